This design comes from an exercise in tuning for small area on the open sky130 flow, not from production work.
RTL that was checked went through simulation tests only; none was proved equivalent to the original.
The runs stand in the order in which they began. Some may have run side by side, so a run need not build on the results above it, and the first need not be the original design.
The series may have gaps, and a smaller design here may also do less where the tests do not look.
No functional check of the RTL was part of run 10.
The clock cells of runs 9 to 19 come from the design's own scripts or RTL, not from TritonCTS.
The flow treats the clock pin as an ideal source. Dropping or thinning the clock tree relies on that and would not hold on a real chip.
Power and IR drop assume default switching activity.

## flow/constraint.sdc

```tcl
create_clock -name core_clock -period 8.0 [get_ports {ce_clk}]
set_input_delay 1.6000 -clock core_clock [delete_from_list [all_inputs] [get_ports {ce_clk}]]
set_output_delay 1.6000 -clock core_clock [all_outputs]
set_load 0.01 [all_outputs]
```

## flow/design.v

```verilog
module atsc_dc_blocker #(
    parameter int LOG2_LEN = 6,
    parameter int SR_CTRL  = 132
) (
    input  logic        ce_clk,
    input  logic        ce_rst,
    input  logic        set_stb,
    input  logic [7:0]  set_addr,
    input  logic [31:0] set_data,
    input  logic [31:0] in_tdata,
    input  logic        in_tlast,
    input  logic        in_tvalid,
    output logic        in_tready,
    output logic [31:0] out_tdata,
    output logic        out_tlast,
    output logic        out_tvalid,
    input  logic        out_tready
);
    localparam int N  = 1 << LOG2_LEN;
    localparam int SW = 16 + LOG2_LEN;
    localparam int FW = LOG2_LEN + 1;
    localparam logic [7:0] CTRL_ADDR = 8'(SR_CTRL);
    logic                    out_tvalid_q, out_tvalid_d;
    logic [31:0]             out_tdata_q, out_tdata_d;
    logic                    out_tlast_q, out_tlast_d;
    logic signed [SW-1:0]    sum_i_q, sum_i_d, sum_q_q, sum_q_d;
    logic [FW-1:0]           fill_q, fill_d;
    logic [LOG2_LEN-1:0]     ptr_q, ptr_d;
    logic                    bypass_q, bypass_d;
    logic                    clear_q, clear_d;
    logic [31:0]             win_mem [N];
    logic                    accept, ctrl_wr;
    logic signed [SW-1:0]    sum_i_eff, sum_q_eff, mean_i, mean_q;
    logic [FW-1:0]           fill_eff;
    logic [LOG2_LEN-1:0]     ptr_eff;
    logic [31:0]             oldest;
    logic signed [15:0]      x_i, x_q, old_i, old_q;
    logic [16:0]             diff_i, diff_q;
    logic [15:0]             res_i, res_q;
    logic                    unused_bits;
    assign in_tready  = ~out_tvalid_q | out_tready;
    assign accept     = in_tvalid & in_tready;
    assign ctrl_wr    = set_stb & (set_addr == CTRL_ADDR);
    assign out_tdata  = out_tdata_q;
    assign out_tlast  = out_tlast_q;
    assign out_tvalid = out_tvalid_q;
    assign sum_i_eff = clear_q ? '0 : sum_i_q;
    assign sum_q_eff = clear_q ? '0 : sum_q_q;
    assign fill_eff  = clear_q ? '0 : fill_q;
    assign ptr_eff   = clear_q ? '0 : ptr_q;
    assign oldest = (fill_eff == FW'(N)) ? win_mem[ptr_eff] : '0;
    assign x_i    = in_tdata[31:16];
    assign x_q    = in_tdata[15:0];
    assign old_i  = oldest[31:16];
    assign old_q  = oldest[15:0];
    assign mean_i = sum_i_eff >>> LOG2_LEN;
    assign mean_q = sum_q_eff >>> LOG2_LEN;
    assign diff_i = 17'(x_i) - mean_i[16:0];
    assign diff_q = 17'(x_q) - mean_q[16:0];
    assign res_i = (diff_i[16] != diff_i[15]) ? (diff_i[16] ? 16'h8000 : 16'h7fff) : diff_i[15:0];
    assign res_q = (diff_q[16] != diff_q[15]) ? (diff_q[16] ? 16'h8000 : 16'h7fff) : diff_q[15:0];
    assign unused_bits = ^{set_data[31:2], mean_i[SW-1:17], mean_q[SW-1:17], diff_i[16], diff_q[16]};
    always_comb begin
        out_tvalid_d = out_tvalid_q;
        out_tdata_d  = out_tdata_q;
        out_tlast_d  = out_tlast_q;
        sum_i_d      = sum_i_eff;
        sum_q_d      = sum_q_eff;
        fill_d       = fill_eff;
        ptr_d        = ptr_eff;
        bypass_d     = ctrl_wr ? set_data[0] : bypass_q;
        clear_d      = ctrl_wr & set_data[1];
        if (accept) begin
            out_tvalid_d = 1'b1;
            out_tdata_d  = bypass_q ? in_tdata : {res_i, res_q};
            out_tlast_d  = in_tlast;
            sum_i_d      = sum_i_eff + SW'(x_i) - SW'(old_i);
            sum_q_d      = sum_q_eff + SW'(x_q) - SW'(old_q);
            ptr_d        = ptr_eff + LOG2_LEN'(1);
            if (fill_eff != FW'(N)) begin
                fill_d = fill_eff + FW'(1);
            end
        end else if (out_tready) begin
            out_tvalid_d = 1'b0;
        end
    end
    always_ff @(posedge ce_clk or posedge ce_rst) begin
        if (ce_rst) begin
            out_tvalid_q <= 1'b0;
            out_tdata_q  <= '0;
            out_tlast_q  <= 1'b0;
            sum_i_q      <= '0;
            sum_q_q      <= '0;
            fill_q       <= '0;
            ptr_q        <= '0;
            bypass_q     <= 1'b0;
            clear_q      <= 1'b0;
        end else begin
            out_tvalid_q <= out_tvalid_d;
            out_tdata_q  <= out_tdata_d;
            out_tlast_q  <= out_tlast_d;
            sum_i_q      <= sum_i_d;
            sum_q_q      <= sum_q_d;
            fill_q       <= fill_d;
            ptr_q        <= ptr_d;
            bypass_q     <= bypass_d;
            clear_q      <= clear_d;
        end
    end
    always_ff @(posedge ce_clk) begin
        if (accept) begin
            win_mem[ptr_eff] <= in_tdata;
        end
    end
endmodule
```

## flow/run.sh

```bash
#!/bin/bash
# synth_recipe.tcl (not shown) runs the flow's synth.tcl, then flattens the netlist and writes it again
# the make line also repeats each setting of config.mk as NAME=value (left out here)
make -C /OpenROAD-flow-scripts/flow DESIGN_CONFIG=/design/flow/config.mk WORK_HOME=/design/flow/orfs CLKGATE_MAP_FILE= SYNTH_SCRIPT=/design/flow/synth_recipe.tcl finish
```

## flow/config.mk

```make
export PLATFORM = sky130hd
export DESIGN_NAME = atsc_dc_blocker
export DESIGN_NICKNAME = atsc_dc_blocker
export VERILOG_FILES = /design/flow/design.v
export SDC_FILE = /design/flow/constraint.sdc
export NUM_CORES = 4
export LEC_CHECK = 0
export CAP_MARGIN = 20
export CORE_MARGIN = 2
export CORE_UTILIZATION = 40
export SLEW_MARGIN = 20
```

==> impl_metrics.py, run 1 <==
metrics = {
    "sta": {
        "clock.fmax_mhz": 141.0,
        "tns_ns": 0,
        "hold_violations": 0,
        "drv_slew": 0,
        "min_period_ns": 7.091,
        "relSlewSlack": 0.1762,
        "finalSetupViolCount": 0,
        "fin_skew_ns": 0.04287,
        "final.period_utilization": 0.8864,
        "tightest_slew_ns": 1.226,
        "setup_ws_ns": 0.9091,
        "rsz0062_at_grt": "false",
    },
    "finish": {
        "post-route-util": 0.4605,
        "area_delta_synth_final_pct": 14.63,
        "fill_cells": 18020,
        "seqCellArea_sq_mm": 0.06383,
        "nets": 6124,
        "final_common_cell": "edfxtp_1",
        "layout_common_cells": "2048 x edfxtp_1, 637 x nand2_1, 464 x o22ai_1",
        "multiInputGateArea_sq_mm": 0.01877,
        "final_area_sq_mm": 0.09630,
        "drive_above_1_share": 0.1136,
    },
    "place": {
        "gp_congestion": 0.8585,
        "place_ws_ns": 1.137,
        "place_area_sq_mm": 0.08955,
        "dp_hpwl_um": 149900,
        "port_buffers": 82,
    },
    "clock_tree": {
        "cts_made_buffers": 207,
        "cts_tree": "done",
        "root_buffer": "clkbuf_16",
        "postCtsSetupRepairBufs": 0,
        "post_cts_resized": 0,
        "cts.htree.levels": 4,
        "cts.sinks": 2141,
        "clkTransAtPathRegs_ns": 0.07,
        "clockBufferDepth": 3,
        "clock_latency_ns": 0.87,
        "hold_buffers": 0,
    },
    "yosys": {
        "ys.flop_type": "edfxtp_1",
        "yosysSeqAreaShare": 0.7597,
        "syn-num-nets": 5911,
        "synthCells": 5706,
        "synth-edff-count": 2048,
        "synth_cell_types": 83,
        "synth_area_sq_mm": 0.08402,
        "ys_ff_latch": 2141,
        "async_flop_share": 0.04344,
        "yosys_warnings": 1,
        "syn_area_per_cell_sq_um": 14.72,
    },
    "setup_path": {
        "timing.critical_path.buf_inv": 2,
        "cp.arrival_ns": 7.80,
        "slowest_stage": "dfrtp_1",
        "cp_top_family": "compound AO/OA/AOI/OAI gates",
        "crit_chain": "nand2b_4, or3_4, buf_12, o22a_1, o21ai_0, o21ai_0, o311ai_0, nor4_1, fa_1, inv_1, ha_1, a21o_1, a21o_1, a221o_1, a221oi_1, a21boi_0, o31ai_1, mux2i_1, o211ai_1",
        "worstPathRequired_ns": 8.71,
        "cpPeakStageDelay_ns": 0.75,
        "critPathCaptureType": "register",
        "critical_path_class": "reg -> reg",
        "start_kind": "register",
        "cp_max_fo": 83,
    },
    "detailed_routing": {
        "viasPerCell": 5.959,
        "first_pass_iters": 8,
        "num_vias": 53000,
        "wirelength_um": 259500,
        "drc_errors": 0,
        "dr_wl_met3_um": 27580,
        "antenna_left": 0,
        "met2WireLength_um": 117300,
        "m1WireLength_um": 106900,
        "drt-initial-drc-count": 7398,
        "avgRoutedWirePerCell_um": 29.18,
        "top_layer_used": "met5",
    },
    "floorplanning": {
        "rows": 168,
        "ioPinCount": 113,
        "core_sq_mm": 0.2092,
        "die_w_um": 462.3,
        "start_util": 0.4017,
        "die_h_um": 462.3,
        "dieArea_sq_mm": 0.2137,
    },
    "grt": {
        "grt_use_total": 0.2361,
        "grt_pass1_wl_um": 368400,
        "gr-total-overflow": 0,
        "antenna_found_initial": 14,
        "grt_max_degree": 84,
        "grt_pass1_vias": 50640,
    },
    "run_status": {
        "status": "complete, no violations",
    },
    "power_and_ir_drop": {
        "ir_worst_vdd_uv": 229.4,
        "power_density_mw_per_mm2": 348.9,
        "leakagePower_uw": 0.03162,
    },
    "min_path": {
        "hold_path_class": "reg -> reg",
    },
    "run": {
        "maxCapViolations": 0,
    },
}
[final timing paths]
kind                        startpoint              end  slack [ns]  cells after the start
setup / recovery               clear_q      sum_i_q[20]        0.91                     19
hold / removal             out_tlast_q      out_tlast_q        0.47                      2
setup reg to reg               clear_q      sum_i_q[20]        0.91                     19
hold reg to reg            out_tlast_q      out_tlast_q        0.47                      2
max in group asynchronous       ce_rst         ptr_q[5]        5.53                      3
min in group asynchronous       ce_rst  out_tdata_q[28]        1.13                      2
[cell usage after synthesis, drive strengths merged (10+ instances only)]
library cell / number / area share
a211oi: 18 / 0.0016
a21o: 18 / 0.0016
a21oi: 133 / 0.0084
a222oi: 16 / 0.0019
a22o: 13 / 0.0014
a311oi: 26 / 0.0027
a31oi: 192 / 0.014
and3: 11 / 0.00082
buf: 154 / 0.0092
clkbuf: 178 / 0.0080
dfrtp: 93 / 0.028
edfxtp: 2048 / 0.73
fa: 44 / 0.010
ha: 83 / 0.012
inv: 146 / 0.0065
mux2i: 26 / 0.0031
nand2: 638 / 0.029
nand2b: 24 / 0.0018
nand3: 71 / 0.0043
nand4: 12 / 0.00089
nor2: 332 / 0.015
nor2b: 19 / 0.0014
nor3: 189 / 0.011
nor4: 40 / 0.0032
o2111ai: 10 / 0.0010
o211ai: 28 / 0.0026
o21a: 25 / 0.0022
o21ai: 374 / 0.022
o221ai: 47 / 0.0049
o22a: 13 / 0.0014
o22ai: 464 / 0.035
o311ai: 18 / 0.0021
o31ai: 32 / 0.0029
or3: 20 / 0.0015
xnor2: 36 / 0.0038
xor2: 16 / 0.0017
[report_power, final]
part,internal (uW),switching (uW),total [uW]
sequential,12700,170,12900
combinational,3430,7470,10900
clock,5600,4240,9830
total,21700,11900,33600
[final cells by class]
| cell class | count | share of cell area |
|---|---|---|
| repair buffers | 336 | 0.02995 |
| multi-input cells | 3086 | 0.1949 |
| clock inverters | 128 | 0.01423 |
| inverters | 147 | 0.005834 |
| diodes | 3 | 0.00007795 |
| clock buffers | 247 | 0.05579 |
| well taps | 2805 | 0.03644 |
| flip-flops and latches | 2141 | 0.6628 |
[state kept, by name, summed over array words and instances (netlist names)]
signal	cells
bypass_q	1
clear_q	1
fill_q	7
out_tdata_q	32
out_tlast_q	1
out_tvalid_q	1
ptr_q	6
sum_i_q	22
sum_q_q	22
win_mem	2048
[worst register-to-register path: cells and delay by family (launching register included)]
family / cells / cell delay, ns
buffers and inverters: 2 / 0.53
adder cells (fa/ha/maj): 2 / 0.81
AO/OA/AOI/OAI: 11 / 2.79
multiplexers: 1 / 0.22
AND/OR/NAND/NOR: 3 / 1.83
flip-flops: 1 / 0.75
[cell families after synthesis]
kind of cell | share of synthesized area
xor gates and xnor gates | 0.005421
DFF | 0.7597
adders and majority gates | 0.02285
muxes | 0.004974
buffers and inverters | 0.02374
and+or+nand+nor | 0.07122
AOI/OAI and AO/OA | 0.1121
[through the flow]
step / std cells / power [uW] / hold slack, ns
global placement: 8514 / 23660 / 0.4626
global route: 8890 / 34900 / 0.5107
detailed placement: 8515 / 23780 / 0.4652
finish: 8893 / 33600 / 0.4725
CTS: 8890 / 33520 / 0.4798
floorplan: 5706 / 19450 / 0.4788
[per-layer routing]
metal  track usage  vias up
met5             0        -
met4       0.07268       10
met3       0.04908      400
met2        0.3634     2954
met1        0.3369    27000
li1              -    22630
==> inputs of run 2 (changes only) <==
==> flow/design.v (replaced) <==
module atsc_dc_blocker #(
    parameter int LOG2_LEN = 6,
    parameter int SR_CTRL  = 132
) (
    input  logic        ce_clk,
    input  logic        ce_rst,
    input  logic        set_stb,
    input  logic [7:0]  set_addr,
    input  logic [31:0] set_data,
    input  logic [31:0] in_tdata,
    input  logic        in_tlast,
    input  logic        in_tvalid,
    output logic        in_tready,
    output logic [31:0] out_tdata,
    output logic        out_tlast,
    output logic        out_tvalid,
    input  logic        out_tready
);
    localparam int N  = 1 << LOG2_LEN;
    localparam int SW = 16 + LOG2_LEN;
    localparam logic [7:0] CTRL_ADDR = 8'(SR_CTRL);
    logic                    out_tvalid_q;
    logic [31:0]             out_tdata_q;
    logic                    out_tlast_q;
    logic signed [SW-1:0]    sum_i_q, sum_q_q;
    logic [LOG2_LEN-1:0]     cnt_q;
    logic                    full_q;
    logic                    bypass_q;
    logic                    clear_q;
    logic [31:0]             win [N];
    logic                    accept, ctrl_wr, old_vld;
    logic signed [SW-1:0]    base_i, base_q;
    logic signed [15:0]      x_i, x_q, old_i, old_q, mean_i, mean_q;
    logic signed [16:0]      diff_i, diff_q;
    logic [15:0]             res_i, res_q;
    logic                    unused_bits;
    assign in_tready  = ~out_tvalid_q | out_tready;
    assign accept     = in_tvalid & in_tready;
    assign ctrl_wr    = set_stb & (set_addr == CTRL_ADDR);
    assign out_tdata  = out_tdata_q;
    assign out_tlast  = out_tlast_q;
    assign out_tvalid = out_tvalid_q;
    assign old_vld = full_q & ~clear_q;
    assign base_i  = clear_q ? '0 : sum_i_q;
    assign base_q  = clear_q ? '0 : sum_q_q;
    assign x_i    = in_tdata[31:16];
    assign x_q    = in_tdata[15:0];
    assign old_i  = old_vld ? win[N-1][31:16] : '0;
    assign old_q  = old_vld ? win[N-1][15:0]  : '0;
    assign mean_i = base_i[SW-1:LOG2_LEN];
    assign mean_q = base_q[SW-1:LOG2_LEN];
    assign diff_i = 17'(x_i) - 17'(mean_i);
    assign diff_q = 17'(x_q) - 17'(mean_q);
    assign res_i = (diff_i[16] != diff_i[15]) ? (diff_i[16] ? 16'h8000 : 16'h7fff) : diff_i[15:0];
    assign res_q = (diff_q[16] != diff_q[15]) ? (diff_q[16] ? 16'h8000 : 16'h7fff) : diff_q[15:0];
    assign unused_bits = ^{set_data[31:2]};
    always_ff @(posedge ce_clk or posedge ce_rst) begin
        if (ce_rst) begin
            out_tvalid_q <= 1'b0;
            bypass_q     <= 1'b0;
            clear_q      <= 1'b1;
        end else begin
            out_tvalid_q <= accept | (out_tvalid_q & ~out_tready);
            if (ctrl_wr) bypass_q <= set_data[0];
            clear_q      <= (ctrl_wr & set_data[1]) | (clear_q & ~accept);
        end
    end
    always_ff @(posedge ce_clk) begin
        if (accept) begin
            out_tdata_q <= bypass_q ? in_tdata : {res_i, res_q};
            out_tlast_q <= in_tlast;
            sum_i_q     <= base_i + SW'(x_i) - SW'(old_i);
            sum_q_q     <= base_q + SW'(x_q) - SW'(old_q);
            cnt_q       <= clear_q ? LOG2_LEN'(1) : cnt_q + LOG2_LEN'(1);
            full_q      <= ~clear_q & (full_q | (&cnt_q));
            win[0]      <= in_tdata;
            for (int k = 1; k < N; k++) win[k] <= win[k-1];
        end
    end
endmodule
==> impl_metrics.py, run 2 <==
metrics = {
    "finish": {
        "multiInputGateArea_sq_mm": 0.005505,
        "seqCellArea_sq_mm": 0.06410,
        "reg_top3": "win (2048), out_tdata_q (32)",
        "drive_above_1_share": 0.09693,
        "largest_register_ffs": 2048,
        "post-route-util": 0.4635,
        "diodes": 0,
        "fill_cells": 14310,
        "layout_common_cells": "2132 x edfxtp_1, 203 x clkbuf_16, 139 x inv_1",
        "nets": 3499,
        "area_delta_synth_final_pct": 14.97,
        "final_area_sq_mm": 0.08074,
        "largest-register": "win",
        "final_common_cell": "edfxtp_1",
    },
    "yosys": {
        "async_flop_share": 0.001405,
        "synth_top_cell_by_area": "edfxtp_1",
        "ys_ff_latch": 2135,
        "synth-edff-count": 2132,
        "syn-num-nets": 3204,
        "synth_area_sq_mm": 0.07023,
        "yosysSeqAreaShare": 0.9127,
        "synthCells": 3001,
        "synth_cell_types": 76,
        "syn_area_per_cell_sq_um": 23.40,
        "synth_common_cells": "2132 x edfxtp_1, 139 x inv_1, 92 x nand2_1",
        "synth_top_area_frac": 0.9116,
        "synth_most_common_cell": "edfxtp_1",
        "ys.flop_type": "edfxtp_1",
        "yosys_warnings": 2,
        "synth_area_leaders": "edfxtp_1 91%, ha_1 1.4%, fa_1 1.3%",
    },
    "detailed_routing": {
        "first_pass_iters": 5,
        "antenna_left": 0,
        "drc_errors": 0,
        "avgRoutedWirePerCell_um": 17.02,
        "wirelength_um": 98410,
        "viasPerCell": 4.595,
        "drt-initial-drc-count": 2527,
        "num_vias": 26560,
    },
    "setup_path": {
        "reg2regPathDepth": 16,
        "timing.critical_path.buf_inv": 2,
        "critical_path_class": "in -> reg",
        "cp_top_family": "adder cells",
        "r2r-end": "out_tdata_q[12]",
        "cp_max_fo": 16,
        "critPathCaptureType": "register",
        "slowest_stage": "ha_1",
        "path_depth": 15,
        "cp.arrival_ns": 5.82,
        "crit_chain": "clkdlybuf4s50_1, inv_1, ha_1, fa_1, nor2b_1, o21a_1, o21ai_0, a31o_2, nor3_1, nor2_1, ha_1, or3_1, o32ai_4, and2_4, a221o_1",
        "timing.rr.start": "clear_q",
        "cpPeakStageDelay_ns": 0.69,
        "start_kind": "primary input",
        "r2r_slack_ns": 3.16,
        "worstPathRequired_ns": 8.57,
        "crit_top_cell": "ha_1",
    },
    "floorplanning": {
        "die_w_um": 423.0,
        "ioPinCount": 113,
        "dieArea_sq_mm": 0.1789,
        "die_h_um": 423.0,
        "start_util": 0.4031,
        "core_sq_mm": 0.1742,
        "rows": 153,
    },
    "clock_tree": {
        "cts_made_buffers": 203,
        "clock_latency_ns": 0.82,
        "cts.sinks": 2135,
        "clockBufferDepth": 3,
        "clkTransAtPathRegs_ns": 0.06,
        "root_buffer": "clkbuf_16",
        "cts.htree.levels": 4,
        "hold_buffers": 0,
        "postCtsSetupRepairBufs": 0,
        "post_cts_resized": 0,
        "cts_tree": "done",
    },
    "run": {
        "maxCapViolations": 0,
    },
    "power_and_ir_drop": {
        "pwr-share-clk": 0.351,
        "combPwrFrac": 0.133,
        "internal-power_uw": 19840,
        "power.sequential.fraction": 0.516,
        "leakagePower_uw": 0.02710,
        "sw_frac_of_total": 0.2427,
        "power_density_mw_per_mm2": 324.5,
        "ir_worst_vdd_uv": 223.6,
        "power.switching_uw": 6359,
    },
    "place": {
        "port_buffers": 82,
        "place_area_sq_mm": 0.07425,
        "gp_congestion": 0.8152,
        "dp_hpwl_um": 53070,
    },
    "sta": {
        "relSlewSlack": 0.2914,
        "drv_slew": 0,
        "fin_skew_ns": 0.05360,
        "final.period_utilization": 0.6570,
        "finalSetupViolCount": 0,
        "tns_ns": 0,
        "rsz0062_at_grt": "false",
        "clock.fmax_mhz": 190.3,
        "min_period_ns": 5.256,
        "hold_violations": 0,
        "tightest_slew_ns": 1.063,
    },
    "grt": {
        "grt_pass1_wl_um": 150200,
        "antenna_found_initial": 5,
        "grt_use_total": 0.1079,
        "grt_pass1_vias": 25640,
        "gr-total-overflow": 0,
        "grt_max_degree": 209,
    },
    "min_path": {
        "min_path_cells": 0,
        "hold_path_class": "reg -> reg",
        "hold_end": "win[15][17]",
        "worstHoldStart": "win[14][17]",
    },
    "run_status": {
        "status": "complete, no violations",
    },
}
-- run 2: cells by family after synthesis --
family                     share of synthesized area
DFF                                           0.9127
muxes                                      0.0005166
AOI/OAI and AO/OA                            0.02364
xor gates and xnor gates                    0.007982
buffers and inverters                       0.009175
and+or+nand+nor                              0.01883
adders and majority gates                    0.02713
-- run 2: through the flow --
stage,std cells,setup WS [ns],total power [uW],hold slack [ns]
floorplan,3001,-8.932,16700,0.4003
global placement,5415,1.873,17140,0.4008
detailed placement,5415,1.885,17220,0.4045
CTS,5780,2.791,26560,0.3544
global route,5781,2.577,27440,0.3739
finish,5781,2.744,26200,0.3658
-- run 2: final cells by class --
cell class | count | area share
sequential | 2135 | 0.7939
clock inverter | 114 | 0.01492
tap | 2325 | 0.03603
multi-input combinational | 699 | 0.06819
clock buffer | 251 | 0.06515
inverter | 142 | 0.006602
timing repair buffer | 115 | 0.01519
-- run 2: how the worst max path moves through the flow --
stage	end	from
global route	out_tdata_q[11]	in_tdata[0]
floorplan	clear_q	out_tready
finish	out_tdata_q[12]	in_tdata[0]
global placement	out_tdata_q[13]	in_tdata[0]
CTS	out_tdata_q[11]	in_tdata[0]
detailed placement	out_tdata_q[12]	in_tdata[0]
-- run 2: layer usage --
metal,wire [um],track usage,vias up
li1,-,-,12340
met1,47930,0.1600,13580
met2,42960,0.1529,438
met3,3991,0.02299,202
met4,3537,0.05000,0
met5,0,0,-
-- run 2: power groups by stage --
stage / logic [uW] / registers [uW] / clock network (uW)
floorplan: 2660 / 14000 / 0
finish: 3490 / 13500 / 9190
global route: 3900 / 13600 / 9950
global placement: 3410 / 13700 / 0
CTS: 3490 / 13500 / 9530
detailed placement: 3470 / 13800 / 0
-- run 2: worst reg2reg max path, delay by kind of cell (launching register included) --
kind	cells	cell delay [ns]
buffers and inverters	2	0.35
and+or+nand+nor	6	1.22
DFF	1	0.64
AOI/OAI and AO/OA	5	1.09
adders and majority gates	3	1.32
==> inputs of run 3 (changes only) <==
==> flow/design.v (replaced) <==
module atsc_dc_blocker #(
    parameter int LOG2_LEN = 6,
    parameter int SR_CTRL  = 132
) (
    input  logic        ce_clk,
    input  logic        ce_rst,
    input  logic        set_stb,
    input  logic [7:0]  set_addr,
    input  logic [31:0] set_data,
    input  logic [31:0] in_tdata,
    input  logic        in_tlast,
    input  logic        in_tvalid,
    output logic        in_tready,
    output logic [31:0] out_tdata,
    output logic        out_tlast,
    output logic        out_tvalid,
    input  logic        out_tready
);
    localparam int N  = 1 << LOG2_LEN;
    localparam int SW = 16 + LOG2_LEN;
    localparam logic [7:0] CTRL_ADDR = 8'(SR_CTRL);
    localparam int KS = 11;   
    localparam int KD = 9;    
    function automatic logic [SW-1:0] csadd(input logic [SW-1:0] a, input logic [SW-1:0] b,
                                            input logic cin, input int K);
        logic c, h, run;
        logic [SW-1:0] r;
        c = cin;
        h = 1'b0;
        for (int k = 0; k < SW; k++) begin
            if (k == K) begin
                h = c;
                c = 1'b0;
            end
            r[k] = a[k] ^ b[k] ^ c;
            c    = (a[k] & b[k]) | (c & (a[k] ^ b[k]));
        end
        run = 1'b1;
        for (int k = 0; k < SW; k++) begin
            if (k < K) begin
                csadd[k] = r[k];
            end else begin
                csadd[k] = r[k] ^ (h & run);
                run      = run & r[k];
            end
        end
    endfunction
    function automatic logic [SW+15:0] comp(input logic [15:0] x, input logic [SW-1:0] base,
                                            input logic mean_en, input logic [15:0] nold);
        logic [SW-1:0] xe, me, s, c, t, d;
        logic [15:0]   mean, res;
        logic          e, g;
        mean = base[SW-1:LOG2_LEN] & {16{mean_en}};
        xe   = {{(SW-16){x[15]}}, x};
        me   = ~{{(SW-16){mean[15]}}, mean};
        d    = csadd(xe, me, 1'b1, KD);
        if (d[16] != d[15]) res = d[16] ? 16'h8000 : 16'h7fff;
        else                res = d[15:0];
        e = x[15] ^ nold[15];
        g = x[15] & nold[15];
        for (int k = 0; k < SW; k++) begin
            if (k < 16) begin
                s[k] = base[k] ^ x[k] ^ nold[k];
                c[k] = (base[k] & x[k]) | (base[k] & nold[k]) | (x[k] & nold[k]);
            end else begin
                s[k] = base[k] ^ e;
                c[k] = g | (base[k] & e);
            end
        end
        t = csadd(s, {c[SW-2:0], 1'b1}, 1'b0, KS);
        comp = {res, t};
    endfunction
    function automatic logic [5:0] lfsr_next(input logic [5:0] v);
        lfsr_next = {v[4:0], v[5] ^ v[4]};
    endfunction
    localparam logic [5:0] CNT_ONE = 6'b000001;   
    function automatic logic [5:0] lfsr_after(input int n);
        logic [5:0] v;
        v = CNT_ONE;
        for (int k = 0; k < n; k++) v = lfsr_next(v);
        lfsr_after = v;
    endfunction
    localparam logic [5:0] CNT_LAST = lfsr_after(62);
    logic                    out_tvalid_q;
    logic [31:0]             out_tdata_q;
    logic                    out_tlast_q;
    logic [SW-1:0]           sum_i_q, sum_q_q;
    logic [5:0]              cnt_q;
    logic                    full_q;
    logic                    bypass_q;
    logic                    clear_q;
    logic [31:0]             win [N];
    logic                    accept, ctrl_wr, old_vld;
    logic [SW-1:0]           base_i, base_q;
    logic [15:0]             nold_i, nold_q;
    logic [SW+15:0]          r_i, r_q;
    logic                    unused_bits;
    assign in_tready  = ~out_tvalid_q | out_tready;
    assign accept     = in_tvalid & in_tready;
    assign ctrl_wr    = set_stb & (set_addr == CTRL_ADDR);
    assign out_tdata  = out_tdata_q;
    assign out_tlast  = out_tlast_q;
    assign out_tvalid = out_tvalid_q;
    assign old_vld = full_q & ~clear_q;
    assign base_i  = clear_q ? '0 : sum_i_q;
    assign base_q  = clear_q ? '0 : sum_q_q;
    assign nold_i  = ~({16{old_vld}} & win[N-1][31:16]);
    assign nold_q  = ~({16{old_vld}} & win[N-1][15:0]);
    assign r_i     = comp(in_tdata[31:16], base_i, ~bypass_q, nold_i);
    assign r_q     = comp(in_tdata[15:0],  base_q, ~bypass_q, nold_q);
    assign unused_bits = ^{set_data[31:2]};
    always_ff @(posedge ce_clk or posedge ce_rst) begin
        if (ce_rst) begin
            out_tvalid_q <= 1'b0;
            bypass_q     <= 1'b0;
            clear_q      <= 1'b1;
        end else begin
            out_tvalid_q <= accept | (out_tvalid_q & ~out_tready);
            if (ctrl_wr) bypass_q <= set_data[0];
            clear_q      <= (ctrl_wr & set_data[1]) | (clear_q & ~accept);
        end
    end
    always_ff @(posedge ce_clk) begin
        if (accept) begin
            out_tdata_q <= {r_i[SW+15:SW], r_q[SW+15:SW]};
            out_tlast_q <= in_tlast;
            sum_i_q     <= r_i[SW-1:0];
            sum_q_q     <= r_q[SW-1:0];
            cnt_q       <= clear_q ? CNT_ONE : lfsr_next(cnt_q);
            full_q      <= ~clear_q & (full_q | (cnt_q == CNT_LAST));
            win[0]      <= in_tdata;
            for (int k = 1; k < N; k++) win[k] <= win[k-1];
        end
    end
endmodule
==> flow/flow/run.sh (new file) <==
#!/bin/bash
# Layout flow: the standard flow (standard.sh), with the clock tree built from smaller
# clock buffers in larger clusters and no dummy loads, and one-unit buffers on the ports.
# ORFS reads CTS_ARGS and BUFFER_PORTS_ARGS from the environment.
set -e
export CTS_ARGS="-sink_clustering_enable -repair_clock_nets -dont_use_dummy_load -buf_list sky130_fd_sc_hd__clkbuf_8 -sink_clustering_size 18 -sink_clustering_max_diameter 40"
export BUFFER_PORTS_ARGS="-buffer_cell sky130_fd_sc_hd__buf_1"
bash standard.sh > standard.log 2>&1
==> flow/standard.sh (new file) <==
#!/bin/bash
# synth_recipe.tcl (not shown) runs the flow's synth.tcl, then flattens the netlist and writes it again
# the make line also repeats each setting of config.mk as NAME=value (left out here)
make -C /OpenROAD-flow-scripts/flow DESIGN_CONFIG=/design/flow/config.mk WORK_HOME=/design/flow/orfs CLKGATE_MAP_FILE= SYNTH_SCRIPT=/design/flow/synth_recipe.tcl "${@:-finish}"
--- a/flow/config.mk
+++ b/flow/config.mk
@@ -7,5 +7,5 @@
 export LEC_CHECK = 0
 export CAP_MARGIN = 20
 export CORE_MARGIN = 2
-export CORE_UTILIZATION = 40
+export CORE_UTILIZATION = 70
 export SLEW_MARGIN = 20
removed: flow/run.sh
==> impl_metrics.py, run 3 <==
metrics = {
    "sta": {
        "rsz0062_at_grt": "false",
        "clock.fmax_mhz": 152.5,
        "hold_violations": 0,
        "finalSetupViolCount": 0,
        "final.period_utilization": 0.8199,
        "relSlewSlack": 0.2766,
        "hold_ws_ns": 0.3608,
        "setup_ws_ns": 1.441,
        "fin_skew_ns": 0.06345,
        "tns_ns": 0,
        "min_period_ns": 6.559,
        "tightest_slew_ns": 1.085,
        "drv_slew": 0,
    },
    "grt": {
        "grt_pass1_wl_um": 130000,
        "gr-total-overflow": 0,
        "grt_use_total": 0.1726,
        "grt_max_degree": 209,
        "grt_pass1_vias": 23320,
        "antenna_found_initial": 3,
    },
    "min_path": {
        "hold_end": "win[38][10]",
        "min_path_cells": 0,
        "worstHoldStart": "win[37][10]",
        "hold_path_class": "reg -> reg",
    },
    "clock_tree": {
        "root_buffer": "clkbuf_8",
        "cts.htree.levels": 4,
        "clockBufferDepth": 3,
        "clock_latency_ns": 0.86,
        "cts_made_buffers": 182,
        "postCtsSetupRepairBufs": 0,
        "cts.sinks": 2135,
        "post_cts_resized": 0,
        "hold_buffers": 0,
        "cts_tree": "done",
        "clkTransAtPathRegs_ns": 0.10,
    },
    "detailed_routing": {
        "drc_errors": 0,
        "met2WireLength_um": 35590,
        "drt-initial-drc-count": 2406,
        "viasPerCell": 5.628,
        "num_vias": 23790,
        "dr_wl_met3_um": 4528,
        "m1WireLength_um": 42760,
        "top_layer_used": "met5",
        "first_pass_iters": 5,
        "avgRoutedWirePerCell_um": 20.18,
        "wirelength_um": 85340,
        "antenna_left": 0,
    },
    "power_and_ir_drop": {
        "ir_worst_vdd_uv": 195.9,
        "sw_frac_of_total": 0.2296,
        "p_total_uw": 21420,
        "internal-power_uw": 16500,
        "leakagePower_uw": 0.02415,
        "power.switching_uw": 4918,
        "power_density_mw_per_mm2": 291.6,
        "combPwrFrac": 0.126,
        "pwr-share-clk": 0.234,
        "power.sequential.fraction": 0.640,
    },
    "setup_path": {
        "cpPeakStageDelay_ns": 0.64,
        "timing.critical_path.buf_inv": 4,
        "start_kind": "register",
        "cp_max_fo": 22,
        "crit_top_cell": "fa_1",
        "worstPathRequired_ns": 8.56,
        "reg2regPathDepth": 20,
        "crit_chain": "inv_1, buf_4, nand2_1, fa_1, inv_1, ha_1, inv_1, fa_1, fa_1, fa_1, fa_1, fa_1, fa_1, fa_1, fa_1, fa_1, xnor2_1, xnor2_1, xnor2_1, xor2_1",
        "critical_path_class": "reg -> reg",
        "critPathCaptureType": "register",
        "r2r-end": "sum_q_q[21]",
        "slowest_stage": "inv_1",
        "cp_top_family": "adder cells",
        "timing.rr.start": "clear_q",
        "cp.arrival_ns": 7.12,
        "r2r_slack_ns": 1.44,
    },
    "place": {
        "place_area_sq_mm": 0.07093,
        "port_buffers": 82,
        "dp_hpwl_um": 44810,
        "gp_congestion": 0.8050,
        "place_ws_ns": 0.6725,
    },
    "yosys": {
        "synth_top_cell_by_area": "edfxtp_1",
        "synth_area_sq_mm": 0.06865,
        "yosys_warnings": 2,
        "synthCells": 2661,
        "ys_ff_latch": 2135,
        "synth_top_area_frac": 0.9325,
        "synth_most_common_cell": "edfxtp_1",
        "synth_cell_types": 47,
        "syn_area_per_cell_sq_um": 25.80,
        "syn-num-nets": 2862,
        "ys.flop_type": "edfxtp_1",
        "synth_common_cells": "2132 x edfxtp_1, 110 x fa_1, 96 x inv_1",
        "async_flop_share": 0.001405,
        "yosysSeqAreaShare": 0.9337,
        "synth_area_leaders": "edfxtp_1 93%, fa_1 3.2%, inv_1 0.52%",
        "synth-edff-count": 2132,
    },
    "floorplanning": {
        "core_sq_mm": 0.09699,
        "rows": 114,
        "dieArea_sq_mm": 0.1006,
        "start_util": 0.7078,
        "die_h_um": 317.2,
        "die_w_um": 317.2,
        "ioPinCount": 113,
    },
    "run": {
        "maxCapViolations": 0,
    },
    "run_status": {
        "status": "complete, no violations",
    },
    "finish": {
        "area_delta_synth_final_pct": 7.008,
        "reg_top3": "win (2048), out_tdata_q (32)",
        "nets": 3153,
        "layout_common_cells": "2132 x edfxtp_1, 182 x clkbuf_8, 110 x fa_1",
        "final_area_sq_mm": 0.07346,
        "largest_register_ffs": 2048,
        "largest-register": "win",
        "final_common_cell": "edfxtp_1",
        "drive_above_1_share": 0.08407,
    },
}
-- run 3: cell types whose count changed in the layout (fill, tap and decap cells not counted), moves of 66 or more --
cell,change
fa_1,+66
clkbuf_8,+182
buf_1,+82
clkbuf_16,-203
clkdlybuf4s50_1,-82
ha_1,-68
-- run 3: how the worst max path moves through the flow --
stage | startpoint | to | slack (ns) | cells after the start
2_1_floorplan | out_tready | cnt_q[0] | -8.90 | 2
3_3_place_gp | in_tdata[18] | sum_i_q[21] | 0.82 | 18
3_5_place_dp | in_tdata[11] | sum_q_q[21] | 0.67 | 19
4_1_cts | clear_q | sum_q_q[21] | 1.38 | 20
5_1_grt | clear_q | sum_q_q[21] | 1.11 | 20
6_report | clear_q | sum_q_q[21] | 1.44 | 20
-- run 3: power by group through the flow --
stage / Clock [uW] / Combinational [uW] / Sequential, uW
floorplan: 0 / 1960 / 14200
global placement: 0 / 2520 / 13900
detailed placement: 0 / 2720 / 13900
CTS: 5270 / 2720 / 13700
global route: 5650 / 3050 / 13800
finish: 5020 / 2700 / 13700
-- run 3: routing by layer --
metal  track usage  vias to the layer above
met3       0.03874                      171
met1        0.2891                    12310
li1              -                    10770
met2        0.2274                      542
met4       0.06765                        2
met5             0                        -
-- run 3: layout make-up --
| class | count | area, sq um |
|---|---|---|
| Clock buffer | 182 | 2505 |
| Fill cell | 5045 | 23530 |
| Tap cell | 1276 | 1597 |
| Antenna cell | 2 | 5.005 |
| Sequential cell | 2135 | 64100 |
| Multi-Input combinational cell | 412 | 4135 |
| Timing Repair Buffer | 125 | 763.2 |
| Inverter | 96 | 360.3 |
-- run 3: worst reg2reg max path, cell delays in order (launching register included) --
cell and delay, ns:
dfstp_2 0.41, inv_1 0.64, buf_4 0.31, nand2_1 0.12, fa_1 0.39, inv_1 0.06
ha_1 0.14, inv_1 0.05, fa_1 0.38, fa_1 0.40, fa_1 0.40, fa_1 0.40
fa_1 0.41, fa_1 0.42, fa_1 0.41, fa_1 0.39, fa_1 0.39, xnor2_1 0.19
xnor2_1 0.16, xnor2_1 0.16, xor2_1 0.09
-- run 3: per-stage QoR --
| stage | std cells | utilization |
|---|---|---|
| floorplan | 2661 | - |
| global placement | 4043 | 0.7312 |
| detailed placement | 4043 | 0.7312 |
| CTS | 4225 | 0.7571 |
| global route | 4227 | 0.7574 |
| finish | 4228 | 0.7574 |
-- run 3: kinds of logic (layout without fill, tap and decap cells) --
family,Yosys count,in the layout,share of synthesized area
adder cells (fa/ha/maj),123,123,0.03445
buffers and inverters,114,403,0.006288
other,0,2,0
flip-flops,2135,2135,0.9337
XOR/XNOR,27,27,0.003445
multiplexers,1,1,0.0001640
AO/OA/AOI/OAI,56,56,0.005468
AND/OR/NAND/NOR,205,205,0.01653
==> inputs of run 4 (changes only) <==
==> flow/flow/run.sh (replaced) <==
#!/bin/bash
# Layout flow: the standard flow (standard.sh), with the clock tree built from smaller
# clock buffers in larger clusters and no dummy loads, and one-unit buffers on the ports.
# ORFS reads CTS_ARGS and BUFFER_PORTS_ARGS from the environment.
set -e
export CTS_ARGS="-sink_clustering_enable -repair_clock_nets -dont_use_dummy_load -buf_list sky130_fd_sc_hd__clkbuf_8 -sink_clustering_buffer sky130_fd_sc_hd__clkbuf_8 -sink_clustering_size 20 -sink_clustering_max_diameter 45"
export BUFFER_PORTS_ARGS="-buffer_cell sky130_fd_sc_hd__buf_1"
bash standard.sh > standard.log 2>&1
--- a/flow/config.mk
+++ b/flow/config.mk
@@ -5,7 +5,8 @@
 export SDC_FILE = /design/flow/constraint.sdc
 export NUM_CORES = 4
 export LEC_CHECK = 0
-export CAP_MARGIN = 20
+export CAP_MARGIN = 0
 export CORE_MARGIN = 2
-export CORE_UTILIZATION = 70
-export SLEW_MARGIN = 20
+export CORE_UTILIZATION = 80
+export PLACE_DENSITY = 0.85
+export SLEW_MARGIN = 0
==> impl_metrics.py, run 4 <==
metrics = {
    "run_status": {
        "error_line": "Error: detail_place.tcl, 38 bad optional access",
        "status": "aborted with a tool error",
        "stop_stage": "3_5_place_dp",
    },
    "yosys": {
        "yosys_warnings": 2,
        "syn_area_per_cell_sq_um": 25.80,
        "async_flop_share": 0.001405,
        "synth-edff-count": 2132,
        "ys_ff_latch": 2135,
        "synth_top_area_frac": 0.9325,
        "synth_area_sq_mm": 0.06865,
        "synth_area_leaders": "edfxtp_1 93%, fa_1 3.2%, inv_1 0.52%",
        "yosysSeqAreaShare": 0.9337,
        "synth_common_cells": "2132 x edfxtp_1, 110 x fa_1, 96 x inv_1",
        "synthCells": 2661,
        "synth_most_common_cell": "edfxtp_1",
        "synth_top_cell_by_area": "edfxtp_1",
        "syn-num-nets": 2862,
        "ys.flop_type": "edfxtp_1",
        "synth_cell_types": 47,
    },
    "floorplanning": {
        "die_w_um": 296.9,
        "rows": 107,
        "die_h_um": 296.9,
        "ioPinCount": 113,
        "start_util": 0.8063,
    },
    "place": {
        "port_buffers": 82,
        "gp_congestion": 0.8173,
    },
}
-- run 4: kinds of logic after synthesis --
family | Yosys count | share of synthesized area
compound gates | 56 | 0.005468
xor+xnor | 27 | 0.003445
fa+ha+maj | 123 | 0.03445
buf+inv | 114 | 0.006288
flops | 2135 | 0.9337
mux | 1 | 0.0001640
simple gates | 205 | 0.01653
-- run 4: how the worst max path moves through the flow --
stage / slack [ns] / cells past startpoint / from / endpoint
floorplan: -8.90 / 2 / out_tready / cnt_q[0]
global placement: 0.89 / 19 / in_tdata[17] / sum_i_q[21]
-- run 4: power by group through the flow --
| stage | logic, uW | clock network [uW] | registers, uW |
|---|---|---|---|
| 2_1_floorplan | 1960 | 0 | 14200 |
| 3_3_place_gp | 2480 | 0 | 13900 |
-- run 4: through the flow --
step	power [uW]	area, sq um	setup WS, ns	cells
after floorplan	16190	68660	-8.898	2661
after global placement	16380	70730	0.8881	3903
==> inputs of run 5 (changes only) <==
--- a/flow/config.mk
+++ b/flow/config.mk
@@ -7,6 +7,5 @@
 export LEC_CHECK = 0
 export CAP_MARGIN = 0
 export CORE_MARGIN = 2
-export CORE_UTILIZATION = 80
-export PLACE_DENSITY = 0.85
+export CORE_UTILIZATION = 70
 export SLEW_MARGIN = 0
==> impl_metrics.py, run 5 <==
metrics = {
    "setup_path": {
        "worstPathRequired_ns": 8.53,
        "crit_top_cell": "fa_1",
        "cp.arrival_ns": 7.10,
        "slowest_stage": "inv_1",
        "start_kind": "register",
        "r2r-end": "sum_i_q[21]",
        "critical_path_class": "reg -> reg",
        "startpoint": "clear_q",
        "cp_max_fo": 22,
        "r2r_slack_ns": 1.43,
        "reg2regPathDepth": 20,
        "timing.rr.start": "clear_q",
        "crit_chain": "inv_1, buf_4, nand2_1, fa_1, fa_1, inv_1, fa_1, fa_1, fa_1, fa_1, fa_1, fa_1, fa_1, fa_1, inv_1, fa_1, nor4b_4, nand4b_1, nor3_2, xor2_1",
        "critPathCaptureType": "register",
        "cpPeakStageDelay_ns": 0.64,
    },
    "grt": {
        "grt_use_total": 0.1707,
        "antenna_found_initial": 3,
        "gr-total-overflow": 0,
        "grt_pass1_wl_um": 128800,
        "grt_max_degree": 209,
        "grt_pass1_vias": 23130,
    },
    "finish": {
        "post-route-util": 0.7536,
        "layout_common_cells": "2132 x edfxtp_1, 157 x clkbuf_8, 110 x fa_1",
        "reg_top3": "win (2048), out_tdata_q (32)",
        "final_area_sq_mm": 0.07309,
        "drive_above_1_share": 0.07592,
        "final_common_cell": "edfxtp_1",
        "largest_register_ffs": 2048,
        "area_delta_synth_final_pct": 6.466,
        "largest-register": "win",
        "nets": 3127,
    },
    "run_status": {
        "status": "complete, no violations",
    },
    "run": {
        "maxCapViolations": 0,
    },
    "detailed_routing": {
        "first_pass_iters": 5,
        "avgRoutedWirePerCell_um": 20.12,
        "antenna_left": 0,
        "wirelength_um": 84530,
        "drt-initial-drc-count": 2398,
        "viasPerCell": 5.637,
        "num_vias": 23690,
        "drc_errors": 0,
    },
    "place": {
        "place_area_sq_mm": 0.07093,
        "dp_hpwl_um": 44810,
        "port_buffers": 82,
        "gp_congestion": 0.8050,
    },
    "sta": {
        "tightest_slew_ns": 1.310,
        "hold_violations": 0,
        "fin_skew_ns": 0.07350,
        "hold_ws_ns": 0.3686,
        "final.period_utilization": 0.8208,
        "finalSetupViolCount": 0,
        "clock.fmax_mhz": 152.3,
        "min_period_ns": 6.567,
        "relSlewSlack": 0.1264,
        "rsz0062_at_grt": "false",
        "tns_ns": 0,
        "drv_slew": 0,
    },
    "power_and_ir_drop": {
        "combPwrFrac": 0.128,
        "sw_frac_of_total": 0.2297,
        "internal-power_uw": 16230,
        "pwr-share-clk": 0.222,
        "power.switching_uw": 4841,
        "leakagePower_uw": 0.02396,
        "power.sequential.fraction": 0.650,
        "power_density_mw_per_mm2": 288.3,
        "ir_worst_vdd_uv": 181.3,
    },
    "floorplanning": {
        "die_w_um": 317.2,
        "dieArea_sq_mm": 0.1006,
        "core_sq_mm": 0.09699,
        "die_h_um": 317.2,
        "start_util": 0.7078,
        "rows": 114,
        "ioPinCount": 113,
    },
    "min_path": {
        "min_path_cells": 0,
        "hold_end": "win[18][23]",
        "hold_path_class": "reg -> reg",
        "worstHoldStart": "win[17][23]",
    },
    "clock_tree": {
        "post_cts_resized": 0,
        "cts.sinks": 2135,
        "root_buffer": "clkbuf_8",
        "cts_made_buffers": 157,
        "clkTransAtPathRegs_ns": 0.10,
        "cts_tree": "done",
        "cts.htree.levels": 4,
        "hold_buffers": 0,
        "clock_latency_ns": 0.85,
        "clockBufferDepth": 3,
        "postCtsSetupRepairBufs": 0,
    },
    "yosys": {
        "synth_most_common_cell": "edfxtp_1",
        "synth-xor-area-share": 0.003445,
        "yosysSeqAreaShare": 0.9337,
        "async_flop_share": 0.001405,
        "synth_cell_types": 47,
        "ys.flop_type": "edfxtp_1",
        "syn-num-nets": 2862,
        "synth-edff-count": 2132,
        "yosys_warnings": 2,
        "ys_ff_latch": 2135,
        "synthMuxAreaShare": 0.0001640,
        "yosys.area_share.adder": 0.03445,
        "synthCells": 2661,
        "synthSimpleGateAreaFrac": 0.01653,
        "synth_area_sq_mm": 0.06865,
        "synth_compound_area_frac": 0.005468,
        "synth_common_cells": "2132 x edfxtp_1, 110 x fa_1, 96 x inv_1",
        "synth_area_leaders": "edfxtp_1 93%, fa_1 3.2%, inv_1 0.52%",
        "syn_area_per_cell_sq_um": 25.80,
        "synth_top_area_frac": 0.9325,
        "synth_top_cell_by_area": "edfxtp_1",
        "synth_comb_area_leader": "adder cells",
    },
}
## run 5: worst max-delay path: cells and delay by family, from the launching register on
| family | cells | cell delay (ns) |
|---|---|---|
| xor+xnor | 1 | 0.16 |
| flops | 1 | 0.41 |
| buf+inv | 4 | 1.10 |
| fa+ha+maj | 11 | 4.11 |
| simple gates | 4 | 0.50 |
## run 5: cell families after synthesis
kind of cell	count (synthesis)
flip-flops	2135
AND/OR/NAND/NOR	205
AO/OA/AOI/OAI	56
adder cells (fa/ha/maj)	123
XOR/XNOR	27
multiplexers	1
buffers and inverters	114
## run 5: stage by stage
| stage | std cells | worst slack (ns) | power [uW] |
|---|---|---|---|
| 2_1_floorplan | 2661 | -8.898 | 16190 |
| 3_3_place_gp | 4043 | 0.8170 | 16440 |
| 3_5_place_dp | 4043 | 0.6725 | 16660 |
| 4_1_cts | 4200 | 1.350 | 21360 |
| 5_1_grt | 4201 | 1.110 | 22100 |
| 6_report | 4202 | 1.433 | 21070 |
## run 5: final cells by class
cell class,count,area [sq um]
Inverter,96,360.3
Tap cell,1276,1597
Antenna cell,2,5.005
Multi-Input combinational cell,412,4135
Fill cell,5068,23900
Timing Repair Buffer,124,735.7
Clock buffer,157,2161
Sequential cell,2135,64100
## run 5: worst max path at each step
stage,to,slack (ns)
6_report,sum_i_q[21],1.43
5_1_grt,sum_q_q[21],1.11
4_1_cts,sum_i_q[21],1.35
3_5_place_dp,sum_q_q[21],0.67
3_3_place_gp,sum_i_q[21],0.82
2_1_floorplan,cnt_q[0],-8.90
## run 5: power by group through the flow
stage	clock [uW]	combinational, uW	sequential, uW
floorplan	0	1960	14200
global placement	0	2520	13900
detailed placement	0	2720	13900
CTS	4930	2720	13700
global route	5270	3050	13800
finish	4680	2700	13700
## run 5: routing by layer
layer / part of all wire / GRT usage / vias to the layer above
met5: 0.00012 / 0 / -
met4: 0.028 / 0.06381 / 2
met3: 0.054 / 0.03659 / 175
met2: 0.42 / 0.2276 / 511
met1: 0.50 / 0.2859 / 12280
li1: - / - / 10720
==> inputs of run 6 (changes only) <==
--- a/flow/design.v
+++ b/flow/design.v
@@ -47,27 +47,21 @@
     endfunction
     function automatic logic [SW+15:0] comp(input logic [15:0] x, input logic [SW-1:0] base,
                                             input logic mean_en, input logic [15:0] nold);
-        logic [SW-1:0] xe, me, s, c, t, d;
-        logic [15:0]   mean, res;
-        logic          e, g;
+        logic [SW-1:0] s, c, t, r;
+        logic [15:0]   mean, xo, mo, no, res;
         mean = base[SW-1:LOG2_LEN] & {16{mean_en}};
-        xe   = {{(SW-16){x[15]}}, x};
-        me   = ~{{(SW-16){mean[15]}}, mean};
-        d    = csadd(xe, me, 1'b1, KD);
-        if (d[16] != d[15]) res = d[16] ? 16'h8000 : 16'h7fff;
-        else                res = d[15:0];
-        e = x[15] ^ nold[15];
-        g = x[15] & nold[15];
-        for (int k = 0; k < SW; k++) begin
-            if (k < 16) begin
-                s[k] = base[k] ^ x[k] ^ nold[k];
-                c[k] = (base[k] & x[k]) | (base[k] & nold[k]) | (x[k] & nold[k]);
-            end else begin
-                s[k] = base[k] ^ e;
-                c[k] = g | (base[k] & e);
-            end
+        xo   = x ^ 16'h8000;
+        mo   = ~(mean ^ 16'h8000);
+        no   = nold ^ 16'h8000;
+        r    = csadd({{(SW-16){1'b0}}, xo}, {{(SW-16){1'b0}}, mo}, 1'b1, KD);
+        if (r[16] == r[15]) res = r[16] ? 16'h7fff : 16'h8000;
+        else                res = r[15:0];
+        for (int k = 0; k < 16; k++) begin
+            s[k] = base[k] ^ xo[k] ^ no[k];
+            c[k] = (base[k] & xo[k]) | (base[k] & no[k]) | (xo[k] & no[k]);
         end
-        t = csadd(s, {c[SW-2:0], 1'b1}, 1'b0, KS);
+        s[SW-1:16] = base[SW-1:16];
+        t = csadd(s, {{(SW-16){~c[15]}}, c[14:0], 1'b1}, 1'b0, KS);
         comp = {res, t};
     endfunction
     function automatic logic [5:0] lfsr_next(input logic [5:0] v);
--- a/flow/config.mk
+++ b/flow/config.mk
@@ -8,4 +8,5 @@
 export CAP_MARGIN = 0
 export CORE_MARGIN = 2
 export CORE_UTILIZATION = 70
+export GPL_TIMING_DRIVEN = 0
 export SLEW_MARGIN = 0
==> impl_metrics.py, run 6 <==
metrics = {
    "run_status": {
        "status": "complete, no violations",
    },
    "detailed_routing": {
        "first_pass_iters": 5,
        "avgRoutedWirePerCell_um": 20.14,
        "antenna_left": 0,
        "num_vias": 23190,
        "drc_errors": 0,
        "wirelength_um": 83900,
        "viasPerCell": 5.569,
        "drt-initial-drc-count": 2270,
    },
    "power_and_ir_drop": {
        "ir_worst_vdd_uv": 185.3,
        "leakagePower_uw": 0.02394,
        "power_density_mw_per_mm2": 287.5,
    },
    "setup_path": {
        "reg2regPathDepth": 21,
        "cpPeakStageDelay_ns": 0.59,
        "cp_max_fo": 10,
        "critical_path_class": "reg -> reg",
        "r2r-end": "sum_i_q[19]",
        "timing.rr.start": "clear_q",
        "r2r_slack_ns": 1.12,
        "slowest_stage": "fa_1",
        "worstPathRequired_ns": 8.55,
        "crit_chain": "inv_1, clkbuf_1, buf_1, nand2_1, fa_1, fa_1, inv_1, fa_1, fa_1, fa_1, fa_1, fa_1, fa_1, fa_1, fa_1, inv_1, fa_1, nor4b_4, nand2_1, nor2_1, xnor2_1",
        "critPathCaptureType": "register",
        "cp.arrival_ns": 7.43,
        "start_kind": "register",
        "startpoint": "clear_q",
        "crit_top_cell": "fa_1",
    },
    "finish": {
        "largest-register": "win",
        "final_cells": 4165,
        "drive_above_1_share": 0.07620,
        "reg_top3": "win (2048), out_tdata_q (32)",
        "layout_common_cells": "2132 x edfxtp_1, 155 x clkbuf_8, 98 x fa_1",
        "fill_cells": 5035,
        "nets": 3076,
        "area_delta_synth_final_pct": 7.167,
        "multiInputGateArea_sq_mm": 0.003714,
        "final_common_cell": "edfxtp_1",
        "largest_register_ffs": 2048,
        "seqCellArea_sq_mm": 0.06410,
    },
    "clock_tree": {
        "clockBufferDepth": 3,
        "cts_tree": "done",
        "cts.sinks": 2135,
        "cts_made_buffers": 155,
        "clock_latency_ns": 0.83,
        "post_cts_resized": 0,
        "cts.htree.levels": 4,
        "root_buffer": "clkbuf_8",
        "postCtsSetupRepairBufs": 0,
        "clkTransAtPathRegs_ns": 0.08,
        "hold_buffers": 0,
    },
    "sta": {
        "final.period_utilization": 0.8599,
        "tns_ns": 0,
        "hold_violations": 0,
        "min_period_ns": 6.879,
        "fin_skew_ns": 0.08366,
        "drv_slew": 0,
        "clock.fmax_mhz": 145.4,
        "rsz0062_at_grt": "false",
        "tightest_slew_ns": 0.7365,
        "relSlewSlack": 0.5090,
        "finalSetupViolCount": 0,
    },
    "yosys": {
        "synth_cell_types": 53,
        "synth-edff-count": 2132,
        "ys.flop_type": "edfxtp_1",
        "syn-num-nets": 2806,
        "synth_common_cells": "2132 x edfxtp_1, 98 x fa_1, 89 x inv_1",
        "yosysSeqAreaShare": 0.9393,
        "synth_area_sq_mm": 0.06824,
        "synth_most_common_cell": "edfxtp_1",
        "synth_top_cell_by_area": "edfxtp_1",
        "async_flop_share": 0.001405,
        "ys_ff_latch": 2135,
        "synth_area_leaders": "edfxtp_1 94%, fa_1 2.9%, inv_1 0.49%",
        "syn_area_per_cell_sq_um": 26.06,
        "yosys_warnings": 2,
        "synthCells": 2619,
        "synth_top_area_frac": 0.9382,
    },
    "floorplanning": {
        "start_util": 0.7056,
        "ioPinCount": 113,
        "die_h_um": 316.2,
        "dieArea_sq_mm": 0.1000,
        "die_w_um": 316.2,
        "core_sq_mm": 0.09671,
        "rows": 114,
    },
    "place": {
        "gp_congestion": 0.8121,
        "port_buffers": 82,
        "dp_hpwl_um": 45880,
        "dp_cells": 4008,
    },
    "min_path": {
        "worstHoldStart": "win[55][25]",
        "min_path_cells": 0,
        "hold_path_class": "reg -> reg",
        "hold_end": "win[56][25]",
    },
    "grt": {
        "gr-total-overflow": 0,
        "grt_pass1_wl_um": 128700,
        "grt_use_total": 0.1714,
        "grt_max_degree": 84,
        "antenna_found_initial": 5,
        "grt_pass1_vias": 23060,
    },
    "run": {
        "maxCapViolations": 0,
    },
}
[run 6: changes by cell type after synthesis, sizes merged, moves of 7 or more]
cell | before | now
a2111oi | 8 | 0
fa | 110 | 98
inv | 96 | 89
nand2b | 11 | 4
o21a | 1 | 11
o21ai | 11 | 2
[run 6: worst max-delay path by stage]
stage | endpoint | slack (ns) | cells after the start
6_report | sum_i_q[19] | 1.12 | 21
5_1_grt | sum_i_q[19] | 0.75 | 21
4_1_cts | sum_i_q[19] | 1.01 | 21
3_5_place_dp | sum_i_q[21] | 0.68 | 17
3_3_place_gp | win[30][30] | -12.83 | 3
2_1_floorplan | cnt_q[0] | -8.90 | 2
[run 6: final cells by class]
class                   instances  share of cell area
multi-input cells             373             0.05078
inverters                      89            0.004568
repair buffers                113             0.01567
well taps                    1276             0.02183
flip-flops and latches       2135              0.8765
diodes                          2          0.00006843
clock buffers                 155             0.02917
plain buffers                  22            0.001454
[run 6: stage by stage]
stage | hold slack [ns] | instance area [sq um] | total power, uW | util | setup WS [ns]
after floorplan | 0.4003 | 68250 | 16090 | - | -8.898
after global placement | 0.4015 | 70160 | 16840 | 0.7254 | -12.83
after detailed placement | 0.4045 | 70990 | 16630 | 0.7341 | 0.6790
after CTS | 0.3724 | 73130 | 21310 | 0.7562 | 1.009
after global routing | 0.3621 | 73130 | 22020 | 0.7562 | 0.7496
final | 0.3742 | 73130 | 21020 | 0.7562 | 1.121
[run 6: critical path, delay by kind of cell (launching register included)]
family	cells	cell delay (ns)
xor+xnor	1	0.13
fa+ha+maj	11	4.15
buf+inv	5	1.33
flops	1	0.47
simple gates	4	0.53
[run 6: cells by family after synthesis]
family | Yosys count | synth area share
flops | 2135 | 0.9393
xor+xnor | 30 | 0.003850
simple gates | 185 | 0.01421
mux | 1 | 0.0002200
compound gates | 48 | 0.005226
buf+inv | 111 | 0.006454
fa+ha+maj | 109 | 0.03077
[run 6: where the power goes]
part	total [uW]	switching, uW	internal [uW]	leakage, uW
clock network	4640	2910	1740	0.00111
registers	13600	227	13400	0.0203
logic	2750	1700	1040	0.00248
[run 6: per-layer routing]
metal / vias to the layer above / track usage / routed length, um
li1: 10580 / - / -
met1: 12020 / 0.2784 / 40670
met2: 438 / 0.2384 / 37000
met3: 147 / 0.04035 / 4326
met4: 2 / 0.05650 / 1889
met5: - / 0 / 9
==> inputs of run 7 (changes only) <==
--- a/flow/config.mk
+++ b/flow/config.mk
@@ -7,6 +7,6 @@
 export LEC_CHECK = 0
 export CAP_MARGIN = 0
 export CORE_MARGIN = 2
-export CORE_UTILIZATION = 70
+export CORE_UTILIZATION = 75
 export GPL_TIMING_DRIVEN = 0
 export SLEW_MARGIN = 0
==> impl_metrics.py, run 7 <==
metrics = {
    "setup_path": {
        "cpPeakStageDelay_ns": 0.58,
        "r2r-end": "sum_i_q[19]",
        "worstPathRequired_ns": 8.54,
        "slowest_stage": "clkbuf_1",
        "timing.critical_path.buf_inv": 5,
        "start_kind": "register",
        "cp_max_fo": 10,
        "timing.rr.start": "clear_q",
        "critical_path_class": "reg -> reg",
        "cp.arrival_ns": 7.48,
        "reg2regPathDepth": 21,
        "crit_top_cell": "fa_1",
        "crit_chain": "inv_1, clkbuf_1, buf_1, nand2_1, fa_1, fa_1, inv_1, fa_1, fa_1, fa_1, fa_1, fa_1, fa_1, fa_1, fa_1, inv_1, fa_1, nor4b_4, nand2_1, nor2_1, xnor2_1",
        "cp_top_family": "adder cells",
        "critPathCaptureType": "register",
        "r2r_slack_ns": 1.06,
    },
    "sta": {
        "drv_slew": 0,
        "hold_ws_ns": 0.3786,
        "relSlewSlack": 0.4698,
        "final.period_utilization": 0.8674,
        "hold_violations": 0,
        "setup_ws_ns": 1.061,
        "rsz0062_at_grt": "false",
        "fin_skew_ns": 0.05028,
        "tns_ns": 0,
        "finalSetupViolCount": 0,
        "tightest_slew_ns": 0.7953,
        "min_period_ns": 6.939,
        "clock.fmax_mhz": 144.1,
    },
    "grt": {
        "grt_use_total": 0.1800,
        "grt_pass1_wl_um": 127000,
        "gr-total-overflow": 0,
        "grt_max_degree": 86,
        "grt_pass1_vias": 23010,
        "antenna_found_initial": 5,
    },
    "power_and_ir_drop": {
        "power_density_mw_per_mm2": 287.7,
        "leakagePower_uw": 0.02391,
        "ir_worst_vdd_uv": 191.3,
    },
    "yosys": {
        "synthSimpleGateAreaFrac": 0.01421,
        "synth_area_leaders": "edfxtp_1 94%, fa_1 2.9%, inv_1 0.49%",
        "synthCells": 2619,
        "synth_comb_area_leader": "adder cells",
        "yosys.area_share.adder": 0.03077,
        "synth_top_area_frac": 0.9382,
        "synth-xor-area-share": 0.003850,
        "synth_most_common_cell": "edfxtp_1",
        "synth_area_sq_mm": 0.06824,
        "async_flop_share": 0.001405,
        "synth-edff-count": 2132,
        "synth_top_cell_by_area": "edfxtp_1",
        "ys_ff_latch": 2135,
        "yosysSeqAreaShare": 0.9393,
        "synthMuxAreaShare": 0.0002200,
        "syn-num-nets": 2806,
        "syn_area_per_cell_sq_um": 26.06,
        "yosys_warnings": 2,
        "synth_common_cells": "2132 x edfxtp_1, 98 x fa_1, 89 x inv_1",
        "synth_cell_types": 53,
        "synth_compound_area_frac": 0.005225,
        "ys.flop_type": "edfxtp_1",
    },
    "detailed_routing": {
        "antenna_left": 0,
        "drc_errors": 0,
        "wirelength_um": 82500,
        "top_layer_used": "met4",
        "viasPerCell": 5.718,
        "first_pass_iters": 6,
        "drt-initial-drc-count": 2181,
        "dr_wl_met3_um": 4388,
        "met2WireLength_um": 36150,
        "num_vias": 23220,
        "m1WireLength_um": 39760,
        "avgRoutedWirePerCell_um": 20.32,
    },
    "finish": {
        "layout_common_cells": "2132 x edfxtp_1, 153 x clkbuf_8, 98 x fa_1",
        "drive_above_1_share": 0.07492,
        "reg_top3": "win (2048), out_tdata_q (32)",
        "largest_register_ffs": 2048,
        "nets": 3072,
        "fill_cells": 3934,
        "largest-register": "win",
        "final_common_cell": "edfxtp_1",
        "area_delta_synth_final_pct": 6.885,
        "post-route-util": 0.8091,
    },
    "place": {
        "dp_hpwl_um": 44730,
        "place_ws_ns": 0.7274,
        "gp_congestion": 0.8063,
        "port_buffers": 82,
    },
    "clock_tree": {
        "clock_latency_ns": 0.83,
        "postCtsSetupRepairBufs": 0,
        "clkTransAtPathRegs_ns": 0.10,
        "root_buffer": "clkbuf_8",
        "clockBufferDepth": 3,
        "hold_buffers": 0,
        "post_cts_resized": 0,
        "cts.htree.levels": 4,
        "cts_made_buffers": 153,
        "cts.sinks": 2135,
        "cts_tree": "done",
    },
    "floorplanning": {
        "die_h_um": 305.6,
        "core_sq_mm": 0.09015,
        "start_util": 0.7570,
        "dieArea_sq_mm": 0.09342,
        "rows": 110,
        "ioPinCount": 113,
        "die_w_um": 305.6,
    },
    "min_path": {
        "hold_path_class": "reg -> reg",
        "worstHoldStart": "win[12][24]",
        "hold_end": "win[13][24]",
        "min_path_cells": 0,
    },
    "run": {
        "maxCapViolations": 0,
    },
    "run_status": {
        "status": "complete, no violations",
    },
}
==> run 7: how the worst max path moves through the flow <==
stage                  end  slack (ns)         start  depth (start not counted)
4_1_cts        sum_i_q[19]        0.97       clear_q                         21
5_1_grt        sum_i_q[21]        0.61       clear_q                         21
3_5_place_dp   sum_i_q[21]        0.73  in_tdata[27]                         17
3_3_place_gp   win[38][20]      -12.57    out_tready                          3
6_report       sum_i_q[19]        1.06       clear_q                         21
2_1_floorplan     cnt_q[0]       -8.90    out_tready                          2
==> run 7: where the power goes <==
part / internal [uW] / switching, uW / total (uW) / leakage (uW)
Clock: 1720 / 2880 / 4590 / 0.00110
Combinational: 1030 / 1720 / 2750 / 0.00247
Sequential: 13400 / 228 / 13600 / 0.0203
Total: 16200 / 4830 / 21000 / 0.0239
==> run 7: metrics by stage <==
step	instances	cell area, sq um	total power, uW
3_3_place_gp	3877	70030	16840
5_1_grt	4060	72940	21920
3_5_place_dp	3906	70830	16630
6_report	4061	72940	20980
2_1_floorplan	2619	68250	16090
4_1_cts	4059	72940	21230
==> run 7: logic make-up after synthesis <==
group / Yosys count
DFF: 2135
and+or+nand+nor: 185
buffers and inverters: 111
adders and majority gates: 109
AOI/OAI and AO/OA: 48
xor gates and xnor gates: 30
muxes: 1
==> run 7: worst register-to-register path, delay by kind of cell (launching register included) <==
family	cells	cell delay, ns
buffers and inverters	5	1.36
adders and majority gates	11	4.13
xor gates and xnor gates	1	0.13
DFF	1	0.49
and+or+nand+nor	4	0.55
==> run 7: routing by layer <==
metal  up-vias  track usage
li1      10580            -
met1     12000       0.2892
met2       485       0.2552
met3       153      0.03765
met4         0      0.06576
met5         -            0
==> run 7: layout make-up <==
class	instances	area, sq um	area share
Multi-Input combinational cell	373	3714	0.05091
Buffer	22	106.4	0.001458
Clock buffer	153	2106	0.02887
Sequential cell	2135	64100	0.8788
Timing Repair Buffer	111	1106	0.01516
Tap cell	1176	1471	0.02017
Inverter	89	334.1	0.004580
Antenna cell	2	5.005	0.00006862
==> inputs of run 8 (changes only) <==
--- a/flow/config.mk
+++ b/flow/config.mk
@@ -7,6 +7,5 @@
 export LEC_CHECK = 0
 export CAP_MARGIN = 0
 export CORE_MARGIN = 2
-export CORE_UTILIZATION = 75
-export GPL_TIMING_DRIVEN = 0
+export CORE_UTILIZATION = 70
 export SLEW_MARGIN = 0
==> impl_metrics.py, run 8 <==
metrics = {
    "run_status": {
        "status": "complete, no violations",
    },
    "floorplanning": {
        "ioPinCount": 113,
        "dieArea_sq_mm": 0.1000,
        "die_h_um": 316.2,
        "die_w_um": 316.2,
        "core_sq_mm": 0.09671,
        "start_util": 0.7056,
        "rows": 114,
    },
    "finish": {
        "final_common_cell": "edfxtp_1",
        "post-route-util": 0.7508,
        "largest_register_ffs": 2048,
        "final_area_sq_mm": 0.07261,
        "area_delta_synth_final_pct": 6.403,
        "largest-register": "win",
        "nets": 3060,
        "layout_common_cells": "2132 x edfxtp_1, 155 x clkbuf_8, 98 x fa_1",
        "fill_cells": 5060,
        "drive_above_1_share": 0.07663,
        "reg_top3": "win (2048), out_tdata_q (32)",
    },
    "sta": {
        "tns_ns": 0,
        "rsz0062_at_grt": "false",
        "final.period_utilization": 0.8396,
        "finalSetupViolCount": 0,
        "min_period_ns": 6.717,
        "tightest_slew_ns": 1.086,
        "fin_skew_ns": 0.08743,
        "clock.fmax_mhz": 148.9,
        "hold_violations": 0,
        "drv_slew": 0,
        "setup_ws_ns": 1.283,
        "relSlewSlack": 0.2758,
    },
    "detailed_routing": {
        "avgRoutedWirePerCell_um": 20.21,
        "drc_errors": 0,
        "antenna_left": 0,
        "num_vias": 23310,
        "wirelength_um": 83900,
        "first_pass_iters": 5,
        "drt-initial-drc-count": 2185,
        "viasPerCell": 5.616,
    },
    "clock_tree": {
        "clock_latency_ns": 0.85,
        "clockBufferDepth": 3,
        "cts.htree.levels": 4,
        "hold_buffers": 0,
        "cts.sinks": 2135,
        "postCtsSetupRepairBufs": 0,
        "cts_tree": "done",
        "root_buffer": "clkbuf_8",
        "cts_made_buffers": 155,
        "clkTransAtPathRegs_ns": 0.10,
        "post_cts_resized": 0,
    },
    "yosys": {
        "yosys_warnings": 2,
        "synth_cell_types": 53,
        "synth-edff-count": 2132,
        "synth_area_sq_mm": 0.06824,
        "synth_area_leaders": "edfxtp_1 94%, fa_1 2.9%, inv_1 0.49%",
        "syn_area_per_cell_sq_um": 26.06,
        "synth_common_cells": "2132 x edfxtp_1, 98 x fa_1, 89 x inv_1",
        "async_flop_share": 0.001405,
        "synthCells": 2619,
        "ys_ff_latch": 2135,
        "synth_most_common_cell": "edfxtp_1",
        "yosysSeqAreaShare": 0.9393,
        "synth_top_area_frac": 0.9382,
        "syn-num-nets": 2806,
        "ys.flop_type": "edfxtp_1",
        "synth_top_cell_by_area": "edfxtp_1",
    },
    "power_and_ir_drop": {
        "ir_worst_vdd_uv": 177.5,
        "leakagePower_uw": 0.02374,
        "p_total_uw": 20870,
        "power_density_mw_per_mm2": 287.4,
    },
    "setup_path": {
        "critPathCaptureType": "register",
        "cp_max_fo": 23,
        "r2r_slack_ns": 1.28,
        "critical_path_class": "reg -> reg",
        "worstPathRequired_ns": 8.55,
        "r2r-end": "sum_q_q[21]",
        "start_kind": "register",
        "reg2regPathDepth": 21,
        "cp.arrival_ns": 7.26,
        "timing.rr.start": "full_q",
    },
    "place": {
        "gp_congestion": 0.8158,
        "place_ws_ns": 0.8595,
        "port_buffers": 82,
        "place_area_sq_mm": 0.07047,
        "dp_hpwl_um": 44460,
    },
    "min_path": {
        "hold_end": "win[38][7]",
        "hold_path_class": "reg -> reg",
        "min_path_cells": 0,
        "worstHoldStart": "win[37][7]",
    },
    "grt": {
        "grt_max_degree": 212,
        "gr-total-overflow": 0,
        "grt_pass1_wl_um": 127800,
        "antenna_found_initial": 6,
        "grt_use_total": 0.1700,
        "grt_pass1_vias": 22740,
    },
    "run": {
        "maxCapViolations": 0,
    },
}
[run 8: through the flow]
step / std cells / hold WS, ns
2_1_floorplan: 2619 / 0.4003
3_3_place_gp: 3992 / 0.4003
3_5_place_dp: 3992 / 0.4045
4_1_cts: 4147 / 0.3618
5_1_grt: 4151 / 0.3639
6_report: 4151 / 0.3559
[run 8: worst max-delay path by stage]
stage	depth (start not counted)	to	slack, ns	start
floorplan	2	cnt_q[0]	-8.90	out_tready
global placement	19	sum_i_q[21]	0.94	in_tdata[17]
detailed placement	17	sum_i_q[21]	0.86	in_tdata[27]
CTS	21	sum_q_q[21]	1.18	full_q
global route	21	sum_q_q[21]	0.95	full_q
finish	21	sum_q_q[21]	1.28	full_q
[run 8: where the power goes]
group / switching [uW] / internal [uW]
clock network: 2920 / 1740
registers: 270 / 13400
logic: 1530 / 990
total: 4720 / 16100
[run 8: per-layer routing]
| layer | vias up | global-route usage | wire length [um] |
|---|---|---|---|
| met5 | - | 0 | 12 |
| met4 | 2 | 0.05875 | 1984 |
| met3 | 157 | 0.03885 | 4725 |
| met2 | 504 | 0.2317 | 36520 |
| met1 | 12110 | 0.2804 | 40660 |
| li1 | 10540 | - | - |
[run 8: cell type report]
cell class                      count  area [sq um]  area share
Antenna cell                        4         10.01   0.0001379
Clock buffer                      155          2133     0.02938
Inverter                           89         334.1    0.004601
Multi-Input combinational cell    373          3716     0.05118
Sequential cell                  2135         64100      0.8828
Tap cell                         1276          1597     0.02199
Timing Repair Buffer              119         723.2    0.009960
[run 8: kinds of logic (layout without fill, tap and decap cells)]
family | after synthesis | count (layout) | synth area share
compound gates | 48 | 48 | 0.005226
buf+inv | 111 | 363 | 0.006454
xor+xnor | 30 | 30 | 0.003850
other cells | 0 | 4 | 0
simple gates | 185 | 185 | 0.01421
fa+ha+maj | 109 | 109 | 0.03077
flops | 2135 | 2135 | 0.9393
mux | 1 | 1 | 0.0002200
[run 8: critical path, stage by stage (launching register included)]
cell      delay (ns)
edfxtp_1        0.44
nor2b_2         0.85
buf_4           0.29
nand2_1         0.09
fa_1            0.45
inv_1           0.11
fa_1            0.17
inv_1           0.05
fa_1            0.38
fa_1            0.39
fa_1            0.39
fa_1            0.39
fa_1            0.40
fa_1            0.40
fa_1            0.40
fa_1            0.38
inv_1           0.08
fa_1            0.26
nor4b_4         0.09
nand2_1         0.19
nor4_2          0.08
xnor2_1         0.15
==> inputs of run 9 (changes only) <==
==> flow/flow/run.sh (replaced) <==
#!/bin/bash
# Layout flow: the standard flow (standard.sh) with its own clock tree. Before ORFS's CTS
# step, flow/clock_tree.tcl (through the PRE_CTS_TCL hook, flow/cts_hook.tcl) clusters the
# flip-flops by recursive bisection of their placement and drives each cluster from one clock
# buffer, sized to keep the flip-flop clock-pin slew low; the leaf buffers are driven the same
# way by a balanced tree whose top buffers the clock port drives. Ports get one-unit buffers.
# ORFS reads these settings from the environment. standard.sh's output goes to standard.log
# and each ORFS step keeps its own log under orfs/logs.
set -e
HERE=$(cd "$(dirname "${BASH_SOURCE[0]}")" && pwd)
export PRE_CTS_TCL="$HERE/cts_hook.tcl"
export CT_LEVELS="sky130_fd_sc_hd__clkbuf_8:20:60 sky130_fd_sc_hd__clkbuf_8:8 sky130_fd_sc_hd__clkbuf_16:6 sky130_fd_sc_hd__clkbuf_16:4"
export CT_ROOT_MAX=4
export CT_SLEW_LEAF=0.112
export CT_SLEW_MID=0.150
export BUFFER_PORTS_ARGS="-buffer_cell sky130_fd_sc_hd__buf_1"
bash standard.sh > standard.log 2>&1
==> flow/flow/clock_tree.tcl (new file) <==
# Builds the clock tree by hand: the clock's flip-flops are split by recursive bisection of
# their placement into groups of at most LEAF_N, each driven by one LEAF_BUF placed at the
# group's centre; the leaf buffers are grouped the same way under MID_BUF buffers, and so on
# until at most ROOT_MAX drivers remain, which the clock port drives.
proc ct_env {name default} {
  if {[info exists ::env($name)] && $::env($name) ne ""} { return $::env($name) }
  return $default
}
set ct_levels [ct_env CT_LEVELS "sky130_fd_sc_hd__clkbuf_4:12 sky130_fd_sc_hd__clkbuf_8:14 sky130_fd_sc_hd__clkbuf_16:16"]
set ct_root_max [ct_env CT_ROOT_MAX 1]

proc ct_hp {items} {
  set xs [lmap it $items {lindex $it 0}]
  set ys [lmap it $items {lindex $it 1}]
  return [expr {[tcl::mathfunc::max {*}$xs] - [tcl::mathfunc::min {*}$xs] + [tcl::mathfunc::max {*}$ys] - [tcl::mathfunc::min {*}$ys]}]
}

# Groups of at most maxn items whose bounding box half-perimeter is at most maxhp (dbu).
proc ct_cluster {items maxn maxhp} {
  set n [llength $items]
  if {$n <= 1 || ($n <= $maxn && [ct_hp $items] <= $maxhp)} { return [list $items] }
  set k [expr {max(2, int(ceil(double($n) / $maxn)))}]
  set halves [ct_split $items 2 $k]
  set out {}
  foreach h $halves { set out [concat $out [ct_cluster $h $maxn $maxhp]] }
  return $out
}

proc ct_split {items k {kk 0}} {
  # with kk > 0: split into two parts in the ratio floor(kk/2) : kk - floor(kk/2)
  if {$kk > 0} {
    set xs [lmap it $items {lindex $it 0}]
    set ys [lmap it $items {lindex $it 1}]
    set dx [expr {[tcl::mathfunc::max {*}$xs] - [tcl::mathfunc::min {*}$xs]}]
    set dy [expr {[tcl::mathfunc::max {*}$ys] - [tcl::mathfunc::min {*}$ys]}]
    set idx [expr {$dx >= $dy ? 0 : 1}]
    set sorted [lsort -real -index $idx $items]
    set n [llength $sorted]
    set n1 [expr {int(round(double($n) * ($kk / 2) / $kk))}]
    return [list [lrange $sorted 0 [expr {$n1 - 1}]] [lrange $sorted $n1 end]]
  }
  # items: list of {x y obj}; k: number of groups wanted
  if {$k <= 1} { return [list $items] }
  set xs [lmap it $items {lindex $it 0}]
  set ys [lmap it $items {lindex $it 1}]
  set dx [expr {[tcl::mathfunc::max {*}$xs] - [tcl::mathfunc::min {*}$xs]}]
  set dy [expr {[tcl::mathfunc::max {*}$ys] - [tcl::mathfunc::min {*}$ys]}]
  set idx [expr {$dx >= $dy ? 0 : 1}]
  set sorted [lsort -real -index $idx $items]
  set n [llength $sorted]
  set k1 [expr {$k / 2}]
  set k2 [expr {$k - $k1}]
  set n1 [expr {int(round(double($n) * $k1 / $k))}]
  set a [lrange $sorted 0 [expr {$n1 - 1}]]
  set b [lrange $sorted $n1 end]
  return [concat [ct_split $a $k1] [ct_split $b $k2]]
}

set block [ord::get_db_block]
set db [ord::get_db]
set clk_net [$block findNet [ct_env CT_NET ce_clk]]
# items are {x y iterm}
set items {}
foreach it [$clk_net getITerms] {
  set inst [$it getInst]
  set bb [$inst getBBox]
  lappend items [list [expr {([$bb xMin] + [$bb xMax]) / 2}] [expr {([$bb yMin] + [$bb yMax]) / 2}] $it]
}
puts "clock tree: [llength $items] sinks on [$clk_net getName]"
set lvl 0
set nbuf 0
set specs $ct_levels
while {[llength $items] > $ct_root_max} {
  if {[llength $specs] > 1} {
    set spec [lindex $specs 0]
    set specs [lrange $specs 1 end]
  } else {
    set spec [lindex $specs 0]
  }
  lassign [split $spec :] master_name maxn maxhp
  if {$maxhp eq ""} { set maxhp 1e12 } else { set maxhp [expr {$maxhp * 1000}] }
  set master [$db findMaster $master_name]
  set groups [ct_cluster $items $maxn $maxhp]
  set next {}
  set gi 0
  foreach g $groups {
    set sx 0; set sy 0
    foreach it $g { set sx [expr {$sx + [lindex $it 0]}]; set sy [expr {$sy + [lindex $it 1]}] }
    set cx [expr {int($sx / [llength $g])}]
    set cy [expr {int($sy / [llength $g])}]
    set name "ctbuf_${lvl}_${gi}"
    set inst [odb::dbInst_create $block $master $name]
    $inst setLocation [expr {$cx - [$master getWidth] / 2}] [expr {$cy - [$master getHeight] / 2}]
    $inst setPlacementStatus PLACED
    set net [odb::dbNet_create $block "ctnet_${lvl}_${gi}"]
    $net setSigType CLOCK
    foreach it $g {
      set iterm [lindex $it 2]
      $iterm disconnect
      $iterm connect $net
    }
    [$inst findITerm X] connect $net
    set a [$inst findITerm A]
    $a connect $clk_net
    lappend next [list $cx $cy $a]
    incr gi
    incr nbuf
  }
  puts "clock tree level $lvl: [llength $groups] x $master_name (at most $maxn loads each)"
  set items $next
  incr lvl
}
puts "clock tree: $nbuf buffers, [llength $items] driven by the port"

# Size each buffer, from the leaves up, to the smallest clock buffer whose output slew, with
# placement-estimated parasitics, is at most CT_SLEW_LEAF (leaves) or CT_SLEW_MID (above).
set ct_sizes [ct_env CT_SIZES "sky130_fd_sc_hd__clkbuf_2 sky130_fd_sc_hd__clkbuf_4 sky130_fd_sc_hd__clkbuf_8 sky130_fd_sc_hd__clkbuf_16"]
set ct_slew_leaf [ct_env CT_SLEW_LEAF 0.105]
set ct_slew_mid [ct_env CT_SLEW_MID 0.150]
set_propagated_clock [all_clocks]
estimate_parasitics -placement
proc ct_load_slew {inst} {
  set mx 0
  foreach it [[[$inst findITerm X] getNet] getITerms] {
    if {[$it isInputSignal] || [[$it getMTerm] getName] eq "CLK"} {
      set p [get_pins "[[$it getInst] getName]/[[$it getMTerm] getName]"]
      set s [get_property $p slew_max]
      if {$s > $mx} { set mx $s }
    }
  }
  return $mx
}
set ct_order {}
for {set l 0} {$l < $lvl} {incr l} { lappend ct_order $l }
lappend ct_order 0
foreach l $ct_order {
  set target [expr {$l == 0 ? $ct_slew_leaf : $ct_slew_mid}]
  set nsz 0
  foreach inst [$block getInsts] {
    if {![string match "ctbuf_${l}_*" [$inst getName]]} { continue }
    foreach m $ct_sizes {
      $inst swapMaster [$db findMaster $m]
      if {[ct_load_slew $inst] <= $target} { break }
    }
    incr nsz
  }
  puts "clock tree level $l: sized $nsz buffers"
}
==> flow/flow/cts_hook.tcl (new file) <==
# PRE_CTS_TCL hook for ORFS's cts.tcl: build the clock tree with clock_tree.tcl, then make
# cts.tcl's clock_tree_synthesis call a no-op; the rest of cts.tcl (legalisation, timing
# repair) runs as usual.
source [file join [file dirname [info script]] clock_tree.tcl]
rename clock_tree_synthesis ct_unused_clock_tree_synthesis
proc clock_tree_synthesis {args} {
  puts "clock tree built by cts_hook.tcl; clock_tree_synthesis $args skipped"
}
==> impl_metrics.py, run 9 <==
metrics = {
    "yosys": {
        "synth_common_cells": "2132 x edfxtp_1, 98 x fa_1, 89 x inv_1",
        "synth-xor-area-share": 0.003850,
        "synth_top_area_frac": 0.9382,
        "synth-edff-count": 2132,
        "synth_comb_area_leader": "adder cells",
        "synth_top_cell_by_area": "edfxtp_1",
        "yosys_warnings": 2,
        "async_flop_share": 0.001405,
        "synth_cell_types": 53,
        "synthMuxAreaShare": 0.0002200,
        "syn-num-nets": 2806,
        "synth_area_sq_mm": 0.06824,
        "ys_ff_latch": 2135,
        "synth_most_common_cell": "edfxtp_1",
        "ys.flop_type": "edfxtp_1",
        "synthSimpleGateAreaFrac": 0.01421,
        "yosys.area_share.adder": 0.03077,
        "synthCells": 2619,
        "synth_area_leaders": "edfxtp_1 94%, fa_1 2.9%, inv_1 0.49%",
        "yosysSeqAreaShare": 0.9393,
        "synth_compound_area_frac": 0.005225,
        "syn_area_per_cell_sq_um": 26.06,
    },
    "detailed_routing": {
        "drt-initial-drc-count": 1970,
        "wirelength_um": 82570,
        "first_pass_iters": 5,
        "antenna_left": 0,
        "avgRoutedWirePerCell_um": 19.94,
        "viasPerCell": 5.570,
        "num_vias": 23070,
        "drc_errors": 0,
    },
    "setup_path": {
        "cp_max_fo": 23,
        "critPathCaptureType": "register",
        "start_kind": "register",
        "worstPathRequired_ns": 8.70,
        "critical_path_class": "reg -> reg",
        "cp.arrival_ns": 7.34,
    },
    "finish": {
        "layout_common_cells": "2132 x edfxtp_1, 98 x fa_1, 89 x inv_1",
        "final_common_cell": "edfxtp_1",
        "nets": 3050,
        "fill_cells": 5112,
        "drive_above_1_share": 0.07340,
        "reg_top3": "win (2048), out_tdata_q (32)",
        "largest_register_ffs": 2048,
        "largest-register": "win",
        "area_delta_synth_final_pct": 6.210,
    },
    "sta": {
        "drv_slew": 0,
        "rsz0062_at_grt": "false",
        "relSlewSlack": 0.2333,
        "tns_ns": 0,
        "clock.fmax_mhz": 150.6,
        "hold_violations": 0,
        "final.period_utilization": 0.8303,
        "tightest_slew_ns": 1.150,
        "min_period_ns": 6.642,
        "fin_skew_ns": 0.1704,
        "finalSetupViolCount": 0,
        "setup_ws_ns": 1.358,
    },
    "grt": {
        "antenna_found_initial": 8,
        "grt_max_degree": 212,
        "grt_pass1_wl_um": 125400,
        "grt_use_total": 0.1617,
        "gr-total-overflow": 0,
        "grt_pass1_vias": 22310,
    },
    "place": {
        "place_ws_ns": 0.8595,
        "dp_hpwl_um": 44460,
        "port_buffers": 82,
        "gp_congestion": 0.8158,
    },
    "min_path": {
        "hold_path_class": "reg -> reg",
    },
    "floorplanning": {
        "rows": 114,
        "ioPinCount": 113,
        "start_util": 0.7056,
        "die_h_um": 316.2,
        "die_w_um": 316.2,
        "dieArea_sq_mm": 0.1000,
        "core_sq_mm": 0.09671,
    },
    "power_and_ir_drop": {
        "ir_worst_vdd_uv": 186.4,
        "power_density_mw_per_mm2": 285.4,
        "leakagePower_uw": 0.02370,
    },
    "clock_tree": {
        "clkTransAtPathRegs_ns": 0.11,
        "post_cts_resized": 0,
        "postCtsSetupRepairBufs": 0,
        "hold_buffers": 0,
        "clock_latency_ns": 0.98,
    },
    "run_status": {
        "status": "complete, no violations",
    },
    "run": {
        "maxCapViolations": 0,
    },
}
## run 9: cell count changes in the layout (fill, tap and decap cells not counted), sizes merged
cell / change
clkbuf: -10
## run 9: area by class of cell
cell class	count	area (sq um)	area share
Antenna cell	4	10.01	0.0001381
Buffer	145	2002	0.02762
Inverter	89	334.1	0.004609
Multi-Input combinational cell	373	3716	0.05127
Sequential cell	2135	64100	0.8844
Tap cell	1276	1597	0.02203
Timing Repair Buffer	119	723.2	0.009978
## run 9: metal layers
metal	track usage	vias to the layer above	wire length (um)	part of all wire
li1	-	10550	-	-
met1	0.2715	11940	39730	0.48
met2	0.2304	407	36040	0.44
met3	0.02459	163	4477	0.054
met4	0.04460	2	2304	0.028
met5	0	-	14	0.00017
## run 9: path summary, 6_finish.rpt
kind                       slack, ns  depth (start not counted)           end   startpoint
max in group asynchronous       7.22                          2       clear_q       ce_rst
setup reg to reg                1.36                         21   sum_q_q[21]       full_q
hold / removal                  0.32                          0   win[58][25]  win[57][25]
min in group asynchronous       0.44                          2  out_tvalid_q       ce_rst
hold reg to reg                 0.32                          0   win[58][25]  win[57][25]
setup / recovery                1.36                         21   sum_q_q[21]       full_q
## run 9: worst max-delay path: stages (launching register included)
cell,delay [ns]
edfxtp_1,0.43
nor2b_2,0.85
buf_4,0.29
nand2_1,0.09
fa_1,0.44
inv_1,0.10
fa_1,0.17
inv_1,0.05
fa_1,0.38
fa_1,0.39
fa_1,0.39
fa_1,0.39
fa_1,0.40
fa_1,0.40
fa_1,0.40
fa_1,0.38
inv_1,0.08
fa_1,0.26
nor4b_4,0.09
nand2_1,0.19
nor4_2,0.08
xnor2_1,0.14
## run 9: through the flow
stage	total power [uW]	utilization	cells	hold slack [ns]	instance area [sq um]
floorplan	16090	-	2619	0.4003	68250
global placement	16260	0.7287	3992	0.4003	70470
detailed placement	16470	0.7287	3992	0.4045	70470
CTS	20950	0.7494	4137	0.2787	72470
global route	21650	0.7494	4140	0.2590	72480
finish	20690	0.7495	4141	0.3238	72480
## run 9: cell families after synthesis
| family | Yosys count |
|---|---|
| simple gates | 185 |
| flops | 2135 |
| compound gates | 48 |
| buf+inv | 111 |
| xor+xnor | 30 |
| fa+ha+maj | 109 |
| mux | 1 |
## run 9: power by group
part	total, uW	internal (uW)	switching [uW]
combinational	2520	988	1530
sequential	13700	13400	270
clock	4480	1650	2840
==> inputs of run 10 (changes only) <==
--- a/flow/design.v
+++ b/flow/design.v
@@ -19,8 +19,8 @@
     localparam int N  = 1 << LOG2_LEN;
     localparam int SW = 16 + LOG2_LEN;
     localparam logic [7:0] CTRL_ADDR = 8'(SR_CTRL);
-    localparam int KS = 11;   
-    localparam int KD = 9;    
+    localparam int KS = 13;   
+    localparam int KD = 12;   
     function automatic logic [SW-1:0] csadd(input logic [SW-1:0] a, input logic [SW-1:0] b,
                                             input logic cin, input int K);
         logic c, h, run;
==> impl_metrics.py, run 10 <==
metrics = {
    "run_status": {
        "status": "complete, no violations",
    },
    "sta": {
        "relSlewSlack": 0.3211,
        "drv_slew": 0,
        "tightest_slew_ns": 1.018,
        "clock.fmax_mhz": 136.5,
        "tns_ns": 0,
        "final.period_utilization": 0.9160,
        "hold_violations": 0,
        "finalSetupViolCount": 0,
        "fin_skew_ns": 0.2203,
        "rsz0062_at_grt": "false",
        "min_period_ns": 7.328,
        "setup_ws_ns": 0.6723,
    },
    "place": {
        "dp_cells": 3950,
        "gp_congestion": 0.7817,
        "port_buffers": 82,
        "dp_hpwl_um": 43340,
        "place_ws_ns": 0.1627,
    },
    "detailed_routing": {
        "wirelength_um": 81560,
        "viasPerCell": 5.585,
        "drc_errors": 0,
        "drt-initial-drc-count": 2354,
        "avgRoutedWirePerCell_um": 19.89,
        "num_vias": 22910,
        "first_pass_iters": 5,
        "antenna_left": 0,
    },
    "setup_path": {
        "timing.rr.start": "clear_q",
        "cpPeakStageDelay_ns": 0.60,
        "cp.arrival_ns": 7.96,
        "reg2regPathDepth": 22,
        "crit_chain": "nor2b_2, buf_4, nand2_1, fa_1, inv_1, fa_1, inv_1, fa_1, fa_1, fa_1, fa_1, fa_1, fa_1, fa_1, fa_1, fa_1, fa_1, inv_1, fa_1, nand4bb_1, nor4_1, xnor2_1",
        "crit_top_cell": "fa_1",
        "critical_path_class": "reg -> reg",
        "r2r-end": "sum_q_q[19]",
        "slowest_stage": "nor2b_2",
        "start_kind": "register",
        "cp_max_fo": 17,
        "r2r_slack_ns": 0.67,
        "critPathCaptureType": "register",
        "worstPathRequired_ns": 8.64,
    },
    "grt": {
        "grt_pass1_wl_um": 123400,
        "gr-total-overflow": 0,
        "antenna_found_initial": 10,
        "grt_max_degree": 200,
        "grt_use_total": 0.1603,
        "grt_pass1_vias": 21990,
    },
    "clock_tree": {
        "postCtsSetupRepairBufs": 0,
        "clkTransAtPathRegs_ns": 0.10,
        "post_cts_resized": 0,
        "clock_latency_ns": 1.04,
        "hold_buffers": 0,
    },
    "yosys": {
        "ys.flop_type": "edfxtp_1",
        "synth_most_common_cell": "edfxtp_1",
        "ys_ff_latch": 2135,
        "synth_top_cell_by_area": "edfxtp_1",
        "yosys_warnings": 2,
        "synth_area_leaders": "edfxtp_1 94%, fa_1 2.9%, inv_1 0.51%",
        "yosysSeqAreaShare": 0.9426,
        "synthCells": 2573,
        "syn-num-nets": 2760,
        "synth_top_area_frac": 0.9415,
        "synth-edff-count": 2132,
        "async_flop_share": 0.001405,
        "synth_area_sq_mm": 0.06800,
        "synth_cell_types": 37,
        "synth_common_cells": "2132 x edfxtp_1, 98 x fa_1, 93 x inv_1",
        "syn_area_per_cell_sq_um": 26.43,
    },
    "finish": {
        "nets": 3010,
        "post-route-util": 0.7490,
        "layout_common_cells": "2132 x edfxtp_1, 98 x fa_1, 92 x inv_1",
        "drive_above_1_share": 0.07090,
        "final_common_cell": "edfxtp_1",
        "fill_cells": 5194,
        "reg_top3": "win (2048), out_tdata_q (32)",
        "area_delta_synth_final_pct": 6.199,
        "final_cells": 4101,
        "largest-register": "win",
        "largest_register_ffs": 2048,
    },
    "power_and_ir_drop": {
        "leakagePower_uw": 0.02354,
        "p_total_uw": 20300,
        "ir_worst_vdd_uv": 213.7,
        "power_density_mw_per_mm2": 281.1,
    },
    "floorplanning": {
        "rows": 114,
        "die_w_um": 315.7,
        "start_util": 0.7053,
        "core_sq_mm": 0.09642,
        "dieArea_sq_mm": 0.09966,
        "die_h_um": 315.7,
        "ioPinCount": 113,
    },
    "min_path": {
        "worstHoldStart": "win[35][20]",
        "min_path_cells": 0,
        "hold_end": "win[36][20]",
        "hold_path_class": "reg -> reg",
    },
    "run": {
        "maxCapViolations": 0,
    },
}
[run 10: cell count changes in the layout (fill, tap and decap cells not counted), moves of 8 or more]
cell      before  now
nor2_1        46   29
xnor2_1       22   14
clkbuf_4      38   52
nand2_1       55   15
nand2b_1       3   37
o21a_1        11    2
a21oi_1       12    1
o22ai_1        1   28
[run 10: how the worst max path moves through the flow]
stage,start,to,slack [ns],cells past startpoint
detailed placement,in_tdata[1],sum_q_q[19],0.16,21
global placement,in_tdata[1],sum_q_q[19],0.35,21
global route,clear_q,sum_q_q[19],0.41,22
finish,clear_q,sum_q_q[19],0.67,22
floorplan,out_tready,cnt_q[0],-26.42,3
CTS,clear_q,sum_q_q[19],0.59,22
[run 10: layer usage]
layer | GRT usage | up-vias | routed length, um
met5 | 0 | - | 35
met4 | 0.04104 | 6 | 2143
met3 | 0.02499 | 161 | 4438
met2 | 0.2148 | 479 | 33870
met1 | 0.2845 | 11840 | 41070
li1 | - | 10420 | -
[run 10: cells by family (layout without fill, tap and decap cells)]
| kind of cell | after synthesis | after routing | share of synthesized area |
|---|---|---|---|
| multiplexers | 3 | 3 | 0.0004600 |
| adder cells (fa/ha/maj) | 109 | 109 | 0.03087 |
| AND/OR/NAND/NOR | 152 | 152 | 0.01316 |
| flip-flops | 2135 | 2135 | 0.9426 |
| AO/OA/AOI/OAI | 38 | 38 | 0.003698 |
| buffers and inverters | 114 | 362 | 0.006403 |
| other | 0 | 4 | 0 |
| XOR/XNOR | 22 | 22 | 0.002834 |
[run 10: metrics by stage]
stage                     area, sq um  hold slack, ns
after global placement          70290          0.4004
after CTS                       72210          0.2490
final                           72220          0.2758
after floorplan                 68010          0.4003
after global routing            72220          0.2818
after detailed placement        70290          0.4045
[run 10: report_power, final]
part	total, uW	switching (uW)	internal (uW)	leakage (uW)
Clock	4410	2840	1570	0.00103
Sequential	13700	275	13400	0.0203
Combinational	2200	1340	854	0.00218
[run 10: area by class of cell]
| type | instances | area [sq um] | area share |
|---|---|---|---|
| antenna | 4 | 10.01 | 0.0001386 |
| multi-input combinational | 324 | 3472 | 0.04808 |
| inverter | 93 | 352.8 | 0.004886 |
| buffer | 147 | 1918 | 0.02656 |
| timing repair buffer | 122 | 770.7 | 0.01067 |
| sequential | 2135 | 64100 | 0.8876 |
| tap | 1276 | 1597 | 0.02211 |
[run 10: critical path, delay by kind of cell (launching register included)]
kind / cells / cell delay, ns
buf+inv: 4 / 0.55
simple gates: 4 / 1.12
xor+xnor: 1 / 0.15
flops: 1 / 0.42
fa+ha+maj: 13 / 4.74
==> inputs of run 11 (changes only) <==
--- a/flow/design.v
+++ b/flow/design.v
@@ -19,7 +19,7 @@
     localparam int N  = 1 << LOG2_LEN;
     localparam int SW = 16 + LOG2_LEN;
     localparam logic [7:0] CTRL_ADDR = 8'(SR_CTRL);
-    localparam int KS = 13;   
+    localparam int KS = 14;   
     localparam int KD = 12;   
     function automatic logic [SW-1:0] csadd(input logic [SW-1:0] a, input logic [SW-1:0] b,
                                             input logic cin, input int K);
==> impl_metrics.py, run 11 <==
metrics = {
    "run_status": {
        "status": "complete, no violations",
    },
    "yosys": {
        "syn-num-nets": 2765,
        "ys_ff_latch": 2135,
        "synth_area_sq_mm": 0.06797,
        "synthCells": 2578,
        "synth_area_leaders": "edfxtp_1 94%, fa_1 2.9%, inv_1 0.56%",
        "synth_most_common_cell": "edfxtp_1",
        "ys.flop_type": "edfxtp_1",
        "synth_common_cells": "2132 x edfxtp_1, 102 x inv_1, 98 x fa_1",
        "synth-edff-count": 2132,
        "synth_top_cell_by_area": "edfxtp_1",
        "synth_top_area_frac": 0.9419,
        "synth_cell_types": 40,
        "yosysSeqAreaShare": 0.9430,
        "async_flop_share": 0.001405,
        "yosys_warnings": 2,
        "syn_area_per_cell_sq_um": 26.37,
    },
    "sta": {
        "tightest_slew_ns": 1.199,
        "finalSetupViolCount": 0,
        "min_period_ns": 7.489,
        "hold_violations": 0,
        "fin_skew_ns": 0.2026,
        "rsz0062_at_grt": "false",
        "drv_slew": 0,
        "final.period_utilization": 0.9361,
        "relSlewSlack": 0.2008,
        "clock.fmax_mhz": 133.5,
    },
    "finish": {
        "fill_cells": 5201,
        "final_common_cell": "edfxtp_1",
        "post-route-util": 0.7483,
        "largest_register_ffs": 2048,
        "drive_above_1_share": 0.07229,
        "final_cells": 4106,
        "reg_top3": "win (2048), out_tdata_q (32)",
        "largest-register": "win",
        "area_delta_synth_final_pct": 6.148,
        "layout_common_cells": "2132 x edfxtp_1, 102 x inv_1, 98 x fa_1",
        "nets": 3011,
    },
    "detailed_routing": {
        "antenna_left": 0,
        "num_vias": 22890,
        "wirelength_um": 81680,
        "first_pass_iters": 5,
        "avgRoutedWirePerCell_um": 19.89,
        "drt-initial-drc-count": 2311,
        "viasPerCell": 5.575,
        "drc_errors": 0,
    },
    "grt": {
        "grt_use_total": 0.1614,
        "grt_pass1_wl_um": 124700,
        "grt_pass1_vias": 22120,
        "gr-total-overflow": 0,
        "grt_max_degree": 220,
        "antenna_found_initial": 5,
    },
    "power_and_ir_drop": {
        "ir_worst_vdd_uv": 244.3,
        "p_total_uw": 20300,
        "sw_frac_of_total": 0.2215,
        "internal-power_uw": 15800,
        "pwr-share-clk": 0.217,
        "power.switching_uw": 4497,
        "power_density_mw_per_mm2": 281.4,
        "combPwrFrac": 0.109,
        "power.sequential.fraction": 0.674,
        "leakagePower_uw": 0.02363,
    },
    "floorplanning": {
        "core_sq_mm": 0.09642,
        "rows": 114,
        "ioPinCount": 113,
        "dieArea_sq_mm": 0.09961,
        "start_util": 0.7049,
        "die_w_um": 315.6,
        "die_h_um": 315.6,
    },
    "clock_tree": {
        "clkTransAtPathRegs_ns": 0.11,
        "hold_buffers": 0,
        "post_cts_resized": 0,
        "postCtsSetupRepairBufs": 0,
        "clock_latency_ns": 1.03,
    },
    "setup_path": {
        "critical_path_class": "reg -> reg",
        "r2r_slack_ns": 0.51,
        "critPathCaptureType": "register",
        "cp.arrival_ns": 8.11,
        "worstPathRequired_ns": 8.62,
        "start_kind": "register",
        "cp_max_fo": 16,
    },
    "place": {
        "dp_cells": 3951,
        "port_buffers": 82,
        "gp_congestion": 0.8030,
        "dp_hpwl_um": 42800,
    },
    "min_path": {
        "hold_path_class": "reg -> reg",
    },
    "run": {
        "maxCapViolations": 0,
    },
}
-- run 11: worst paths after layout --
kind,startpoint,end,cells past startpoint
setup / recovery,clear_q,sum_i_q[19],21
hold / removal,win[18][22],win[19][22],0
setup reg to reg,clear_q,sum_i_q[19],21
hold reg to reg,win[18][22],win[19][22],0
max in group asynchronous,ce_rst,clear_q,2
min in group asynchronous,ce_rst,bypass_q,2
-- run 11: power by group through the flow --
stage               Combinational [uW]  Clock (uW)  Sequential, uW
finish                            2220        4400           13700
global route                      2510        4970           13800
CTS                               2250        4620           13700
detailed placement                2250           0           13900
global placement                  2050           0           13900
floorplan                         1580           0           14200
-- run 11: logic make-up after synthesis --
logic type               synth area share
multiplexers                    0.0007178
flip-flops                         0.9430
adder cells (fa/ha/maj)           0.03089
AND/OR/NAND/NOR                   0.01191
AO/OA/AOI/OAI                    0.003866
buffers and inverters            0.007013
XOR/XNOR                         0.002577
-- run 11: layout make-up --
| type | instances | area, sq um | area share |
|---|---|---|---|
| diodes | 8 | 20.02 | 0.0002775 |
| plain buffers | 147 | 1916 | 0.02655 |
| inverters | 102 | 382.9 | 0.005307 |
| multi-input cells | 325 | 3408 | 0.04724 |
| flip-flops and latches | 2135 | 64100 | 0.8884 |
| well taps | 1276 | 1597 | 0.02213 |
| repair buffers | 113 | 728.2 | 0.01009 |
-- run 11: critical path, cell delays in order (launching register included) --
cell	delay, ns
dfstp_2	0.96
nor2b_2	0.27
and2_1	0.25
fa_1	0.52
fa_1	0.18
inv_1	0.05
fa_1	0.39
fa_1	0.39
fa_1	0.39
fa_1	0.39
fa_1	0.39
fa_1	0.38
fa_1	0.38
fa_1	0.38
fa_1	0.39
fa_1	0.38
fa_1	0.37
inv_1	0.08
fa_1	0.19
nand4bb_1	0.24
nor3_1	0.11
xnor2_1	0.14
-- run 11: routing by layer --
metal	up-vias	GRT usage	share of wire
met1	11890	0.2855	0.51
met2	420	0.2162	0.41
met4	2	0.04061	0.027
met5	-	0	0.00015
li1	10410	-	-
met3	169	0.02663	0.050
-- run 11: metrics by stage --
step / hold WS, ns / setup TNS (ns) / instance area, sq um / setup WS (ns)
after floorplan: 0.4003 / - / 67980 / -8.898
after global placement: 0.4010 / 0 / 70210 / 0.04886
after detailed placement: 0.4045 / -0.4122 / 70210 / -0.1153
after CTS: 0.2544 / 0 / 72130 / 0.4525
after global routing: 0.2723 / 0 / 72140 / 0.2703
final: 0.2705 / 0 / 72150 / 0.5109
==> inputs of run 12 (changes only) <==
==> flow/flow/run.sh (replaced) <==
#!/bin/bash
# Layout flow: the standard flow (standard.sh) with its own clock tree. Before ORFS's CTS
# step, flow/clock_tree.tcl (through the PRE_CTS_TCL hook, flow/cts_hook.tcl) clusters the
# flip-flops by recursive bisection of their placement and drives each cluster from one clock
# buffer, sized to keep the flip-flop clock-pin slew low; the leaf buffers are driven the same
# way by a balanced tree whose top buffers the clock port drives. Before ORFS's resize step,
# flow/enable_tree.tcl (through the PRE_RESIZE_TCL hook, flow/resize_hook.tcl) replaces the
# buffers placement put on the sample-accept net, which drives every window register's enable,
# with a two-level tree over placement clusters. Ports get one-unit buffers.
# ORFS reads these settings from the environment. standard.sh's output goes to standard.log
# and each ORFS step keeps its own log under orfs/logs.
set -e
HERE=$(cd "$(dirname "${BASH_SOURCE[0]}")" && pwd)
export PRE_CTS_TCL="$HERE/cts_hook.tcl"
export CT_LEVELS="sky130_fd_sc_hd__clkbuf_8:20:60 sky130_fd_sc_hd__clkbuf_8:8 sky130_fd_sc_hd__clkbuf_16:6 sky130_fd_sc_hd__clkbuf_16:4"
export CT_ROOT_MAX=4
export PRE_RESIZE_TCL="$HERE/resize_hook.tcl"
export DT_LEVELS="sky130_fd_sc_hd__buf_6:200 sky130_fd_sc_hd__buf_8:40"
export CT_SLEW_LEAF=0.116
export CT_SLEW_MID=0.150
export BUFFER_PORTS_ARGS="-buffer_cell sky130_fd_sc_hd__buf_1"
bash standard.sh > standard.log 2>&1
==> flow/flow/enable_tree.tcl (new file) <==
# Rebuilds the buffer tree of the net that drives the window's enable pins (the accept
# signal): the buffers that placement put on it are removed and its loads are split by
# recursive bisection of their placement into groups of at most DT_LEAF_N, each driven by one
# DT_LEAF_BUF at the group's centre; the leaf buffers are driven by DT_TOP_BUF buffers in
# groups of at most DT_TOP_N, which the original driver drives.
proc dt_env {name default} {
  if {[info exists ::env($name)] && $::env($name) ne ""} { return $::env($name) }
  return $default
}
proc dt_split2 {items} {
  set xs [lmap it $items {lindex $it 0}]
  set ys [lmap it $items {lindex $it 1}]
  set dx [expr {[tcl::mathfunc::max {*}$xs] - [tcl::mathfunc::min {*}$xs]}]
  set dy [expr {[tcl::mathfunc::max {*}$ys] - [tcl::mathfunc::min {*}$ys]}]
  set idx [expr {$dx >= $dy ? 0 : 1}]
  set sorted [lsort -real -index $idx $items]
  set n1 [expr {[llength $sorted] / 2}]
  return [list [lrange $sorted 0 [expr {$n1 - 1}]] [lrange $sorted $n1 end]]
}
proc dt_cluster {items maxn} {
  if {[llength $items] <= $maxn} { return [list $items] }
  set out {}
  foreach h [dt_split2 $items] { set out [concat $out [dt_cluster $h $maxn]] }
  return $out
}
proc dt_is_buf {inst} {
  set m [[$inst getMaster] getName]
  return [expr {[string match sky130_fd_sc_hd__buf_* $m] || [string match sky130_fd_sc_hd__clkbuf_* $m]}]
}
proc dt_driver {net} {
  foreach it [$net getITerms] { if {[$it isOutputSignal]} { return $it } }
  return ""
}

set block [ord::get_db_block]
set db [ord::get_db]
# the root: walk back from an enable pin through buffers
set de ""
foreach inst [$block getInsts] {
  if {[[$inst getMaster] getName] eq "sky130_fd_sc_hd__edfxtp_1"} { set de [$inst findITerm DE]; break }
}
set net [$de getNet]
while {1} {
  set d [dt_driver $net]
  if {$d eq "" || ![dt_is_buf [$d getInst]]} { break }
  set net [[[$d getInst] findITerm A] getNet]
}
set root $net
# collect the loads through buffers and the buffers themselves
set sinks {}
set bufs {}
set todo [list $root]
while {[llength $todo]} {
  set n [lindex $todo 0]
  set todo [lrange $todo 1 end]
  foreach it [$n getITerms] {
    if {[$it isOutputSignal]} { continue }
    set inst [$it getInst]
    if {[dt_is_buf $inst] && [[$it getMTerm] getName] eq "A"} {
      lappend bufs $inst
      lappend todo [[$inst findITerm X] getNet]
    } else {
      lappend sinks $it
    }
  }
}
puts "enable tree: root [$root getName], [llength $sinks] loads, [llength $bufs] buffers removed"
foreach b $bufs {
  set on [[$b findITerm X] getNet]
  foreach it [$b getITerms] { $it disconnect }
  odb::dbInst_destroy $b
  if {$on ne "NULL" && $on ne "" && [llength [$on getITerms]] == 0 && [llength [$on getBTerms]] == 0} { odb::dbNet_destroy $on }
}
foreach it $sinks { $it disconnect; $it connect $root }
set items {}
foreach it $sinks {
  set bb [[$it getInst] getBBox]
  lappend items [list [expr {([$bb xMin] + [$bb xMax]) / 2}] [expr {([$bb yMin] + [$bb yMax]) / 2}] $it]
}
set lvl 0
set gi 0
foreach spec [dt_env DT_LEVELS "sky130_fd_sc_hd__buf_8:120 sky130_fd_sc_hd__buf_8:20"] {
  lassign [split $spec :] mname maxn
  if {[llength $items] <= 2} { break }
  set master [$db findMaster $mname]
  set next {}
  foreach g [dt_cluster $items $maxn] {
    set sx 0; set sy 0
    foreach it $g { set sx [expr {$sx + [lindex $it 0]}]; set sy [expr {$sy + [lindex $it 1]}] }
    set cx [expr {int($sx / [llength $g])}]
    set cy [expr {int($sy / [llength $g])}]
    set inst [odb::dbInst_create $block $master "dtbuf_${lvl}_${gi}"]
    $inst setLocation [expr {$cx - [$master getWidth] / 2}] [expr {$cy - [$master getHeight] / 2}]
    $inst setPlacementStatus PLACED
    set n [odb::dbNet_create $block "dtnet_${lvl}_${gi}"]
    foreach it $g { [lindex $it 2] disconnect; [lindex $it 2] connect $n }
    [$inst findITerm X] connect $n
    [$inst findITerm A] connect $root
    lappend next [list $cx $cy [$inst findITerm A]]
    incr gi
  }
  puts "enable tree level $lvl: [llength $next] x $mname"
  set items $next
  incr lvl
}
==> flow/flow/resize_hook.tcl (new file) <==
# PRE_RESIZE_TCL hook for ORFS's resize.tcl: rebuild the enable net's buffer tree with
# enable_tree.tcl before ORFS's repair_design checks the design.
source [file join [file dirname [info script]] enable_tree.tcl]
==> impl_metrics.py, run 12 <==
metrics = {
    "finish": {
        "final_cells": 4097,
        "layout_common_cells": "2132 x edfxtp_1, 102 x inv_1, 98 x fa_1",
        "final_area_sq_mm": 0.07172,
        "largest_register_ffs": 2048,
        "nets": 3026,
        "drive_above_1_share": 0.07064,
        "final_common_cell": "edfxtp_1",
        "reg_top3": "win (2048), out_tdata_q (32)",
        "largest-register": "win",
        "area_delta_synth_final_pct": 5.521,
    },
    "yosys": {
        "synth_top_area_frac": 0.9419,
        "yosys_warnings": 2,
        "synth_cell_types": 40,
        "ys_ff_latch": 2135,
        "synth_area_leaders": "edfxtp_1 94%, fa_1 2.9%, inv_1 0.56%",
        "synth_most_common_cell": "edfxtp_1",
        "syn-num-nets": 2765,
        "yosysSeqAreaShare": 0.9430,
        "syn_area_per_cell_sq_um": 26.37,
        "synth_top_cell_by_area": "edfxtp_1",
        "synth_common_cells": "2132 x edfxtp_1, 102 x inv_1, 98 x fa_1",
        "ys.flop_type": "edfxtp_1",
        "synth-edff-count": 2132,
        "synth_area_sq_mm": 0.06797,
        "synthCells": 2578,
        "async_flop_share": 0.001405,
    },
    "place": {
        "place_area_sq_mm": 0.07007,
        "gp_congestion": 0.8030,
        "dp_cells": 3948,
        "port_buffers": 82,
        "dp_hpwl_um": 42210,
    },
    "floorplanning": {
        "ioPinCount": 113,
        "die_w_um": 315.6,
        "die_h_um": 315.6,
        "dieArea_sq_mm": 0.09961,
        "start_util": 0.7049,
        "core_sq_mm": 0.09642,
        "rows": 114,
    },
    "setup_path": {
        "cp.arrival_ns": 8.25,
        "cpPeakStageDelay_ns": 0.94,
        "r2r_slack_ns": 0.42,
        "start_kind": "register",
        "cp_top_family": "adder cells",
        "crit_top_cell": "fa_1",
        "crit_chain": "nor2b_2, and2_1, fa_1, fa_1, inv_1, fa_1, fa_1, fa_1, fa_1, fa_1, fa_1, fa_1, fa_1, fa_1, fa_1, fa_1, inv_1, fa_1, nand4bb_1, nor3_1, xnor2_1",
        "worstPathRequired_ns": 8.68,
        "cp_max_fo": 16,
        "critPathCaptureType": "register",
        "slowest_stage": "dfstp_2",
        "timing.critical_path.buf_inv": 2,
        "critical_path_class": "reg -> reg",
    },
    "power_and_ir_drop": {
        "sw_frac_of_total": 0.2225,
        "combPwrFrac": 0.111,
        "power_density_mw_per_mm2": 278.9,
        "ir_worst_vdd_uv": 194.3,
        "leakagePower_uw": 0.02345,
        "internal-power_uw": 15550,
        "power.switching_uw": 4450,
        "pwr-share-clk": 0.205,
        "p_total_uw": 20000,
        "power.sequential.fraction": 0.684,
    },
    "grt": {
        "grt_pass1_vias": 21850,
        "grt_pass1_wl_um": 123400,
        "grt_use_total": 0.1605,
        "antenna_found_initial": 5,
        "grt_max_degree": 135,
        "gr-total-overflow": 0,
    },
    "min_path": {
        "hold_path_class": "reg -> reg",
    },
    "sta": {
        "clock.fmax_mhz": 132.0,
        "hold_violations": 0,
        "rsz0062_at_grt": "false",
        "final.period_utilization": 0.9470,
        "drv_slew": 0,
        "min_period_ns": 7.576,
        "tightest_slew_ns": 1.180,
        "relSlewSlack": 0.2132,
        "fin_skew_ns": 0.1268,
        "finalSetupViolCount": 0,
        "hold_ws_ns": 0.3419,
    },
    "detailed_routing": {
        "viasPerCell": 5.591,
        "first_pass_iters": 5,
        "antenna_left": 0,
        "drt-initial-drc-count": 2437,
        "avgRoutedWirePerCell_um": 19.96,
        "wirelength_um": 81770,
        "num_vias": 22910,
        "drc_errors": 0,
    },
    "run": {
        "maxCapViolations": 0,
    },
    "clock_tree": {
        "hold_buffers": 0,
        "clock_latency_ns": 0.92,
        "post_cts_resized": 0,
        "clkTransAtPathRegs_ns": 0.11,
        "postCtsSetupRepairBufs": 0,
    },
    "run_status": {
        "status": "complete, no violations",
    },
}
run 12: cell counts after synthesis:
No cell type changed its count.
run 12: layout make-up:
cell class	instances	area, sq um
buffer	162	1837
timing repair buffer	93	390.4
multi-input combinational	325	3408
tap	1276	1597
fill	5252	24700
inverter	102	382.9
antenna	4	10.01
sequential	2135	64100
run 12: power groups by stage:
stage	combinational (uW)	clock (uW)	sequential, uW
floorplan	1580	0	14200
global placement	2050	0	13900
detailed placement	2240	0	13900
CTS	2240	4310	13700
global route	2510	4660	13800
finish	2210	4100	13700
run 12: logic make-up after synthesis:
group	synth area share
flops	0.9430
buf+inv	0.007013
xor+xnor	0.002577
compound gates	0.003866
fa+ha+maj	0.03089
simple gates	0.01191
mux	0.0007178
run 12: per-stage QoR:
stage / TNS (ns) / setup slack [ns] / utilization
finish: 0 / 0.4240 / 0.7438
global route: 0 / 0.1936 / 0.7438
CTS: 0 / 0.3671 / 0.7437
detailed placement: -0.5994 / -0.1398 / 0.7267
global placement: 0 / 0.04886 / 0.7282
floorplan: - / -8.898 / -
run 12: final timing paths:
path / from / end / cells past startpoint
hold / removal: win[16][22] / win[17][22] / 0
setup / recovery: clear_q / sum_q_q[19] / 21
min in group asynchronous: ce_rst / out_tvalid_q / 2
hold reg to reg: win[16][22] / win[17][22] / 0
max in group asynchronous: ce_rst / clear_q / 2
setup reg to reg: clear_q / sum_q_q[19] / 21
run 12: layer usage:
metal,routed length (um),share of wire,GRT usage,vias to the layer above
li1,-,-,-,10380
met1,41490,0.51,0.2854,11880
met2,34130,0.42,0.2161,505
met3,4086,0.050,0.02328,144
met4,2028,0.025,0.04007,6
met5,39,0.00048,0,-
==> inputs of run 13 (changes only) <==
--- a/flow/flow/run.sh
+++ b/flow/flow/run.sh
@@ -17,6 +17,6 @@
 export PRE_RESIZE_TCL="$HERE/resize_hook.tcl"
 export DT_LEVELS="sky130_fd_sc_hd__buf_6:200 sky130_fd_sc_hd__buf_8:40"
 export CT_SLEW_LEAF=0.116
-export CT_SLEW_MID=0.150
+export CT_SLEW_MID=0.100
 export BUFFER_PORTS_ARGS="-buffer_cell sky130_fd_sc_hd__buf_1"
 bash standard.sh > standard.log 2>&1
==> impl_metrics.py, run 13 <==
metrics = {
    "yosys": {
        "synth-edff-count": 2132,
        "ys_ff_latch": 2135,
        "syn_area_per_cell_sq_um": 26.37,
        "synth_area_leaders": "edfxtp_1 94%, fa_1 2.9%, inv_1 0.56%",
        "synth_cell_types": 40,
        "syn-num-nets": 2765,
        "synth_top_cell_by_area": "edfxtp_1",
        "yosys_warnings": 2,
        "synth_common_cells": "2132 x edfxtp_1, 102 x inv_1, 98 x fa_1",
        "synth_top_area_frac": 0.9419,
        "synth_most_common_cell": "edfxtp_1",
        "ys.flop_type": "edfxtp_1",
        "synth_area_sq_mm": 0.06797,
        "async_flop_share": 0.001405,
        "yosysSeqAreaShare": 0.9430,
        "synthCells": 2578,
    },
    "sta": {
        "hold_ws_ns": 0.3255,
        "fin_skew_ns": 0.1454,
        "relSlewSlack": 0.2337,
        "drv_slew": 0,
        "finalSetupViolCount": 0,
        "setup_ws_ns": 0.4688,
        "tns_ns": 0,
        "final.period_utilization": 0.9414,
        "tightest_slew_ns": 1.149,
        "clock.fmax_mhz": 132.8,
        "rsz0062_at_grt": "false",
        "min_period_ns": 7.531,
        "hold_violations": 0,
    },
    "finish": {
        "largest_register_ffs": 2048,
        "layout_common_cells": "2132 x edfxtp_1, 102 x inv_1, 99 x clkbuf_8",
        "nets": 3026,
        "largest-register": "win",
        "final_area_sq_mm": 0.07180,
        "final_common_cell": "edfxtp_1",
        "drive_above_1_share": 0.07064,
        "area_delta_synth_final_pct": 5.640,
        "reg_top3": "win (2048), out_tdata_q (32)",
    },
    "floorplanning": {
        "start_util": 0.7049,
        "ioPinCount": 113,
        "die_h_um": 315.6,
        "core_sq_mm": 0.09642,
        "rows": 114,
        "die_w_um": 315.6,
        "dieArea_sq_mm": 0.09961,
    },
    "power_and_ir_drop": {
        "power_density_mw_per_mm2": 280.0,
        "ir_worst_vdd_uv": 194.8,
        "leakagePower_uw": 0.02348,
    },
    "clock_tree": {
        "hold_buffers": 0,
        "clkTransAtPathRegs_ns": 0.11,
        "post_cts_resized": 0,
        "clock_latency_ns": 0.80,
        "postCtsSetupRepairBufs": 0,
    },
    "grt": {
        "met1_usage": 0.2854,
        "antenna_found_initial": 5,
        "grt_max_degree": 135,
        "grt_pass1_vias": 21850,
        "met2_usage": 0.2161,
        "grt_use_total": 0.1604,
        "grt_pass1_wl_um": 123400,
        "gr-total-overflow": 0,
        "busiest_layer": "met1",
        "met3_usage": 0.02374,
    },
    "detailed_routing": {
        "first_pass_iters": 5,
        "drc_errors": 0,
        "drt-initial-drc-count": 2521,
        "viasPerCell": 5.599,
        "wirelength_um": 81840,
        "antenna_left": 0,
        "num_vias": 22930,
        "avgRoutedWirePerCell_um": 19.98,
    },
    "setup_path": {
        "crit_chain": "nor2b_2, and2_1, fa_1, fa_1, inv_1, fa_1, fa_1, fa_1, fa_1, fa_1, fa_1, fa_1, fa_1, fa_1, fa_1, fa_1, inv_1, fa_1, nand4bb_1, nor3_1, xnor2_1",
        "cp.arrival_ns": 8.05,
        "timing.critical_path.buf_inv": 2,
        "slowest_stage": "dfstp_2",
        "cp_top_family": "adder cells",
        "crit_top_cell": "fa_1",
        "cpPeakStageDelay_ns": 0.94,
        "cp_max_fo": 16,
        "critPathCaptureType": "register",
        "worstPathRequired_ns": 8.51,
        "critical_path_class": "reg -> reg",
        "start_kind": "register",
    },
    "place": {
        "port_buffers": 82,
        "dp_hpwl_um": 42210,
        "place_ws_ns": -0.1398,
        "place_area_sq_mm": 0.07007,
        "gp_congestion": 0.8030,
    },
    "run": {
        "maxCapViolations": 0,
    },
    "min_path": {
        "hold_path_class": "reg -> reg",
    },
    "run_status": {
        "status": "complete, no violations",
    },
}
run 13: cell counts after synthesis:
No cell type changed its count.
run 13: final timing paths:
| path | startpoint | end | slack (ns) | depth (start not counted) |
|---|---|---|---|---|
| hold reg to reg | win[31][23] | win[32][23] | 0.33 | 0 |
| min in group asynchronous | ce_rst | out_tvalid_q | 0.77 | 2 |
| setup reg to reg | clear_q | sum_q_q[19] | 0.47 | 21 |
| setup / recovery | clear_q | sum_q_q[19] | 0.47 | 21 |
| max in group asynchronous | ce_rst | clear_q | 7.02 | 2 |
| hold / removal | win[31][23] | win[32][23] | 0.33 | 0 |
run 13: final cells by class:
type                    instances  area, sq um
plain buffers                 162         1921
multi-input cells             325         3408
fillers                      5229        24620
diodes                          3        7.507
repair buffers                 93        390.4
well taps                    1276         1597
flip-flops and latches       2135        64100
inverters                     102        382.9
run 13: routing by layer:
metal  vias up  routed length [um]  part of all wire
met5         -                  45           0.00055
met4         6                1965             0.024
met3       147                4096             0.050
met2       495               34150              0.42
met1     11900               41580              0.51
li1      10380                   -                 -
run 13: logic make-up after synthesis:
logic type | synth area share
mux | 0.0007178
xor+xnor | 0.002577
flops | 0.9430
fa+ha+maj | 0.03089
compound gates | 0.003866
buf+inv | 0.007013
simple gates | 0.01191
run 13: where the power goes:
part	leakage, uW	switching, uW	internal [uW]	total, uW
Sequential	0.0203	264	13400	13700
Combinational	0.00221	1400	815	2220
Clock	0.000931	2800	1400	4200
run 13: through the flow:
step / util / power [uW] / instances
global placement: 0.7282 / 15960 / 3951
global route: 0.7447 / 21030 / 4096
floorplan: - / 15800 / 2578
CTS: 0.7446 / 20350 / 4093
detailed placement: 0.7267 / 16160 / 3948
finish: 0.7447 / 20100 / 4096
==> inputs of run 14 (changes only) <==
==> flow/flow/run.sh (replaced) <==
#!/bin/bash
# Layout flow: the standard flow (standard.sh) with two nets buffered by hand, through
# ORFS's step hooks (ORFS reads the hooks and settings below from the environment).
# - Clock: before ORFS's CTS step, flow/clock_tree.tcl (hook flow/cts_hook.tcl) clusters the
#   flip-flops by recursive bisection of their placement and drives each cluster from one
#   clock buffer at its centre; the leaf buffers are driven the same way by a balanced tree
#   whose top buffers the clock port drives, so every flip-flop is the same number of buffers
#   from the port. Buffers are sized to keep the flip-flop clock-pin slew low, and after
#   legalisation flow/cts_post_hook.tcl upsizes any that are still over the limit.
#   ORFS's clock_tree_synthesis call is skipped.
# - Sample-accept net (the enable of every window register): before ORFS's resize step,
#   flow/enable_tree.tcl (hook flow/resize_hook.tcl) replaces the buffers placement put on
#   it with a two-level tree over placement clusters.
# - Ports get one-unit buffers.
# standard.sh's output goes to standard.log; each ORFS step keeps its own log under orfs/logs.
set -e
HERE=$(cd "$(dirname "${BASH_SOURCE[0]}")" && pwd)
export PRE_CTS_TCL="$HERE/cts_hook.tcl"
export POST_CTS_TCL="$HERE/cts_post_hook.tcl"
export CT_LEVELS="sky130_fd_sc_hd__clkbuf_8:20:60 sky130_fd_sc_hd__clkbuf_8:8 sky130_fd_sc_hd__clkbuf_16:6 sky130_fd_sc_hd__clkbuf_16:4"
export CT_ROOT_MAX=4
export CT_SLEW_LEAF=0.116
export CT_SLEW_MID=0.100
export CT_FIX_LEAF=0.118
export CT_FIX_MID=0.130
export PRE_RESIZE_TCL="$HERE/resize_hook.tcl"
export DT_LEVELS="sky130_fd_sc_hd__buf_6:200 sky130_fd_sc_hd__buf_8:40"
export BUFFER_PORTS_ARGS="-buffer_cell sky130_fd_sc_hd__buf_1"
bash standard.sh > standard.log 2>&1
--- a/flow/flow/clock_tree.tcl
+++ b/flow/flow/clock_tree.tcl
@@ -1,7 +1,11 @@
-# Builds the clock tree by hand: the clock's flip-flops are split by recursive bisection of
-# their placement into groups of at most LEAF_N, each driven by one LEAF_BUF placed at the
-# group's centre; the leaf buffers are grouped the same way under MID_BUF buffers, and so on
-# until at most ROOT_MAX drivers remain, which the clock port drives.
+# Builds the clock tree by hand. CT_LEVELS lists, from the leaves up, "cell:N:HP" per level:
+# the clock's flip-flops are split by recursive bisection of their placement into groups of at
+# most N whose bounding box half-perimeter is at most HP um, each group driven by one buffer
+# placed at its centre; the level's buffers are grouped the same way by the next level, and so
+# on until at most CT_ROOT_MAX buffers remain, which the clock port drives. Every flip-flop is
+# then the same number of buffers from the port. The buffers are then sized to the smallest
+# clock buffer that keeps their loads' slew within a target (ct_size); ct_fix upsizes where
+# the slew is still over a limit after legalisation.
 proc ct_env {name default} {
   if {[info exists ::env($name)] && $::env($name) ne ""} { return $::env($name) }
   return $default
@@ -112,11 +116,15 @@
 }
 puts "clock tree: $nbuf buffers, [llength $items] driven by the port"
 
-# Size each buffer, from the leaves up, to the smallest clock buffer whose output slew, with
-# placement-estimated parasitics, is at most CT_SLEW_LEAF (leaves) or CT_SLEW_MID (above).
+# Size each buffer to the smallest of CT_SIZES whose loads' slew, with placement-estimated
+# parasitics, is at most CT_SLEW_LEAF (leaves) or CT_SLEW_MID (above). Two passes from the
+# leaves up, so each level sees its loads' final input capacitance.
+# ORFS sources hooks inside a procedure; the procedures below read these as globals.
+global ct_sizes ct_slew_leaf ct_slew_mid ct_nlevels
 set ct_sizes [ct_env CT_SIZES "sky130_fd_sc_hd__clkbuf_2 sky130_fd_sc_hd__clkbuf_4 sky130_fd_sc_hd__clkbuf_8 sky130_fd_sc_hd__clkbuf_16"]
 set ct_slew_leaf [ct_env CT_SLEW_LEAF 0.105]
 set ct_slew_mid [ct_env CT_SLEW_MID 0.150]
+set ct_nlevels $lvl
 set_propagated_clock [all_clocks]
 estimate_parasitics -placement
 proc ct_load_slew {inst} {
@@ -130,19 +138,50 @@
   }
   return $mx
 }
-set ct_order {}
-for {set l 0} {$l < $lvl} {incr l} { lappend ct_order $l }
-lappend ct_order 0
-foreach l $ct_order {
-  set target [expr {$l == 0 ? $ct_slew_leaf : $ct_slew_mid}]
-  set nsz 0
-  foreach inst [$block getInsts] {
-    if {![string match "ctbuf_${l}_*" [$inst getName]]} { continue }
-    foreach m $ct_sizes {
-      $inst swapMaster [$db findMaster $m]
-      if {[ct_load_slew $inst] <= $target} { break }
+proc ct_level_insts {l} {
+  set out {}
+  foreach inst [[ord::get_db_block] getInsts] {
+    if {[string match "ctbuf_${l}_*" [$inst getName]]} { lappend out $inst }
+  }
+  return $out
+}
+proc ct_size {} {
+  for {set pass 0} {$pass < 2} {incr pass} {
+    for {set l 0} {$l < $::ct_nlevels} {incr l} {
+      set target [expr {$l == 0 ? $::ct_slew_leaf : $::ct_slew_mid}]
+      foreach inst [ct_level_insts $l] {
+        foreach m $::ct_sizes {
+          $inst swapMaster [[ord::get_db] findMaster $m]
+          if {[ct_load_slew $inst] <= $target} { break }
+        }
+      }
     }
-    incr nsz
   }
-  puts "clock tree level $l: sized $nsz buffers"
+  puts "clock tree: sized"
 }
+# Upsize, one step at a time, every buffer whose loads' slew is over limit (CT_FIX_LEAF for
+# leaves, CT_FIX_MID above), from the top level down, until none is or no size is left.
+proc ct_next_size {m} {
+  set i [lsearch $::ct_sizes $m]
+  if {$i < 0 || $i + 1 >= [llength $::ct_sizes]} { return "" }
+  return [lindex $::ct_sizes [expr {$i + 1}]]
+}
+proc ct_fix {} {
+  set fix_leaf [ct_env CT_FIX_LEAF 0.118]
+  set fix_mid [ct_env CT_FIX_MID 0.130]
+  set n 0
+  for {set l [expr {$::ct_nlevels - 1}]} {$l >= 0} {incr l -1} {
+    set limit [expr {$l == 0 ? $fix_leaf : $fix_mid}]
+    foreach inst [ct_level_insts $l] {
+      while {[ct_load_slew $inst] > $limit} {
+        set m [ct_next_size [[$inst getMaster] getName]]
+        if {$m eq ""} { break }
+        $inst swapMaster [[ord::get_db] findMaster $m]
+        incr n
+      }
+    }
+  }
+  puts "clock tree: upsized $n times"
+  return $n
+}
+ct_size
==> flow/flow/cts_post_hook.tcl (new file) <==
# POST_CTS_TCL hook for ORFS's cts.tcl: after legalisation, upsize any clock buffer whose
# loads' slew is over limit (ct_fix in clock_tree.tcl), then legalise again.
estimate_parasitics -placement
if {[ct_fix] > 0} {
  detailed_placement
  check_placement -verbose
  estimate_parasitics -placement
}
set mx 0
foreach pin [all_registers -clock_pins -edge_triggered] {
  set s [get_property $pin slew_max]
  if {$s > $mx} { set mx $s }
}
puts "clock tree: largest flip-flop clock-pin slew after CTS $mx"
--- a/flow/flow/enable_tree.tcl
+++ b/flow/flow/enable_tree.tcl
@@ -1,8 +1,9 @@
 # Rebuilds the buffer tree of the net that drives the window's enable pins (the accept
-# signal): the buffers that placement put on it are removed and its loads are split by
-# recursive bisection of their placement into groups of at most DT_LEAF_N, each driven by one
-# DT_LEAF_BUF at the group's centre; the leaf buffers are driven by DT_TOP_BUF buffers in
-# groups of at most DT_TOP_N, which the original driver drives.
+# signal): the buffers that placement put on it are removed, and DT_LEVELS lists, from the
+# leaves up, "cell:N" per level: the net's loads are split by recursive bisection of their
+# placement into groups of at most N, each driven by one buffer at the group's centre; that
+# level's buffers are grouped the same way by the next level, whose buffers the net's
+# original driver drives.
 proc dt_env {name default} {
   if {[info exists ::env($name)] && $::env($name) ne ""} { return $::env($name) }
   return $default
==> impl_metrics.py, run 14 <==
metrics = {
    "setup_path": {
        "cp.arrival_ns": 7.88,
        "critPathCaptureType": "register",
        "slowest_stage": "dfstp_2",
        "crit_top_cell": "fa_1",
        "start_kind": "register",
        "crit_chain": "nor2b_2, and2_1, fa_1, fa_1, inv_1, fa_1, fa_1, fa_1, fa_1, fa_1, fa_1, fa_1, fa_1, fa_1, fa_1, fa_1, inv_1, fa_1, nand4bb_1, nor3_1, xnor2_1",
        "worstPathRequired_ns": 8.28,
        "cp_max_fo": 16,
        "critical_path_class": "reg -> reg",
        "cpPeakStageDelay_ns": 0.94,
    },
    "detailed_routing": {
        "dr_wl_met3_um": 4383,
        "antenna_left": 0,
        "viasPerCell": 5.587,
        "first_pass_iters": 5,
        "m1WireLength_um": 41230,
        "top_layer_used": "met5",
        "avgRoutedWirePerCell_um": 20.05,
        "drt-initial-drc-count": 2474,
        "wirelength_um": 82070,
        "num_vias": 22870,
        "drc_errors": 0,
        "met2WireLength_um": 34390,
    },
    "finish": {
        "nets": 3026,
        "reg_top3": "win (2048), out_tdata_q (32)",
        "largest_register_ffs": 2048,
        "largest-register": "win",
        "area_delta_synth_final_pct": 5.885,
        "seqCellArea_sq_mm": 0.06410,
        "final_common_cell": "edfxtp_1",
        "diodes": 0,
        "drive_above_1_share": 0.07064,
        "layout_common_cells": "2132 x edfxtp_1, 102 x inv_1, 98 x fa_1",
        "fill_cells": 5209,
        "multiInputGateArea_sq_mm": 0.003408,
    },
    "clock_tree": {
        "clock_latency_ns": 0.58,
        "clkTransAtPathRegs_ns": 0.11,
    },
    "yosys": {
        "synth_most_common_cell": "edfxtp_1",
        "synth_area_leaders": "edfxtp_1 94%, fa_1 2.9%, inv_1 0.56%",
        "async_flop_share": 0.001405,
        "synth_top_area_frac": 0.9419,
        "synthCells": 2578,
        "yosys_warnings": 2,
        "synth_cell_types": 40,
        "synth_top_cell_by_area": "edfxtp_1",
        "synth_common_cells": "2132 x edfxtp_1, 102 x inv_1, 98 x fa_1",
        "synth-edff-count": 2132,
        "syn-num-nets": 2765,
        "yosysSeqAreaShare": 0.9430,
        "ys_ff_latch": 2135,
        "ys.flop_type": "edfxtp_1",
        "syn_area_per_cell_sq_um": 26.37,
        "synth_area_sq_mm": 0.06797,
    },
    "sta": {
        "rsz0062_at_grt": "false",
        "drv_slew": 0,
        "hold_violations": 0,
        "setup_ws_ns": 0.4022,
        "min_period_ns": 7.598,
        "tns_ns": 0,
        "clock.fmax_mhz": 131.6,
        "final.period_utilization": 0.9497,
        "fin_skew_ns": 0.06334,
        "hold_ws_ns": 0.3690,
        "tightest_slew_ns": 1.179,
        "finalSetupViolCount": 0,
        "relSlewSlack": 0.2139,
    },
    "grt": {
        "grt_use_total": 0.1612,
        "gr-total-overflow": 0,
        "grt_max_degree": 135,
        "antenna_found_initial": 4,
        "grt_pass1_vias": 21930,
        "grt_pass1_wl_um": 123900,
    },
    "run": {
        "maxCapViolations": 0,
    },
    "floorplanning": {
        "die_h_um": 315.6,
        "core_sq_mm": 0.09642,
        "start_util": 0.7049,
        "ioPinCount": 113,
        "die_w_um": 315.6,
        "dieArea_sq_mm": 0.09961,
        "rows": 114,
    },
    "place": {
        "port_buffers": 82,
        "gp_congestion": 0.8030,
        "place_ws_ns": -0.1398,
        "dp_hpwl_um": 42210,
    },
    "min_path": {
        "hold_path_class": "reg -> reg",
    },
    "run_status": {
        "status": "complete, no violations",
    },
    "power_and_ir_drop": {
        "leakagePower_uw": 0.02356,
        "power_density_mw_per_mm2": 282.1,
        "p_total_uw": 20300,
        "ir_worst_vdd_uv": 194.8,
    },
}
run 14: cell count changes in the layout (fill, tap and decap cells not counted), sizes merged:
cell	before	now
diode	3	0
run 14: kinds of logic (layout without fill, tap and decap cells):
logic type,count (synthesis),count (layout),synth area share
flops,2135,2135,0.9430
buf+inv,118,357,0.007013
fa+ha+maj,109,109,0.03089
mux,3,3,0.0007178
xor+xnor,20,20,0.002577
compound gates,39,39,0.003866
simple gates,154,154,0.01191
run 14: final cells by class:
type                       instances  share of cell area
tap                             1276             0.02218
sequential                      2135              0.8906
timing repair buffer              93            0.005424
multi-input combinational        325             0.04736
inverter                         102            0.005320
buffer                           162             0.02910
run 14: worst paths after layout:
path                       startpoint            to  slack (ns)  cells past startpoint
min reg2reg                win[2][29]    win[3][29]        0.37                      0
max in group asynchronous      ce_rst       clear_q        6.85                      2
min in group asynchronous      ce_rst  out_tvalid_q        0.94                      2
min                        win[2][29]    win[3][29]        0.37                      0
max                           clear_q   sum_q_q[19]        0.40                     21
max reg2reg                   clear_q   sum_q_q[19]        0.40                     21
run 14: layer usage:
metal | track usage | up-vias
met5 | 0 | -
met4 | 0.03964 | 4
met3 | 0.02348 | 147
met2 | 0.2192 | 493
met1 | 0.2849 | 11840
li1 | - | 10380
run 14: metrics by stage:
stage / std cells / utilization / area, sq um
2_1_floorplan: 2578 / - / 67980
3_3_place_gp: 3951 / 0.7282 / 70210
3_5_place_dp: 3948 / 0.7267 / 70070
5_1_grt: 4093 / 0.7464 / 71970
6_report: 4093 / 0.7464 / 71970
run 14: where the power goes:
part	leakage (uW)	switching, uW	internal [uW]
Clock	0.00101	2820	1580
Sequential	0.0203	266	13400
Combinational	0.00221	1400	813
Total	0.0236	4480	15800
run 14: critical path: cells and delay by family, from the launching register on:
family | cells | cell delay [ns]
XOR/XNOR | 1 | 0.14
flip-flops | 1 | 0.94
adder cells (fa/ha/maj) | 14 | 5.19
AND/OR/NAND/NOR | 4 | 0.90
buffers and inverters | 2 | 0.12
==> inputs of run 15 (changes only) <==
--- a/flow/config.mk
+++ b/flow/config.mk
@@ -7,5 +7,5 @@
 export LEC_CHECK = 0
 export CAP_MARGIN = 0
 export CORE_MARGIN = 2
-export CORE_UTILIZATION = 70
+export CORE_UTILIZATION = 75
 export SLEW_MARGIN = 0
==> impl_metrics.py, run 15 <==
metrics = {
    "yosys": {
        "synth_cell_types": 40,
        "synth_most_common_cell": "edfxtp_1",
        "synth_area_leaders": "edfxtp_1 94%, fa_1 2.9%, inv_1 0.56%",
        "yosys_warnings": 2,
        "synth_top_area_frac": 0.9419,
        "synthCells": 2578,
        "syn_area_per_cell_sq_um": 26.37,
        "synth_top_cell_by_area": "edfxtp_1",
        "async_flop_share": 0.001405,
        "synth_common_cells": "2132 x edfxtp_1, 102 x inv_1, 98 x fa_1",
        "synth-edff-count": 2132,
        "synth_area_sq_mm": 0.06797,
        "yosysSeqAreaShare": 0.9430,
        "ys.flop_type": "edfxtp_1",
        "ys_ff_latch": 2135,
        "syn-num-nets": 2765,
    },
    "sta": {
        "finalSetupViolCount": 0,
        "setup_ws_ns": 0.4392,
        "min_period_ns": 7.561,
        "rsz0062_at_grt": "false",
        "drv_slew": 0,
        "clock.fmax_mhz": 132.3,
        "final.period_utilization": 0.9451,
        "relSlewSlack": 0.2289,
        "hold_violations": 0,
        "tightest_slew_ns": 1.157,
        "fin_skew_ns": 0.06305,
    },
    "power_and_ir_drop": {
        "ir_worst_vdd_uv": 222.6,
        "power_density_mw_per_mm2": 281.6,
        "leakagePower_uw": 0.02353,
        "p_total_uw": 20210,
    },
    "detailed_routing": {
        "avgRoutedWirePerCell_um": 20.59,
        "viasPerCell": 5.700,
        "wirelength_um": 82220,
        "first_pass_iters": 5,
        "num_vias": 22760,
        "antenna_left": 0,
        "drt-initial-drc-count": 2332,
        "drc_errors": 0,
    },
    "finish": {
        "area_delta_synth_final_pct": 5.611,
        "drive_above_1_share": 0.07031,
        "final_common_cell": "edfxtp_1",
        "seqCellArea_sq_mm": 0.06410,
        "fill_cells": 4136,
        "multiInputGateArea_sq_mm": 0.003408,
        "layout_common_cells": "2132 x edfxtp_1, 102 x inv_1, 99 x clkbuf_8",
        "post-route-util": 0.7987,
        "reg_top3": "win (2048), out_tdata_q (32)",
        "nets": 3033,
        "largest-register": "win",
        "largest_register_ffs": 2048,
    },
    "grt": {
        "grt_pass1_vias": 21960,
        "grt_max_degree": 135,
        "antenna_found_initial": 4,
        "grt_pass1_wl_um": 123700,
        "grt_use_total": 0.1735,
        "gr-total-overflow": 0,
    },
    "setup_path": {
        "cp_max_fo": 5,
        "critical_path_class": "in -> reg",
        "worstPathRequired_ns": 8.31,
        "crit_top_cell": "fa_1",
        "start_kind": "primary input",
        "cpPeakStageDelay_ns": 0.57,
        "crit_chain": "buf_1, buf_4, inv_1, fa_1, fa_1, inv_1, fa_1, fa_1, fa_1, fa_1, fa_1, fa_1, fa_1, fa_1, fa_1, fa_1, fa_1, inv_1, fa_1, nand4bb_1, nor2_1, xnor2_1",
        "critPathCaptureType": "register",
        "cp.arrival_ns": 7.87,
        "slowest_stage": "fa_1",
    },
    "place": {
        "gp_congestion": 0.8430,
        "place_ws_ns": -0.1023,
        "dp_hpwl_um": 43220,
        "port_buffers": 82,
    },
    "clock_tree": {
        "clkTransAtPathRegs_ns": 0.10,
        "clock_latency_ns": 0.58,
    },
    "floorplanning": {
        "ioPinCount": 113,
        "die_w_um": 305.0,
        "start_util": 0.7563,
        "dieArea_sq_mm": 0.09305,
        "core_sq_mm": 0.08987,
        "die_h_um": 305.0,
        "rows": 110,
    },
    "run_status": {
        "status": "complete, no violations",
    },
    "run": {
        "maxCapViolations": 0,
    },
    "min_path": {
        "hold_path_class": "reg -> reg",
    },
}
[run 15: cell counts after synthesis]
No cell type changed its count.
[run 15: worst paths after layout]
| check | startpoint | cells after the start | slack [ns] | to |
|---|---|---|---|---|
| max | in_tdata[1] | 22 | 0.44 | sum_q_q[20] |
| min | win[37][4] | 0 | 0.37 | win[38][4] |
| max reg2reg | clear_q | 22 | 0.48 | sum_q_q[20] |
| min reg2reg | win[37][4] | 0 | 0.37 | win[38][4] |
| max in group asynchronous | ce_rst | 2 | 6.78 | clear_q |
| min in group asynchronous | ce_rst | 2 | 0.94 | out_tvalid_q |
[run 15: logic make-up after synthesis]
group | after synthesis | share of synthesized area
compound gates | 39 | 0.003866
xor+xnor | 20 | 0.002577
fa+ha+maj | 109 | 0.03089
buf+inv | 118 | 0.007013
flops | 2135 | 0.9430
mux | 3 | 0.0007178
simple gates | 154 | 0.01191
[run 15: per-layer routing]
metal  wire length (um)  global-route usage
met1              39360              0.2947
met2              35630              0.2462
met3               5409             0.03192
met4               1817             0.03834
met5                  0                   0
[run 15: power breakdown]
part / switching, uW / internal, uW
clock: 2760 / 1530
sequential: 268 / 13400
combinational: 1410 / 821
total: 4440 / 15800
[run 15: final cells by class]
type                            instances  area share
Buffer                                163     0.02850
Timing Repair Buffer                   91    0.005229
Inverter                              102    0.005334
Sequential cell                      2135      0.8929
Tap cell                             1176     0.02050
Multi-Input combinational cell        325     0.04748
Antenna cell                            1  0.00003486
[run 15: worst max-delay path, delay by kind of cell]
kind                       cells  cell delay (ns)
xor gates and xnor gates       1             0.15
adders and majority gates     14             5.32
buffers and inverters          5             0.43
and+or+nand+nor                2             0.37
[run 15: stage by stage]
step | instances | hold WS, ns | area [sq um] | setup TNS, ns
global placement | 3857 | 0.4017 | 70060 | 0
floorplan | 2578 | 0.4003 | 67980 | -
global route | 3992 | 0.3928 | 71780 | 0
detailed placement | 3846 | 0.4045 | 69930 | -0.4985
finish | 3993 | 0.3737 | 71780 | 0
==> inputs of run 16 (changes only) <==
--- a/flow/flow/run.sh
+++ b/flow/flow/run.sh
@@ -5,7 +5,8 @@
 #   flip-flops by recursive bisection of their placement and drives each cluster from one
 #   clock buffer at its centre; the leaf buffers are driven the same way by a balanced tree
 #   whose top buffers the clock port drives, so every flip-flop is the same number of buffers
-#   from the port. Buffers are sized to keep the flip-flop clock-pin slew low, and after
+#   from the port. The two lowest levels are inverters, so the flip-flops see the clock's
+#   own polarity. Buffers are sized to keep the flip-flop clock-pin slew low, and after
 #   legalisation flow/cts_post_hook.tcl upsizes any that are still over the limit.
 #   ORFS's clock_tree_synthesis call is skipped.
 # - Sample-accept net (the enable of every window register): before ORFS's resize step,
@@ -17,7 +18,7 @@
 HERE=$(cd "$(dirname "${BASH_SOURCE[0]}")" && pwd)
 export PRE_CTS_TCL="$HERE/cts_hook.tcl"
 export POST_CTS_TCL="$HERE/cts_post_hook.tcl"
-export CT_LEVELS="sky130_fd_sc_hd__clkbuf_8:20:60 sky130_fd_sc_hd__clkbuf_8:8 sky130_fd_sc_hd__clkbuf_16:6 sky130_fd_sc_hd__clkbuf_16:4"
+export CT_LEVELS="sky130_fd_sc_hd__inv_8:24:70 sky130_fd_sc_hd__inv_12:6 sky130_fd_sc_hd__clkbuf_16:6 sky130_fd_sc_hd__clkbuf_16:4"
 export CT_ROOT_MAX=4
 export CT_SLEW_LEAF=0.116
 export CT_SLEW_MID=0.100
--- a/flow/flow/clock_tree.tcl
+++ b/flow/flow/clock_tree.tcl
@@ -3,7 +3,8 @@
 # most N whose bounding box half-perimeter is at most HP um, each group driven by one buffer
 # placed at its centre; the level's buffers are grouped the same way by the next level, and so
 # on until at most CT_ROOT_MAX buffers remain, which the clock port drives. Every flip-flop is
-# then the same number of buffers from the port. The buffers are then sized to the smallest
+# then the same number of buffers from the port. A level may use inverters (inv_*); the tree
+# must then have an even number of inverting levels. The buffers are then sized to the smallest
 # clock buffer that keeps their loads' slew within a target (ct_size); ct_fix upsizes where
 # the slew is still over a limit after legalisation.
 proc ct_env {name default} {
@@ -12,6 +13,13 @@
 }
 set ct_levels [ct_env CT_LEVELS "sky130_fd_sc_hd__clkbuf_4:12 sky130_fd_sc_hd__clkbuf_8:14 sky130_fd_sc_hd__clkbuf_16:16"]
 set ct_root_max [ct_env CT_ROOT_MAX 1]
+
+proc ct_out {inst} {
+  set o [$inst findITerm X]
+  if {$o eq "NULL" || $o eq ""} { set o [$inst findITerm Y] }
+  return $o
+}
+proc ct_is_inv {name} { return [string match *inv_* $name] }
 
 proc ct_hp {items} {
   set xs [lmap it $items {lindex $it 0}]
@@ -103,7 +111,7 @@
       $iterm disconnect
       $iterm connect $net
     }
-    [$inst findITerm X] connect $net
+    [ct_out $inst] connect $net
     set a [$inst findITerm A]
     $a connect $clk_net
     lappend next [list $cx $cy $a]
@@ -115,12 +123,22 @@
   incr lvl
 }
 puts "clock tree: $nbuf buffers, [llength $items] driven by the port"
+set ninv 0
+foreach spec [lrange $ct_levels 0 [expr {$lvl - 1}]] {
+  if {[ct_is_inv [lindex [split $spec :] 0]]} { incr ninv }
+}
+if {$lvl > [llength $ct_levels]} {
+  set last [lindex $ct_levels end]
+  if {[ct_is_inv [lindex [split $last :] 0]]} { incr ninv [expr {$lvl - [llength $ct_levels]}] }
+}
+if {$ninv % 2} { error "clock tree: $ninv inverting levels; the flip-flops would see the inverted clock" }
 
 # Size each buffer to the smallest of CT_SIZES whose loads' slew, with placement-estimated
 # parasitics, is at most CT_SLEW_LEAF (leaves) or CT_SLEW_MID (above). Two passes from the
 # leaves up, so each level sees its loads' final input capacitance.
 # ORFS sources hooks inside a procedure; the procedures below read these as globals.
-global ct_sizes ct_slew_leaf ct_slew_mid ct_nlevels
+global ct_sizes ct_inv_sizes ct_slew_leaf ct_slew_mid ct_nlevels
+set ct_inv_sizes [ct_env CT_INV_SIZES "sky130_fd_sc_hd__inv_2 sky130_fd_sc_hd__inv_4 sky130_fd_sc_hd__inv_6 sky130_fd_sc_hd__inv_8 sky130_fd_sc_hd__inv_12 sky130_fd_sc_hd__inv_16"]
 set ct_sizes [ct_env CT_SIZES "sky130_fd_sc_hd__clkbuf_2 sky130_fd_sc_hd__clkbuf_4 sky130_fd_sc_hd__clkbuf_8 sky130_fd_sc_hd__clkbuf_16"]
 set ct_slew_leaf [ct_env CT_SLEW_LEAF 0.105]
 set ct_slew_mid [ct_env CT_SLEW_MID 0.150]
@@ -129,7 +147,7 @@
 estimate_parasitics -placement
 proc ct_load_slew {inst} {
   set mx 0
-  foreach it [[[$inst findITerm X] getNet] getITerms] {
+  foreach it [[[ct_out $inst] getNet] getITerms] {
     if {[$it isInputSignal] || [[$it getMTerm] getName] eq "CLK"} {
       set p [get_pins "[[$it getInst] getName]/[[$it getMTerm] getName]"]
       set s [get_property $p slew_max]
@@ -150,7 +168,8 @@
     for {set l 0} {$l < $::ct_nlevels} {incr l} {
       set target [expr {$l == 0 ? $::ct_slew_leaf : $::ct_slew_mid}]
       foreach inst [ct_level_insts $l] {
-        foreach m $::ct_sizes {
+        set sizes [expr {[ct_is_inv [[$inst getMaster] getName]] ? $::ct_inv_sizes : $::ct_sizes}]
+        foreach m $sizes {
           $inst swapMaster [[ord::get_db] findMaster $m]
           if {[ct_load_slew $inst] <= $target} { break }
         }
@@ -162,9 +181,10 @@
 # Upsize, one step at a time, every buffer whose loads' slew is over limit (CT_FIX_LEAF for
 # leaves, CT_FIX_MID above), from the top level down, until none is or no size is left.
 proc ct_next_size {m} {
-  set i [lsearch $::ct_sizes $m]
-  if {$i < 0 || $i + 1 >= [llength $::ct_sizes]} { return "" }
-  return [lindex $::ct_sizes [expr {$i + 1}]]
+  set sizes [expr {[ct_is_inv $m] ? $::ct_inv_sizes : $::ct_sizes}]
+  set i [lsearch $sizes $m]
+  if {$i < 0 || $i + 1 >= [llength $sizes]} { return "" }
+  return [lindex $sizes [expr {$i + 1}]]
 }
 proc ct_fix {} {
   set fix_leaf [ct_env CT_FIX_LEAF 0.118]
==> flow/flow/cts_hook.tcl (replaced) <==
# PRE_CTS_TCL hook for ORFS's cts.tcl: build the clock tree with clock_tree.tcl, then make
# cts.tcl's repair_clock_inverters and clock_tree_synthesis calls no-ops (the tree's two
# inverting levels are its own); the rest of cts.tcl (legalisation, timing repair) runs as
# usual.
source [file join [file dirname [info script]] clock_tree.tcl]
rename repair_clock_inverters ct_unused_repair_clock_inverters
proc repair_clock_inverters {args} {
  puts "clock tree built by cts_hook.tcl; repair_clock_inverters $args skipped"
}
rename clock_tree_synthesis ct_unused_clock_tree_synthesis
proc clock_tree_synthesis {args} {
  puts "clock tree built by cts_hook.tcl; clock_tree_synthesis $args skipped"
}
--- a/flow/config.mk
+++ b/flow/config.mk
@@ -7,5 +7,5 @@
 export LEC_CHECK = 0
 export CAP_MARGIN = 0
 export CORE_MARGIN = 2
-export CORE_UTILIZATION = 75
+export CORE_UTILIZATION = 70
 export SLEW_MARGIN = 0
==> impl_metrics.py, run 16 <==
metrics = {
    "power_and_ir_drop": {
        "ir_worst_vdd_uv": 219.3,
        "internal-power_uw": 14840,
        "power_density_mw_per_mm2": 279.5,
        "combPwrFrac": 0.111,
        "power.sequential.fraction": 0.685,
        "leakagePower_uw": 0.02332,
        "power.switching_uw": 5141,
        "pwr-share-clk": 0.204,
        "sw_frac_of_total": 0.2572,
    },
    "setup_path": {
        "r2r_slack_ns": 0.33,
        "crit_top_cell": "fa_1",
        "timing.rr.start": "clear_q",
        "cp.arrival_ns": 8.01,
        "critPathCaptureType": "register",
        "worstPathRequired_ns": 8.35,
        "slowest_stage": "dfstp_2",
        "cpPeakStageDelay_ns": 0.95,
        "r2r-end": "sum_q_q[17]",
        "cp_max_fo": 16,
        "startpoint": "clear_q",
        "crit_path_end": "sum_q_q[17]",
        "crit_chain": "nor2b_2, and2_1, fa_1, fa_1, inv_1, fa_1, fa_1, fa_1, fa_1, fa_1, fa_1, fa_1, fa_1, fa_1, fa_1, fa_1, inv_1, fa_1, nand4bb_1, buf_4, xor2_1",
        "reg2regPathDepth": 21,
        "start_kind": "register",
        "critical_path_class": "reg -> reg",
    },
    "sta": {
        "relSlewSlack": 0.2088,
        "tightest_slew_ns": 1.187,
        "drv_slew": 0,
        "final.period_utilization": 0.9584,
        "min_period_ns": 7.667,
        "clock.fmax_mhz": 130.4,
        "setup_ws_ns": 0.3326,
        "rsz0062_at_grt": "false",
        "finalSetupViolCount": 0,
        "fin_skew_ns": 0.05834,
        "hold_violations": 0,
    },
    "yosys": {
        "synthSimpleGateAreaFrac": 0.01191,
        "synth_top_cell_by_area": "edfxtp_1",
        "synthCells": 2578,
        "synth_most_common_cell": "edfxtp_1",
        "ys_ff_latch": 2135,
        "synth_area_leaders": "edfxtp_1 94%, fa_1 2.9%, inv_1 0.56%",
        "syn-num-nets": 2765,
        "synth_compound_area_frac": 0.003866,
        "synth-edff-count": 2132,
        "synthMuxAreaShare": 0.0007179,
        "syn_area_per_cell_sq_um": 26.37,
        "yosys_warnings": 2,
        "synth_area_sq_mm": 0.06797,
        "synth-xor-area-share": 0.002577,
        "ys.flop_type": "edfxtp_1",
        "async_flop_share": 0.001405,
        "synth_cell_types": 40,
        "synth_comb_area_leader": "adder cells",
        "synth_top_area_frac": 0.9419,
        "synth_common_cells": "2132 x edfxtp_1, 102 x inv_1, 98 x fa_1",
        "yosysSeqAreaShare": 0.9430,
        "yosys.area_share.adder": 0.03089,
    },
    "floorplanning": {
        "die_h_um": 315.6,
        "dieArea_sq_mm": 0.09961,
        "start_util": 0.7049,
        "rows": 114,
        "die_w_um": 315.6,
        "core_sq_mm": 0.09642,
        "ioPinCount": 113,
    },
    "clock_tree": {
        "clkTransAtPathRegs_ns": 0.11,
        "clock_latency_ns": 0.53,
    },
    "run_status": {
        "status": "complete, no violations",
    },
    "finish": {
        "multiInputGateArea_sq_mm": 0.003408,
        "seqCellArea_sq_mm": 0.06410,
        "nets": 3000,
        "largest-register": "win",
        "largest_register_ffs": 2048,
        "area_delta_synth_final_pct": 5.202,
        "final_cells": 4067,
        "diodes": 0,
        "drive_above_1_share": 0.06198,
        "final_common_cell": "edfxtp_1",
        "reg_top3": "win (2048), out_tdata_q (32)",
        "fill_cells": 5282,
        "layout_common_cells": "2132 x edfxtp_1, 102 x inv_1, 98 x fa_1",
    },
    "place": {
        "dp_hpwl_um": 42210,
        "place_ws_ns": -0.1398,
        "port_buffers": 82,
        "gp_congestion": 0.8030,
        "dp_cells": 3948,
    },
    "grt": {
        "antenna_found_initial": 4,
        "grt_pass1_wl_um": 123200,
        "grt_max_degree": 135,
        "grt_use_total": 0.1603,
        "gr-total-overflow": 0,
        "grt_pass1_vias": 21690,
    },
    "run": {
        "maxCapViolations": 0,
    },
    "detailed_routing": {
        "num_vias": 22840,
        "drc_errors": 0,
        "drt-initial-drc-count": 2475,
        "first_pass_iters": 5,
        "antenna_left": 0,
        "viasPerCell": 5.616,
        "avgRoutedWirePerCell_um": 20.05,
        "wirelength_um": 81530,
    },
    "min_path": {
        "hold_path_class": "reg -> reg",
    },
}
## run 16: worst min-delay path by stage
stage	startpoint	depth (start not counted)	endpoint	slack (ns)
after global routing	win[35][28]	0	win[36][28]	0.40
after detailed placement	win[11][26]	0	win[12][26]	0.40
after floorplan	win[9][0]	0	win[10][0]	0.40
final	win[40][28]	0	win[41][28]	0.39
after global placement	win[2][4]	0	win[3][4]	0.40
## run 16: cell type report
class	instances	area share
sequential	2135	0.8964
multi-input combinational	325	0.04766
inverter	218	0.02437
tap	1276	0.02233
timing repair buffer	93	0.005459
buffer	20	0.003780
## run 16: metal layers
layer  vias up  global-route usage  part of all wire
li1      10370                   -                 -
met1     11900              0.2827              0.50
met2       422              0.2185              0.42
met3       144             0.02420             0.050
met4         4             0.03781             0.026
met5         -                   0           0.00029
## run 16: power by group through the flow
stage          Sequential (uW)  Clock (uW)  Combinational, uW
6_report                 13700        4080               2220
5_1_grt                  13800        4640               2510
3_3_place_gp             13900           0               2050
3_5_place_dp             13900           0               2240
2_1_floorplan            14200           0               1580
## run 16: logic make-up (layout without fill, tap and decap cells)
family | after synthesis | after routing
AO/OA/AOI/OAI | 39 | 39
flip-flops | 2135 | 2135
AND/OR/NAND/NOR | 154 | 154
adder cells (fa/ha/maj) | 109 | 109
XOR/XNOR | 20 | 20
buffers and inverters | 118 | 331
multiplexers | 3 | 3
## run 16: stage by stage
step / cell area, sq um / hold slack (ns) / setup TNS (ns) / util / power, uW
2_1_floorplan: 67980 / 0.4003 / - / - / 15800
3_3_place_gp: 70210 / 0.4010 / 0 / 0.7282 / 15960
3_5_place_dp: 70070 / 0.4045 / -0.5994 / 0.7267 / 16160
5_1_grt: 71510 / 0.4004 / 0 / 0.7416 / 20910
6_report: 71510 / 0.3900 / 0 / 0.7416 / 19990
## run 16: worst max-delay path: cells and delay by family, from the launching register on
kind / cells / cell delay (ns)
and+or+nand+nor: 3 / 0.79
DFF: 1 / 0.95
buffers and inverters: 3 / 0.28
xor gates and xnor gates: 1 / 0.21
adders and majority gates: 14 / 5.25
==> inputs of run 17 (changes only) <==
--- a/flow/flow/run.sh
+++ b/flow/flow/run.sh
@@ -18,7 +18,7 @@
 HERE=$(cd "$(dirname "${BASH_SOURCE[0]}")" && pwd)
 export PRE_CTS_TCL="$HERE/cts_hook.tcl"
 export POST_CTS_TCL="$HERE/cts_post_hook.tcl"
-export CT_LEVELS="sky130_fd_sc_hd__inv_8:24:70 sky130_fd_sc_hd__inv_12:6 sky130_fd_sc_hd__clkbuf_16:6 sky130_fd_sc_hd__clkbuf_16:4"
+export CT_LEVELS="sky130_fd_sc_hd__inv_8:24:70 sky130_fd_sc_hd__inv_16:8 sky130_fd_sc_hd__clkbuf_16:6 sky130_fd_sc_hd__clkbuf_16:4"
 export CT_ROOT_MAX=4
 export CT_SLEW_LEAF=0.116
 export CT_SLEW_MID=0.100
==> flow/flow/cts_post_hook.tcl (replaced) <==
for {set round 0} {$round < 4} {incr round} {
  estimate_parasitics -placement
  if {[ct_fix] == 0} { break }
  detailed_placement
  check_placement -verbose
}
estimate_parasitics -placement
set mx 0
foreach pin [all_registers -clock_pins -edge_triggered] {
  set s [get_property $pin slew_max]
  if {$s > $mx} { set mx $s }
}
puts "clock tree: largest flip-flop clock-pin slew after CTS $mx"
==> impl_metrics.py, run 17 <==
metrics = {
    "grt": {
        "grt_use_total": 0.1601,
        "grt_max_degree": 135,
        "grt_pass1_vias": 21590,
        "antenna_found_initial": 3,
        "gr-total-overflow": 0,
        "grt_pass1_wl_um": 123000,
    },
    "floorplanning": {
        "ioPinCount": 113,
        "dieArea_sq_mm": 0.09961,
        "core_sq_mm": 0.09642,
        "die_w_um": 315.6,
        "die_h_um": 315.6,
        "rows": 114,
        "start_util": 0.7049,
    },
    "min_path": {
        "hold_path_class": "reg -> reg",
    },
    "yosys": {
        "synth_most_common_cell": "edfxtp_1",
        "synth_area_leaders": "edfxtp_1 94%, fa_1 2.9%, inv_1 0.56%",
        "synth_cell_types": 40,
        "syn_area_per_cell_sq_um": 26.37,
        "synth-edff-count": 2132,
        "synthCells": 2578,
        "ys_ff_latch": 2135,
        "async_flop_share": 0.001405,
        "synth_area_sq_mm": 0.06797,
        "syn-num-nets": 2765,
        "synth_top_cell_by_area": "edfxtp_1",
        "synth_common_cells": "2132 x edfxtp_1, 102 x inv_1, 98 x fa_1",
        "synth_top_area_frac": 0.9419,
        "ys.flop_type": "edfxtp_1",
        "yosysSeqAreaShare": 0.9430,
        "yosys_warnings": 2,
    },
    "place": {
        "place_ws_ns": -0.1398,
        "dp_hpwl_um": 42210,
        "port_buffers": 82,
        "gp_congestion": 0.8030,
        "place_area_sq_mm": 0.07007,
    },
    "detailed_routing": {
        "viasPerCell": 5.608,
        "avgRoutedWirePerCell_um": 20.02,
        "first_pass_iters": 5,
        "drc_errors": 0,
        "wirelength_um": 81340,
        "antenna_left": 0,
        "num_vias": 22790,
        "drt-initial-drc-count": 2538,
    },
    "power_and_ir_drop": {
        "p_total_uw": 19900,
        "ir_worst_vdd_uv": 207.4,
        "combPwrFrac": 0.111,
        "leakagePower_uw": 0.02328,
        "power.sequential.fraction": 0.688,
        "power_density_mw_per_mm2": 278.6,
        "power.switching_uw": 5085,
        "pwr-share-clk": 0.201,
        "internal-power_uw": 14820,
        "sw_frac_of_total": 0.2555,
    },
    "setup_path": {
        "slowest_stage": "fa_1",
        "cp_max_fo": 5,
        "crit_top_cell": "fa_1",
        "start_kind": "primary input",
        "cp.arrival_ns": 7.85,
        "critPathCaptureType": "register",
        "crit_chain": "buf_1, buf_4, inv_1, fa_1, fa_1, inv_1, fa_1, fa_1, fa_1, fa_1, fa_1, fa_1, fa_1, fa_1, fa_1, fa_1, fa_1, inv_1, fa_1, nand4bb_1, nor3_1, xnor2_1",
        "critical_path_class": "in -> reg",
        "cpPeakStageDelay_ns": 0.57,
        "worstPathRequired_ns": 8.27,
    },
    "finish": {
        "drive_above_1_share": 0.06064,
        "layout_common_cells": "2132 x edfxtp_1, 102 x inv_1, 98 x fa_1",
        "largest-register": "win",
        "final_area_sq_mm": 0.07143,
        "fill_cells": 5311,
        "area_delta_synth_final_pct": 5.095,
        "largest_register_ffs": 2048,
        "reg_top3": "win (2048), out_tdata_q (32)",
        "nets": 2996,
        "final_common_cell": "edfxtp_1",
        "diodes": 0,
    },
    "sta": {
        "fin_skew_ns": 0.06064,
        "final.period_utilization": 0.9480,
        "hold_violations": 0,
        "tightest_slew_ns": 1.207,
        "min_period_ns": 7.584,
        "drv_slew": 0,
        "clock.fmax_mhz": 131.9,
        "hold_ws_ns": 0.3910,
        "setup_ws_ns": 0.4156,
        "rsz0062_at_grt": "false",
        "finalSetupViolCount": 0,
        "relSlewSlack": 0.1951,
    },
    "clock_tree": {
        "clkTransAtPathRegs_ns": 0.11,
        "clock_latency_ns": 0.52,
    },
    "run_status": {
        "status": "complete, no violations",
    },
    "run": {
        "maxCapViolations": 0,
    },
}
## run 17: changes by cell type in the layout (fill, tap and decap cells not counted), sizes merged
cell / before / now
inv: 218 / 214
## run 17: per-stage QoR
| stage | util | cells | setup TNS [ns] |
|---|---|---|---|
| 2_1_floorplan | - | 2578 | - |
| 3_3_place_gp | 0.7282 | 3951 | 0 |
| 3_5_place_dp | 0.7267 | 3948 | -0.5994 |
| 5_1_grt | 0.7408 | 4063 | 0 |
| 6_report | 0.7408 | 4063 | 0 |
## run 17: kinds of logic (layout without fill, tap and decap cells)
logic type | count (synthesis) | after routing | share of synthesized area
adders and majority gates | 109 | 109 | 0.03089
AOI/OAI and AO/OA | 39 | 39 | 0.003866
buffers and inverters | 118 | 327 | 0.007013
DFF | 2135 | 2135 | 0.9430
and+or+nand+nor | 154 | 154 | 0.01191
xor gates and xnor gates | 20 | 20 | 0.002577
muxes | 3 | 3 | 0.0007178
## run 17: cell type report
cell class,count,area (sq um),area share
plain buffers,20,270.3,0.003783
multi-input cells,325,3408,0.04771
well taps,1276,1597,0.02235
repair buffers,93,390.4,0.005465
flip-flops and latches,2135,64100,0.8973
inverters,214,1670,0.02338
## run 17: final timing paths
check | from | endpoint | slack (ns) | depth (start not counted)
hold / removal | win[38][27] | win[39][27] | 0.39 | 0
setup reg to reg | clear_q | sum_q_q[19] | 0.45 | 21
hold reg to reg | win[38][27] | win[39][27] | 0.39 | 0
setup / recovery | in_tdata[1] | sum_q_q[19] | 0.42 | 22
max in group asynchronous | ce_rst | clear_q | 6.78 | 2
min in group asynchronous | ce_rst | out_tvalid_q | 0.98 | 2
## run 17: per-layer routing
| layer | GRT usage | wire (um) | share of wire | vias up |
|---|---|---|---|---|
| met5 | 0 | 0 | 0 | - |
| met4 | 0.03307 | 1766 | 0.022 | 0 |
| met3 | 0.02473 | 4278 | 0.053 | 128 |
| met2 | 0.2187 | 34320 | 0.42 | 429 |
| met1 | 0.2837 | 40980 | 0.50 | 11870 |
| li1 | - | - | - | 10360 |
## run 17: power groups by stage
| stage | Clock [uW] | Sequential (uW) | Combinational (uW) |
|---|---|---|---|
| global placement | 0 | 13900 | 2050 |
| detailed placement | 0 | 13900 | 2240 |
| finish | 4000 | 13700 | 2210 |
| global route | 4560 | 13800 | 2510 |
| floorplan | 0 | 14200 | 1580 |
## run 17: worst max-delay path: cells and delay by family
family	cells	cell delay, ns
adder cells (fa/ha/maj)	14	5.28
AND/OR/NAND/NOR	2	0.36
XOR/XNOR	1	0.16
buffers and inverters	5	0.45
==> inputs of run 18 (changes only) <==
--- a/flow/config.mk
+++ b/flow/config.mk
@@ -7,5 +7,5 @@
 export LEC_CHECK = 0
 export CAP_MARGIN = 0
 export CORE_MARGIN = 2
-export CORE_UTILIZATION = 70
+export CORE_UTILIZATION = 73
 export SLEW_MARGIN = 0
==> impl_metrics.py, run 18 <==
metrics = {
    "yosys": {
        "syn_area_per_cell_sq_um": 26.37,
        "synth-xor-area-share": 0.002577,
        "yosys_warnings": 2,
        "synth_top_cell_by_area": "edfxtp_1",
        "synth_top_area_frac": 0.9419,
        "synthSimpleGateAreaFrac": 0.01191,
        "ys_ff_latch": 2135,
        "synth_compound_area_frac": 0.003866,
        "synth_most_common_cell": "edfxtp_1",
        "ys.flop_type": "edfxtp_1",
        "synth_common_cells": "2132 x edfxtp_1, 102 x inv_1, 98 x fa_1",
        "yosys.area_share.adder": 0.03089,
        "yosysSeqAreaShare": 0.9430,
        "synth_area_sq_mm": 0.06797,
        "synth-edff-count": 2132,
        "syn-num-nets": 2765,
        "synthMuxAreaShare": 0.0007179,
        "synth_cell_types": 40,
        "synthCells": 2578,
        "synth_area_leaders": "edfxtp_1 94%, fa_1 2.9%, inv_1 0.56%",
        "async_flop_share": 0.001405,
        "synth_comb_area_leader": "adder cells",
    },
    "clock_tree": {
        "clock_latency_ns": 0.52,
        "clkTransAtPathRegs_ns": 0.11,
    },
    "finish": {
        "final_cells": 4027,
        "diodes": 0,
        "drive_above_1_share": 0.05963,
        "final_common_cell": "edfxtp_1",
        "area_delta_synth_final_pct": 4.990,
        "largest-register": "win",
        "largest_register_ffs": 2048,
        "post-route-util": 0.7762,
        "nets": 2995,
        "reg_top3": "win (2048), out_tdata_q (32)",
        "layout_common_cells": "2132 x edfxtp_1, 102 x inv_1, 98 x fa_1",
        "fill_cells": 4688,
    },
    "setup_path": {
        "start_kind": "register",
        "worstPathRequired_ns": 8.22,
        "cp_max_fo": 20,
        "r2r-end": "sum_q_q[19]",
        "critical_path_class": "reg -> reg",
        "r2r_slack_ns": 0.47,
        "timing.rr.start": "clear_q",
        "critPathCaptureType": "register",
        "reg2regPathDepth": 22,
        "cp.arrival_ns": 7.75,
    },
    "min_path": {
        "min_path_cells": 0,
        "hold_path_class": "reg -> reg",
        "worstHoldStart": "win[23][30]",
        "hold_end": "win[24][30]",
    },
    "sta": {
        "fin_skew_ns": 0.08081,
        "hold_ws_ns": 0.3656,
        "drv_slew": 0,
        "hold_violations": 0,
        "setup_ws_ns": 0.4710,
        "final.period_utilization": 0.9411,
        "finalSetupViolCount": 0,
        "tns_ns": 0,
        "rsz0062_at_grt": "false",
        "min_period_ns": 7.529,
        "relSlewSlack": 0.2350,
        "tightest_slew_ns": 1.148,
        "clock.fmax_mhz": 132.8,
    },
    "place": {
        "gp_congestion": 0.8153,
        "place_ws_ns": -0.03294,
        "dp_cells": 3912,
        "dp_hpwl_um": 41120,
        "port_buffers": 82,
    },
    "floorplanning": {
        "die_w_um": 309.1,
        "core_sq_mm": 0.09194,
        "rows": 111,
        "die_h_um": 309.1,
        "dieArea_sq_mm": 0.09557,
        "ioPinCount": 113,
        "start_util": 0.7393,
    },
    "detailed_routing": {
        "drt-initial-drc-count": 2394,
        "drc_errors": 0,
        "wirelength_um": 78570,
        "viasPerCell": 5.607,
        "antenna_left": 0,
        "first_pass_iters": 5,
        "num_vias": 22580,
        "avgRoutedWirePerCell_um": 19.51,
    },
    "power_and_ir_drop": {
        "ir_worst_vdd_uv": 212.6,
        "power_density_mw_per_mm2": 277.8,
        "leakagePower_uw": 0.02327,
    },
    "grt": {
        "grt_pass1_wl_um": 119200,
        "grt_use_total": 0.1625,
        "grt_pass1_vias": 21010,
        "antenna_found_initial": 3,
        "grt_max_degree": 135,
        "gr-total-overflow": 0,
    },
    "run": {
        "maxCapViolations": 0,
    },
    "run_status": {
        "status": "complete, no violations",
    },
}
==> run 18: power breakdown <==
part           switching (uW)  internal (uW)  total (uW)  leakage (uW)
logic                    1390            809        2200       0.00220
registers                 255          13400       13700        0.0203
clock network            3370            576        3940      0.000734
total                    5020          14800       19800        0.0233
==> run 18: how the worst max path moves through the flow <==
| stage | start | to | slack (ns) |
|---|---|---|---|
| floorplan | out_tready | cnt_q[0] | -8.90 |
| global placement | in_tdata[1] | sum_q_q[19] | 0.05 |
| detailed placement | in_tdata[1] | sum_q_q[19] | -0.03 |
| global route | clear_q | sum_q_q[19] | 0.15 |
| finish | clear_q | sum_q_q[19] | 0.47 |
==> run 18: per-stage QoR <==
stage               total power (uW)  cell area [sq um]
global route                   20750              71360
floorplan                      15800              67980
finish                         19820              71360
detailed placement             16130              70010
global placement               15960              70140
==> run 18: kinds of logic (layout without fill, tap and decap cells) <==
kind of cell    after synthesis  count (layout)
fa+ha+maj                   109             109
mux                           3               3
compound gates               39              39
simple gates                154             154
flops                      2135            2135
xor+xnor                     20              20
buf+inv                     118             324
==> run 18: metal layers <==
layer | GRT usage | part of all wire
met5 | 0 | 0.00018
met4 | 0.03308 | 0.022
met3 | 0.03460 | 0.063
met2 | 0.2176 | 0.42
met1 | 0.2860 | 0.50
==> run 18: cell type report <==
class                      instances  area [sq um]  area share
timing repair buffer              90         367.9    0.005155
tap                             1243          1555     0.02179
sequential                      2135         64100      0.8982
buffer                            20         270.3    0.003787
multi-input combinational        325          3408     0.04776
inverter                         214          1663     0.02330
==> run 18: worst max-delay path: stages, from the launching register on <==
cell       delay [ns]
dfstp_2          0.49
nor2b_2          0.73
nand2_1          0.16
fa_1             0.47
inv_1            0.11
fa_1             0.18
inv_1            0.05
fa_1             0.37
fa_1             0.39
fa_1             0.40
fa_1             0.40
fa_1             0.40
fa_1             0.40
fa_1             0.39
fa_1             0.39
fa_1             0.39
fa_1             0.39
fa_1             0.37
inv_1            0.07
fa_1             0.18
nand4bb_1        0.23
nor3_1           0.11
xnor2_1          0.14
==> inputs of run 19 (changes only) <==
--- a/flow/config.mk
+++ b/flow/config.mk
@@ -7,5 +7,5 @@
 export LEC_CHECK = 0
 export CAP_MARGIN = 0
 export CORE_MARGIN = 2
-export CORE_UTILIZATION = 73
+export CORE_UTILIZATION = 76
 export SLEW_MARGIN = 0
==> impl_metrics.py, run 19 <==
metrics = {
    "run_status": {
        "status": "complete, no violations",
    },
    "finish": {
        "largest_register_ffs": 2048,
        "drive_above_1_share": 0.06098,
        "area_delta_synth_final_pct": 4.920,
        "nets": 3006,
        "final_common_cell": "edfxtp_1",
        "reg_top3": "win (2048), out_tdata_q (32)",
        "largest-register": "win",
        "post-route-util": 0.8057,
        "layout_common_cells": "2132 x edfxtp_1, 102 x inv_1, 98 x fa_1",
    },
    "setup_path": {
        "timing.critical_path.buf_inv": 5,
        "r2r_slack_ns": 0.75,
        "cpPeakStageDelay_ns": 0.57,
        "slowest_stage": "fa_1",
        "critPathCaptureType": "register",
        "cp.arrival_ns": 7.77,
        "critical_path_class": "in -> reg",
        "crit_chain": "buf_1, buf_4, inv_1, fa_1, fa_1, inv_1, fa_1, fa_1, fa_1, fa_1, fa_1, fa_1, fa_1, fa_1, fa_1, fa_1, fa_1, inv_1, fa_1, nand4bb_1, nor3_1, xnor2_1",
        "cp_top_family": "adder cells",
        "crit_top_cell": "fa_1",
        "worstPathRequired_ns": 8.21,
        "start_kind": "primary input",
        "cp_max_fo": 5,
    },
    "sta": {
        "tightest_slew_ns": 1.129,
        "relSlewSlack": 0.2471,
        "clock.fmax_mhz": 132.2,
        "setup_ws_ns": 0.4380,
        "finalSetupViolCount": 0,
        "drv_slew": 0,
        "rsz0062_at_grt": "false",
        "hold_violations": 0,
        "min_period_ns": 7.562,
        "hold_ws_ns": 0.3806,
        "final.period_utilization": 0.9452,
        "fin_skew_ns": 0.05420,
    },
    "yosys": {
        "synthCells": 2578,
        "async_flop_share": 0.001405,
        "synth_compound_area_frac": 0.003866,
        "synth_area_leaders": "edfxtp_1 94%, fa_1 2.9%, inv_1 0.56%",
        "synth_top_area_frac": 0.9419,
        "synth-xor-area-share": 0.002577,
        "synth_common_cells": "2132 x edfxtp_1, 102 x inv_1, 98 x fa_1",
        "synth_most_common_cell": "edfxtp_1",
        "ys_ff_latch": 2135,
        "synth_top_cell_by_area": "edfxtp_1",
        "syn_area_per_cell_sq_um": 26.37,
        "yosys.area_share.adder": 0.03089,
        "yosys_warnings": 2,
        "synth-edff-count": 2132,
        "synthSimpleGateAreaFrac": 0.01191,
        "synth_area_sq_mm": 0.06797,
        "synth_cell_types": 40,
        "ys.flop_type": "edfxtp_1",
        "syn-num-nets": 2765,
        "yosysSeqAreaShare": 0.9430,
        "synthMuxAreaShare": 0.0007179,
        "synth_comb_area_leader": "adder cells",
    },
    "floorplanning": {
        "die_w_um": 303.1,
        "ioPinCount": 113,
        "dieArea_sq_mm": 0.09184,
        "start_util": 0.7679,
        "core_sq_mm": 0.08851,
        "die_h_um": 303.1,
        "rows": 109,
    },
    "clock_tree": {
        "clock_latency_ns": 0.49,
        "clkTransAtPathRegs_ns": 0.10,
    },
    "run": {
        "maxCapViolations": 0,
    },
    "place": {
        "dp_hpwl_um": 42380,
        "gp_congestion": 0.8095,
        "place_ws_ns": -0.05810,
        "port_buffers": 82,
    },
    "grt": {
        "gr-total-overflow": 0,
        "antenna_found_initial": 6,
        "grt_use_total": 0.1725,
        "grt_max_degree": 135,
        "grt_pass1_wl_um": 120600,
        "grt_pass1_vias": 21490,
    },
    "detailed_routing": {
        "first_pass_iters": 5,
        "num_vias": 22750,
        "drc_errors": 0,
        "wirelength_um": 80450,
        "drt-initial-drc-count": 2307,
        "antenna_left": 0,
        "viasPerCell": 5.753,
        "avgRoutedWirePerCell_um": 20.35,
    },
    "power_and_ir_drop": {
        "ir_worst_vdd_uv": 216.1,
        "leakagePower_uw": 0.02329,
        "power_density_mw_per_mm2": 278.0,
    },
    "min_path": {
        "hold_path_class": "reg -> reg",
    },
}
## run 19: stage by stage
step	TNS (ns)	power, uW	area, sq um	instances
floorplan	-	15800	67980	2578
global placement	0	15950	70100	3852
detailed placement	-0.1698	16150	69950	3840
global route	0	20740	71310	3953
finish	0	19820	71310	3954
## run 19: worst reg2reg max path: cells and delay by family, from the launching register on
kind | cells | cell delay [ns]
xor gates and xnor gates | 1 | 0.14
adders and majority gates | 14 | 5.25
buffers and inverters | 4 | 0.69
DFF | 1 | 0.43
and+or+nand+nor | 3 | 0.47
## run 19: power by group
group | total [uW] | switching [uW] | internal [uW] | leakage, uW
Combinational | 2190 | 1380 | 815 | 0.00222
Sequential | 13700 | 267 | 13400 | 0.0203
Clock | 3940 | 3360 | 578 | 0.000728
Total | 19800 | 5010 | 14800 | 0.0233
## run 19: cell type report
class | instances | area [sq um]
fill | 3955 | 17200
sequential | 2135 | 64100
antenna | 1 | 2.502
inverter | 212 | 1665
tap | 1165 | 1458
timing repair buffer | 96 | 412.9
buffer | 20 | 270.3
multi-input combinational | 325 | 3408
## run 19: cells by family (layout without fill, tap and decap cells)
group,after synthesis,count (layout)
buffers and inverters,118,328
AOI/OAI and AO/OA,39,39
other,0,1
xor gates and xnor gates,20,20
adders and majority gates,109,109
DFF,2135,2135
and+or+nand+nor,154,154
muxes,3,3
## run 19: final timing paths
kind                             start  cells past startpoint           end
setup / recovery           in_tdata[1]                     22   sum_q_q[19]
hold / removal              win[8][11]                      0    win[9][11]
setup reg to reg               clear_q                     22   sum_q_q[19]
hold reg to reg             win[8][11]                      0    win[9][11]
max in group asynchronous       ce_rst                      2       clear_q
min in group asynchronous       ce_rst                      2  out_tvalid_q
## run 19: metal layers
layer	global-route usage	share of wire	vias to the layer above	wire (um)
met5	0	0.00034	-	27
met4	0.03859	0.023	4	1857
met3	0.02786	0.058	134	4662
met2	0.2452	0.44	510	35260
met1	0.2955	0.48	11720	38640
li1	-	-	10380	-

what the ideal ports hide:
In the flow no input, the clock included, has a driving cell. The finished layouts below were timed again as built, in two steps. Step 1 sets driving cells, clkbuf_16 on the clock port and buf_2 on the other inputs (assumed; they add their load-dependent delay and slew). Step 2 adds t to the input delays and takes it off the output delays; t is the mean of the earliest and latest rising clock arrival at the registers after step 1. Input paths then give back, and output paths get back, about the clock's delay inside the block. Slacks: ideal / step 1 / step 2; pairs: ideal / step 1.
run	t, ns	slack for setup (ns)	worst hold slack (ns)	latest minus earliest clock arrival (ns)
run 1	0.943	0.909 / 0.909 / 0.909	0.473 / 0.473 / 0.473	0.044 / 0.044
run 2	0.869	2.744 / 2.793 / 1.924	0.366 / 0.366 / 0.366	0.062 / 0.061
run 3	0.895	1.441 / 1.441 / 0.670	0.361 / 0.361 / 0.361	0.076 / 0.077
run 5	0.877	1.433 / 1.433 / 0.697	0.369 / 0.369 / 0.369	0.077 / 0.077
run 6	0.859	1.121 / 1.121 / 0.699	0.374 / 0.374 / 0.374	0.084 / 0.084
run 7	0.873	1.061 / 1.061 / 0.738	0.379 / 0.379 / 0.379	0.056 / 0.056
run 8	0.882	1.283 / 1.283 / 0.867	0.356 / 0.356 / 0.356	0.094 / 0.094
run 9	1.010	1.358 / 1.358 / 0.961	0.324 / 0.324 / 0.324	0.191 / 0.191
run 10	1.023	0.672 / 0.672 / 0.158	0.276 / 0.276 / 0.276	0.236 / 0.236
run 11	1.034	0.511 / 0.511 / -0.069	0.271 / 0.271 / 0.271	0.203 / 0.203
run 12	0.962	0.424 / 0.424 / -0.055	0.342 / 0.342 / 0.342	0.135 / 0.134
run 13	0.828	0.469 / 0.469 / -0.071	0.325 / 0.325 / 0.325	0.147 / 0.147
run 14	0.668	0.402 / 0.402 / -0.129	0.369 / 0.369 / 0.369	0.067 / 0.066
run 15	0.660	0.439 / 0.485 / -0.129	0.374 / 0.374 / 0.374	0.082 / 0.082
run 16	0.619	0.333 / 0.332 / -0.120	0.390 / 0.390 / 0.390	0.068 / 0.068
run 17	0.614	0.416 / 0.452 / -0.092	0.391 / 0.391 / 0.391	0.084 / 0.084
run 18	0.595	0.471 / 0.471 / -0.016	0.366 / 0.365 / 0.365	0.087 / 0.087
run 19	0.591	0.438 / 0.528 / -0.062	0.381 / 0.380 / 0.380	0.079 / 0.079
Met with ideal ports but missed after step 2: setup timing in 9 of these runs. The setup slack of run 2, which loses most, moves by +0.049 ns with the drivers and by -0.820 ns with both steps.
